From an optimization exercise on the open Yosys and OpenROAD flow, aimed at small area, a short achievable clock period and few clock cycles; shortcuts taken in it are not production practice.
At most, simulation tests tie the RTL to the original design; equivalence was not proved.
The runs stand in the order in which they began. Some may have run side by side, so a run need not build on the results above it, and the first need not be the original design.
The series may have gaps, and a smaller design here may also do less where the tests do not look.
For runs 1 to 8, 10, 11, 18 and 19, only the layout was checked, not whether the RTL still works.
Power and IR drop assume default switching activity.

## flow/run.sh

```bash
#!/bin/bash
# synth_recipe.tcl (not shown) runs the flow's synth.tcl, then flattens the netlist and writes it again
# the make line also repeats each setting of config.mk as NAME=value (left out here)
make -C /OpenROAD-flow-scripts/flow DESIGN_CONFIG=/design/flow/config.mk WORK_HOME=/design/flow/orfs CLKGATE_MAP_FILE= SYNTH_SCRIPT=/design/flow/synth_recipe.tcl finish
```

## flow/config.mk

```make
export PLATFORM = sky130hd
export DESIGN_NAME = rm_edf_tick_scheduler
export DESIGN_NICKNAME = rm_edf_tick_scheduler
export VERILOG_FILES = /design/flow/design.v
export SDC_FILE = /design/flow/constraint.sdc
export NUM_CORES = 4
export LEC_CHECK = 0
export CAP_MARGIN = 20
export CORE_MARGIN = 2
export CORE_UTILIZATION = 40
export SLEW_MARGIN = 20
```

## flow/constraint.sdc

```tcl
create_clock -name core_clock -period 10.0 [get_ports {clk}]
set_input_delay 2.0000 -clock core_clock [delete_from_list [all_inputs] [get_ports {clk}]]
set_output_delay 2.0000 -clock core_clock [all_outputs]
set_load 0.01 [all_outputs]
```

## flow/design.v

```verilog
`default_nettype none
package rmedf_pkg;
  localparam int TASKS  = 8;
  localparam int SLOT_W = 3;
  localparam int NS_W   = 4;
  localparam int ID_W   = 4;
  localparam int TICK_W = 16;
  localparam int VAL_W  = 16;
  localparam int CNT_W  = 16;
  localparam int DL_W   = TICK_W + 1;
  localparam int OUT_W  = 32;
  localparam int ADDR_W = 4;
  localparam int DATA_W = 32;
  localparam logic [ID_W-1:0] NONE_ID = 4'd8;
  localparam logic [1:0] OP_LOAD   = 2'd0;
  localparam logic [1:0] OP_TICK   = 2'd1;
  localparam logic [1:0] OP_FINISH = 2'd2;
  localparam logic [2:0] TAG_IDLE = 3'd0;
  localparam logic [2:0] TAG_FIN  = 3'd1;
  localparam logic [2:0] TAG_LOST = 3'd2;
  localparam logic [2:0] TAG_PRE  = 3'd3;
  localparam logic [2:0] TAG_CUT  = 3'd4;
  localparam logic [15:0] SLIMIT_RESET = 16'd4096;
endpackage
`default_nettype wire
`default_nettype none
module rmedf_mod (
  input  wire logic        clk,
  input  wire logic        rst_n,
  input  wire logic        start,
  input  wire logic [15:0] dividend,
  input  wire logic [15:0] divisor,
  output logic             done,
  output logic [15:0]      rem
);
  logic [15:0] rem_r;
  logic [15:0] div_r;
  logic [3:0]  cnt_r;
  logic        run_r;
  logic        done_r;
  logic [16:0] trial;
  logic [16:0] diff;
  assign trial = {rem_r, dividend[~cnt_r]};
  assign diff  = trial - {1'b0, div_r};
  always_ff @(posedge clk) begin
    if (!rst_n) begin
      run_r  <= 1'b0;
      done_r <= 1'b0;
    end else begin
      done_r <= run_r && (cnt_r == 4'd15);
      if (start) run_r <= 1'b1;
      else if (cnt_r == 4'd15) run_r <= 1'b0;
    end
  end
  always_ff @(posedge clk) begin
    if (start) begin
      cnt_r <= '0;
      rem_r <= '0;
      div_r <= divisor;
    end else if (run_r) begin
      cnt_r <= cnt_r + 1'b1;
      rem_r <= diff[16] ? trial[15:0] : diff[15:0];
    end
  end
  assign done = done_r;
  assign rem  = rem_r;
endmodule
`default_nettype wire
`default_nettype none
module rmedf_slot (
  input  wire logic        clk,
  input  wire logic        rst_n,
  input  wire logic        in_n,        
  input  wire logic        policy,      
  input  wire logic [15:0] tick,
  input  wire logic        tick0,       
  input  wire logic        own,         
  input  wire logic        tick_en,
  input  wire logic        win,
  input  wire logic        ld_en,
  input  wire logic [15:0] ld_per,
  input  wire logic [15:0] ld_bur,
  input  wire logic [15:0] ld_dl,
  input  wire logic        ph_wr,
  input  wire logic [15:0] ph_val,
  input  wire logic        fin_en,
  input  wire logic        kill_wr,
  input  wire logic [15:0] kill_val,
  output logic [16:0]      key,
  output logic             elig,
  output logic             fin,         
  output logic             lst,         
  output logic             kf,
  output logic [15:0]      done,
  output logic [15:0]      lost,
  output logic [15:0]      killed
);
  logic [15:0] per, bur, dl;
  logic [15:0] phase, rem;
  logic [16:0] absdl;
  logic        active;
  logic        pnz, php0, rel, remz, dlhit, active1;
  logic [15:0] ph_inc, rem1;
  logic [16:0] absdl1;
  assign pnz     = (per != '0);
  assign php0    = tick0 || (phase == '0);
  assign rel     = in_n && pnz && php0;
  assign ph_inc  = (tick0 ? 16'd0 : phase) + 16'd1;
  assign remz    = (rem == '0);
  assign fin     = own && remz;
  assign dlhit   = in_n && active && !remz && (absdl == {1'b0, tick});
  assign lst     = !fin && dlhit;
  assign active1 = rel || (active && !fin && !dlhit);
  assign rem1    = rel ? bur : rem;
  assign absdl1  = rel ? ({1'b0, tick} + {1'b0, dl}) : absdl;
  assign key     = policy ? absdl1 : {1'b0, per};
  assign elig    = in_n && active1 && (rel ? (bur != '0) : !remz);
  always_ff @(posedge clk) begin
    if (ld_en) begin
      per <= ld_per;
      bur <= ld_bur;
      dl  <= ld_dl;
    end
  end
  always_ff @(posedge clk) begin
    if (ph_wr) phase <= ph_val;
    else if (tick_en && pnz) phase <= (ph_inc == per) ? 16'd0 : ph_inc;
  end
  always_ff @(posedge clk) begin
    if (tick_en) begin
      rem   <= win ? rem1 - 16'd1 : rem1;
      absdl <= absdl1;
    end
  end
  always_ff @(posedge clk) begin
    if (!rst_n || fin_en) active <= 1'b0;
    else if (tick_en) active <= active1;
  end
  always_ff @(posedge clk) begin
    if (fin_en) kf <= in_n && active && !remz;
  end
  always_ff @(posedge clk) begin
    if (!rst_n || ld_en) begin
      done   <= '0;
      lost   <= '0;
      killed <= '0;
    end else begin
      if (tick_en && fin) done <= done + 16'd1;
      if (tick_en && lst) lost <= lost + 16'd1;
      if (kill_wr) killed <= kill_val;
    end
  end
endmodule
`default_nettype wire
`default_nettype none
module rm_edf_tick_scheduler (
  input  wire logic                          clk,
  input  wire logic                          rst_n,
  input  wire logic                          start,
  output logic                               busy,
  input  wire logic [1:0]                    in_operation,
  input  wire logic [rmedf_pkg::SLOT_W-1:0]  in_task_index,
  input  wire logic [rmedf_pkg::VAL_W-1:0]   in_period,
  input  wire logic [rmedf_pkg::VAL_W-1:0]   in_burst,
  input  wire logic [rmedf_pkg::VAL_W-1:0]   in_deadline,
  output logic                               out_valid,
  output logic                               out_kind,
  output logic [rmedf_pkg::ID_W-1:0]         out_task_id,
  output logic                               out_seg_valid,
  output logic [rmedf_pkg::ID_W-1:0]         out_seg_task,
  output logic [rmedf_pkg::OUT_W-1:0]        out_seg_start,
  output logic [rmedf_pkg::OUT_W-1:0]        out_seg_end,
  output logic [2:0]                         out_seg_tag,
  output logic                               out_trace_full,
  output logic [rmedf_pkg::OUT_W-1:0]        out_count_complete,
  output logic [rmedf_pkg::OUT_W-1:0]        out_count_lost,
  output logic [rmedf_pkg::OUT_W-1:0]        out_count_killed,
  output logic                               out_last,
  input  wire logic                          psel,
  input  wire logic                          penable,
  input  wire logic                          pwrite,
  input  wire logic [rmedf_pkg::ADDR_W-1:0]  paddr,
  input  wire logic [rmedf_pkg::DATA_W-1:0]  pwdata,
  output logic [rmedf_pkg::DATA_W-1:0]       prdata,
  output logic                               pready
);
  localparam logic [3:0] NONE_ID = rmedf_pkg::NONE_ID;
  logic        policy_r;
  logic [3:0]  tcount_r;
  logic [15:0] slimit_r;
  logic        cfg_wr;
  logic [15:0] tick_r;
  logic [3:0]  owner_r;
  logic [15:0] since_r;
  logic [15:0] segcnt_r;
  logic        ldm_r;         
  logic [2:0]  ldslot_r;
  logic        fpend_r;       
  logic        tot_r;         
  logic [2:0]  ts_r;          
  logic        ov_r;
  logic [3:0]  id_r;
  logic        sv_r;
  logic [3:0]  stask_r;
  logic [15:0] sstart_r;
  logic [15:0] send_r;
  logic [2:0]  stag_r;
  logic        full_r;
  logic        last_r;
  logic        accept, do_tick, do_load, do_fin;
  logic [3:0]  n_eff;
  logic        tick0;
  logic        mod_done;
  logic [15:0] mod_rem;
  assign accept  = start && !busy;
  assign do_load = accept && (in_operation == rmedf_pkg::OP_LOAD);
  assign do_tick = accept && (in_operation == rmedf_pkg::OP_TICK);
  assign do_fin  = accept && (in_operation == rmedf_pkg::OP_FINISH);
  assign busy    = ldm_r || fpend_r;
  assign n_eff   = tcount_r[3] ? 4'd8 : tcount_r;
  assign tick0   = (tick_r == '0);
  assign pready = 1'b1;
  assign cfg_wr = psel && penable && pwrite;
  always_ff @(posedge clk) begin
    if (!rst_n) begin
      policy_r <= 1'b0;
      tcount_r <= '0;
      slimit_r <= rmedf_pkg::SLIMIT_RESET;
    end else if (cfg_wr) begin
      case (paddr[3:2])
        2'd0: policy_r <= pwdata[0];
        2'd1: tcount_r <= pwdata[3:0];
        2'd2: slimit_r <= pwdata[15:0];
        default: ;
      endcase
    end
  end
  always_comb begin
    case (paddr[3:2])
      2'd0:    prdata = {31'd0, policy_r};
      2'd1:    prdata = {28'd0, tcount_r};
      2'd2:    prdata = {16'd0, slimit_r};
      default: prdata = '0;
    endcase
  end
  rmedf_mod u_mod (
    .clk      (clk),
    .rst_n    (rst_n),
    .start    (do_load && !tick0),
    .dividend (tick_r),
    .divisor  (in_period),
    .done     (mod_done),
    .rem      (mod_rem)
  );
  logic [16:0] key  [8];
  logic [7:0]  elig, fin, lst, kf, win, own, in_n;
  logic [15:0] done_c [8];
  logic [15:0] lost_c [8];
  logic [15:0] kill_c [8];
  logic [15:0] kill_val;
  logic        ph_wr_any;
  logic [2:0]  ph_slot;
  assign ph_wr_any = (do_load && tick0) || mod_done;
  assign ph_slot   = mod_done ? ldslot_r : in_task_index;
  for (genvar i = 0; i < 8; i++) begin : g_slot
    assign in_n[i] = (4'(i) < n_eff);
    assign own[i]  = (owner_r == 4'(i));
    rmedf_slot u_slot (
      .clk      (clk),
      .rst_n    (rst_n),
      .in_n     (in_n[i]),
      .policy   (policy_r),
      .tick     (tick_r),
      .tick0    (tick0),
      .own      (own[i]),
      .tick_en  (do_tick),
      .win      (win[i]),
      .ld_en    (do_load && (in_task_index == 3'(i))),
      .ld_per   (in_period),
      .ld_bur   (in_burst),
      .ld_dl    (in_deadline),
      .ph_wr    (ph_wr_any && (ph_slot == 3'(i))),
      .ph_val   (mod_done ? mod_rem : 16'd0),
      .fin_en   (do_fin),
      .kill_wr  (tot_r && (ts_r == 3'(i))),
      .kill_val (kill_val),
      .key      (key[i]),
      .elig     (elig[i]),
      .fin      (fin[i]),
      .lst      (lst[i]),
      .kf       (kf[i]),
      .done     (done_c[i]),
      .lost     (lost_c[i]),
      .killed   (kill_c[i])
    );
  end
  logic [17:0] k1 [4];
  logic [2:0]  i1 [4];
  logic [17:0] k2 [2];
  logic [2:0]  i2 [2];
  logic [17:0] k3;
  logic [2:0]  i3;
  logic [3:0]  best;
  always_comb begin
    for (int j = 0; j < 4; j++) begin
      logic [17:0] ka, kb;
      ka = {!elig[2*j],   key[2*j]};
      kb = {!elig[2*j+1], key[2*j+1]};
      if (kb < ka) begin k1[j] = kb; i1[j] = 3'(2*j+1); end
      else         begin k1[j] = ka; i1[j] = 3'(2*j);   end
    end
    for (int j = 0; j < 2; j++) begin
      if (k1[2*j+1] < k1[2*j]) begin k2[j] = k1[2*j+1]; i2[j] = i1[2*j+1]; end
      else                     begin k2[j] = k1[2*j];   i2[j] = i1[2*j];   end
    end
    if (k2[1] < k2[0]) begin k3 = k2[1]; i3 = i2[1]; end
    else               begin k3 = k2[0]; i3 = i2[0]; end
    best = k3[17] ? NONE_ID : {1'b0, i3};
  end
  for (genvar i = 0; i < 8; i++) begin : g_win
    assign win[i] = (best == 4'(i));
  end
  logic        own_fin, own_lost, chg, s_ok, seg_room;
  logic [2:0]  s_tag;
  logic        full_n;
  assign own_fin  = |(fin & own);
  assign own_lost = |(lst & own);
  assign chg      = do_fin || own_fin || own_lost || (owner_r != best);
  assign seg_room = (segcnt_r < slimit_r);
  assign s_ok     = chg && (tick_r > since_r) && seg_room;
  assign full_n   = s_ok ? ((segcnt_r + 16'd1) == slimit_r) : !seg_room;
  always_comb begin
    if (do_fin)        s_tag = (owner_r != NONE_ID) ? rmedf_pkg::TAG_CUT : rmedf_pkg::TAG_IDLE;
    else if (own_fin)  s_tag = rmedf_pkg::TAG_FIN;
    else if (own_lost) s_tag = rmedf_pkg::TAG_LOST;
    else               s_tag = (owner_r != NONE_ID) ? rmedf_pkg::TAG_PRE : rmedf_pkg::TAG_IDLE;
  end
  logic [2:0] tsn;
  assign kill_val = kill_c[ts_r] + {15'd0, kf[ts_r]};
  assign tsn      = ts_r + 3'd1;
  always_ff @(posedge clk) begin
    if (!rst_n) begin
      tick_r   <= '0;
      owner_r  <= NONE_ID;
      since_r  <= '0;
      segcnt_r <= '0;
      ldm_r    <= 1'b0;
      fpend_r  <= 1'b0;
      tot_r    <= 1'b0;
      ov_r     <= 1'b0;
    end else begin
      if (do_load && !tick0) ldm_r <= 1'b1;
      else if (mod_done)     ldm_r <= 1'b0;
      if (do_tick) begin
        tick_r   <= tick_r + 16'd1;
        owner_r  <= best;
        if (chg) since_r <= tick_r;
        if (s_ok) segcnt_r <= segcnt_r + 16'd1;
      end else if (do_fin) begin
        tick_r   <= '0;
        owner_r  <= NONE_ID;
        since_r  <= '0;
        segcnt_r <= '0;
      end
      ov_r <= do_tick || do_fin || fpend_r;
      if (do_fin) begin
        fpend_r <= (n_eff != '0);
        tot_r   <= 1'b0;
      end else if (fpend_r) begin
        tot_r   <= 1'b1;
        fpend_r <= !((tot_r ? {1'b0, tsn} : 4'd0) + 4'd1 == n_eff);
      end else begin
        tot_r   <= 1'b0;
      end
    end
  end
  always_ff @(posedge clk) begin
    if (do_load && !tick0) ldslot_r <= in_task_index;
    if (fpend_r) ts_r <= tot_r ? tsn : 3'd0;
    if (do_tick || do_fin) begin
      id_r     <= do_fin ? NONE_ID : best;
      sv_r     <= s_ok;
      stask_r  <= s_ok ? owner_r : NONE_ID;
      sstart_r <= s_ok ? since_r : '0;
      send_r   <= s_ok ? tick_r : '0;
      stag_r   <= s_ok ? s_tag : rmedf_pkg::TAG_IDLE;
      full_r   <= full_n;
      last_r   <= do_tick || (n_eff == '0);
    end else if (fpend_r) begin
      id_r     <= {1'b0, tot_r ? tsn : 3'd0};
      sv_r     <= 1'b0;
      stask_r  <= NONE_ID;
      sstart_r <= '0;
      send_r   <= '0;
      stag_r   <= rmedf_pkg::TAG_IDLE;
      last_r   <= ((tot_r ? {1'b0, tsn} : 4'd0) + 4'd1 == n_eff);
    end
  end
  assign out_valid          = ov_r;
  assign out_kind           = tot_r;
  assign out_task_id        = id_r;
  assign out_seg_valid      = sv_r;
  assign out_seg_task       = stask_r;
  assign out_seg_start      = {16'd0, sstart_r};
  assign out_seg_end        = {16'd0, send_r};
  assign out_seg_tag        = stag_r;
  assign out_trace_full     = full_r;
  assign out_count_complete = tot_r ? {16'd0, done_c[ts_r]} : '0;
  assign out_count_lost     = tot_r ? {16'd0, lost_c[ts_r]} : '0;
  assign out_count_killed   = tot_r ? {16'd0, kill_val} : '0;
  assign out_last           = last_r;
endmodule
`default_nettype wire
```

==> summary.txt, run 1 <==
Status -> finished with violations
SO Faults -> setup timing
Least-Margin Pin Slew -> 1.30 ns
# DRC -> 0
Cells on Worst Hold Path -> 2
Setup Viol. Count Final -> 165
R2R depth -> 50
Worst Hold End -> since_r[5]
Die X -> 444 um
Final critical-path required period -> 10.50 ns
Psw -> 3.39 mW
First-pass GRT wire length -> 390000 um
Critical Path RT -> 10.67 ns
Ports -> 305
RSZ-0062 raised after global routing -> yes
Total power -> 13.2 mW
Ys flop type -> edfxtp_1
Clk slew on worst S/H paths -> 0.06 ns
Final HPWL DP -> 197000 um
Leading area contributor after synthesis -> edfxtp_1
CTS tree -> built
Worst-case clock buffer depth -> 3
WL/cell -> 23.0 um
Switching share of power -> 25.6%
Slew margin rel. -> 12.1%
CTS Sinks -> 1343
RePlAce Congestion -> 0.977
Crit-path max cell delay -> 0.54 ns
Internal Power -> 9.85 mW
Clock Skew -> 0.0561 ns
Remaining Overflow, GRT -> 0
Post-synth EDFFs -> 852
CP most frequent cell -> a21o_1
Initial antenna violation count -> 11
Skew-Pair Late Insertion Delay -> 0.85 ns
Async SR Flop Fraction -> 0%
Most instantiated library cell after synthesis -> nor2_1
Die area -> 0.197 sq mm
Critical Path End Type -> register
Hold Crit Start -> since_r[5]
CTS buffer count -> 152
Worst EP arrival -> 11.18 ns
Area grow syn2layout -> 26.6%
Clk root buf -> clkbuf_16
Final Hold Violating Endpoints -> 0
Dpl cell area -> 0.0897 sq mm
Antenna diode count -> 0
Setup ws final -> -0.505 ns
Via count -> 65600
Initial core utilization -> 40.2%
Fmax -> 0.0952 GHz
Seq/Total Area, Yosys -> 45.8%
Worst-path fanout max -> 10
Post-Syn Area -> 0.0774 sq mm
Reg2reg end -> segcnt_r[13]
Vert. Die Dim -> 444 um
Standard-cell rows -> 161
Core Box Area -> 0.192 sq mm
Crit Reg-Reg Startpoint -> tick_r[1]
GRT Total Usage -> 26.0%
Synth area leaders -> edfxtp_1 (33%), dfxtp_1 (13%), ha_1 (5.5%)
Pre-antenna DRT Iters -> 9
# hold bufs at CTS -> 0
Max cap viols -> 0
Synthesized flop and latch total -> 1343
Largest net degree at the start of global routing -> 86
Worst Hold Class -> reg2reg
Vias per cell -> 5.66
Clk pwr share -> 43.4%
PortBufs -> 189
Critical path class -> reg2reg
Syn_area_per_cell -> 9.95 sq um
Vias in the first global route -> 63100
Cell variety after synth -> 98
Sequential power share -> 46.1%
Final WL -> 266000 um
Reg2Reg Setup Slack -> -0.50 ns
Pins over their slew limit -> 0
Comb pwr share -> 10.5%
Post-route cell area -> 0.0980 sq mm
Post-route ant nets -> 0
Top-area cell type share of the netlist area -> 33.1%
Pleak -> 35.9 nW
Share of layout cells above drive strength 1 -> 22.2%
Fin crit share -> 105%
Cells after Synth -> 7776
CTS H-Tree Depth -> 4
Critical Path Source Type -> register
Drt first-iter violations -> 6031
# nets final -> 9384
Most frequent cells after synthesis -> nor2_1 (853), edfxtp_1 (852), nand2_1 (693)
Ys Warns -> 15
Slowest-stage cell, CP -> or4_4
Peak supply drop -> 0.000191 V
Fill count -> 17200
Power Density -> 135 mW/mm^2
==> how the worst max path moves through the flow <==
stage	start	to	slack, ns
6_report	tick_r[1]	segcnt_r[13]	-0.50
3_3_place_gp	tick_r[1]	segcnt_r[13]	-1.10
3_5_place_dp	tick_r[1]	full_r	-1.19
4_1_cts	tick_r[1]	full_r	-0.37
5_1_grt	tick_r[0]	segcnt_r[13]	-0.84
2_1_floorplan	tick_r[0]	g_slot[7].u_slot.rem[12]	-0.12
==> sequential cells by signal, indices dropped and copies added, names as in the netlist, 8 cells and up <==
signal	flops
g_slot.u_slot.absdl	136
g_slot.u_slot.active	8
g_slot.u_slot.bur	128
g_slot.u_slot.dl	128
g_slot.u_slot.done	128
g_slot.u_slot.kf	8
g_slot.u_slot.killed	128
g_slot.u_slot.lost	128
g_slot.u_slot.per	128
g_slot.u_slot.phase	128
g_slot.u_slot.rem	128
segcnt_r	16
send_r	16
since_r	16
slimit_r	16
sstart_r	16
tick_r	16
u_mod.div_r	16
u_mod.rem_r	16
==> area by class of cell <==
type                    instances  area [sq um]  share of cell area (%)
flip-flops and latches       1343         35400                    36.2
repair buffers               1360         11600                    11.8
multi-input cells            5822         41700                    42.6
inverters                     261           990                    1.01
well taps                    2526          3160                    3.23
clock inverters                76           960                   0.980
clock buffers                 202          4130                    4.22
==> timing repair <==
item                                    in CTS  in global routing
cloned                                       2                  4
setup buffers                               63                 40
resized for setup                          283                234
endpoints found under the setup margin     209                209
pin swaps                                  103                157
==> metal layers <==
metal,GRT usage [%],part of all wire (%),up-vias,wire (um)
met5,0,0,-,0
met4,10.8,4.5,0,11900
met3,3.81,6.8,508,18200
met2,42.3,46,2415,124000
met1,34.7,42,32100,113000
li1,-,-,30500,-
==> power groups by stage <==
stage	Clock (mW)	Combinational [mW]	Sequential (mW)
floorplan	0	0.746	6.19
global placement	0	1.21	6.21
detailed placement	0	1.23	6.21
CTS	5.83	1.31	6.10
global route	6.04	1.49	6.11
finish	5.74	1.40	6.10
==> layout by cell type, fill, tap and decap left out, types with 38 or more instances in the layout <==
master and instances:
o21ai_1 41, o22ai_1 111, xnor2_1 422, nor4_1 149, xor2_1 434, mux2_2 153, or3_1 58, clkdlybuf4s50_1 188
and3_1 91, nand4_1 159, a21o_1 51, dfxtp_1 480, a21oi_2 53, clkbuf_16 155, a211oi_1 129, and2_1 55
nand2b_1 57, nand2_1 683, o21ai_0 175, a222oi_1 48, edfxtp_1 852, inv_1 248, a21oi_1 244, mux2i_1 272
nor2_1 817, nor3_1 132, buf_12 46, a41oi_1 49, buf_4 1058, buf_6 58, o21a_1 38, ha_1 315
conb_1 97, nand3_1 248
==> critical path, delay by kind of cell (launching register included) <==
family / cells / cell delay, ns
AO/OA/AOI/OAI: 20 / 4.14
buffers and inverters: 11 / 1.58
AND/OR/NAND/NOR: 11 / 2.34
multiplexers: 3 / 0.54
adder cells (fa/ha/maj): 4 / 1.11
XOR/XNOR: 1 / 0.20
flip-flops: 1 / 0.37
==> kinds of logic after synthesis <==
logic type,synth area share [%]
AO/OA/AOI/OAI,11.1
XOR/XNOR,9.79
adder cells (fa/ha/maj),5.73
buffers and inverters,3.94
flip-flops,45.8
multiplexers,6.63
other,0.00971
AND/OR/NAND/NOR,17.0
==> through the flow <==
step | std cells | TNS, ns | hold slack (ns) | utilization (%) | worst slack [ns]
2_1_floorplan | 7871 | -0.185 | 0.444 | - | -0.122
5_1_grt | 11600 | -114.26 | 0.493 | 50.9 | -0.840
3_3_place_gp | 11200 | -165.00 | 0.452 | 46.6 | -1.10
6_report | 11600 | -49.93 | 0.465 | 50.9 | -0.505
3_5_place_dp | 11200 | -185.75 | 0.461 | 46.6 | -1.19
4_1_cts | 11600 | -32.64 | 0.472 | 50.1 | -0.371
==> run 2, diff against run 1 <==
--- a/flow/design.v
+++ b/flow/design.v
@@ -21,6 +21,47 @@
   localparam logic [2:0] TAG_PRE  = 3'd3;
   localparam logic [2:0] TAG_CUT  = 3'd4;
   localparam logic [15:0] SLIMIT_RESET = 16'd4096;
+  function automatic logic le17(input logic [16:0] a, input logic [16:0] b);
+    logic [31:0] lt, eq;
+    lt = '0;
+    eq = '1;
+    for (int k = 0; k < 17; k++) begin
+      lt[k] = ~a[k] & b[k];
+      eq[k] = ~(a[k] ^ b[k]);
+    end
+    for (int w = 16; w >= 1; w = w / 2) begin
+      for (int k = 0; k < w; k++) begin
+        lt[k] = lt[2*k+1] | (eq[2*k+1] & lt[2*k]);
+        eq[k] = eq[2*k+1] & eq[2*k];
+      end
+    end
+    le17 = lt[0] | eq[0];
+  endfunction
+  function automatic logic [16:0] add16(input logic [15:0] a, input logic [15:0] b);
+    logic [15:0] g, p, gg, pp;
+    logic [15:0] gn, pn;
+    logic [16:0] s;
+    g  = a & b;
+    p  = a ^ b;
+    gg = g;
+    pp = p;
+    for (int l = 0; l < 4; l++) begin
+      gn = gg;
+      pn = pp;
+      for (int k = 0; k < 16; k++) begin
+        if (((k >> l) & 1) == 1) begin
+          gn[k] = gg[k] | (pp[k] & gg[((k >> l) << l) - 1]);
+          pn[k] = pp[k] & pp[((k >> l) << l) - 1];
+        end
+      end
+      gg = gn;
+      pp = pn;
+    end
+    s[0] = p[0];
+    for (int k = 1; k < 16; k++) s[k] = p[k] ^ gg[k-1];
+    s[16] = gg[15];
+    add16 = s;
+  endfunction
 endpackage
 `default_nettype wire
 `default_nettype none
@@ -69,14 +110,16 @@
 `default_nettype none
 module rmedf_slot (
   input  wire logic        clk,
-  input  wire logic        rst_n,
   input  wire logic        in_n,        
   input  wire logic        policy,      
   input  wire logic [15:0] tick,
-  input  wire logic        tick0,       
+  input  wire logic        wrap,        
   input  wire logic        own,         
+  input  wire logic [15:0] own_rem,     
+  input  wire logic [15:0] own_done,    
+  input  wire logic        clr,         
+  input  wire logic        act_clr,     
   input  wire logic        tick_en,
-  input  wire logic        win,
   input  wire logic        ld_en,
   input  wire logic [15:0] ld_per,
   input  wire logic [15:0] ld_bur,
@@ -90,6 +133,7 @@
   output logic             elig,
   output logic             fin,         
   output logic             lst,         
+  output logic [15:0]      rem_q,
   output logic             kf,
   output logic [15:0]      done,
   output logic [15:0]      lost,
@@ -99,22 +143,22 @@
   logic [15:0] phase, rem;
   logic [16:0] absdl;
   logic        active;
-  logic        pnz, php0, rel, remz, dlhit, active1;
-  logic [15:0] ph_inc, rem1;
+  logic        pnz, rel, remz, dlhit, active1;
+  logic [15:0] ph_inc, rem_e;
   logic [16:0] absdl1;
   assign pnz     = (per != '0);
-  assign php0    = tick0 || (phase == '0);
-  assign rel     = in_n && pnz && php0;
-  assign ph_inc  = (tick0 ? 16'd0 : phase) + 16'd1;
-  assign remz    = (rem == '0);
+  assign rel     = in_n && pnz && (phase == '0);
+  assign ph_inc  = phase + 16'd1;
+  assign remz    = own ? (rem == 16'd1) : (rem == 16'd0);
+  assign rem_e   = own ? own_rem : rem;
   assign fin     = own && remz;
   assign dlhit   = in_n && active && !remz && (absdl == {1'b0, tick});
   assign lst     = !fin && dlhit;
   assign active1 = rel || (active && !fin && !dlhit);
-  assign rem1    = rel ? bur : rem;
-  assign absdl1  = rel ? ({1'b0, tick} + {1'b0, dl}) : absdl;
+  assign absdl1  = rel ? rmedf_pkg::add16(tick, dl) : absdl;
   assign key     = policy ? absdl1 : {1'b0, per};
   assign elig    = in_n && active1 && (rel ? (bur != '0) : !remz);
+  assign rem_q   = rem;
   always_ff @(posedge clk) begin
     if (ld_en) begin
       per <= ld_per;
@@ -124,28 +168,28 @@
   end
   always_ff @(posedge clk) begin
     if (ph_wr) phase <= ph_val;
-    else if (tick_en && pnz) phase <= (ph_inc == per) ? 16'd0 : ph_inc;
+    else if (tick_en && pnz) phase <= (wrap || (ph_inc == per)) ? 16'd0 : ph_inc;
   end
   always_ff @(posedge clk) begin
     if (tick_en) begin
-      rem   <= win ? rem1 - 16'd1 : rem1;
+      rem   <= rel ? bur : rem_e;
       absdl <= absdl1;
     end
   end
   always_ff @(posedge clk) begin
-    if (!rst_n || fin_en) active <= 1'b0;
+    if (act_clr) active <= 1'b0;
     else if (tick_en) active <= active1;
   end
   always_ff @(posedge clk) begin
     if (fin_en) kf <= in_n && active && !remz;
   end
   always_ff @(posedge clk) begin
-    if (!rst_n || ld_en) begin
+    if (clr) begin
       done   <= '0;
       lost   <= '0;
       killed <= '0;
     end else begin
-      if (tick_en && fin) done <= done + 16'd1;
+      if (tick_en && fin) done <= own_done;
       if (tick_en && lst) lost <= lost + 16'd1;
       if (kill_wr) killed <= kill_val;
     end
@@ -254,32 +298,44 @@
   );
   logic [16:0] key  [8];
   logic [7:0]  elig, fin, lst, kf, win, own, in_n;
+  logic [15:0] rem_c  [8];
   logic [15:0] done_c [8];
   logic [15:0] lost_c [8];
   logic [15:0] kill_c [8];
   logic [15:0] kill_val;
+  logic [15:0] own_rem, own_done;
+  logic [2:0]  csel;
+  logic [15:0] done_s;
   logic        ph_wr_any;
   logic [2:0]  ph_slot;
+  logic        wrap;
   assign ph_wr_any = (do_load && tick0) || mod_done;
   assign ph_slot   = mod_done ? ldslot_r : in_task_index;
+  assign wrap      = (tick_r == 16'hFFFF);
+  assign own_rem  = rem_c[owner_r[2:0]] - 16'd1;
+  assign csel     = tot_r ? ts_r : owner_r[2:0];
+  assign done_s   = done_c[csel];
+  assign own_done = done_s + 16'd1;
   for (genvar i = 0; i < 8; i++) begin : g_slot
     assign in_n[i] = (4'(i) < n_eff);
     assign own[i]  = (owner_r == 4'(i));
     rmedf_slot u_slot (
       .clk      (clk),
-      .rst_n    (rst_n),
       .in_n     (in_n[i]),
       .policy   (policy_r),
       .tick     (tick_r),
-      .tick0    (tick0),
+      .wrap     (wrap),
       .own      (own[i]),
+      .own_rem  (own_rem),
+      .own_done (own_done),
+      .clr      (!rst_n || (do_load && (in_task_index == 3'(i)))),
+      .act_clr  (!rst_n || do_fin),
       .tick_en  (do_tick),
-      .win      (win[i]),
       .ld_en    (do_load && (in_task_index == 3'(i))),
       .ld_per   (in_period),
       .ld_bur   (in_burst),
       .ld_dl    (in_deadline),
-      .ph_wr    (ph_wr_any && (ph_slot == 3'(i))),
+      .ph_wr    (do_fin || (ph_wr_any && (ph_slot == 3'(i)))),
       .ph_val   (mod_done ? mod_rem : 16'd0),
       .fin_en   (do_fin),
       .kill_wr  (tot_r && (ts_r == 3'(i))),
@@ -288,44 +344,41 @@
       .elig     (elig[i]),
       .fin      (fin[i]),
       .lst      (lst[i]),
+      .rem_q    (rem_c[i]),
       .kf       (kf[i]),
       .done     (done_c[i]),
       .lost     (lost_c[i]),
       .killed   (kill_c[i])
     );
   end
-  logic [17:0] k1 [4];
-  logic [2:0]  i1 [4];
-  logic [17:0] k2 [2];
-  logic [2:0]  i2 [2];
-  logic [17:0] k3;
-  logic [2:0]  i3;
-  logic [3:0]  best;
+  logic [7:0] le [8];
+  logic [3:0] best;
+  logic       none_w;
   always_comb begin
-    for (int j = 0; j < 4; j++) begin
-      logic [17:0] ka, kb;
-      ka = {!elig[2*j],   key[2*j]};
-      kb = {!elig[2*j+1], key[2*j+1]};
-      if (kb < ka) begin k1[j] = kb; i1[j] = 3'(2*j+1); end
-      else         begin k1[j] = ka; i1[j] = 3'(2*j);   end
-    end
-    for (int j = 0; j < 2; j++) begin
-      if (k1[2*j+1] < k1[2*j]) begin k2[j] = k1[2*j+1]; i2[j] = i1[2*j+1]; end
-      else                     begin k2[j] = k1[2*j];   i2[j] = i1[2*j];   end
-    end
-    if (k2[1] < k2[0]) begin k3 = k2[1]; i3 = i2[1]; end
-    else               begin k3 = k2[0]; i3 = i2[0]; end
-    best = k3[17] ? NONE_ID : {1'b0, i3};
-  end
-  for (genvar i = 0; i < 8; i++) begin : g_win
-    assign win[i] = (best == 4'(i));
+    for (int i = 0; i < 8; i++) le[i] = '0;
+    for (int i = 0; i < 8; i++)
+      for (int j = i + 1; j < 8; j++)
+        le[i][j] = rmedf_pkg::le17(key[i], key[j]);
+    for (int i = 0; i < 8; i++) begin
+      win[i] = elig[i];
+      for (int j = 0; j < 8; j++) begin
+        if (j < i) win[i] = win[i] && (!elig[j] || !le[j][i]);
+        if (j > i) win[i] = win[i] && (!elig[j] || le[i][j]);
+      end
+    end
+    none_w  = (elig == '0);
+    best[3] = none_w;
+    best[2] = win[4] | win[5] | win[6] | win[7];
+    best[1] = win[2] | win[3] | win[6] | win[7];
+    best[0] = win[1] | win[3] | win[5] | win[7];
   end
-  logic        own_fin, own_lost, chg, s_ok, seg_room;
+  logic        own_fin, own_lost, same, chg, s_ok, seg_room;
   logic [2:0]  s_tag;
   logic        full_n;
   assign own_fin  = |(fin & own);
   assign own_lost = |(lst & own);
-  assign chg      = do_fin || own_fin || own_lost || (owner_r != best);
+  assign same     = |(own & win) || (none_w && (owner_r == NONE_ID));
+  assign chg      = do_fin || own_fin || own_lost || !same;
   assign seg_room = (segcnt_r < slimit_r);
   assign s_ok     = chg && (tick_r > since_r) && seg_room;
   assign full_n   = s_ok ? ((segcnt_r + 16'd1) == slimit_r) : !seg_room;
@@ -335,9 +388,20 @@
     else if (own_lost) s_tag = rmedf_pkg::TAG_LOST;
     else               s_tag = (owner_r != NONE_ID) ? rmedf_pkg::TAG_PRE : rmedf_pkg::TAG_IDLE;
   end
-  logic [2:0] tsn;
-  assign kill_val = kill_c[ts_r] + {15'd0, kf[ts_r]};
-  assign tsn      = ts_r + 3'd1;
+  logic [2:0]  tsn;
+  logic [15:0] kill_s;
+  logic        kf_s;
+  assign kill_s = kill_c[ts_r];
+  assign kf_s   = kf[ts_r];
+  always_comb begin
+    logic c;
+    c = kf_s;
+    for (int k = 0; k < 16; k++) begin
+      kill_val[k] = kill_s[k] ^ c;
+      c = c & kill_s[k];
+    end
+  end
+  assign tsn = ts_r + 3'd1;
   always_ff @(posedge clk) begin
     if (!rst_n) begin
       tick_r   <= '0;
@@ -405,7 +469,7 @@
   assign out_seg_end        = {16'd0, send_r};
   assign out_seg_tag        = stag_r;
   assign out_trace_full     = full_r;
-  assign out_count_complete = tot_r ? {16'd0, done_c[ts_r]} : '0;
+  assign out_count_complete = tot_r ? {16'd0, done_s} : '0;
   assign out_count_lost     = tot_r ? {16'd0, lost_c[ts_r]} : '0;
   assign out_count_killed   = tot_r ? {16'd0, kill_val} : '0;
   assign out_last           = last_r;
==> summary.txt, run 2 <==
Skew-Pair Late Insertion Delay -> 0.84 ns (was 0.85 ns)
Initial core utilization -> 40.2% (about the same)
Synthesized flop and latch total -> 1343 (unchanged)
Final WL -> 321000 um (was 266000 um)
Postcts setup bufs -> 0 (was 63)
Hold Crit Start -> g_slot[2].u_slot.killed[9] (was since_r[5])
Via count -> 65900 (was 65600)
Cells after Synth -> 8038 (was 7776)
Peak supply drop -> 0.000170 V (was 0.000191 V)
Ys Warns -> 10 (was 15)
R2R depth -> 28 (was 50)
Reg2Reg Setup Slack -> 0.83 ns (was -0.50 ns)
Worst Hold End -> g_slot[2].u_slot.killed[9] (was since_r[5])
Synth area leaders -> edfxtp_1 (32%), dfxtp_1 (12%), ha_1 (11%) (was edfxtp_1 (33%), dfxtp_1 (13%), ha_1 (5.5%))
Crit Reg-Reg Startpoint -> tick_r[0] (was tick_r[1])
Most instantiated library cell after synthesis -> edfxtp_1 (was nor2_1)
Vias per cell -> 5.99 (was 5.66)
Standard-cell rows -> 164 (was 161)
Final Hold Violating Endpoints -> 0 (unchanged)
Max reg flops -> 136 (unchanged)
Post-Syn Area -> 0.0803 sq mm (was 0.0774 sq mm)
Top-area cell type share of the netlist area -> 31.9% (was 33.1%)
Worst-path fanout max -> 32 (was 10)
Setup Viol. Count Final -> 0 (was 165)
Ys flop type -> edfxtp_1 (unchanged)
Die X -> 452 um (was 444 um)
Seq/Total Area, Yosys -> 44.1% (was 45.8%)
Area grow syn2layout -> 12.8% (was 26.6%)
# nets final -> 9041 (was 9384)
Remaining Overflow, GRT -> 0 (unchanged)
Post-synth EDFFs -> 852 (unchanged)
Clk slew on worst S/H paths -> 0.06 ns (about the same)
Most frequent cells in the layout -> edfxtp_1 (852), nand2_1 (812), nor2_1 (774) (was buf_4 (1058), edfxtp_1 (852), nor2_1 (817))
Initial antenna violation count -> 13 (was 11)
Max cap viols -> 0 (unchanged)
Ports -> 305 (unchanged)
Cells on Worst Hold Path -> 2 (unchanged)
Final HPWL DP -> 241000 um (was 197000 um)
Async SR Flop Fraction -> 0% (unchanged)
CTS Sinks -> 1343 (unchanged)
Largest net degree at the start of global routing -> 92 (was 86)
CTS tree -> built (unchanged)
Pre-antenna DRT Iters -> 6 (was 9)
PortBufs -> 189 (unchanged)
Share of layout cells above drive strength 1 -> 9.21% (was 22.2%)
Critical path class -> reg2out (was reg2reg)
Die area -> 0.204 sq mm (was 0.197 sq mm)
Least-Margin Pin Slew -> 1.24 ns (was 1.30 ns)
Pins over their slew limit -> 0 (unchanged)
Setup_tns -> 0 ns (was -49.93 ns)
GRT Total Usage -> 30.6% (was 26.0%)
Final critical-path required period -> 9.51 ns (was 10.50 ns)
Fin crit share -> 95.1% (was 105%)
Slew margin rel. -> 16.8% (was 12.1%)
Most frequent cells after synthesis -> edfxtp_1 (852), nand2_1 (813), nor2_1 (786) (was nor2_1 (853), edfxtp_1 (852), nand2_1 (693))
Final Hold Slack -> 0.450 ns (was 0.465 ns)
Power Density -> 142 mW/mm^2 (was 135 mW/mm^2)
Status -> timing/DRC/antenna clean (was finished with violations)
First-pass GRT wire length -> 453000 um (was 390000 um)
Drt first-iter violations -> 7847 (was 6031)
Vias in the first global route -> 62500 (was 63100)
Fmax -> 0.105 GHz (was 0.0952 GHz)
Largest reg by FF count -> g_slot.u_slot.absdl (unchanged)
Core Box Area -> 0.200 sq mm (was 0.192 sq mm)
CTS buffer count -> 153 (was 152)
Worst EP arrival -> 7.51 ns (was 11.18 ns)
Critical Path RT -> 8.00 ns (was 10.67 ns)
Core Util, Final -> 45.4% (was 50.9%)
# DRC -> 0 (unchanged)
Post-route ant nets -> 0 (unchanged)
Vert. Die Dim -> 452 um (was 444 um)
Clk root buf -> clkbuf_16 (unchanged)
Total power -> 12.9 mW (was 13.2 mW)
Cell variety after synth -> 102 (was 98)
Worst-case clock buffer depth -> 3 (unchanged)
Clock Skew -> 0.0515 ns (was 0.0561 ns)
Reg2reg end -> since_r[13] (was segcnt_r[13])
Syn_area_per_cell -> 9.99 sq um (was 9.95 sq um)
RSZ-0062 raised after global routing -> no (was yes)
Pleak -> 33.7 nW (was 35.9 nW)
Leading area contributor after synthesis -> edfxtp_1 (unchanged)
Worst Hold Class -> reg2reg (unchanged)
RePlAce Congestion -> 1.05 (was 0.977)
Critical Path Source Type -> register (unchanged)
Critical Path End Type -> output port (was register)
WL/cell -> 29.1 um (was 23.0 um)
Most common cell after layout, fill and taps aside -> edfxtp_1 (was buf_4)
CTS H-Tree Depth -> 4 (unchanged)
## run 2: worst max-delay path: stages, from the launching register on
cell             delay (ns)
edfxtp_1               0.55
inv_1                  0.17
ha_1                   0.53
and2_2                 0.46
nor3_1                 0.10
nand2_1                0.10
buf_4                  0.32
a41oi_1                0.16
ha_1                   0.21
ha_1                   0.20
ha_1                   0.20
ha_1                   0.20
ha_1                   0.20
ha_1                   0.21
ha_1                   0.20
ha_1                   0.19
ha_1                   0.19
ha_1                   0.20
ha_1                   0.20
ha_1                   0.20
ha_1                   0.21
ha_1                   0.21
ha_1                   0.19
xor2_1                 0.52
nor2_1                 0.18
clkdlybuf4s50_1        0.56
## run 2: kinds of logic after synthesis
kind of cell | count (synthesis) | share of synthesized area, %
xor+xnor | 617 | 6.73
compound gates | 1563 | 12.6
fa+ha+maj | 729 | 11.7
flops | 1343 | 44.1
simple gates | 2627 | 15.3
buf+inv | 771 | 4.18
other cells | 2 | 0.00935
mux | 386 | 5.43
## run 2: cell type report
| cell class | instances | area, sq um |
|---|---|---|
| well taps | 2656 | 3320 |
| flip-flops and latches | 1343 | 35400 |
| inverters | 314 | 1190 |
| clock buffers | 206 | 4170 |
| clock inverters | 70 | 802 |
| repair buffers | 386 | 3420 |
| diodes | 8 | 20.0 |
| multi-input cells | 6019 | 42200 |
| fillers | 18700 | 109000 |
## run 2: timing repair
| item | 4_1_cts | 5_1_grt |
|---|---|---|
| setup endpoints to repair | 0 | 1 |
| gates resized for setup | 0 | 1 |
| hold buffers | 0 | 0 |
## run 2: worst max path at each step
| stage | from | to | slack [ns] |
|---|---|---|---|
| floorplan | start | g_slot[0].u_slot.phase[0] | 2.13 |
| global placement | tick_r[0] | stask_r[3] | 0.86 |
| global route | ts_r[0] | out_count_killed[15] | 0.05 |
| detailed placement | tick_r[0] | since_r[1] | 0.91 |
| finish | ts_r[0] | out_count_killed[15] | 0.49 |
| CTS | ts_r[0] | out_count_killed[15] | 0.29 |
## run 2: stage by stage
step / instance area (sq um) / setup WS [ns] / instances
floorplan: 80700 / 2.13 / 8133
global placement: 85500 / 0.860 / 10700
detailed placement: 85600 / 0.913 / 10700
CTS: 90500 / 0.286 / 11000
global route: 90500 / 0.0476 / 11000
finish: 90600 / 0.485 / 11000
## run 2: per-layer routing
layer	vias up	GRT usage, %	wire length (um)
met3	588	4.59	25500
met1	32600	40.5	132000
met4	6	16.3	19800
met2	3053	48.1	143000
met5	-	0	38
li1	29600	-	-
## run 2: power breakdown
| group | total (mW) | internal [mW] | switching, mW |
|---|---|---|---|
| clock network | 5.66 | 3.21 | 2.45 |
| registers | 6.14 | 6.01 | 0.126 |
| logic | 1.08 | 0.396 | 0.680 |
| total | 12.9 | 9.62 | 3.26 |
==> run 3, diff against run 2 <==
--- a/flow/config.mk
+++ b/flow/config.mk
@@ -5,7 +5,9 @@
 export SDC_FILE = /design/flow/constraint.sdc
 export NUM_CORES = 4
 export LEC_CHECK = 0
+export ABC_CLOCK_PERIOD_IN_PS = 5000
 export CAP_MARGIN = 20
 export CORE_MARGIN = 2
 export CORE_UTILIZATION = 40
+export SETUP_SLACK_MARGIN = 5
 export SLEW_MARGIN = 20
==> summary.txt, run 3 <==
Status -> timing/DRC/antenna clean (unchanged)
Core Util, Final -> 48.4% (was 45.4%)
Post-synth EDFFs -> 852 (unchanged)
Peak supply drop -> 0.000187 V (was 0.000170 V)
CTS H-Tree Depth -> 4 (unchanged)
Max cap viols -> 0 (unchanged)
Final WL -> 327000 um (was 321000 um)
Least-Margin Pin Slew -> 1.20 ns (was 1.24 ns)
Fin crit share -> 73.7% (was 95.1%)
First-pass GRT wire length -> 460000 um (was 453000 um)
Vias in the first global route -> 64500 (was 62500)
Post-Syn Area -> 0.0803 sq mm (unchanged)
Core Box Area -> 0.200 sq mm (unchanged)
Most common cell after layout, fill and taps aside -> edfxtp_1 (unchanged)
Most instantiated library cell after synthesis -> edfxtp_1 (unchanged)
Final HPWL DP -> 234000 um (was 241000 um)
Ys Warns -> 10 (unchanged)
Final critical-path required period -> 7.37 ns (was 9.51 ns)
R2R depth -> 30 (was 28)
Critical path class -> reg2out (unchanged)
Ports -> 305 (unchanged)
Fmax -> 0.136 GHz (was 0.105 GHz)
GRT Total Usage -> 31.0% (was 30.6%)
Synth area leaders -> edfxtp_1 (32%), dfxtp_1 (12%), ha_1 (11%) (unchanged)
Initial core utilization -> 40.2% (unchanged)
Initial antenna violation count -> 23 (was 13)
RSZ-0062 raised after global routing -> yes (was no)
Most frequent cells after synthesis -> edfxtp_1 (852), nand2_1 (813), nor2_1 (786) (unchanged)
CP Buf/Inv Count -> 3 (unchanged)
Largest net degree at the start of global routing -> 117 (was 92)
Worst EP arrival -> 5.37 ns (was 7.51 ns)
Worst-case clock buffer depth -> 3 (unchanged)
Largest reg by FF count -> g_slot.u_slot.absdl (unchanged)
WL/cell -> 29.1 um (about the same)
CTS Sinks -> 1343 (unchanged)
Slowest-stage cell, CP -> a222oi_1 (was clkdlybuf4s50_1)
Clk slew on worst S/H paths -> 0.06 ns (about the same)
Crit path max-delay family -> adder cells (unchanged)
Crit path depth -> 23 (was 25)
Critical Path Source Type -> register (unchanged)
Synthesized flop and latch total -> 1343 (unchanged)
Clock Skew -> 0.0748 ns (was 0.0515 ns)
Share of layout cells above drive strength 1 -> 17.3% (was 9.21%)
# nets final -> 9287 (was 9041)
Most frequent cells in the layout -> edfxtp_1 (852), nand2_1 (803), nor2_1 (762) (was edfxtp_1 (852), nand2_1 (812), nor2_1 (774))
Post-route ant nets -> 0 (unchanged)
Clk root buf -> clkbuf_16 (unchanged)
Setup Viol. Count Final -> 0 (unchanged)
Crit-path max cell delay -> 0.46 ns (was 0.56 ns)
Post-place setup slack -> 1.47 ns (was 0.913 ns)
CP most frequent cell -> ha_4 (was ha_1)
Cell variety after synth -> 102 (unchanged)
Critical-path cell list -> inv_2 -> ha_4 -> and2_4 -> buf_4 -> a222oi_1 -> a41oi_2 -> ha_4 -> ha_4 -> ha_4 -> ha_4 -> ha_4 -> ha_4 -> ha_4 -> ha_4 -> ha_4 -> ha_4 -> ha_4 -> ha_4 -> ha_4 -> ha_4 -> xor2_4 -> nor2_4 -> buf_6
Pins over their slew limit -> 0 (unchanged)
Final Hold Slack -> 0.453 ns (was 0.450 ns)
Worst-path fanout max -> 11 (was 32)
Vert. Die Dim -> 452 um (unchanged)
Drt first-iter violations -> 7782 (was 7847)
Setup ws final -> 2.63 ns (was 0.485 ns)
Pre-antenna DRT Iters -> 8 (was 6)
Top-area cell type share of the netlist area -> 31.9% (unchanged)
CTS tree -> built (unchanged)
Syn_area_per_cell -> 9.99 sq um (unchanged)
Critical Path End Type -> output port (unchanged)
Max reg flops -> 136 (unchanged)
Pleak -> 36.3 nW (was 33.7 nW)
Power Density -> 139 mW/mm^2 (was 142 mW/mm^2)
Slew margin rel. -> 19.4% (was 16.8%)
RePlAce Congestion -> 1.03 (was 1.05)
Final Hold Violating Endpoints -> 0 (unchanged)
Die area -> 0.204 sq mm (unchanged)
Area grow syn2layout -> 20.2% (was 12.8%)
Seq/Total Area, Yosys -> 44.1% (unchanged)
Vias per cell -> 6.03 (was 5.99)
Remaining Overflow, GRT -> 0 (unchanged)
Ys flop type -> edfxtp_1 (unchanged)
Leading area contributor after synthesis -> edfxtp_1 (unchanged)
Standard-cell rows -> 164 (unchanged)
Setup_tns -> 0 ns (unchanged)
Cells on Worst Hold Path -> 2 (unchanged)
Via count -> 67800 (was 65900)
Die X -> 452 um (unchanged)
Worst Hold Class -> reg2reg (unchanged)
PortBufs -> 189 (unchanged)
Skew-Pair Late Insertion Delay -> 0.86 ns (was 0.84 ns)
Critical Path RT -> 8.00 ns (about the same)
CTS buffer count -> 154 (was 153)
Cells after Synth -> 8038 (unchanged)
# DRC -> 0 (unchanged)
Async SR Flop Fraction -> 0% (unchanged)
-- run 3: layout make-up --
type                       count  area (sq um)
fill                       18100        103000
multi-input combinational   6024         45300
sequential                  1343         35500
timing repair buffer         625          5920
clock buffer                 204          4210
tap                         2656          3320
inverter                     314          1210
clock inverter                79          1120
antenna                        5          12.5
timing repair inverter         1          8.76
-- run 3: path summary, 6_finish.rpt --
path                              end                     start  slack [ns]
max              out_count_killed[15]                   ts_r[0]        2.63
min          g_slot[5].u_slot.done[1]  g_slot[5].u_slot.done[1]        0.45
max reg2reg                 send_r[9]                 tick_r[0]        2.78
min reg2reg  g_slot[5].u_slot.done[1]  g_slot[5].u_slot.done[1]        0.45
-- run 3: worst min-delay path: stages, from the launching register on --
cell and delay, ns:
dfxtp_1 0.31, nand2_1 0.05, a21oi_1 0.05
-- run 3: cell families (layout without fill, tap and decap cells) --
group | Yosys count | count (layout) | share of synthesized area (%)
flip-flops | 1343 | 1343 | 44.1
AO/OA/AOI/OAI | 1563 | 1566 | 12.6
buffers and inverters | 771 | 1223 | 4.18
AND/OR/NAND/NOR | 2627 | 2628 | 15.3
adder cells (fa/ha/maj) | 729 | 729 | 11.7
multiplexers | 386 | 387 | 5.43
XOR/XNOR | 617 | 617 | 6.73
other | 2 | 102 | 0.00935
-- run 3: per-stage QoR --
stage / total power, mW / instances / area [sq um]
floorplan: 6.94 / 8133 / 81600
global placement: 7.27 / 10700 / 85900
detailed placement: 7.30 / 10700 / 85900
CTS: 13.3 / 11200 / 95000
global route: 13.8 / 11200 / 96500
finish: 13.4 / 11300 / 96600
-- run 3: repair_timing --
item	4_1_cts	5_1_grt
hold buffers	0	0
gates resized for setup	652	196
setup buffers	198	66
setup endpoints to repair	463	204
pin swaps	179	108
gates cloned	18	1
-- run 3: routing by layer --
metal  GRT usage [%]  vias to the layer above  share of wire, %
li1                -                    30200                 -
met1            40.7                    33300                40
met5               0                        -             0.025
met4            19.5                       12               7.3
met2            47.5                     3515                44
met3            5.06                      772               8.7
-- run 3: report_power, final --
group | switching (mW) | leakage [nW] | internal (mW) | total [mW]
logic | 0.772 | 22.0 | 0.546 | 1.32
registers | 0.132 | 11.8 | 6.01 | 6.14
clock network | 2.51 | 2.58 | 3.47 | 5.98
total | 3.42 | 36.3 | 10.0 | 13.4
==> run 4, diff against run 3 <==
--- a/flow/config.mk
+++ b/flow/config.mk
@@ -5,7 +5,6 @@
 export SDC_FILE = /design/flow/constraint.sdc
 export NUM_CORES = 4
 export LEC_CHECK = 0
-export ABC_CLOCK_PERIOD_IN_PS = 5000
 export CAP_MARGIN = 20
 export CORE_MARGIN = 2
 export CORE_UTILIZATION = 40
==> summary.txt, run 4 <==
R2R depth -> 30 (unchanged)
CP Buf/Inv Count -> 3 (unchanged)
Cells after Synth -> 8038 (unchanged)
Most frequent cells in the layout -> edfxtp_1 (852), nand2_1 (803), nor2_1 (762) (unchanged)
First-pass GRT wire length -> 460000 um (unchanged)
Die X -> 452 um (unchanged)
# hold bufs at CTS -> 0 (unchanged)
Hold Crit Start -> g_slot[5].u_slot.done[1] (unchanged)
Crit path max-delay family -> adder cells (unchanged)
Standard-cell rows -> 164 (unchanged)
Ports -> 305 (unchanged)
Slew margin rel. -> 19.4% (unchanged)
Peak supply drop -> 0.000187 V (unchanged)
CP most frequent cell -> ha_4 (unchanged)
Drt first-iter violations -> 7782 (unchanged)
Fill count -> 18100 (unchanged)
Top-area cell type share of the netlist area -> 31.9% (unchanged)
Critical-path cell list -> inv_2 -> ha_4 -> and2_4 -> buf_4 -> a222oi_1 -> a41oi_2 -> ha_4 -> ha_4 -> ha_4 -> ha_4 -> ha_4 -> ha_4 -> ha_4 -> ha_4 -> ha_4 -> ha_4 -> ha_4 -> ha_4 -> ha_4 -> ha_4 -> xor2_4 -> nor2_4 -> buf_6 (unchanged)
Critical Path RT -> 8.00 ns (about the same)
Async SR Flop Fraction -> 0% (unchanged)
RSZ-0062 raised after global routing -> yes (unchanged)
Worst EP arrival -> 5.37 ns (about the same)
Die area -> 0.204 sq mm (unchanged)
Via count -> 67800 (unchanged)
Initial core utilization -> 40.2% (unchanged)
Switching share of power -> 25.4% (unchanged)
Crit Reg-Reg Startpoint -> tick_r[0] (unchanged)
Dpl cell area -> 0.0859 sq mm (unchanged)
WL/cell -> 29.1 um (unchanged)
Final Hold Violating Endpoints -> 0 (unchanged)
Final critical-path required period -> 7.37 ns (unchanged)
Ys flop type -> edfxtp_1 (unchanged)
Largest reg by FF count -> g_slot.u_slot.absdl (unchanged)
Core Util, Final -> 48.4% (unchanged)
Most instantiated library cell after synthesis -> edfxtp_1 (unchanged)
Vias per cell -> 6.03 (unchanged)
Most common cell after layout, fill and taps aside -> edfxtp_1 (unchanged)
Pre-antenna DRT Iters -> 8 (unchanged)
GRT Total Usage -> 31.0% (unchanged)
Met2 Use GR -> 47.5% (unchanged)
Initial antenna violation count -> 23 (unchanged)
Max cap viols -> 0 (unchanged)
Post-route ant nets -> 0 (unchanged)
Clk slew on worst S/H paths -> 0.06 ns (about the same)
Synthesized flop and latch total -> 1343 (unchanged)
M3 GR Usage -> 5.06% (unchanged)
Top Usage Layer GRT -> met2 (unchanged)
Largest net degree at the start of global routing -> 117 (unchanged)
CTS tree -> built (unchanged)
Fin crit share -> 73.7% (unchanged)
PortBufs -> 189 (unchanged)
Comb pwr share -> 9.8% (about the same)
Skew-Pair Late Insertion Delay -> 0.86 ns (about the same)
Clk pwr share -> 44.5% (about the same)
Setup Viol. Count Final -> 0 (unchanged)
Psw -> 3.42 mW (unchanged)
Status -> timing/DRC/antenna clean (unchanged)
Synth area leaders -> edfxtp_1 (32%), dfxtp_1 (12%), ha_1 (11%) (unchanged)
Critical path class -> reg2out (unchanged)
Syn_area_per_cell -> 9.99 sq um (unchanged)
CTS buffer count -> 154 (unchanged)
Pins over their slew limit -> 0 (unchanged)
RePlAce Congestion -> 1.03 (unchanged)
Reg2reg end -> send_r[9] (unchanged)
Clock Skew -> 0.0748 ns (unchanged)
Share of layout cells above drive strength 1 -> 17.3% (unchanged)
CTS H-Tree Depth -> 4 (unchanged)
Post-synth EDFFs -> 852 (unchanged)
Crit-path max cell delay -> 0.46 ns (about the same)
Seq/Total Area, Yosys -> 44.1% (unchanged)
GR Util met1 -> 40.7% (unchanged)
Worst Hold Class -> reg2reg (unchanged)
CTS Sinks -> 1343 (unchanged)
Max reg flops -> 136 (unchanged)
Final WL -> 327000 um (unchanged)
Post-Syn Area -> 0.0803 sq mm (unchanged)
Critical Path Source Type -> register (unchanged)
# DRC -> 0 (unchanged)
Cells on Worst Hold Path -> 2 (unchanged)
Cell variety after synth -> 102 (unchanged)
Area grow syn2layout -> 20.2% (unchanged)
Fmax -> 0.136 GHz (unchanged)
Remaining Overflow, GRT -> 0 (unchanged)
Internal Power -> 10.0 mW (unchanged)
Core Box Area -> 0.200 sq mm (unchanged)
Most frequent cells after synthesis -> edfxtp_1 (852), nand2_1 (813), nor2_1 (786) (unchanged)
Ys Warns -> 10 (unchanged)
Critical Path End Type -> output port (unchanged)
Sequential power share -> 45.7% (about the same)
Pleak -> 36.3 nW (unchanged)
Least-Margin Pin Slew -> 1.20 ns (unchanged)
Setup_tns -> 0 ns (unchanged)
Reg2Reg Setup Slack -> 2.78 ns (about the same)
Power Density -> 139 mW/mm^2 (unchanged)
Worst-case clock buffer depth -> 3 (unchanged)
Vert. Die Dim -> 452 um (unchanged)
Final HPWL DP -> 234000 um (unchanged)
Post-route cell area -> 0.0966 sq mm (unchanged)
Worst Hold End -> g_slot[5].u_slot.done[1] (unchanged)
Leading area contributor after synthesis -> edfxtp_1 (unchanged)
Vias in the first global route -> 64500 (unchanged)
Slowest-stage cell, CP -> a222oi_1 (unchanged)
Clk root buf -> clkbuf_16 (unchanged)
# nets final -> 9287 (unchanged)
Worst-path fanout max -> 11 (unchanged)
-- run 4: cell counts after synthesis --
Identical to the previous run, type by type.
-- run 4: cell type report --
cell class                      count  area (sq um)  area share, %
Multi-Input combinational cell   6024         45300           46.9
Sequential cell                  1343         35500           36.7
Timing Repair Buffer              625          5920           6.13
Clock buffer                      204          4210           4.36
Tap cell                         2656          3320           3.44
Inverter                          314          1210           1.25
Clock inverter                     79          1120           1.16
Antenna cell                        5          12.5         0.0130
Timing Repair inverter              1          8.76        0.00907
-- run 4: power groups by stage --
stage	sequential, mW	clock [mW]	combinational [mW]
final	6.14	5.98	1.32
after global routing	6.15	6.26	1.41
after CTS	6.13	6.04	1.15
after detailed placement	6.25	0	1.05
after global placement	6.25	0	1.03
after floorplan	6.20	0	0.735
-- run 4: worst max-delay path by stage --
stage / startpoint / endpoint / slack (ns) / depth (start not counted)
finish: ts_r[0] / out_count_killed[15] / 2.63 / 23
global route: ts_r[1] / out_count_killed[15] / 2.52 / 24
CTS: ts_r[1] / out_count_killed[15] / 2.67 / 24
detailed placement: tick_r[0] / stask_r[1] / 1.47 / 27
global placement: tick_r[0] / stask_r[1] / 1.49 / 27
floorplan: ts_r[0] / out_count_killed[15] / 3.55 / 27
-- run 4: per-layer routing --
metal / vias to the layer above / part of all wire (%)
met2: 3515 / 44
met4: 12 / 7.3
met1: 33300 / 40
met3: 772 / 8.7
li1: 30200 / -
met5: - / 0.025
-- run 4: through the flow --
step	hold slack (ns)	setup WS [ns]	total power, mW	cells
global placement	0.438	1.49	7.27	10700
CTS	0.453	2.67	13.3	11200
global route	0.473	2.52	13.8	11200
detailed placement	0.447	1.47	7.30	10700
finish	0.453	2.63	13.4	11300
floorplan	0.432	3.55	6.94	8133
-- run 4: logic make-up (layout without fill, tap and decap cells) --
| family | Yosys count | in the layout | share of synthesized area (%) |
|---|---|---|---|
| AOI/OAI and AO/OA | 1563 | 1566 | 12.6 |
| buffers and inverters | 771 | 1223 | 4.18 |
| DFF | 1343 | 1343 | 44.1 |
| other | 2 | 102 | 0.00935 |
| xor gates and xnor gates | 617 | 617 | 6.73 |
| adders and majority gates | 729 | 729 | 11.7 |
| muxes | 386 | 387 | 5.43 |
| and+or+nand+nor | 2627 | 2628 | 15.3 |
-- run 4: worst min-delay path, stage by stage (launching register included) --
cell     delay (ns)
dfxtp_1        0.31
nand2_1        0.05
a21oi_1        0.05
-- run 4: timing repair --
item / 4_1_cts / 5_1_grt
setup endpoints to repair: 463 / 204
pin swaps: 179 / 108
setup buffers: 198 / 66
resized for setup: 652 / 196
cloned: 18 / 1
==> run 5, diff against run 4 <==
--- a/flow/design.v
+++ b/flow/design.v
@@ -21,11 +21,11 @@
   localparam logic [2:0] TAG_PRE  = 3'd3;
   localparam logic [2:0] TAG_CUT  = 3'd4;
   localparam logic [15:0] SLIMIT_RESET = 16'd4096;
-  function automatic logic le17(input logic [16:0] a, input logic [16:0] b);
+  function automatic logic le18(input logic [17:0] a, input logic [17:0] b);
     logic [31:0] lt, eq;
     lt = '0;
     eq = '1;
-    for (int k = 0; k < 17; k++) begin
+    for (int k = 0; k < 18; k++) begin
       lt[k] = ~a[k] & b[k];
       eq[k] = ~(a[k] ^ b[k]);
     end
@@ -35,32 +35,7 @@
         eq[k] = eq[2*k+1] & eq[2*k];
       end
     end
-    le17 = lt[0] | eq[0];
-  endfunction
-  function automatic logic [16:0] add16(input logic [15:0] a, input logic [15:0] b);
-    logic [15:0] g, p, gg, pp;
-    logic [15:0] gn, pn;
-    logic [16:0] s;
-    g  = a & b;
-    p  = a ^ b;
-    gg = g;
-    pp = p;
-    for (int l = 0; l < 4; l++) begin
-      gn = gg;
-      pn = pp;
-      for (int k = 0; k < 16; k++) begin
-        if (((k >> l) & 1) == 1) begin
-          gn[k] = gg[k] | (pp[k] & gg[((k >> l) << l) - 1]);
-          pn[k] = pp[k] & pp[((k >> l) << l) - 1];
-        end
-      end
-      gg = gn;
-      pp = pn;
-    end
-    s[0] = p[0];
-    for (int k = 1; k < 16; k++) s[k] = p[k] ^ gg[k-1];
-    s[16] = gg[15];
-    add16 = s;
+    le18 = lt[0] | eq[0];
   endfunction
 endpackage
 `default_nettype wire
@@ -112,11 +87,10 @@
   input  wire logic        clk,
   input  wire logic        in_n,        
   input  wire logic        policy,      
-  input  wire logic [15:0] tick,
   input  wire logic        wrap,        
   input  wire logic        own,         
   input  wire logic [15:0] own_rem,     
-  input  wire logic [15:0] own_done,    
+  input  wire logic [15:0] done_bus,    
   input  wire logic        clr,         
   input  wire logic        act_clr,     
   input  wire logic        tick_en,
@@ -128,8 +102,8 @@
   input  wire logic [15:0] ph_val,
   input  wire logic        fin_en,
   input  wire logic        kill_wr,
-  input  wire logic [15:0] kill_val,
-  output logic [16:0]      key,
+  input  wire logic [15:0] kill_bus,
+  output logic [17:0]      key,
   output logic             elig,
   output logic             fin,         
   output logic             lst,         
@@ -141,22 +115,22 @@
 );
   logic [15:0] per, bur, dl;
   logic [15:0] phase, rem;
-  logic [16:0] absdl;
+  logic [17:0] rdl;
   logic        active;
   logic        pnz, rel, remz, dlhit, active1;
   logic [15:0] ph_inc, rem_e;
-  logic [16:0] absdl1;
+  logic [17:0] rdl1;
   assign pnz     = (per != '0);
   assign rel     = in_n && pnz && (phase == '0);
   assign ph_inc  = phase + 16'd1;
   assign remz    = own ? (rem == 16'd1) : (rem == 16'd0);
   assign rem_e   = own ? own_rem : rem;
   assign fin     = own && remz;
-  assign dlhit   = in_n && active && !remz && (absdl == {1'b0, tick});
+  assign dlhit   = in_n && active && !remz && (rdl == '0);
   assign lst     = !fin && dlhit;
   assign active1 = rel || (active && !fin && !dlhit);
-  assign absdl1  = rel ? rmedf_pkg::add16(tick, dl) : absdl;
-  assign key     = policy ? absdl1 : {1'b0, per};
+  assign rdl1    = rel ? {2'b00, dl} : rdl;
+  assign key     = policy ? {~rdl1[17], rdl1[16:0]} : {2'b10, per};
   assign elig    = in_n && active1 && (rel ? (bur != '0) : !remz);
   assign rem_q   = rem;
   always_ff @(posedge clk) begin
@@ -172,8 +146,8 @@
   end
   always_ff @(posedge clk) begin
     if (tick_en) begin
-      rem   <= rel ? bur : rem_e;
-      absdl <= absdl1;
+      rem <= rel ? bur : rem_e;
+      rdl <= rdl1 + (wrap ? 18'h0FFFF : 18'h3FFFF);
     end
   end
   always_ff @(posedge clk) begin
@@ -184,15 +158,10 @@
     if (fin_en) kf <= in_n && active && !remz;
   end
   always_ff @(posedge clk) begin
-    if (clr) begin
-      done   <= '0;
-      lost   <= '0;
-      killed <= '0;
-    end else begin
-      if (tick_en && fin) done <= own_done;
-      if (tick_en && lst) lost <= lost + 16'd1;
-      if (kill_wr) killed <= kill_val;
-    end
+    if (clr || (tick_en && fin)) done <= done_bus;
+    if (clr || kill_wr) killed <= kill_bus;
+    if (clr) lost <= '0;
+    else if (tick_en && lst) lost <= lost + 16'd1;
   end
 endmodule
 `default_nettype wire
@@ -296,14 +265,13 @@
     .done     (mod_done),
     .rem      (mod_rem)
   );
-  logic [16:0] key  [8];
+  logic [17:0] key  [8];
   logic [7:0]  elig, fin, lst, kf, win, own, in_n;
   logic [15:0] rem_c  [8];
   logic [15:0] done_c [8];
   logic [15:0] lost_c [8];
   logic [15:0] kill_c [8];
-  logic [15:0] kill_val;
-  logic [15:0] own_rem, own_done;
+  logic [15:0] own_rem, done_bus, kill_bus;
   logic [2:0]  csel;
   logic [15:0] done_s;
   logic        ph_wr_any;
@@ -315,7 +283,7 @@
   assign own_rem  = rem_c[owner_r[2:0]] - 16'd1;
   assign csel     = tot_r ? ts_r : owner_r[2:0];
   assign done_s   = done_c[csel];
-  assign own_done = done_s + 16'd1;
+  assign done_bus = (do_load || !rst_n) ? 16'd0 : done_s + 16'd1;
   for (genvar i = 0; i < 8; i++) begin : g_slot
     assign in_n[i] = (4'(i) < n_eff);
     assign own[i]  = (owner_r == 4'(i));
@@ -323,11 +291,10 @@
       .clk      (clk),
       .in_n     (in_n[i]),
       .policy   (policy_r),
-      .tick     (tick_r),
       .wrap     (wrap),
       .own      (own[i]),
       .own_rem  (own_rem),
-      .own_done (own_done),
+      .done_bus (done_bus),
       .clr      (!rst_n || (do_load && (in_task_index == 3'(i)))),
       .act_clr  (!rst_n || do_fin),
       .tick_en  (do_tick),
@@ -338,8 +305,8 @@
       .ph_wr    (do_fin || (ph_wr_any && (ph_slot == 3'(i)))),
       .ph_val   (mod_done ? mod_rem : 16'd0),
       .fin_en   (do_fin),
-      .kill_wr  (tot_r && (ts_r == 3'(i))),
-      .kill_val (kill_val),
+      .kill_wr  (fpend_r && (kw == 3'(i))),
+      .kill_bus (kill_bus),
       .key      (key[i]),
       .elig     (elig[i]),
       .fin      (fin[i]),
@@ -358,7 +325,7 @@
     for (int i = 0; i < 8; i++) le[i] = '0;
     for (int i = 0; i < 8; i++)
       for (int j = i + 1; j < 8; j++)
-        le[i][j] = rmedf_pkg::le17(key[i], key[j]);
+        le[i][j] = rmedf_pkg::le18(key[i], key[j]);
     for (int i = 0; i < 8; i++) begin
       win[i] = elig[i];
       for (int j = 0; j < 8; j++) begin
@@ -388,20 +355,14 @@
     else if (own_lost) s_tag = rmedf_pkg::TAG_LOST;
     else               s_tag = (owner_r != NONE_ID) ? rmedf_pkg::TAG_PRE : rmedf_pkg::TAG_IDLE;
   end
-  logic [2:0]  tsn;
+  logic [2:0]  tsn, kw;
   logic [15:0] kill_s;
   logic        kf_s;
-  assign kill_s = kill_c[ts_r];
-  assign kf_s   = kf[ts_r];
-  always_comb begin
-    logic c;
-    c = kf_s;
-    for (int k = 0; k < 16; k++) begin
-      kill_val[k] = kill_s[k] ^ c;
-      c = c & kill_s[k];
-    end
-  end
-  assign tsn = ts_r + 3'd1;
+  assign kw       = tot_r ? tsn : 3'd0;
+  assign kill_s   = kill_c[kw];
+  assign kf_s     = kf[kw];
+  assign kill_bus = (do_load || !rst_n) ? 16'd0 : kill_s + {15'd0, kf_s};
+  assign tsn      = ts_r + 3'd1;
   always_ff @(posedge clk) begin
     if (!rst_n) begin
       tick_r   <= '0;
@@ -471,7 +432,7 @@
   assign out_trace_full     = full_r;
   assign out_count_complete = tot_r ? {16'd0, done_s} : '0;
   assign out_count_lost     = tot_r ? {16'd0, lost_c[ts_r]} : '0;
-  assign out_count_killed   = tot_r ? {16'd0, kill_val} : '0;
+  assign out_count_killed   = tot_r ? {16'd0, kill_c[ts_r]} : '0;
   assign out_last           = last_r;
 endmodule
 `default_nettype wire
==> summary.txt, run 5 <==
Area grow syn2layout -> 24.0% (was 20.2%)
Vias in the first global route -> 63600 (was 64500)
Skew-Pair Late Insertion Delay -> 0.87 ns (was 0.86 ns)
Most frequent cells after synthesis -> edfxtp_1 (1116), nor2_1 (892), ha_1 (595) (was edfxtp_1 (852), nand2_1 (813), nor2_1 (786))
Slew margin rel. -> 17.1% (was 19.4%)
Sequential power share -> 47.5% (was 45.7%)
Post-route ant nets -> 0 (unchanged)
Setup Viol. Count Final -> 0 (unchanged)
CTS buffer count -> 155 (was 154)
Drt first-iter violations -> 8321 (was 7782)
Fmax -> 0.172 GHz (was 0.136 GHz)
CTS Sinks -> 1351 (was 1343)
Core Box Area -> 0.197 sq mm (was 0.200 sq mm)
Least-Margin Pin Slew -> 1.23 ns (was 1.20 ns)
Die X -> 450 um (was 452 um)
Most common cell after layout, fill and taps aside -> edfxtp_1 (unchanged)
Post-Syn Area -> 0.0796 sq mm (was 0.0803 sq mm)
Clk slew on worst S/H paths -> 0.06 ns (about the same)
Worst-case clock buffer depth -> 3 (unchanged)
Max cap viols -> 0 (unchanged)
Psw -> 3.50 mW (was 3.42 mW)
Power Density -> 138 mW/mm^2 (was 139 mW/mm^2)
CP Launch Point -> g_slot[3].u_slot.phase[2] (was ts_r[0])
First-pass GRT wire length -> 439000 um (was 460000 um)
Vias per cell -> 6.10 (was 6.03)
Post-place setup slack -> 2.04 ns (was 1.47 ns)
Initial antenna violation count -> 21 (was 23)
Post-route cell area -> 0.0987 sq mm (was 0.0966 sq mm)
Leading area contributor after synthesis -> edfxtp_1 (unchanged)
Hold Crit Start -> since_r[7] (was g_slot[5].u_slot.done[1])
Reg2Reg Setup Slack -> 4.19 ns (was 2.78 ns)
CTS tree -> built (unchanged)
Worst Hold Class -> reg2reg (unchanged)
Vert. Die Dim -> 450 um (was 452 um)
Pins over their slew limit -> 0 (unchanged)
Worst EP arrival -> 6.40 ns (was 5.37 ns)
Pre-antenna DRT Iters -> 8 (unchanged)
Top-area cell type share of the netlist area -> 42.1% (was 31.9%)
Critical Path Source Type -> register (unchanged)
Final Hold Violating Endpoints -> 0 (unchanged)
Die area -> 0.202 sq mm (was 0.204 sq mm)
Worst-path fanout max -> 6 (was 11)
Largest net degree at the start of global routing -> 68 (was 117)
Most frequent cells in the layout -> edfxtp_1 (1116), nor2_1 (867), ha_1 (576) (was edfxtp_1 (852), nand2_1 (803), nor2_1 (762))
Initial core utilization -> 40.3% (was 40.2%)
Crit Reg-Reg Startpoint -> g_slot[3].u_slot.phase[2] (was tick_r[0])
Max reg flops -> 144 (was 136)
Syn_area_per_cell -> 10.4 sq um (was 9.99 sq um)
Critical path class -> reg2reg (was reg2out)
WL/cell -> 28.1 um (was 29.1 um)
Cells after Synth -> 7666 (was 8038)
Ys Warns -> 10 (unchanged)
Synthesized flop and latch total -> 1351 (was 1343)
Synth area leaders -> edfxtp_1 (42%), ha_1 (9.4%), dfxtp_1 (5.9%) (was edfxtp_1 (32%), dfxtp_1 (12%), ha_1 (11%))
Fin crit share -> 58.1% (was 73.7%)
Via count -> 67300 (was 67800)
Non-Filler Instances -> 11000 (was 11300)
# nets final -> 8958 (was 9287)
Standard-cell rows -> 163 (was 164)
Final WL -> 310000 um (was 327000 um)
Final HPWL DP -> 212000 um (was 234000 um)
Pleak -> 35.8 nW (was 36.3 nW)
Seq/Total Area, Yosys -> 48.0% (was 44.1%)
Most instantiated library cell after synthesis -> edfxtp_1 (unchanged)
Setup_tns -> 0 ns (unchanged)
Critical Path End Type -> register (was output port)
Dpl cell area -> 0.0854 sq mm (was 0.0859 sq mm)
Total power -> 13.6 mW (was 13.4 mW)
Internal Power -> 10.1 mW (was 10.0 mW)
Status -> timing/DRC/antenna clean (unchanged)
Clk root buf -> clkbuf_16 (unchanged)
Clk pwr share -> 42.5% (was 44.5%)
# hold bufs at CTS -> 0 (unchanged)
Critical Path RT -> 10.60 ns (was 8.00 ns)
RePlAce Congestion -> 0.988 (was 1.03)
Peak supply drop -> 0.000183 V (was 0.000187 V)
Comb pwr share -> 10.0% (was 9.8%)
Final critical-path required period -> 5.81 ns (was 7.37 ns)
Cell variety after synth -> 106 (was 102)
Largest reg by FF count -> g_slot.u_slot.rdl (was g_slot.u_slot.absdl)
GRT Total Usage -> 29.4% (was 31.0%)
PortBufs -> 189 (unchanged)
Setup ws final -> 4.19 ns (was 2.63 ns)
Placed Instances -> 10400 (was 10700)
Ys flop type -> edfxtp_1 (unchanged)
Ports -> 305 (unchanged)
CTS H-Tree Depth -> 4 (unchanged)
Switching share of power -> 25.6% (was 25.4%)
Async SR Flop Fraction -> 0% (unchanged)
Share of layout cells above drive strength 1 -> 19.2% (was 17.3%)
Post-synth EDFFs -> 1116 (was 852)
Remaining Overflow, GRT -> 0 (unchanged)
Clock Skew -> 0.0871 ns (was 0.0748 ns)
RSZ-0062 raised after global routing -> yes (unchanged)
# DRC -> 0 (unchanged)
[run 5: cell count changes in the layout (fill, tap and decap cells not counted), sizes merged, moves of 49 or more]
cell	delta
a21oi	-49
dfxtp	-256
buf	+101
nand2	-225
mux2	-148
nor3	+95
ha	-101
nor2	+104
edfxtp	+264
[run 5: cells by family (layout without fill, tap and decap cells)]
logic type,after synthesis,after routing,share of synthesized area [%]
fa+ha+maj,611,611,9.57
buf+inv,664,1293,3.65
other cells,2,103,0.00944
simple gates,2703,2707,16.3
mux,258,258,3.67
flops,1351,1351,48.0
xor+xnor,586,586,6.45
compound gates,1491,1492,12.3
[run 5: timing repair]
action / CTS / global route
hold endpoints to repair: 0 / 0
pin swaps: 157 / 95
setup buffers: 252 / 84
setup endpoints to repair: 366 / 305
gates resized for setup: 899 / 256
gates cloned: 33 / 7
[run 5: final cells by class]
type / instances / area (sq um)
Antenna cell: 6 / 15.0
Clock buffer: 192 / 4100
Clock inverter: 93 / 1020
Fill cell: 17600 / 98700
Inverter: 268 / 1030
Multi-Input combinational cell: 5751 / 43200
Sequential cell: 1351 / 38300
Tap cell: 2640 / 3300
Timing Repair Buffer: 740 / 7800
[run 5: final timing paths]
path,end,cells past startpoint
max,stask_r[3],24
min reg2reg,since_r[7],1
max reg2reg,stask_r[3],24
min,since_r[7],1
[run 5: per-layer routing]
metal / part of all wire, % / track usage [%] / up-vias
li1: - / - / 29700
met3: 11 / 6.78 / 836
met2: 44 / 44.9 / 3899
met5: 0.019 / 0 / -
met1: 39 / 38.6 / 32800
met4: 6.1 / 15.8 / 8
[run 5: power by group through the flow]
stage	combinational [mW]	clock, mW	sequential [mW]
final	1.36	5.81	6.48
after global routing	1.47	6.08	6.50
after CTS	1.30	5.86	6.47
after detailed placement	1.18	0	6.58
after global placement	1.16	0	6.57
after floorplan	0.822	0	6.53
[run 5: critical path, cell delays in order (launching register included)]
cell and delay [ns]:
edfxtp_1 0.45, or4_4 0.53, nand4b_4 0.22, nor3_4 0.18, buf_12 0.15, buf_8 0.14, mux2i_4 0.10, a21oi_4 0.36
inv_2 0.10, ha_1 0.31, o21a_1 0.17, o21a_1 0.18, o221ai_2 0.21, nand3b_1 0.26, a221oi_4 0.47, nand2_1 0.16
nor4b_4 0.19, o21ai_1 0.08, o211ai_1 0.17, a211oi_4 0.25, buf_12 0.17, a31oi_4 0.10, buf_12 0.20, buf_12 0.13
or3_1 0.29
[run 5: stage by stage]
step,util (%),hold slack (ns)
2_1_floorplan,-,0.432
3_3_place_gp,43.3,0.444
3_5_place_dp,43.3,0.446
4_1_cts,49.0,0.465
5_1_grt,50.0,0.479
6_report,50.0,0.460
==> run 6, diff against run 5 <==
--- a/flow/design.v
+++ b/flow/design.v
@@ -405,19 +405,15 @@
     if (do_tick || do_fin) begin
       id_r     <= do_fin ? NONE_ID : best;
       sv_r     <= s_ok;
-      stask_r  <= s_ok ? owner_r : NONE_ID;
-      sstart_r <= s_ok ? since_r : '0;
-      send_r   <= s_ok ? tick_r : '0;
-      stag_r   <= s_ok ? s_tag : rmedf_pkg::TAG_IDLE;
+      stask_r  <= owner_r;
+      sstart_r <= since_r;
+      send_r   <= tick_r;
+      stag_r   <= s_tag;
       full_r   <= full_n;
       last_r   <= do_tick || (n_eff == '0);
     end else if (fpend_r) begin
       id_r     <= {1'b0, tot_r ? tsn : 3'd0};
       sv_r     <= 1'b0;
-      stask_r  <= NONE_ID;
-      sstart_r <= '0;
-      send_r   <= '0;
-      stag_r   <= rmedf_pkg::TAG_IDLE;
       last_r   <= ((tot_r ? {1'b0, tsn} : 4'd0) + 4'd1 == n_eff);
     end
   end
@@ -425,10 +421,10 @@
   assign out_kind           = tot_r;
   assign out_task_id        = id_r;
   assign out_seg_valid      = sv_r;
-  assign out_seg_task       = stask_r;
-  assign out_seg_start      = {16'd0, sstart_r};
-  assign out_seg_end        = {16'd0, send_r};
-  assign out_seg_tag        = stag_r;
+  assign out_seg_task       = sv_r ? stask_r : NONE_ID;
+  assign out_seg_start      = {16'd0, sv_r ? sstart_r : 16'd0};
+  assign out_seg_end        = {16'd0, sv_r ? send_r : 16'd0};
+  assign out_seg_tag        = sv_r ? stag_r : rmedf_pkg::TAG_IDLE;
   assign out_trace_full     = full_r;
   assign out_count_complete = tot_r ? {16'd0, done_s} : '0;
   assign out_count_lost     = tot_r ? {16'd0, lost_c[ts_r]} : '0;
==> summary.txt, run 6 <==
Status -> timing/DRC/antenna clean (unchanged)
Post-route ant nets -> 0 (unchanged)
Clk slew on worst S/H paths -> 0.06 ns (about the same)
Pre-antenna DRT Iters -> 10 (was 8)
Peak supply drop -> 0.000147 V (was 0.000183 V)
Setup ws final -> 4.08 ns (was 4.19 ns)
Fmax -> 0.169 GHz (was 0.172 GHz)
Slowest-stage cell, CP -> or4_4 (unchanged)
GRT Total Usage -> 29.6% (was 29.4%)
Die area -> 0.201 sq mm (was 0.202 sq mm)
Seq/Total Area, Yosys -> 48.4% (was 48.0%)
Fin crit share -> 59.2% (was 58.1%)
PortBufs -> 189 (unchanged)
Least-Margin Pin Slew -> 1.25 ns (was 1.23 ns)
CP most frequent cell -> buf_12 (unchanged)
Skew-Pair Late Insertion Delay -> 0.84 ns (was 0.87 ns)
Power Density -> 138 mW/mm^2 (about the same)
Die X -> 448 um (was 450 um)
Standard-cell rows -> 163 (unchanged)
Largest family of logic cells by synthesized area -> simple AND/OR/NAND/NOR gates (unchanged)
Max reg flops -> 144 (unchanged)
Synth area leaders -> edfxtp_1 (42%), ha_1 (9.4%), dfxtp_1 (6.0%) (was edfxtp_1 (42%), ha_1 (9.4%), dfxtp_1 (5.9%))
Core Util, Final -> 49.3% (was 50.0%)
CTS H-Tree Depth -> 4 (unchanged)
Crit path max-delay family -> compound AO/OA/AOI/OAI gates (unchanged)
Largest reg by FF count -> g_slot.u_slot.rdl (unchanged)
Slew margin rel. -> 16.3% (was 17.1%)
Vias per cell -> 6.07 (was 6.10)
Async SR Flop Fraction -> 0% (unchanged)
CP Buf/Inv Count -> 7 (was 6)
Vias in the first global route -> 63100 (was 63600)
Most frequent cells after synthesis -> edfxtp_1 (1116), nor2_1 (831), ha_1 (595) (was edfxtp_1 (1116), nor2_1 (892), ha_1 (595))
Non-Filler Instances -> 11000 (about the same)
Critical Path Source Type -> register (unchanged)
Setup Viol. Count Final -> 0 (unchanged)
Critical Path RT -> 10.72 ns (was 10.60 ns)
Final Hold Violating Endpoints -> 0 (unchanged)
Vert. Die Dim -> 448 um (was 450 um)
RePlAce Congestion -> 1.03 (was 0.988)
Initial antenna violation count -> 30 (was 21)
Placed Instances -> 10300 (was 10400)
RSZ-0062 raised after global routing -> yes (unchanged)
Most frequent cells in the layout -> edfxtp_1 (1116), nor2_1 (794), ha_1 (576) (was edfxtp_1 (1116), nor2_1 (867), ha_1 (576))
Remaining Overflow, GRT -> 0 (unchanged)
Clk root buf -> clkbuf_16 (unchanged)
Simple-gate share of the synthesized area -> 15.8% (was 16.3%)
Max cap viols -> 0 (unchanged)
Adder-Cell Fraction of Synth Area -> 9.56% (was 9.57%)
WL/cell -> 28.0 um (was 28.1 um)
Critical path class -> reg2reg (unchanged)
CTS Sinks -> 1351 (unchanged)
Largest net degree at the start of global routing -> 114 (was 68)
# nets final -> 8877 (was 8958)
# DRC -> 0 (unchanged)
Most instantiated library cell after synthesis -> edfxtp_1 (unchanged)
Area grow syn2layout -> 22.9% (was 24.0%)
Post-synthesis mux area share -> 3.64% (was 3.67%)
Worst-case clock buffer depth -> 3 (unchanged)
Post-place setup slack -> 1.88 ns (was 2.04 ns)
Leading area contributor after synthesis -> edfxtp_1 (unchanged)
Final HPWL DP -> 216000 um (was 212000 um)
XOR/XNOR share of the synthesized area -> 6.58% (was 6.45%)
Ys Warns -> 10 (unchanged)
Most common cell after layout, fill and taps aside -> edfxtp_1 (unchanged)
CTS buffer count -> 150 (was 155)
# hold bufs at CTS -> 0 (unchanged)
Final critical-path required period -> 5.92 ns (was 5.81 ns)
Via count -> 66500 (was 67300)
Setup_tns -> 0 ns (unchanged)
Share of layout cells above drive strength 1 -> 18.2% (was 19.2%)
Post-synth EDFFs -> 1116 (unchanged)
Cells after Synth -> 7561 (was 7666)
Ports -> 305 (unchanged)
Syn_area_per_cell -> 10.4 sq um (about the same)
Cell variety after synth -> 91 (was 106)
First-pass GRT wire length -> 431000 um (was 439000 um)
Pleak -> 35.7 nW (was 35.8 nW)
Post-Syn Area -> 0.0789 sq mm (was 0.0796 sq mm)
Final Hold Slack -> 0.473 ns (was 0.460 ns)
Core Box Area -> 0.197 sq mm (about the same)
Final WL -> 307000 um (was 310000 um)
Worst-path fanout max -> 7 (was 6)
Ys flop type -> edfxtp_1 (unchanged)
Crit-path max cell delay -> 0.47 ns (was 0.53 ns)
Synthesized flop and latch total -> 1351 (unchanged)
Worst Hold Class -> reg2reg (unchanged)
Drt first-iter violations -> 7848 (was 8321)
CTS tree -> built (unchanged)
Critical Path End Type -> register (unchanged)
Pins over their slew limit -> 0 (unchanged)
Clock Skew -> 0.0802 ns (was 0.0871 ns)
Initial core utilization -> 40.1% (was 40.3%)
Worst EP arrival -> 6.65 ns (was 6.40 ns)
Post-synthesis compound-gate area fraction -> 12.5% (was 12.3%)
Top-area cell type share of the netlist area -> 42.5% (was 42.1%)
run 6: cell count changes in the layout (fill, tap and decap cells not counted), sizes merged, moves of 17 or more:
cell and change:
a21o +17, a21oi +24, a22o +23, a311oi -25, a31oi -33, and2 +39
buf +26, clkinv -17, nand2 -23, nor2 -61, nor3 -61, o21ai +22
run 6: area by class of cell:
type / count / area [sq um]
fill: 17700 / 99800
multi-input combinational: 5670 / 42100
sequential: 1351 / 38200
clock inverter: 87 / 990
timing repair inverter: 1 / 7.51
inverter: 261 / 1010
tap: 2640 / 3300
timing repair buffer: 751 / 7310
antenna: 9 / 22.5
clock buffer: 187 / 4020
run 6: layer usage:
| layer | track usage, % | vias to the layer above | wire (um) |
|---|---|---|---|
| met2 | 46.2 | 3642 | 137000 |
| met4 | 16.0 | 4 | 19000 |
| met1 | 39.5 | 32700 | 122000 |
| li1 | - | 29500 | - |
| met5 | 0 | - | 21 |
| met3 | 4.57 | 690 | 28700 |
run 6: through the flow:
step | area [sq um] | power (mW)
finish | 97000 | 13.4
global route | 97000 | 13.8
CTS | 95000 | 13.4
detailed placement | 84700 | 7.69
global placement | 84700 | 7.66
floorplan | 79800 | 7.30
run 6: path summary, 6_finish.rpt:
| kind | from | endpoint | slack (ns) | cells after the start |
|---|---|---|---|---|
| max | g_slot[6].u_slot.phase[0] | segcnt_r[14] | 4.08 | 26 |
| min reg2reg | since_r[10] | sstart_r[10] | 0.47 | 0 |
| min | since_r[10] | sstart_r[10] | 0.47 | 0 |
| max reg2reg | g_slot[6].u_slot.phase[0] | segcnt_r[14] | 4.08 | 26 |
run 6: cells by family after synthesis:
group	after synthesis
AO/OA/AOI/OAI	1522
XOR/XNOR	593
adder cells (fa/ha/maj)	604
buffers and inverters	639
flip-flops	1351
multiplexers	258
other	2
AND/OR/NAND/NOR	2592
run 6: what timing repair did:
| action | CTS | global route |
|---|---|---|
| setup endpoints to repair | 405 | 254 |
| cloned | 20 | 3 |
| gates resized for setup | 864 | 256 |
| setup buffers | 252 | 108 |
| pin swaps | 120 | 107 |
run 6: report_power, final:
part	switching (mW)	total, mW	internal, mW
clock	2.42	5.71	3.29
sequential	0.167	6.47	6.30
combinational	0.757	1.26	0.501
==> run 7, diff against run 6 <==
--- a/flow/design.v
+++ b/flow/design.v
@@ -90,6 +90,8 @@
   input  wire logic        wrap,        
   input  wire logic        own,         
   input  wire logic [15:0] own_rem,     
+  input  wire logic        own_rz0,     
+  input  wire logic        own_rz1,     
   input  wire logic [15:0] done_bus,    
   input  wire logic        clr,         
   input  wire logic        act_clr,     
@@ -100,6 +102,7 @@
   input  wire logic [15:0] ld_dl,
   input  wire logic        ph_wr,
   input  wire logic [15:0] ph_val,
+  input  wire logic        ph_val0,     
   input  wire logic        fin_en,
   input  wire logic        kill_wr,
   input  wire logic [15:0] kill_bus,
@@ -117,37 +120,48 @@
   logic [15:0] phase, rem;
   logic [17:0] rdl;
   logic        active;
-  logic        pnz, rel, remz, dlhit, active1;
+  logic        pnz_r, bz_r, b1_r, ph0_r, rz0_r, rz1_r, rdz_r;
+  logic        rel, remz, dlhit, active1;
   logic [15:0] ph_inc, rem_e;
   logic [17:0] rdl1;
-  assign pnz     = (per != '0);
-  assign rel     = in_n && pnz && (phase == '0);
+  assign rel     = in_n && pnz_r && ph0_r;
   assign ph_inc  = phase + 16'd1;
-  assign remz    = own ? (rem == 16'd1) : (rem == 16'd0);
+  assign remz    = own ? rz1_r : rz0_r;
   assign rem_e   = own ? own_rem : rem;
   assign fin     = own && remz;
-  assign dlhit   = in_n && active && !remz && (rdl == '0);
+  assign dlhit   = in_n && active && !remz && rdz_r;
   assign lst     = !fin && dlhit;
   assign active1 = rel || (active && !fin && !dlhit);
   assign rdl1    = rel ? {2'b00, dl} : rdl;
   assign key     = policy ? {~rdl1[17], rdl1[16:0]} : {2'b10, per};
-  assign elig    = in_n && active1 && (rel ? (bur != '0) : !remz);
+  assign elig    = in_n && active1 && (rel ? !bz_r : !remz);
   assign rem_q   = rem;
   always_ff @(posedge clk) begin
     if (ld_en) begin
-      per <= ld_per;
-      bur <= ld_bur;
-      dl  <= ld_dl;
+      per   <= ld_per;
+      bur   <= ld_bur;
+      dl    <= ld_dl;
+      pnz_r <= (ld_per != '0);
+      bz_r  <= (ld_bur == '0);
+      b1_r  <= (ld_bur == 16'd1);
     end
   end
   always_ff @(posedge clk) begin
-    if (ph_wr) phase <= ph_val;
-    else if (tick_en && pnz) phase <= (wrap || (ph_inc == per)) ? 16'd0 : ph_inc;
+    if (ph_wr) begin
+      phase <= ph_val;
+      ph0_r <= ph_val0;
+    end else if (tick_en && pnz_r) begin
+      phase <= (wrap || (ph_inc == per)) ? 16'd0 : ph_inc;
+      ph0_r <= wrap || (ph_inc == per) || (ph_inc == '0);
+    end
   end
   always_ff @(posedge clk) begin
     if (tick_en) begin
-      rem <= rel ? bur : rem_e;
-      rdl <= rdl1 + (wrap ? 18'h0FFFF : 18'h3FFFF);
+      rem   <= rel ? bur : rem_e;
+      rz0_r <= rel ? bz_r : (own ? own_rz0 : rz0_r);
+      rz1_r <= rel ? b1_r : (own ? own_rz1 : rz1_r);
+      rdl   <= rdl1 + (wrap ? 18'h0FFFF : 18'h3FFFF);
+      rdz_r <= wrap ? (rdl1 == 18'h30001) : (rdl1 == 18'h00001);
     end
   end
   always_ff @(posedge clk) begin
@@ -294,6 +308,8 @@
       .wrap     (wrap),
       .own      (own[i]),
       .own_rem  (own_rem),
+      .own_rz0  (own_rem == 16'd0),
+      .own_rz1  (own_rem == 16'd1),
       .done_bus (done_bus),
       .clr      (!rst_n || (do_load && (in_task_index == 3'(i)))),
       .act_clr  (!rst_n || do_fin),
@@ -304,6 +320,7 @@
       .ld_dl    (in_deadline),
       .ph_wr    (do_fin || (ph_wr_any && (ph_slot == 3'(i)))),
       .ph_val   (mod_done ? mod_rem : 16'd0),
+      .ph_val0  (!mod_done || (mod_rem == 16'd0)),
       .fin_en   (do_fin),
       .kill_wr  (fpend_r && (kw == 3'(i))),
       .kill_bus (kill_bus),
==> summary.txt, run 7 <==
Status -> timing/DRC/antenna clean (unchanged)
Skew-Pair Late Insertion Delay -> 0.86 ns (was 0.84 ns)
Critical Path Source Type -> register (unchanged)
Most frequent cells after synthesis -> edfxtp_1 (1172), nor2_1 (811), nand2_1 (673) (was edfxtp_1 (1116), nor2_1 (831), ha_1 (595))
Core Box Area -> 0.198 sq mm (was 0.197 sq mm)
Remaining Overflow, GRT -> 0 (unchanged)
Dpl cell area -> 0.0853 sq mm (was 0.0847 sq mm)
Synth area leaders -> edfxtp_1 (44%), ha_1 (9.6%), dfxtp_1 (5.9%) (was edfxtp_1 (42%), ha_1 (9.4%), dfxtp_1 (6.0%))
Fmax -> 0.179 GHz (was 0.169 GHz)
Standard-cell rows -> 163 (unchanged)
# nets final -> 8739 (was 8877)
RePlAce Congestion -> 0.984 (was 1.03)
Worst EP arrival -> 6.34 ns (was 6.65 ns)
RSZ-0062 raised after global routing -> yes (unchanged)
Worst-case clock buffer depth -> 3 (unchanged)
First-pass GRT wire length -> 432000 um (was 431000 um)
WL/cell -> 28.4 um (was 28.0 um)
Pleak -> 35.8 nW (was 35.7 nW)
Initial antenna violation count -> 23 (was 30)
Leading area contributor after synthesis -> edfxtp_1 (unchanged)
Ports -> 305 (unchanged)
Total power -> 13.7 mW (was 13.4 mW)
Slew margin rel. -> 10.8% (was 16.3%)
Most instantiated library cell after synthesis -> edfxtp_1 (unchanged)
Max reg flops -> 144 (unchanged)
Vias in the first global route -> 62100 (was 63100)
Async SR Flop Fraction -> 0% (unchanged)
Synthesized flop and latch total -> 1407 (was 1351)
Initial core utilization -> 40.3% (was 40.1%)
Final Hold Slack -> 0.464 ns (was 0.473 ns)
Power Density -> 141 mW/mm^2 (was 138 mW/mm^2)
Most common cell after layout, fill and taps aside -> edfxtp_1 (unchanged)
Largest reg by FF count -> g_slot.u_slot.rdl (unchanged)
Cells after Synth -> 7448 (was 7561)
Die area -> 0.203 sq mm (was 0.201 sq mm)
Cell variety after synth -> 119 (was 91)
Largest net degree at the start of global routing -> 124 (was 114)
Final Hold Violating Endpoints -> 0 (unchanged)
Final HPWL DP -> 206000 um (was 216000 um)
Pre-antenna DRT Iters -> 7 (was 10)
Syn_area_per_cell -> 10.7 sq um (was 10.4 sq um)
Pins over their slew limit -> 0 (unchanged)
Post-route ant nets -> 0 (unchanged)
Vias per cell -> 5.99 (was 6.07)
PortBufs -> 189 (unchanged)
Clk slew on worst S/H paths -> 0.06 ns (about the same)
Drt first-iter violations -> 7770 (was 7848)
Setup Viol. Count Final -> 0 (unchanged)
CTS Sinks -> 1407 (was 1351)
Critical path class -> reg2reg (unchanged)
Post-synth EDFFs -> 1172 (was 1116)
Final WL -> 307000 um (about the same)
# DRC -> 0 (unchanged)
Peak supply drop -> 0.000170 V (was 0.000147 V)
Critical Path End Type -> register (unchanged)
Die X -> 451 um (was 448 um)
Most frequent cells in the layout -> edfxtp_1 (1172), nor2_1 (789), nand2_1 (620) (was edfxtp_1 (1116), nor2_1 (794), ha_1 (576))
Clk root buf -> clkbuf_16 (unchanged)
Area grow syn2layout -> 21.5% (was 22.9%)
CTS tree -> built (unchanged)
GRT Total Usage -> 29.2% (was 29.6%)
Setup_tns -> 0 ns (unchanged)
CTS buffer count -> 157 (was 150)
Post-route cell area -> 0.0969 sq mm (was 0.0970 sq mm)
Vert. Die Dim -> 451 um (was 448 um)
CTS H-Tree Depth -> 4 (unchanged)
# hold bufs at CTS -> 0 (unchanged)
Worst-path fanout max -> 15 (was 7)
Via count -> 64800 (was 66500)
Post-Syn Area -> 0.0798 sq mm (was 0.0789 sq mm)
Least-Margin Pin Slew -> 1.33 ns (was 1.25 ns)
Critical Path RT -> 10.76 ns (was 10.72 ns)
Max cap viols -> 0 (unchanged)
Final critical-path required period -> 5.58 ns (was 5.92 ns)
Share of layout cells above drive strength 1 -> 17.0% (was 18.2%)
Worst Hold Class -> reg2reg (unchanged)
Seq/Total Area, Yosys -> 50.0% (was 48.4%)
Fin crit share -> 55.8% (was 59.2%)
Ys flop type -> edfxtp_1 (unchanged)
Top-area cell type share of the netlist area -> 44.1% (was 42.5%)
Ys Warns -> 10 (unchanged)
Core Util, Final -> 49.0% (was 49.3%)
Clock Skew -> 0.0772 ns (was 0.0802 ns)
[run 7: changes by cell type in the layout (fill, tap and decap cells not counted), sizes merged, moves of 18 or more]
cell	previous run	this run
clkbuf	194	217
nand2	565	675
and4	35	14
a41oi	26	52
nor3	173	133
nor4	163	54
edfxtp	1116	1172
a211oi	46	67
nor2	831	813
o31ai	37	19
a21o	116	61
buf	603	543
inv	266	246
[run 7: cell families after synthesis]
| kind of cell | share of synthesized area [%] |
|---|---|
| simple gates | 14.7 |
| compound gates | 12.2 |
| flops | 50.0 |
| buf+inv | 3.50 |
| fa+ha+maj | 9.61 |
| xor+xnor | 6.38 |
| mux | 3.52 |
| other cells | 0.00942 |
[run 7: through the flow]
step | setup WS [ns] | std cells
after global routing | 4.37 | 10800
after floorplan | 4.87 | 7543
after global placement | 2.04 | 10200
final | 4.42 | 10800
after detailed placement | 2.17 | 10200
after CTS | 4.54 | 10700
[run 7: timing repair]
| action | CTS | global route |
|---|---|---|
| cloned | 34 | 3 |
| pin swaps | 123 | 98 |
| setup endpoints to repair | 360 | 156 |
| setup buffers | 205 | 78 |
| resized for setup | 776 | 202 |
[run 7: cell type report]
cell class	instances	area, sq um
Multi-Input combinational cell	5530	40400
Antenna cell	18	45.0
Tap cell	2640	3300
Sequential cell	1407	39900
Timing Repair Buffer	693	7200
Inverter	243	935
Clock inverter	79	813
Clock buffer	213	4280
Fill cell	17600	101000
[run 7: layer usage]
layer,part of all wire [%],vias up,global-route usage [%]
met4,6.4,0,16.6
li1,-,28800,-
met2,45,3316,45.6
met1,40,32100,38.2
met3,8.8,664,5.06
met5,0,-,0
[run 7: final timing paths]
kind / slack, ns / endpoint / depth (start not counted) / startpoint
hold reg to reg: 0.46 / sstart_r[8] / 0 / since_r[8]
setup reg to reg: 4.42 / segcnt_r[10] / 21 / tcount_r[3]
setup / recovery: 4.42 / segcnt_r[10] / 21 / tcount_r[3]
hold / removal: 0.46 / sstart_r[8] / 0 / since_r[8]
[run 7: power by group]
group	total [mW]	switching (mW)	internal, mW
Clock	5.77	2.55	3.22
Combinational	1.22	0.749	0.475
Sequential	6.68	0.153	6.53
[run 7: worst max-delay path, stage by stage (launching register included)]
cell,delay [ns]
dfxtp_4,0.35
buf_12,0.15
o211ai_4,0.32
buf_6,0.28
mux2i_4,0.41
a21o_1,0.38
inv_1,0.16
ha_1,0.35
nand4_1,0.19
or3_1,0.36
o2111a_1,0.15
o22ai_1,0.38
o2bb2ai_1,0.18
nor4_2,0.10
a22o_1,0.19
a211o_1,0.33
o41ai_4,0.34
buf_4,0.18
buf_12,0.14
buf_8,0.13
a41oi_2,0.12
a311oi_2,0.24
==> run 8, diff against run 7 <==
--- a/flow/design.v
+++ b/flow/design.v
@@ -220,6 +220,9 @@
   logic [3:0]  owner_r;
   logic [15:0] since_r;
   logic [15:0] segcnt_r;
+  logic        segp_r;        
+  logic        chgp_r;        
+  logic [7:0]  in_n_r;        
   logic        ldm_r;         
   logic [2:0]  ldslot_r;
   logic        fpend_r;       
@@ -234,6 +237,7 @@
   logic [2:0]  stag_r;
   logic        full_r;
   logic        last_r;
+  logic [15:0] cc_r, cl_r, ck_r;
   logic        accept, do_tick, do_load, do_fin;
   logic [3:0]  n_eff;
   logic        tick0;
@@ -252,24 +256,32 @@
     if (!rst_n) begin
       policy_r <= 1'b0;
       tcount_r <= '0;
+      in_n_r   <= '0;
       slimit_r <= rmedf_pkg::SLIMIT_RESET;
     end else if (cfg_wr) begin
       case (paddr[3:2])
         2'd0: policy_r <= pwdata[0];
-        2'd1: tcount_r <= pwdata[3:0];
+        2'd1: begin
+          tcount_r <= pwdata[3:0];
+          for (int i = 0; i < 8; i++) in_n_r[i] <= (i < (pwdata[3] ? 8 : int'(pwdata[2:0])));
+        end
         2'd2: slimit_r <= pwdata[15:0];
         default: ;
       endcase
     end
   end
-  always_comb begin
-    case (paddr[3:2])
-      2'd0:    prdata = {31'd0, policy_r};
-      2'd1:    prdata = {28'd0, tcount_r};
-      2'd2:    prdata = {16'd0, slimit_r};
-      default: prdata = '0;
-    endcase
+  logic [15:0] prd_r;
+  always_ff @(posedge clk) begin
+    if (psel && !penable) begin
+      case (paddr[3:2])
+        2'd0:    prd_r <= {15'd0, policy_r};
+        2'd1:    prd_r <= {12'd0, tcount_r};
+        2'd2:    prd_r <= slimit_r;
+        default: prd_r <= '0;
+      endcase
+    end
   end
+  assign prdata = {16'd0, prd_r};
   rmedf_mod u_mod (
     .clk      (clk),
     .rst_n    (rst_n),
@@ -295,11 +307,11 @@
   assign ph_slot   = mod_done ? ldslot_r : in_task_index;
   assign wrap      = (tick_r == 16'hFFFF);
   assign own_rem  = rem_c[owner_r[2:0]] - 16'd1;
-  assign csel     = tot_r ? ts_r : owner_r[2:0];
+  assign csel     = fpend_r ? kw : owner_r[2:0];
   assign done_s   = done_c[csel];
   assign done_bus = (do_load || !rst_n) ? 16'd0 : done_s + 16'd1;
   for (genvar i = 0; i < 8; i++) begin : g_slot
-    assign in_n[i] = (4'(i) < n_eff);
+    assign in_n[i] = in_n_r[i];
     assign own[i]  = (owner_r == 4'(i));
     rmedf_slot u_slot (
       .clk      (clk),
@@ -363,9 +375,18 @@
   assign own_lost = |(lst & own);
   assign same     = |(own & win) || (none_w && (owner_r == NONE_ID));
   assign chg      = do_fin || own_fin || own_lost || !same;
-  assign seg_room = (segcnt_r < slimit_r);
-  assign s_ok     = chg && (tick_r > since_r) && seg_room;
-  assign full_n   = s_ok ? ((segcnt_r + 16'd1) == slimit_r) : !seg_room;
+  logic [15:0] since_a, tick_m1;
+  logic [16:0] seg1, seg2;
+  logic        late_ok;
+  assign tick_m1  = tick_r - 16'd1;
+  assign since_a  = chgp_r ? tick_m1 : since_r;
+  assign seg1     = {1'b0, segcnt_r} + 17'd1;
+  assign seg2     = {1'b0, segcnt_r} + 17'd2;
+  assign seg_room = segp_r ? (seg1 < {1'b0, slimit_r}) : (segcnt_r < slimit_r);
+  assign late_ok  = chgp_r ? (tick_r != '0) : (tick_r > since_r);
+  assign s_ok     = chg && late_ok && seg_room;
+  assign full_n   = s_ok ? (segp_r ? (seg2 == {1'b0, slimit_r}) : (seg1 == {1'b0, slimit_r}))
+                         : !seg_room;
   always_comb begin
     if (do_fin)        s_tag = (owner_r != NONE_ID) ? rmedf_pkg::TAG_CUT : rmedf_pkg::TAG_IDLE;
     else if (own_fin)  s_tag = rmedf_pkg::TAG_FIN;
@@ -386,6 +407,8 @@
       owner_r  <= NONE_ID;
       since_r  <= '0;
       segcnt_r <= '0;
+      chgp_r   <= 1'b0;
+      segp_r   <= 1'b0;
       ldm_r    <= 1'b0;
       fpend_r  <= 1'b0;
       tot_r    <= 1'b0;
@@ -396,13 +419,17 @@
       if (do_tick) begin
         tick_r   <= tick_r + 16'd1;
         owner_r  <= best;
-        if (chg) since_r <= tick_r;
-        if (s_ok) segcnt_r <= segcnt_r + 16'd1;
+        since_r  <= since_a;
+        chgp_r   <= chg;
+        if (segp_r) segcnt_r <= seg1[15:0];
+        segp_r   <= s_ok;
       end else if (do_fin) begin
         tick_r   <= '0;
         owner_r  <= NONE_ID;
         since_r  <= '0;
         segcnt_r <= '0;
+        chgp_r   <= 1'b0;
+        segp_r   <= 1'b0;
       end
       ov_r <= do_tick || do_fin || fpend_r;
       if (do_fin) begin
@@ -418,12 +445,17 @@
   end
   always_ff @(posedge clk) begin
     if (do_load && !tick0) ldslot_r <= in_task_index;
-    if (fpend_r) ts_r <= tot_r ? tsn : 3'd0;
+    if (fpend_r) begin
+      ts_r <= kw;
+      cc_r <= done_s;
+      cl_r <= lost_c[kw];
+      ck_r <= kill_bus;
+    end
     if (do_tick || do_fin) begin
       id_r     <= do_fin ? NONE_ID : best;
       sv_r     <= s_ok;
       stask_r  <= owner_r;
-      sstart_r <= since_r;
+      sstart_r <= since_a;
       send_r   <= tick_r;
       stag_r   <= s_tag;
       full_r   <= full_n;
@@ -443,9 +475,9 @@
   assign out_seg_end        = {16'd0, sv_r ? send_r : 16'd0};
   assign out_seg_tag        = sv_r ? stag_r : rmedf_pkg::TAG_IDLE;
   assign out_trace_full     = full_r;
-  assign out_count_complete = tot_r ? {16'd0, done_s} : '0;
-  assign out_count_lost     = tot_r ? {16'd0, lost_c[ts_r]} : '0;
-  assign out_count_killed   = tot_r ? {16'd0, kill_c[ts_r]} : '0;
+  assign out_count_complete = {16'd0, tot_r ? cc_r : 16'd0};
+  assign out_count_lost     = {16'd0, tot_r ? cl_r : 16'd0};
+  assign out_count_killed   = {16'd0, tot_r ? ck_r : 16'd0};
   assign out_last           = last_r;
 endmodule
 `default_nettype wire
==> summary.txt, run 8 <==
Most frequent cells in the layout -> edfxtp_1 (1236), nor2_1 (840), nand2_1 (669) (was edfxtp_1 (1172), nor2_1 (789), nand2_1 (620))
Post-Syn Area -> 0.0838 sq mm (was 0.0798 sq mm)
Clk slew on worst S/H paths -> 0.06 ns (about the same)
RSZ-0062 raised after global routing -> yes (unchanged)
Fmax -> 0.193 GHz (was 0.179 GHz)
Ys flop type -> edfxtp_1 (unchanged)
Largest reg by FF count -> g_slot.u_slot.rdl (unchanged)
Die area -> 0.213 sq mm (was 0.203 sq mm)
CP Buf/Inv Count -> 4 (was 6)
Synth area leaders -> edfxtp_1 (44%), ha_1 (9.1%), dfxtp_1 (5.8%) (was edfxtp_1 (44%), ha_1 (9.6%), dfxtp_1 (5.9%))
R2R depth -> 17 (was 21)
CP most frequent cell -> buf_4 (was buf_12)
Most instantiated library cell after synthesis -> edfxtp_1 (unchanged)
Final critical-path required period -> 5.18 ns (was 5.58 ns)
# nets final -> 8885 (was 8739)
Cells after Synth -> 7902 (was 7448)
Post-synth EDFFs -> 1236 (was 1172)
Crit path max-delay family -> compound AO/OA/AOI/OAI gates (unchanged)
Clock Skew -> 0.0866 ns (was 0.0772 ns)
Async SR Flop Fraction -> 0% (unchanged)
Final WL -> 301000 um (was 307000 um)
Status -> timing/DRC/antenna clean (unchanged)
Critical Path RT -> 10.63 ns (was 10.76 ns)
Post-synthesis compound-gate area fraction -> 11.6% (was 12.2%)
Crit Reg-Reg Startpoint -> in_n_r[5] (was tcount_r[3])
Adder-Cell Fraction of Synth Area -> 9.20% (was 9.61%)
Core Util, Final -> 46.4% (was 49.0%)
Largest family of logic cells by synthesized area -> simple AND/OR/NAND/NOR gates (unchanged)
Post-route ant nets -> 0 (unchanged)
Slew margin rel. -> 14.2% (was 10.8%)
WL/cell -> 27.0 um (was 28.4 um)
Worst EP arrival -> 5.81 ns (was 6.34 ns)
Worst-case clock buffer depth -> 3 (unchanged)
Hold Crit Start -> g_slot[4].u_slot.bur[6] (was since_r[8])
Pre-antenna DRT Iters -> 8 (was 7)
CTS tree -> built (unchanged)
Initial antenna violation count -> 22 (was 23)
XOR/XNOR share of the synthesized area -> 6.28% (was 6.38%)
Top-area cell type share of the netlist area -> 44.3% (was 44.1%)
Vias in the first global route -> 62300 (was 62100)
Leading area contributor after synthesis -> edfxtp_1 (unchanged)
Power Density -> 150 mW/mm^2 (was 141 mW/mm^2)
Worst Hold Class -> reg2reg (unchanged)
Max cap viols -> 0 (unchanged)
Critical Path Source Type -> register (unchanged)
Syn_area_per_cell -> 10.6 sq um (was 10.7 sq um)
Non-Filler Instances -> 11100 (was 10800)
Remaining Overflow, GRT -> 0 (unchanged)
Cells on Worst Hold Path -> 2 (was 0)
Skew-Pair Late Insertion Delay -> 0.87 ns (was 0.86 ns)
Setup Viol. Count Final -> 0 (unchanged)
Die X -> 462 um (was 451 um)
# DRC -> 0 (unchanged)
Fin crit share -> 51.8% (was 55.8%)
Least-Margin Pin Slew -> 1.28 ns (was 1.33 ns)
Final Hold Violating Endpoints -> 0 (unchanged)
CTS H-Tree Depth -> 4 (unchanged)
Total power -> 14.5 mW (was 13.7 mW)
Critical path class -> reg2reg (unchanged)
Vias per cell -> 5.82 (was 5.99)
Ports -> 305 (unchanged)
Vert. Die Dim -> 462 um (was 451 um)
Critical-path cell list -> and3_4 -> buf_4 -> mux2i_1 -> a21oi_1 -> buf_4 -> ha_1 -> and4_1 -> nand3_1 -> nor4bb_1 -> buf_4 -> o21ai_1 -> o32ai_1 -> a211oi_2 -> a221oi_2 -> a31oi_4 -> buf_12 -> o41ai_1 (was buf_12 -> o211ai_4 -> buf_6 -> mux2i_4 -> a21o_1 -> inv_1 -> ha_1 -> nand4_1 -> or3_1 -> o2111a_1 -> o22ai_1 -> o2bb2ai_1 -> nor4_2 -> a22o_1 -> a211o_1 -> o41ai_4 -> buf_4 -> buf_12 -> buf_8 -> a41oi_2 -> a311oi_2)
Worst-path fanout max -> 7 (was 15)
Area grow syn2layout -> 15.5% (was 21.5%)
Ys Warns -> 10 (unchanged)
Placed Instances -> 10700 (was 10200)
Largest net degree at the start of global routing -> 92 (was 124)
Simple-gate share of the synthesized area -> 15.3% (was 14.7%)
Reg2Reg Setup Slack -> 4.82 ns (was 4.42 ns)
Most common cell after layout, fill and taps aside -> edfxtp_1 (unchanged)
Crit-path max cell delay -> 0.62 ns (was 0.41 ns)
Most frequent cells after synthesis -> edfxtp_1 (1236), nor2_1 (853), nand2_1 (676) (was edfxtp_1 (1172), nor2_1 (811), nand2_1 (673))
Critical Path End Type -> register (unchanged)
CTS buffer count -> 166 (was 157)
Pins over their slew limit -> 0 (unchanged)
Reg2reg end -> full_r (was segcnt_r[10])
Synthesized flop and latch total -> 1480 (was 1407)
First-pass GRT wire length -> 428000 um (was 432000 um)
Cell variety after synth -> 102 (was 119)
Seq/Total Area, Yosys -> 50.1% (was 50.0%)
Peak supply drop -> 0.000161 V (was 0.000170 V)
Via count -> 64800 (about the same)
Pleak -> 35.2 nW (was 35.8 nW)
Max reg flops -> 144 (unchanged)
Standard-cell rows -> 168 (was 163)
Final HPWL DP -> 214000 um (was 206000 um)
Slowest-stage cell, CP -> mux2i_1 (was mux2i_4)
CTS Sinks -> 1480 (was 1407)
Drt first-iter violations -> 6941 (was 7770)
Fill count -> 19300 (was 17600)
Setup_tns -> 0 ns (unchanged)
Share of layout cells above drive strength 1 -> 10.5% (was 17.0%)
Post-synthesis mux area share -> 3.73% (was 3.52%)
Initial core utilization -> 40.1% (was 40.3%)
Worst Hold End -> g_slot[4].u_slot.rem[6] (was sstart_r[8])
RePlAce Congestion -> 1.00 (was 0.984)
Core Box Area -> 0.209 sq mm (was 0.198 sq mm)
GRT Total Usage -> 27.6% (was 29.2%)
Clk root buf -> clkbuf_16 (unchanged)
PortBufs -> 189 (unchanged)
[run 8: changes by cell type after synthesis, moves of 28 or more]
| cell | delta |
|---|---|
| a21boi_0 | +51 |
| a41oi_1 | -42 |
| and2_1 | +48 |
| clkbuf_1 | +53 |
| edfxtp_1 | +64 |
| inv_1 | +28 |
| mux2_2 | -50 |
| mux2i_1 | +77 |
| nand3_1 | +73 |
| nor2_1 | +42 |
| nor3_1 | +29 |
| o22ai_1 | -98 |
| o31ai_1 | +97 |
[run 8: tightest hold or removal path, delay by kind of cell, from the launching register on]
| kind | cells | cell delay [ns] |
|---|---|---|
| DFF | 1 | 0.32 |
| and+or+nand+nor | 2 | 0.09 |
[run 8: how the worst max path moves through the flow]
stage | from | endpoint | slack [ns] | cells past startpoint
after floorplan | start | g_slot[5].u_slot.b1_r | 4.35 | 6
after global placement | in_n_r[4] | full_r | 2.78 | 16
after detailed placement | in_n_r[4] | sv_r | 2.69 | 16
after CTS | g_slot[7].u_slot.pnz_r | full_r | 4.87 | 16
after global routing | g_slot[7].u_slot.pnz_r | full_r | 4.82 | 17
final | in_n_r[5] | full_r | 4.82 | 17
[run 8: cell type report]
type / instances / area, sq um / area share (%)
flip-flops and latches: 1480 / 42000 / 43.4
multi-input cells: 5814 / 40500 / 41.8
clock buffers: 217 / 4420 / 4.57
repair buffers: 447 / 4170 / 4.31
well taps: 2805 / 3510 / 3.62
clock inverters: 88 / 1120 / 1.16
inverters: 270 / 1030 / 1.07
diodes: 8 / 20.0 / 0.0207
repair inverters: 1 / 7.51 / 0.00775
[run 8: repair_timing]
| action | 4_1_cts | 5_1_grt |
|---|---|---|
| setup buffers | 31 | 32 |
| resized for setup | 166 | 117 |
| endpoints found under the setup margin | 195 | 263 |
| hold buffers | 0 | 0 |
| cloned | 5 | 1 |
| pin swaps | 11 | 9 |
[run 8: kinds of logic (layout without fill, tap and decap cells)]
family / count (synthesis) / in the layout
adder cells (fa/ha/maj): 617 / 617
AO/OA/AOI/OAI: 1499 / 1499
flip-flops: 1480 / 1480
buffers and inverters: 706 / 1023
XOR/XNOR: 600 / 600
multiplexers: 289 / 289
other: 2 / 105
AND/OR/NAND/NOR: 2709 / 2712
[run 8: report_power, final]
part,total [mW],switching (mW),internal (mW),leakage [nW]
Sequential,7.04,0.167,6.87,13.5
Combinational,1.21,0.760,0.453,19.1
Clock,6.25,2.68,3.57,2.67
[run 8: metal layers]
layer / share of wire [%] / vias up / global-route usage, %
li1: - / 29500 / -
met1: 42 / 32100 / 37.7
met2: 45 / 2752 / 43.7
met3: 7.7 / 507 / 4.15
met4: 4.5 / 8 / 11.5
met5: 0.013 / - / 0
[run 8: per-stage QoR]
| stage | cell area, sq um | setup slack (ns) | hold slack, ns |
|---|---|---|---|
| CTS | 96000 | 4.87 | 0.469 |
| global placement | 89400 | 2.78 | 0.471 |
| detailed placement | 89400 | 2.69 | 0.481 |
| global route | 96800 | 4.82 | 0.505 |
| finish | 96900 | 4.82 | 0.480 |
| floorplan | 84400 | 4.35 | 0.403 |
==> run 9, diff against run 8 <==
--- a/flow/design.v
+++ b/flow/design.v
@@ -220,9 +220,6 @@
   logic [3:0]  owner_r;
   logic [15:0] since_r;
   logic [15:0] segcnt_r;
-  logic        segp_r;        
-  logic        chgp_r;        
-  logic [7:0]  in_n_r;        
   logic        ldm_r;         
   logic [2:0]  ldslot_r;
   logic        fpend_r;       
@@ -256,15 +253,11 @@
     if (!rst_n) begin
       policy_r <= 1'b0;
       tcount_r <= '0;
-      in_n_r   <= '0;
       slimit_r <= rmedf_pkg::SLIMIT_RESET;
     end else if (cfg_wr) begin
       case (paddr[3:2])
         2'd0: policy_r <= pwdata[0];
-        2'd1: begin
-          tcount_r <= pwdata[3:0];
-          for (int i = 0; i < 8; i++) in_n_r[i] <= (i < (pwdata[3] ? 8 : int'(pwdata[2:0])));
-        end
+        2'd1: tcount_r <= pwdata[3:0];
         2'd2: slimit_r <= pwdata[15:0];
         default: ;
       endcase
@@ -311,7 +304,7 @@
   assign done_s   = done_c[csel];
   assign done_bus = (do_load || !rst_n) ? 16'd0 : done_s + 16'd1;
   for (genvar i = 0; i < 8; i++) begin : g_slot
-    assign in_n[i] = in_n_r[i];
+    assign in_n[i] = (4'(i) < n_eff);
     assign own[i]  = (owner_r == 4'(i));
     rmedf_slot u_slot (
       .clk      (clk),
@@ -375,18 +368,9 @@
   assign own_lost = |(lst & own);
   assign same     = |(own & win) || (none_w && (owner_r == NONE_ID));
   assign chg      = do_fin || own_fin || own_lost || !same;
-  logic [15:0] since_a, tick_m1;
-  logic [16:0] seg1, seg2;
-  logic        late_ok;
-  assign tick_m1  = tick_r - 16'd1;
-  assign since_a  = chgp_r ? tick_m1 : since_r;
-  assign seg1     = {1'b0, segcnt_r} + 17'd1;
-  assign seg2     = {1'b0, segcnt_r} + 17'd2;
-  assign seg_room = segp_r ? (seg1 < {1'b0, slimit_r}) : (segcnt_r < slimit_r);
-  assign late_ok  = chgp_r ? (tick_r != '0) : (tick_r > since_r);
-  assign s_ok     = chg && late_ok && seg_room;
-  assign full_n   = s_ok ? (segp_r ? (seg2 == {1'b0, slimit_r}) : (seg1 == {1'b0, slimit_r}))
-                         : !seg_room;
+  assign seg_room = (segcnt_r < slimit_r);
+  assign s_ok     = chg && (tick_r > since_r) && seg_room;
+  assign full_n   = s_ok ? ((segcnt_r + 16'd1) == slimit_r) : !seg_room;
   always_comb begin
     if (do_fin)        s_tag = (owner_r != NONE_ID) ? rmedf_pkg::TAG_CUT : rmedf_pkg::TAG_IDLE;
     else if (own_fin)  s_tag = rmedf_pkg::TAG_FIN;
@@ -407,8 +391,6 @@
       owner_r  <= NONE_ID;
       since_r  <= '0;
       segcnt_r <= '0;
-      chgp_r   <= 1'b0;
-      segp_r   <= 1'b0;
       ldm_r    <= 1'b0;
       fpend_r  <= 1'b0;
       tot_r    <= 1'b0;
@@ -419,17 +401,13 @@
       if (do_tick) begin
         tick_r   <= tick_r + 16'd1;
         owner_r  <= best;
-        since_r  <= since_a;
-        chgp_r   <= chg;
-        if (segp_r) segcnt_r <= seg1[15:0];
-        segp_r   <= s_ok;
+        if (chg) since_r <= tick_r;
+        if (s_ok) segcnt_r <= segcnt_r + 16'd1;
       end else if (do_fin) begin
         tick_r   <= '0;
         owner_r  <= NONE_ID;
         since_r  <= '0;
         segcnt_r <= '0;
-        chgp_r   <= 1'b0;
-        segp_r   <= 1'b0;
       end
       ov_r <= do_tick || do_fin || fpend_r;
       if (do_fin) begin
@@ -455,7 +433,7 @@
       id_r     <= do_fin ? NONE_ID : best;
       sv_r     <= s_ok;
       stask_r  <= owner_r;
-      sstart_r <= since_a;
+      sstart_r <= since_r;
       send_r   <= tick_r;
       stag_r   <= s_tag;
       full_r   <= full_n;
==> summary.txt, run 9 <==
Status -> timing/DRC/antenna clean (unchanged)
Adder-Cell Fraction of Synth Area -> 9.34% (was 9.20%)
Pleak -> 35.5 nW (was 35.2 nW)
Largest net degree at the start of global routing -> 84 (was 92)
Pre-antenna DRT Iters -> 7 (was 8)
Critical Path End Type -> register (unchanged)
Non-Filler Instances -> 10800 (was 11100)
Final HPWL DP -> 205000 um (was 214000 um)
Worst EP arrival -> 5.93 ns (was 5.81 ns)
CTS H-Tree Depth -> 4 (unchanged)
Pins over their slew limit -> 0 (unchanged)
Cells on Worst Hold Path -> 0 (was 2)
Sequential power share -> 47.9% (was 48.5%)
Final Hold Slack -> 0.461 ns (was 0.480 ns)
Reg2Reg Setup Slack -> 4.81 ns (was 4.82 ns)
Most frequent cells after synthesis -> edfxtp_1 (1236), nor2_1 (801), ha_1 (606) (was edfxtp_1 (1236), nor2_1 (853), nand2_1 (676))
Psw -> 3.51 mW (was 3.60 mW)
Cells after Synth -> 7498 (was 7902)
Peak supply drop -> 0.000151 V (was 0.000161 V)
Post-route ant nets -> 0 (unchanged)
Internal Power -> 11.0 mW (was 10.9 mW)
Least-Margin Pin Slew -> 1.17 ns (was 1.28 ns)
Setup_tns -> 0 ns (unchanged)
Worst-case clock buffer depth -> 3 (unchanged)
Post-synth EDFFs -> 1236 (unchanged)
Power Density -> 148 mW/mm^2 (was 150 mW/mm^2)
Clock Skew -> 0.0659 ns (was 0.0866 ns)
Clk pwr share -> 43.8% (was 43.1%)
Via count -> 63500 (was 64800)
Post-Syn Area -> 0.0814 sq mm (was 0.0838 sq mm)
Simple-gate share of the synthesized area -> 14.8% (was 15.3%)
Ys flop type -> edfxtp_1 (unchanged)
R2R depth -> 21 (was 17)
Top-area cell type share of the netlist area -> 45.6% (was 44.3%)
PortBufs -> 189 (unchanged)
Vias per cell -> 5.87 (was 5.82)
Worst Hold Class -> reg2reg (unchanged)
Standard-cell rows -> 165 (was 168)
Largest family of logic cells by synthesized area -> simple AND/OR/NAND/NOR gates (unchanged)
Critical path class -> reg2reg (unchanged)
GRT Total Usage -> 27.9% (was 27.6%)
Fill count -> 18100 (was 19300)
Drt first-iter violations -> 7035 (was 6941)
Core Box Area -> 0.202 sq mm (was 0.209 sq mm)
Area grow syn2layout -> 20.7% (was 15.5%)
Die area -> 0.207 sq mm (was 0.213 sq mm)
Hold Crit Start -> since_r[10] (was g_slot[4].u_slot.bur[6])
Max cap viols -> 0 (unchanged)
First-pass GRT wire length -> 419000 um (was 428000 um)
XOR/XNOR share of the synthesized area -> 6.23% (was 6.28%)
Initial core utilization -> 40.2% (was 40.1%)
RSZ-0062 raised after global routing -> yes (unchanged)
Crit Reg-Reg Startpoint -> tcount_r[2] (was in_n_r[5])
Die X -> 455 um (was 462 um)
Syn_area_per_cell -> 10.9 sq um (was 10.6 sq um)
Total power -> 14.5 mW (about the same)
Vert. Die Dim -> 455 um (was 462 um)
Largest reg by FF count -> g_slot.u_slot.rdl (unchanged)
Post-synthesis compound-gate area fraction -> 11.6% (about the same)
Fin crit share -> 51.9% (was 51.8%)
# nets final -> 8712 (was 8885)
Vias in the first global route -> 60800 (was 62300)
# DRC -> 0 (unchanged)
Critical Path Source Type -> register (unchanged)
Share of layout cells above drive strength 1 -> 15.1% (was 10.5%)
Reg2reg end -> segcnt_r[10] (was full_r)
Placed Instances -> 10300 (was 10700)
Async SR Flop Fraction -> 0% (unchanged)
Cell variety after synth -> 113 (was 102)
Post-place setup slack -> 2.30 ns (was 2.69 ns)
Most common cell after layout, fill and taps aside -> edfxtp_1 (unchanged)
Remaining Overflow, GRT -> 0 (unchanged)
Skew-Pair Late Insertion Delay -> 0.85 ns (was 0.87 ns)
Final WL -> 297000 um (was 301000 um)
RePlAce Congestion -> 0.978 (was 1.00)
Seq/Total Area, Yosys -> 51.4% (was 50.1%)
CTS buffer count -> 165 (was 166)
CTS tree -> built (unchanged)
Core Util, Final -> 48.6% (was 46.4%)
Ports -> 305 (unchanged)
Setup Viol. Count Final -> 0 (unchanged)
Most instantiated library cell after synthesis -> edfxtp_1 (unchanged)
Critical Path RT -> 10.75 ns (was 10.63 ns)
Final critical-path required period -> 5.19 ns (was 5.18 ns)
Synthesized flop and latch total -> 1471 (was 1480)
Clk root buf -> clkbuf_16 (unchanged)
Synth area leaders -> edfxtp_1 (46%), ha_1 (9.3%), dfxtp_1 (5.8%) (was edfxtp_1 (44%), ha_1 (9.1%), dfxtp_1 (5.8%))
Worst-path fanout max -> 7 (unchanged)
Most frequent cells in the layout -> edfxtp_1 (1236), nor2_1 (773), ha_1 (592) (was edfxtp_1 (1236), nor2_1 (840), nand2_1 (669))
Post-route cell area -> 0.0983 sq mm (was 0.0969 sq mm)
Ys Warns -> 10 (unchanged)
Initial antenna violation count -> 19 (was 22)
CTS Sinks -> 1471 (was 1480)
Slew margin rel. -> 21.8% (was 14.2%)
Post-synthesis mux area share -> 3.09% (was 3.73%)
WL/cell -> 27.4 um (was 27.0 um)
Comb pwr share -> 8.3% (was 8.4%)
Clk slew on worst S/H paths -> 0.06 ns (about the same)
Worst Hold End -> sstart_r[10] (was g_slot[4].u_slot.rem[6])
Max reg flops -> 144 (unchanged)
Leading area contributor after synthesis -> edfxtp_1 (unchanged)
Final Hold Violating Endpoints -> 0 (unchanged)
Switching share of power -> 24.1% (was 24.9%)
Fmax -> 0.193 GHz (about the same)
Setup ws final -> 4.81 ns (was 4.82 ns)
Dpl cell area -> 0.0867 sq mm (was 0.0894 sq mm)
==> run 9: cell types whose count changed in the layout (fill, tap and decap cells not counted), sizes merged, moves of 31 or more <==
cell	delta
a21boi	-31
buf	+160
mux2i	-34
nand2	-128
nand3	-47
nor2	-48
o22ai	+95
o31ai	-97
==> run 9: kinds of logic after synthesis <==
logic type	after synthesis
AOI/OAI and AO/OA	1483
DFF	1471
other	2
and+or+nand+nor	2484
adders and majority gates	607
buffers and inverters	637
muxes	237
xor gates and xnor gates	577
==> run 9: layout make-up <==
cell class	count	area, sq um	share of cell area (%)
antenna	9	22.5	0.0229
clock buffer	202	4380	4.46
clock inverter	107	1280	1.30
inverter	261	1030	1.05
multi-input combinational	5496	40300	41.0
sequential	1471	41800	42.6
tap	2672	3340	3.40
timing repair buffer	615	6110	6.22
==> run 9: worst max-delay path: stages, from the launching register on <==
cell and delay, ns:
dfxtp_4 0.42, buf_6 0.15, nor2_4 0.37, nor3_4 0.09, buf_6 0.15, buf_16 0.15
mux2i_4 0.25, a21oi_4 0.37, inv_2 0.13, ha_4 0.18, a211oi_2 0.24, o211ai_1 0.12
o211ai_1 0.30, nand3_2 0.21, or3_1 0.40, nand4_1 0.14, nor3_1 0.07, nand4b_1 0.21
buf_6 0.18, o31a_4 0.41, or4_4 0.43, a21boi_2 0.12
==> run 9: layer usage <==
layer / share of wire (%) / vias up / GRT usage, %
li1: - / 28800 / -
met1: 41 / 31300 / 37.6
met2: 45 / 2895 / 43.3
met3: 8.5 / 531 / 4.75
met4: 5.6 / 6 / 14.3
met5: 0.012 / - / 0
==> run 9: power by group through the flow <==
| stage | combinational [mW] | sequential, mW | clock (mW) |
|---|---|---|---|
| finish | 1.21 | 6.97 | 6.36 |
| global route | 1.31 | 6.99 | 6.69 |
| CTS | 1.17 | 6.97 | 6.46 |
| detailed placement | 1.12 | 7.10 | 0 |
| global placement | 1.10 | 7.09 | 0 |
| floorplan | 0.771 | 7.04 | 0 |
==> run 9: repair_timing <==
item                                    4_1_cts  5_1_grt
setup buffers                               141       99
endpoints found under the setup margin      129      193
gates cloned                                 22        2
pin swaps                                    69       84
gates resized for setup                     525      178
hold buffers                                  0        0
==> run 9: how the worst max path moves through the flow <==
stage,start,endpoint,cells after the start
after CTS,tcount_r[3],segcnt_r[10],23
after global placement,tcount_r[2],segcnt_r[10],17
after floorplan,start,g_slot[1].u_slot.b1_r,5
final,tcount_r[2],segcnt_r[10],21
after global routing,tcount_r[2],segcnt_r[10],21
after detailed placement,tcount_r[2],segcnt_r[10],17
Testbench counts for the RTL of run 9, summed over its fixed seeds: cycles 7,036.
==> run 10, diff against run 9 <==
==> flow/design.v: back to that of run 8 <==
==> flow/flow/run.sh (new file) <==
#!/bin/bash
set -euo pipefail
bash standard.sh SETUP_SLACK_MARGIN=6 finish > standard_make.log 2>&1
==> flow/standard.sh (new file) <==
#!/bin/bash
# synth_recipe.tcl (not shown) runs the flow's synth.tcl, then flattens the netlist and writes it again
# the make line also repeats each setting of config.mk as NAME=value (left out here)
make -C /OpenROAD-flow-scripts/flow DESIGN_CONFIG=/design/flow/config.mk WORK_HOME=/design/flow/orfs CLKGATE_MAP_FILE= SYNTH_SCRIPT=/design/flow/synth_recipe.tcl "${@:-finish}"
removed: flow/run.sh
==> summary.txt, run 10 <==
Status -> timing/DRC/antenna clean (unchanged)
Cells after Synth -> 7902 (was 7498)
Worst-path fanout max -> 7 (unchanged)
Top-area cell type share of the netlist area -> 44.3% (was 45.6%)
Met2 Use GR -> 46.1% (was 43.3%)
M3 GR Usage -> 4.94% (was 4.75%)
Synthesized flop and latch total -> 1480 (was 1471)
Most common cell after layout, fill and taps aside -> edfxtp_1 (unchanged)
Core Box Area -> 0.209 sq mm (was 0.202 sq mm)
Final WL -> 320000 um (was 297000 um)
Most frequent cells after synthesis -> edfxtp_1 (1236), nor2_1 (853), nand2_1 (676) (was edfxtp_1 (1236), nor2_1 (801), ha_1 (606))
Critical-path cell list -> buf_12 -> and3_4 -> buf_12 -> mux2i_4 -> a21oi_1 -> buf_4 -> ha_1 -> o21ai_0 -> o2bb2ai_4 -> nor4_1 -> o21ai_1 -> buf_4 -> a21oi_1 -> a21o_1 -> or4_4 -> o311a_4 -> a31oi_4 -> buf_12 -> o41ai_4 (was buf_6 -> nor2_4 -> nor3_4 -> buf_6 -> buf_16 -> mux2i_4 -> a21oi_4 -> inv_2 -> ha_4 -> a211oi_2 -> o211ai_1 -> o211ai_1 -> nand3_2 -> or3_1 -> nand4_1 -> nor3_1 -> nand4b_1 -> buf_6 -> o31a_4 -> or4_4 -> a21boi_2)
Max reg flops -> 144 (unchanged)
Clk slew on worst S/H paths -> 0.06 ns (about the same)
Pleak -> 38.2 nW (was 35.5 nW)
Internal Power -> 10.9 mW (was 11.0 mW)
Setup Viol. Count Final -> 0 (unchanged)
Placed Instances -> 10700 (was 10300)
Top Usage Layer GRT -> met2 (unchanged)
Worst EP arrival -> 5.19 ns (was 5.93 ns)
Final Hold Violating Endpoints -> 0 (unchanged)
# hold bufs at CTS -> 0 (unchanged)
Syn_area_per_cell -> 10.6 sq um (was 10.9 sq um)
Area of the multi-input gates -> 0.0440 sq mm (was 0.0403 sq mm)
Drt first-iter violations -> 7266 (was 7035)
Ports -> 305 (unchanged)
First-pass GRT wire length -> 449000 um (was 419000 um)
Critical Path Source Type -> register (unchanged)
Crit path max-delay family -> compound AO/OA/AOI/OAI gates (was simple AND/OR/NAND/NOR gates)
RSZ-0062 raised after global routing -> yes (unchanged)
Fin crit share -> 46.4% (was 51.9%)
CTS Sinks -> 1480 (was 1471)
Ys flop type -> edfxtp_1 (unchanged)
Non-Filler Instances -> 11500 (was 10800)
Fmax -> 0.216 GHz (was 0.193 GHz)
Clock Skew -> 0.0784 ns (was 0.0659 ns)
Final critical-path required period -> 4.64 ns (was 5.19 ns)
WL/cell -> 27.9 um (was 27.4 um)
Vias in the first global route -> 63900 (was 60800)
Worst Hold Class -> reg2reg (unchanged)
Switching share of power -> 25.1% (was 24.1%)
Vert. Die Dim -> 462 um (was 455 um)
Critical Path End Type -> register (unchanged)
Crit-path max cell delay -> 0.52 ns (was 0.43 ns)
Final HPWL DP -> 212000 um (was 205000 um)
RePlAce Congestion -> 1.07 (was 0.978)
Peak supply drop -> 0.000178 V (was 0.000151 V)
Sequential Area -> 0.0421 sq mm (was 0.0418 sq mm)
Largest net degree at the start of global routing -> 71 (was 84)
PortBufs -> 189 (unchanged)
Async SR Flop Fraction -> 0% (unchanged)
Synth area leaders -> edfxtp_1 (44%), ha_1 (9.1%), dfxtp_1 (5.8%) (was edfxtp_1 (46%), ha_1 (9.3%), dfxtp_1 (5.8%))
CTS tree -> built (unchanged)
Fill count -> 18600 (was 18100)
Remaining Overflow, GRT -> 0 (unchanged)
GRT Total Usage -> 29.2% (was 27.9%)
GR Util met1 -> 38.8% (was 37.6%)
Clk pwr share -> 41.7% (was 43.8%)
Total power -> 14.6 mW (was 14.5 mW)
Critical Path RT -> 10.56 ns (was 10.75 ns)
Ys Warns -> 10 (unchanged)
Standard-cell rows -> 168 (was 165)
Most instantiated library cell after synthesis -> edfxtp_1 (unchanged)
Leading area contributor after synthesis -> edfxtp_1 (unchanged)
CTS H-Tree Depth -> 4 (unchanged)
Initial core utilization -> 40.1% (was 40.2%)
Slew margin rel. -> 17.6% (was 21.8%)
Comb pwr share -> 10.0% (was 8.3%)
Post-synth EDFFs -> 1236 (unchanged)
Slowest-stage cell, CP -> or4_4 (unchanged)
CP Buf/Inv Count -> 5 (unchanged)
Cell variety after synth -> 102 (was 113)
Vias per cell -> 5.88 (was 5.87)
Via count -> 67500 (was 63500)
Max cap viols -> 0 (unchanged)
Skew-Pair Late Insertion Delay -> 0.88 ns (was 0.85 ns)
Worst-case clock buffer depth -> 3 (unchanged)
Least-Margin Pin Slew -> 1.23 ns (was 1.17 ns)
Pre-antenna DRT Iters -> 7 (unchanged)
Seq/Total Area, Yosys -> 50.1% (was 51.4%)
Post-route ant nets -> 0 (unchanged)
Most frequent cells in the layout -> edfxtp_1 (1236), nor2_1 (809), nand2_1 (656) (was edfxtp_1 (1236), nor2_1 (773), ha_1 (592))
# DRC -> 0 (unchanged)
Largest reg by FF count -> g_slot.u_slot.rdl (unchanged)
Critical path class -> reg2reg (unchanged)
Die area -> 0.213 sq mm (was 0.207 sq mm)
Initial antenna violation count -> 22 (was 19)
# nets final -> 9234 (was 8712)
Setup_tns -> 0 ns (unchanged)
Power Density -> 140 mW/mm^2 (was 148 mW/mm^2)
CP most frequent cell -> buf_12 (was buf_6)
Share of layout cells above drive strength 1 -> 19.2% (was 15.1%)
Pins over their slew limit -> 0 (unchanged)
Sequential power share -> 48.3% (was 47.9%)
Clk root buf -> clkbuf_16 (unchanged)
Die X -> 462 um (was 455 um)
Area grow syn2layout -> 24.6% (was 20.7%)
Reg2Reg Setup Slack -> 5.36 ns (was 4.81 ns)
Psw -> 3.66 mW (was 3.51 mW)
Post-Syn Area -> 0.0838 sq mm (was 0.0814 sq mm)
CTS buffer count -> 161 (was 165)
-- run 10: layout make-up --
type | count | area share, %
multi-input combinational | 5823 | 42.1
sequential | 1480 | 40.3
timing repair buffer | 790 | 8.03
clock buffer | 201 | 4.14
tap | 2805 | 3.36
inverter | 270 | 1.05
clock inverter | 97 | 0.966
timing repair inverter | 3 | 0.0252
antenna | 9 | 0.0216
-- run 10: worst register-to-register path, stage by stage, from the launching register on --
cell       delay, ns
dfxtp_2         0.34
buf_12          0.14
and3_4          0.29
buf_12          0.19
mux2i_4         0.29
a21oi_1         0.11
buf_4           0.23
ha_1            0.28
o21ai_0         0.43
o2bb2ai_4       0.20
nor4_1          0.09
o21ai_1         0.17
buf_4           0.23
a21oi_1         0.10
a21o_1          0.22
or4_4           0.52
o311a_4         0.15
a31oi_4         0.20
buf_12          0.14
o41ai_4         0.08
-- run 10: worst paths after layout --
kind | from | to | depth (start not counted)
max reg2reg | in_n_r[6] | full_r | 19
min reg2reg | g_slot[5].u_slot.active | g_slot[5].u_slot.active | 2
min | g_slot[5].u_slot.active | g_slot[5].u_slot.active | 2
max | in_n_r[6] | full_r | 19
-- run 10: timing repair --
action                     in CTS  in global routing
pin swaps                     134                112
resized for setup             863                369
cloned                         46                  8
setup endpoints to repair    1668                535
setup buffers                 303                104
-- run 10: through the flow --
stage	util, %	worst slack [ns]	instance area [sq um]	hold slack [ns]
2_1_floorplan	-	4.58	85700	0.403
3_3_place_gp	43.0	3.40	89800	0.473
3_5_place_dp	43.0	3.31	89900	0.482
4_1_cts	49.0	5.44	102000	0.487
5_1_grt	50.0	5.31	104000	0.509
6_report	50.0	5.36	104000	0.492
-- run 10: logic make-up after synthesis --
group | share of synthesized area (%)
other | 0.00896
and+or+nand+nor | 15.3
muxes | 3.73
AOI/OAI and AO/OA | 11.6
xor gates and xnor gates | 6.28
buffers and inverters | 3.70
DFF | 50.1
adders and majority gates | 9.20
-- run 10: per-layer routing --
layer  share of wire [%]  vias up
met5              0.0028        -
li1                    -    30300
met4                 5.9        2
met3                 8.5      677
met1                  40    33300
met2                  45     3209
-- run 10: power groups by stage --
stage	Sequential (mW)	Combinational, mW	Clock, mW
2_1_floorplan	7.08	0.846	0
3_3_place_gp	7.17	1.14	0
3_5_place_dp	7.17	1.16	0
4_1_cts	7.04	1.36	6.14
5_1_grt	7.07	1.56	6.38
6_report	7.05	1.46	6.08
==> run 11, diff against run 10 <==
--- a/flow/design.v
+++ b/flow/design.v
@@ -238,16 +238,24 @@
   logic        full_r;
   logic        last_r;
   logic [15:0] cc_r, cl_r, ck_r;
-  logic        accept, do_tick, do_load, do_fin;
+  logic        accept, do_tick, do_load, do_fin, acc_t, acc_f;
+  logic        ptick_r, pfin_r;    
+  logic [3:0]  nfin_r;             
+  logic [7:0]  cpend_r;            
+  logic        cpend_go, clr_any;
   logic [3:0]  n_eff;
   logic        tick0;
   logic        mod_done;
   logic [15:0] mod_rem;
   assign accept  = start && !busy;
   assign do_load = accept && (in_operation == rmedf_pkg::OP_LOAD);
-  assign do_tick = accept && (in_operation == rmedf_pkg::OP_TICK);
-  assign do_fin  = accept && (in_operation == rmedf_pkg::OP_FINISH);
-  assign busy    = ldm_r || fpend_r;
+  assign acc_t   = accept && (in_operation == rmedf_pkg::OP_TICK);
+  assign acc_f   = accept && (in_operation == rmedf_pkg::OP_FINISH);
+  assign do_tick = (acc_t || ptick_r) && !fpend_r;
+  assign do_fin  = (acc_f || pfin_r) && !fpend_r;
+  assign busy    = ldm_r || ptick_r || pfin_r;
+  assign cpend_go = tot_r && !fpend_r;
+  assign clr_any  = !rst_n || (do_load && !fpend_r) || (cpend_go && (cpend_r != '0));
   assign n_eff   = tcount_r[3] ? 4'd8 : tcount_r;
   assign tick0   = (tick_r == '0);
   assign pready = 1'b1;
@@ -309,7 +317,7 @@
   assign own_rem  = rem_c[owner_r[2:0]] - 16'd1;
   assign csel     = fpend_r ? kw : owner_r[2:0];
   assign done_s   = done_c[csel];
-  assign done_bus = (do_load || !rst_n) ? 16'd0 : done_s + 16'd1;
+  assign done_bus = clr_any ? 16'd0 : done_s + 16'd1;
   for (genvar i = 0; i < 8; i++) begin : g_slot
     assign in_n[i] = in_n_r[i];
     assign own[i]  = (owner_r == 4'(i));
@@ -323,7 +331,8 @@
       .own_rz0  (own_rem == 16'd0),
       .own_rz1  (own_rem == 16'd1),
       .done_bus (done_bus),
-      .clr      (!rst_n || (do_load && (in_task_index == 3'(i)))),
+      .clr      (!rst_n || (do_load && !fpend_r && (in_task_index == 3'(i)))
+                 || (cpend_go && cpend_r[i])),
       .act_clr  (!rst_n || do_fin),
       .tick_en  (do_tick),
       .ld_en    (do_load && (in_task_index == 3'(i))),
@@ -399,7 +408,7 @@
   assign kw       = tot_r ? tsn : 3'd0;
   assign kill_s   = kill_c[kw];
   assign kf_s     = kf[kw];
-  assign kill_bus = (do_load || !rst_n) ? 16'd0 : kill_s + {15'd0, kf_s};
+  assign kill_bus = clr_any ? 16'd0 : kill_s + {15'd0, kf_s};
   assign tsn      = ts_r + 3'd1;
   always_ff @(posedge clk) begin
     if (!rst_n) begin
@@ -411,6 +420,9 @@
       segp_r   <= 1'b0;
       ldm_r    <= 1'b0;
       fpend_r  <= 1'b0;
+      ptick_r  <= 1'b0;
+      pfin_r   <= 1'b0;
+      cpend_r  <= '0;
       tot_r    <= 1'b0;
       ov_r     <= 1'b0;
     end else begin
@@ -432,12 +444,19 @@
         segp_r   <= 1'b0;
       end
       ov_r <= do_tick || do_fin || fpend_r;
+      ptick_r <= fpend_r && (ptick_r || acc_t);
+      pfin_r  <= fpend_r && (pfin_r || acc_f);
+      if (fpend_r) begin
+        if (do_load) cpend_r[in_task_index] <= 1'b1;
+      end else begin
+        cpend_r <= '0;
+      end
       if (do_fin) begin
         fpend_r <= (n_eff != '0);
         tot_r   <= 1'b0;
       end else if (fpend_r) begin
         tot_r   <= 1'b1;
-        fpend_r <= !((tot_r ? {1'b0, tsn} : 4'd0) + 4'd1 == n_eff);
+        fpend_r <= !({1'b0, kw} + 4'd1 == nfin_r);
       end else begin
         tot_r   <= 1'b0;
       end
@@ -445,6 +464,7 @@
   end
   always_ff @(posedge clk) begin
     if (do_load && !tick0) ldslot_r <= in_task_index;
+    if (do_fin) nfin_r <= n_eff;
     if (fpend_r) begin
       ts_r <= kw;
       cc_r <= done_s;
@@ -463,7 +483,7 @@
     end else if (fpend_r) begin
       id_r     <= {1'b0, tot_r ? tsn : 3'd0};
       sv_r     <= 1'b0;
-      last_r   <= ((tot_r ? {1'b0, tsn} : 4'd0) + 4'd1 == n_eff);
+      last_r   <= ({1'b0, kw} + 4'd1 == nfin_r);
     end
   end
   assign out_valid          = ov_r;
==> flow/run.sh (new file) <==
#!/bin/bash
# synth_recipe.tcl (not shown) runs the flow's synth.tcl, then flattens the netlist and writes it again
# the make line also repeats each setting of config.mk as NAME=value (left out here)
make -C /OpenROAD-flow-scripts/flow DESIGN_CONFIG=/design/flow/config.mk WORK_HOME=/design/flow/orfs CLKGATE_MAP_FILE= SYNTH_SCRIPT=/design/flow/synth_recipe.tcl finish
removed: flow/flow/run.sh
removed: flow/standard.sh
==> summary.txt, run 11 <==
Status -> timing/DRC/antenna clean (unchanged)
Fmax -> 0.194 GHz (was 0.216 GHz)
Total power -> 14.6 mW (about the same)
Skew-Pair Late Insertion Delay -> 0.88 ns (about the same)
Slew margin rel. -> 25.6% (was 17.6%)
Cells on Worst Hold Path -> 2 (unchanged)
Critical-path cell list -> nand3_2 -> buf_12 -> mux2i_4 -> nor2_1 -> a21oi_4 -> ha_1 -> o21a_1 -> nor2_1 -> maj3_1 -> a21boi_0 -> o221a_2 -> o21ai_1 -> a311oi_1 -> a31oi_2 -> a31oi_4 -> buf_6 -> or2_4 -> o31ai_1 (was buf_12 -> and3_4 -> buf_12 -> mux2i_4 -> a21oi_1 -> buf_4 -> ha_1 -> o21ai_0 -> o2bb2ai_4 -> nor4_1 -> o21ai_1 -> buf_4 -> a21oi_1 -> a21o_1 -> or4_4 -> o311a_4 -> a31oi_4 -> buf_12 -> o41ai_4)
Clock Skew -> 0.0762 ns (was 0.0784 ns)
Critical Path Source Type -> register (unchanged)
RePlAce Congestion -> 1.05 (was 1.07)
Worst-case clock buffer depth -> 3 (unchanged)
Vias in the first global route -> 61900 (was 63900)
Peak supply drop -> 0.000184 V (was 0.000178 V)
Post-Syn Area -> 0.0842 sq mm (was 0.0838 sq mm)
Crit path depth -> 18 (was 19)
RSZ-0062 raised after global routing -> yes (unchanged)
Pleak -> 35.7 nW (was 38.2 nW)
Post-route ant nets -> 0 (unchanged)
Ys flop type -> edfxtp_1 (unchanged)
CP most frequent cell -> nor2_1 (was buf_12)
Clk slew on worst S/H paths -> 0.06 ns (about the same)
Ys Warns -> 10 (unchanged)
Cells after Synth -> 8004 (was 7902)
Vias per cell -> 5.85 (was 5.88)
Syn_area_per_cell -> 10.5 sq um (was 10.6 sq um)
Critical Path End Type -> register (unchanged)
Setup Viol. Count Final -> 0 (unchanged)
CTS buffer count -> 164 (was 161)
Top-area cell type share of the netlist area -> 44.2% (was 44.3%)
Critical Path RT -> 10.78 ns (was 10.56 ns)
WL/cell -> 27.0 um (was 27.9 um)
Via count -> 66000 (was 67500)
Cell variety after synth -> 118 (was 102)
Synthesized flop and latch total -> 1494 (was 1480)
# hold bufs at CTS -> 0 (unchanged)
Power Density -> 148 mW/mm^2 (was 140 mW/mm^2)
Largest net degree at the start of global routing -> 154 (was 71)
CTS Sinks -> 1494 (was 1480)
Vert. Die Dim -> 463 um (was 462 um)
Final WL -> 305000 um (was 320000 um)
CTS H-Tree Depth -> 4 (unchanged)
Core Box Area -> 0.209 sq mm (about the same)
Critical path class -> reg2reg (unchanged)
Max cap viols -> 0 (unchanged)
Area grow syn2layout -> 17.3% (was 24.6%)
Most frequent cells after synthesis -> edfxtp_1 (1240), nor2_1 (884), nand2_1 (727) (was edfxtp_1 (1236), nor2_1 (853), nand2_1 (676))
Remaining Overflow, GRT -> 0 (unchanged)
R2R depth -> 18 (was 19)
Slowest-stage cell, CP -> o21ai_1 (was or4_4)
# nets final -> 9056 (was 9234)
Fin crit share -> 51.6% (was 46.4%)
Standard-cell rows -> 168 (unchanged)
Worst Hold Class -> reg2reg (unchanged)
GRT Total Usage -> 27.5% (was 29.2%)
Ports -> 305 (unchanged)
Final critical-path required period -> 5.16 ns (was 4.64 ns)
Max reg flops -> 144 (unchanged)
Seq/Total Area, Yosys -> 50.2% (was 50.1%)
Clk root buf -> clkbuf_16 (unchanged)
Leading area contributor after synthesis -> edfxtp_1 (unchanged)
Final Hold Violating Endpoints -> 0 (unchanged)
Least-Margin Pin Slew -> 1.11 ns (was 1.23 ns)
Synth area leaders -> edfxtp_1 (44%), ha_1 (9.1%), dfxtp_1 (6.0%) (was edfxtp_1 (44%), ha_1 (9.1%), dfxtp_1 (5.8%))
Post-synth EDFFs -> 1240 (was 1236)
CTS tree -> built (unchanged)
Crit-path max cell delay -> 0.74 ns (was 0.52 ns)
Most common cell after layout, fill and taps aside -> edfxtp_1 (unchanged)
# DRC -> 0 (unchanged)
Share of layout cells above drive strength 1 -> 11.7% (was 19.2%)
Pins over their slew limit -> 0 (unchanged)
Async SR Flop Fraction -> 0% (unchanged)
Crit path max-delay family -> compound AO/OA/AOI/OAI gates (unchanged)
Die X -> 463 um (was 462 um)
Pre-antenna DRT Iters -> 7 (unchanged)
PortBufs -> 189 (unchanged)
Worst EP arrival -> 5.94 ns (was 5.19 ns)
Setup_tns -> 0 ns (unchanged)
Worst-path fanout max -> 41 (was 7)
Most frequent cells in the layout -> edfxtp_1 (1240), nor2_1 (874), nand2_1 (721) (was edfxtp_1 (1236), nor2_1 (809), nand2_1 (656))
Core Util, Final -> 47.2% (was 50.0%)
Initial core utilization -> 40.2% (was 40.1%)
CP Buf/Inv Count -> 2 (was 5)
Die area -> 0.214 sq mm (was 0.213 sq mm)
Final HPWL DP -> 215000 um (was 212000 um)
First-pass GRT wire length -> 433000 um (was 449000 um)
Most instantiated library cell after synthesis -> edfxtp_1 (unchanged)
Initial antenna violation count -> 20 (was 22)
Largest reg by FF count -> g_slot.u_slot.rdl (unchanged)
Drt first-iter violations -> 7576 (was 7266)
[run 11: cell types whose count changed in the layout (fill, tap and decap cells not counted), sizes merged, moves of 16 or more]
cell           previous run  this run
or3                      39        68
buf                     584       289
clkbuf                  263       212
bufbuf                   23         3
mux2i                   252       205
a21oi                   471       505
nand3                   301       338
nor3                    159       140
o31ai                   116        78
clkdlybuf4s50            97       188
nand2                   676       727
inv                     270       286
nor2                    856       886
[run 11: worst paths after layout]
| kind | from | endpoint | slack [ns] |
|---|---|---|---|
| max reg2reg | g_slot[0].u_slot.ph0_r | segp_r | 4.84 |
| min | g_slot[2].u_slot.active | g_slot[2].u_slot.active | 0.47 |
| min reg2reg | g_slot[2].u_slot.active | g_slot[2].u_slot.active | 0.47 |
| max | g_slot[0].u_slot.ph0_r | segp_r | 4.84 |
[run 11: report_power, final]
group / total, mW / internal, mW / switching [mW]
logic: 1.18 / 0.434 / 0.751
clock network: 6.33 / 3.67 / 2.66
registers: 7.11 / 6.93 / 0.186
total: 14.6 / 11.0 / 3.60
[run 11: layout make-up]
cell class                      instances  area [sq um]
Antenna cell                            3          7.51
Clock buffer                          212          4410
Clock inverter                         87          1200
Fill cell                           19100        111000
Inverter                              287          1110
Multi-Input combinational cell       5914         41600
Sequential cell                      1494         42400
Tap cell                             2805          3510
Timing Repair Buffer                  480          4610
Timing Repair inverter                  3          17.5
[run 11: kinds of logic after synthesis]
| family | count (synthesis) | share of synthesized area (%) |
|---|---|---|
| AOI/OAI and AO/OA | 1540 | 11.8 |
| DFF | 1494 | 50.2 |
| muxes | 238 | 3.06 |
| other | 2 | 0.00891 |
| adders and majority gates | 623 | 9.25 |
| xor gates and xnor gates | 591 | 6.20 |
| buffers and inverters | 694 | 3.67 |
| and+or+nand+nor | 2822 | 15.8 |
[run 11: through the flow]
step,setup WS (ns),hold slack (ns),cell area [sq um],std cells
after floorplan,5.01,0.403,84700,8099
after global placement,3.10,0.464,89700,10900
after detailed placement,3.04,0.466,89700,10900
after CTS,4.96,0.473,97700,11200
after global routing,4.88,0.504,98900,11300
final,4.84,0.475,98900,11300
[run 11: timing repair]
action,in CTS,in global routing
endpoints found under the setup margin,201,165
gates resized for setup,339,152
pin swaps,24,34
setup buffers,64,36
cloned,9,0
[run 11: layer usage]
metal,up-vias,wire length (um),GRT usage (%)
li1,29900,-,-
met1,32300,126000,37.5
met2,3093,135000,42.6
met3,622,26000,4.52
met4,2,17400,13.4
met5,-,8,0
[run 11: tightest hold or removal path: stages (launching register included)]
cell	delay, ns
dfxtp_1	0.30
o21ai_0	0.06
a21oi_1	0.06
==> run 12, diff against run 11 <==
--- a/flow/design.v
+++ b/flow/design.v
@@ -87,6 +87,8 @@
   input  wire logic        clk,
   input  wire logic        in_n,        
   input  wire logic        policy,      
+  input  wire logic        in_n_d,      
+  input  wire logic        policy_d,
   input  wire logic        wrap,        
   input  wire logic        own,         
   input  wire logic [15:0] own_rem,     
@@ -122,9 +124,12 @@
   logic        active;
   logic        pnz_r, bz_r, b1_r, ph0_r, rz0_r, rz1_r, rdz_r;
   logic        rel, remz, dlhit, active1;
+  logic [17:0] key_r, rdl_d, kx_d;
+  logic [15:0] per_d, dl_d;
+  logic        rel_r, pnz_d, ph0_d, rel_d;
   logic [15:0] ph_inc, rem_e;
   logic [17:0] rdl1;
-  assign rel     = in_n && pnz_r && ph0_r;
+  assign rel     = rel_r;
   assign ph_inc  = phase + 16'd1;
   assign remz    = own ? rz1_r : rz0_r;
   assign rem_e   = own ? own_rem : rem;
@@ -133,7 +138,19 @@
   assign lst     = !fin && dlhit;
   assign active1 = rel || (active && !fin && !dlhit);
   assign rdl1    = rel ? {2'b00, dl} : rdl;
-  assign key     = policy ? {~rdl1[17], rdl1[16:0]} : {2'b10, per};
+  assign key     = key_r;
+  assign per_d = ld_en ? ld_per : per;
+  assign dl_d  = ld_en ? ld_dl : dl;
+  assign pnz_d = ld_en ? (ld_per != '0) : pnz_r;
+  assign ph0_d = ph_wr ? ph_val0
+               : (tick_en && pnz_r) ? (wrap || (ph_inc == per) || (ph_inc == '0)) : ph0_r;
+  assign rdl_d = tick_en ? rdl1 + (wrap ? 18'h0FFFF : 18'h3FFFF) : rdl;
+  assign rel_d = in_n_d && pnz_d && ph0_d;
+  assign kx_d  = rel_d ? {2'b00, dl_d} : rdl_d;
+  always_ff @(posedge clk) begin
+    rel_r <= rel_d;
+    key_r <= policy_d ? {~kx_d[17], kx_d[16:0]} : {2'b10, per_d};
+  end
   assign elig    = in_n && active1 && (rel ? !bz_r : !remz);
   assign rem_q   = rem;
   always_ff @(posedge clk) begin
@@ -149,10 +166,8 @@
   always_ff @(posedge clk) begin
     if (ph_wr) begin
       phase <= ph_val;
-      ph0_r <= ph_val0;
     end else if (tick_en && pnz_r) begin
       phase <= (wrap || (ph_inc == per)) ? 16'd0 : ph_inc;
-      ph0_r <= wrap || (ph_inc == per) || (ph_inc == '0);
     end
   end
   always_ff @(posedge clk) begin
@@ -160,11 +175,14 @@
       rem   <= rel ? bur : rem_e;
       rz0_r <= rel ? bz_r : (own ? own_rz0 : rz0_r);
       rz1_r <= rel ? b1_r : (own ? own_rz1 : rz1_r);
-      rdl   <= rdl1 + (wrap ? 18'h0FFFF : 18'h3FFFF);
       rdz_r <= wrap ? (rdl1 == 18'h30001) : (rdl1 == 18'h00001);
     end
   end
   always_ff @(posedge clk) begin
+    ph0_r <= ph0_d;
+    rdl   <= rdl_d;
+  end
+  always_ff @(posedge clk) begin
     if (act_clr) active <= 1'b0;
     else if (tick_en) active <= active1;
   end
@@ -216,6 +234,8 @@
   logic [3:0]  tcount_r;
   logic [15:0] slimit_r;
   logic        cfg_wr;
+  logic        policy_d;
+  logic [7:0]  in_n_d;
   logic [15:0] tick_r;
   logic [3:0]  owner_r;
   logic [15:0] since_r;
@@ -260,6 +280,18 @@
   assign tick0   = (tick_r == '0);
   assign pready = 1'b1;
   assign cfg_wr = psel && penable && pwrite;
+  always_comb begin
+    policy_d = policy_r;
+    in_n_d   = in_n_r;
+    if (!rst_n) begin
+      policy_d = 1'b0;
+      in_n_d   = '0;
+    end else if (cfg_wr && (paddr[3:2] == 2'd0)) begin
+      policy_d = pwdata[0];
+    end else if (cfg_wr && (paddr[3:2] == 2'd1)) begin
+      for (int i = 0; i < 8; i++) in_n_d[i] = (i < (pwdata[3] ? 8 : int'(pwdata[2:0])));
+    end
+  end
   always_ff @(posedge clk) begin
     if (!rst_n) begin
       policy_r <= 1'b0;
@@ -325,6 +357,8 @@
       .clk      (clk),
       .in_n     (in_n[i]),
       .policy   (policy_r),
+      .in_n_d   (in_n_d[i]),
+      .policy_d (policy_d),
       .wrap     (wrap),
       .own      (own[i]),
       .own_rem  (own_rem),
@@ -383,7 +417,9 @@
   assign own_fin  = |(fin & own);
   assign own_lost = |(lst & own);
   assign same     = |(own & win) || (none_w && (owner_r == NONE_ID));
-  assign chg      = do_fin || own_fin || own_lost || !same;
+  logic chg_t, s_ok_t, s_ok_f;
+  assign chg_t    = own_fin || own_lost || !same;
+  assign chg      = do_fin || chg_t;
   logic [15:0] since_a, tick_m1;
   logic [16:0] seg1, seg2;
   logic        late_ok;
@@ -393,7 +429,9 @@
   assign seg2     = {1'b0, segcnt_r} + 17'd2;
   assign seg_room = segp_r ? (seg1 < {1'b0, slimit_r}) : (segcnt_r < slimit_r);
   assign late_ok  = chgp_r ? (tick_r != '0) : (tick_r > since_r);
-  assign s_ok     = chg && late_ok && seg_room;
+  assign s_ok_t   = chg_t && late_ok && seg_room;
+  assign s_ok_f   = late_ok && seg_room;
+  assign s_ok     = do_fin ? s_ok_f : s_ok_t;
   assign full_n   = s_ok ? (segp_r ? (seg2 == {1'b0, slimit_r}) : (seg1 == {1'b0, slimit_r}))
                          : !seg_room;
   always_comb begin
==> flow/flow/run.sh (new file) <==
#!/bin/bash
set -euo pipefail
bash standard.sh SETUP_SLACK_MARGIN=6.5 finish > standard_make.log 2>&1
==> flow/standard.sh (new file) <==
#!/bin/bash
# synth_recipe.tcl (not shown) runs the flow's synth.tcl, then flattens the netlist and writes it again
# the make line also repeats each setting of config.mk as NAME=value (left out here)
make -C /OpenROAD-flow-scripts/flow DESIGN_CONFIG=/design/flow/config.mk WORK_HOME=/design/flow/orfs CLKGATE_MAP_FILE= SYNTH_SCRIPT=/design/flow/synth_recipe.tcl "${@:-finish}"
removed: flow/run.sh
==> summary.txt, run 12 <==
Initial antenna violation count -> 42 (was 20)
# nets final -> 10600 (was 9056)
Critical path class -> reg2out (was reg2reg)
Top-area cell type share of the netlist area -> 26.9% (was 44.2%)
Synthesized flop and latch total -> 1646 (was 1494)
Initial core utilization -> 40.3% (was 40.2%)
# hold bufs at CTS -> 0 (unchanged)
Adder-Cell Fraction of Synth Area -> 8.64% (was 9.25%)
Cell variety after synth -> 96 (was 118)
Pleak -> 44.9 nW (was 35.7 nW)
Final Hold Violating Endpoints -> 0 (unchanged)
Final critical-path required period -> 4.18 ns (was 5.16 ns)
Pre-antenna DRT Iters -> 6 (was 7)
Setup_tns -> 0 ns (unchanged)
Core Util, Final -> 51.6% (was 47.2%)
Ports -> 305 (unchanged)
Share of layout cells above drive strength 1 -> 25.9% (was 11.7%)
PortBufs -> 189 (unchanged)
Skew-Pair Late Insertion Delay -> 0.89 ns (was 0.88 ns)
First-pass GRT wire length -> 510000 um (was 433000 um)
Final Hold Slack -> 0.470 ns (was 0.475 ns)
Post-synthesis compound-gate area fraction -> 13.7% (was 11.8%)
CTS Sinks -> 1646 (was 1494)
Via count -> 78800 (was 66000)
Most frequent cells after synthesis -> edfxtp_1 (824), dfxtp_1 (822), nor2_1 (810) (was edfxtp_1 (1240), nor2_1 (884), nand2_1 (727))
Die X -> 483 um (was 463 um)
Most instantiated library cell after synthesis -> edfxtp_1 (unchanged)
Post-synthesis mux area share -> 7.56% (was 3.06%)
Post-synth EDFFs -> 824 (was 1240)
Fill count -> 19800 (was 19100)
Power Density -> 188 mW/mm^2 (was 148 mW/mm^2)
Simple-gate share of the synthesized area -> 15.0% (was 15.8%)
Most common cell after layout, fill and taps aside -> edfxtp_1 (unchanged)
Most frequent cells in the layout -> edfxtp_1 (824), nand2_1 (765), nor2_1 (716), dfxtp_1 (716), ha_1 (602) (was edfxtp_1 (1240), nor2_1 (874), nand2_1 (721))
Largest family of logic cells by synthesized area -> simple AND/OR/NAND/NOR gates (unchanged)
Area grow syn2layout -> 28.0% (was 17.3%)
CTS buffer count -> 183 (was 164)
Worst-case clock buffer depth -> 3 (unchanged)
Slew margin rel. -> 16.8% (was 25.6%)
Cells after Synth -> 9189 (was 8004)
Clock Skew -> 0.0654 ns (was 0.0762 ns)
Total power -> 22.1 mW (was 14.6 mW)
# DRC -> 0 (unchanged)
Fin crit share -> 41.8% (was 51.6%)
Ys flop type -> edfxtp_1 (unchanged)
Dpl cell area -> 0.0973 sq mm (was 0.0897 sq mm)
CTS tree -> built (unchanged)
Seq/Total Area, Yosys -> 44.9% (was 50.2%)
Post-route cell area -> 0.118 sq mm (was 0.0989 sq mm)
GRT Total Usage -> 29.4% (was 27.5%)
RSZ-0062 raised after global routing -> yes (unchanged)
Syn_area_per_cell -> 10.0 sq um (was 10.5 sq um)
Post-place setup slack -> 3.09 ns (was 3.04 ns)
Status -> timing/DRC/antenna clean (unchanged)
Critical Path RT -> 8.00 ns (was 10.78 ns)
Final WL -> 365000 um (was 305000 um)
Setup ws final -> 5.82 ns (was 4.84 ns)
Largest regs -> g_slot.u_slot.key_r: 144 flops, g_slot.u_slot.rdl: 144 flops
Vias in the first global route -> 73900 (was 61900)
Die area -> 0.234 sq mm (was 0.214 sq mm)
Async SR Flop Fraction -> 0% (unchanged)
Peak supply drop -> 0.000164 V (was 0.000184 V)
Post-Syn Area -> 0.0919 sq mm (was 0.0842 sq mm)
CTS H-Tree Depth -> 4 (unchanged)
Fmax -> 0.239 GHz (was 0.194 GHz)
Setup Viol. Count Final -> 0 (unchanged)
Standard-cell rows -> 175 (was 168)
RePlAce Congestion -> 0.956 (was 1.05)
Drt first-iter violations -> 8858 (was 7576)
Worst EP arrival -> 2.18 ns (was 5.94 ns)
WL/cell -> 27.9 um (was 27.0 um)
Vias per cell -> 6.02 (was 5.85)
Least-Margin Pin Slew -> 1.24 ns (was 1.11 ns)
Ys Warns -> 10 (unchanged)
Post-route ant nets -> 0 (unchanged)
Pins over their slew limit -> 0 (unchanged)
Clk slew on worst S/H paths -> 0.06 ns (about the same)
Remaining Overflow, GRT -> 0 (unchanged)
Leading area contributor after synthesis -> edfxtp_1 (unchanged)
Clk root buf -> clkbuf_16 (unchanged)
Synth area leaders -> edfxtp_1 (27%), dfxtp_1 (18%), ha_1 (8.6%) (was edfxtp_1 (44%), ha_1 (9.1%), dfxtp_1 (6.0%))
Max cap viols -> 0 (unchanged)
Placed Instances -> 12000 (was 10900)
Core Box Area -> 0.228 sq mm (was 0.209 sq mm)
Non-Filler Instances -> 13100 (was 11300)
Worst Hold Class -> reg2reg (unchanged)
Largest net degree at the start of global routing -> 124 (was 154)
XOR/XNOR share of the synthesized area -> 6.17% (was 6.20%)
Final HPWL DP -> 224000 um (was 215000 um)
Worst-path fanout max -> 5 (was 41)
Vert. Die Dim -> 483 um (was 463 um)
Critical Path Source Type -> register (unchanged)
Critical Path End Type -> output port (was register)
[run 12: changes by cell type in the layout (fill, tap and decap cells not counted), sizes merged, moves of 59 or more]
cell | before | now
a22oi | 19 | 137
buf | 289 | 831
clkbuf | 212 | 276
clkdlybuf4s50 | 188 | 44
dfxtp | 254 | 822
edfxtp | 1240 | 824
mux2 | 21 | 406
nand2 | 727 | 802
nand3 | 338 | 200
nor2 | 886 | 817
nor3 | 140 | 199
o21ai | 275 | 496
[run 12: final timing paths]
kind	slack (ns)	depth (start not counted)	from	end
setup / recovery	5.82	4	sv_r	out_seg_task[0]
setup reg to reg	6.10	15	u_mod.cnt_r[0]	u_mod.rem_r[0]
hold reg to reg	0.47	2	g_slot[1].u_slot.rdl[16]	g_slot[1].u_slot.rdl[16]
hold / removal	0.47	2	g_slot[1].u_slot.rdl[16]	g_slot[1].u_slot.rdl[16]
[run 12: cell type report]
cell class                      count  area (sq um)  area share [%]
Antenna cell                       18          45.0          0.0383
Clock buffer                      257          5220            4.44
Clock inverter                     87          1200            1.02
Inverter                          316          1410            1.20
Multi-Input combinational cell   6796         53400            45.4
Sequential cell                  1646         41400            35.2
Tap cell                         3009          3760            3.20
Timing Repair Buffer              938         11000            9.38
Timing Repair inverter             12           115          0.0979
[run 12: cells by family after synthesis]
| logic type | after synthesis |
|---|---|
| fa+ha+maj | 634 |
| mux | 628 |
| xor+xnor | 576 |
| flops | 1646 |
| other cells | 2 |
| buf+inv | 872 |
| compound gates | 1963 |
| simple gates | 2868 |
[run 12: what timing repair did]
action / in CTS / in global routing
setup endpoints to repair: 2171 / 884
pin swaps: 174 / 217
setup buffers: 367 / 199
gates cloned: 80 / 26
gates resized for setup: 1457 / 702
[run 12: worst max-delay path, cell delays in order (launching register included)]
cell and delay (ns):
edfxtp_1 0.49, buf_4 0.21, clkbuf_16 0.16, and2_1 0.14, dlygate4sd2_1 0.28
[run 12: where the power goes]
group / internal, mW / switching (mW) / leakage (nW)
Sequential: 7.86 / 0.916 / 14.6
Combinational: 2.58 / 3.51 / 27.2
Clock: 4.18 / 3.03 / 3.10
[run 12: metal layers]
| layer | track usage, % | share of wire, % | vias to the layer above |
|---|---|---|---|
| met3 | 6.05 | 9.6 | 964 |
| met4 | 17.3 | 6.8 | 12 |
| li1 | - | - | 35100 |
| met5 | 0 | 0.022 | - |
| met1 | 38.4 | 40 | 38800 |
| met2 | 45.0 | 44 | 3963 |
Testbench counts for the RTL of run 12, summed over its fixed seeds: cycles 6,919.
==> run 13, diff against run 12 <==
==> flow/flow/run.sh (replaced) <==
#!/bin/bash
set -euo pipefail
bash standard.sh SETUP_SLACK_MARGIN=6 finish > standard_make.log 2>&1
--- a/flow/config.mk
+++ b/flow/config.mk
@@ -7,6 +7,6 @@
 export LEC_CHECK = 0
 export CAP_MARGIN = 20
 export CORE_MARGIN = 2
-export CORE_UTILIZATION = 40
+export CORE_UTILIZATION = 55
 export SETUP_SLACK_MARGIN = 5
 export SLEW_MARGIN = 20
==> summary.txt, run 13 <==
Synthesized flop and latch total -> 1646 (unchanged)
Leading area contributor after synthesis -> edfxtp_1 (unchanged)
Pleak -> 41.4 nW (was 44.9 nW)
Post-synth EDFFs -> 824 (unchanged)
Critical path class -> reg2out (unchanged)
Peak supply drop -> 0.000192 V (was 0.000164 V)
Ys flop type -> edfxtp_1 (unchanged)
Clk slew on worst S/H paths -> 0.06 ns (about the same)
Share of layout cells above drive strength 1 -> 16.2% (was 25.9%)
Crit-path max cell delay -> 0.53 ns (was 0.49 ns)
Switching share of power -> 33.0% (was 33.8%)
WL/cell -> 27.9 um (about the same)
CTS H-Tree Depth -> 4 (unchanged)
Placed Instances -> 11200 (was 12000)
Syn_area_per_cell -> 10.0 sq um (unchanged)
Synth area leaders -> edfxtp_1 (27%), dfxtp_1 (18%), ha_1 (8.6%) (unchanged)
Setup ws final -> 5.89 ns (was 5.82 ns)
RSZ-0062 raised after global routing -> yes (unchanged)
Final Hold Violating Endpoints -> 0 (unchanged)
# hold bufs at CTS -> 0 (unchanged)
Critical Path End Type -> output port (unchanged)
Dpl cell area -> 0.0958 sq mm (was 0.0973 sq mm)
Post-place setup slack -> 3.78 ns (was 3.09 ns)
Most common cell after layout, fill and taps aside -> edfxtp_1 (unchanged)
Initial core utilization -> 55.6% (was 40.3%)
Largest net degree at the start of global routing -> 110 (was 124)
Top-area cell type share of the netlist area -> 26.9% (unchanged)
Pre-antenna DRT Iters -> 8 (was 6)
Vias per cell -> 6.42 (was 6.02)
# DRC -> 0 (unchanged)
Vert. Die Dim -> 413 um (was 483 um)
RePlAce Congestion -> 0.988 (was 0.956)
Drt first-iter violations -> 8527 (was 8858)
Largest regs -> g_slot.u_slot.key_r: 144 flops, g_slot.u_slot.rdl: 144 flops (unchanged)
CTS Sinks -> 1646 (unchanged)
Ports -> 305 (unchanged)
Most instantiated library cell after synthesis -> edfxtp_1 (unchanged)
Post-route cell area -> 0.107 sq mm (was 0.118 sq mm)
CTS tree -> built (unchanged)
Seq/Total Area, Yosys -> 44.9% (unchanged)
Setup Viol. Count Final -> 0 (unchanged)
Cells after Synth -> 9189 (unchanged)
Final Hold Slack -> 0.470 ns (about the same)
CTS buffer count -> 177 (was 183)
Worst-path fanout max -> 7 (was 5)
Core Box Area -> 0.165 sq mm (was 0.228 sq mm)
GRT Total Usage -> 37.2% (was 29.4%)
Critical Path Source Type -> register (unchanged)
Via count -> 75600 (was 78800)
Slew margin rel. -> 16.7% (was 16.8%)
Non-Filler Instances -> 11800 (was 13100)
Post-Syn Area -> 0.0919 sq mm (unchanged)
Internal Power -> 14.1 mW (was 14.6 mW)
Cell variety after synth -> 96 (unchanged)
Async SR Flop Fraction -> 0% (unchanged)
Worst Hold Class -> reg2reg (unchanged)
Pins over their slew limit -> 0 (unchanged)
Remaining Overflow, GRT -> 0 (unchanged)
Clk pwr share -> 32.8% (was 32.7%)
Final WL -> 329000 um (was 365000 um)
Power Density -> 197 mW/mm^2 (was 188 mW/mm^2)
Slowest-stage cell, CP -> clkdlybuf4s50_1 (was edfxtp_1)
Final HPWL DP -> 219000 um (was 224000 um)
Most frequent cells in the layout -> edfxtp_1 (824), nand2_1 (788), nor2_1 (775) (was edfxtp_1 (824), nand2_1 (765), nor2_1 (716), dfxtp_1 (716), ha_1 (602))
Area grow syn2layout -> 16.1% (was 28.0%)
Status -> timing/DRC/antenna clean (unchanged)
Most frequent cells after synthesis -> edfxtp_1 (824), dfxtp_1 (822), nor2_1 (810) (unchanged)
Sequential power share -> 41.9% (was 39.8%)
PortBufs -> 189 (unchanged)
Fill count -> 13300 (was 19800)
First-pass GRT wire length -> 467000 um (was 510000 um)
Max cap viols -> 0 (unchanged)
Setup_tns -> 0 ns (unchanged)
Fmax -> 0.244 GHz (was 0.239 GHz)
Comb pwr share -> 25.3% (was 27.6%)
Critical Path RT -> 8.00 ns (about the same)
Initial antenna violation count -> 28 (was 42)
Standard-cell rows -> 149 (was 175)
Fin crit share -> 41.1% (was 41.8%)
Least-Margin Pin Slew -> 1.25 ns (was 1.24 ns)
Ys Warns -> 10 (unchanged)
Worst-case clock buffer depth -> 3 (unchanged)
Clock Skew -> 0.0472 ns (was 0.0654 ns)
Final critical-path required period -> 4.11 ns (was 4.18 ns)
Die X -> 413 um (was 483 um)
Post-route ant nets -> 0 (unchanged)
Vias in the first global route -> 70900 (was 73900)
# nets final -> 10200 (was 10600)
Skew-Pair Late Insertion Delay -> 0.87 ns (was 0.89 ns)
Psw -> 6.93 mW (was 7.46 mW)
Die area -> 0.170 sq mm (was 0.234 sq mm)
Critical-path cell list -> buf_4 -> and2_1 -> clkdlybuf4s50_1 (was buf_4 -> clkbuf_16 -> and2_1 -> dlygate4sd2_1)
Worst EP arrival -> 2.11 ns (was 2.18 ns)
Clk root buf -> clkbuf_16 (unchanged)
-- run 13: final timing paths --
path                            slack, ns                  endpoint                        from  cells past startpoint
worst max register to register       5.97                    full_r  g_slot[0].u_slot.key_r[15]                     14
worst min register to register       0.47  g_slot[1].u_slot.rdl[16]    g_slot[1].u_slot.rdl[16]                      2
worst max-delay path                 5.89    out_count_complete[10]                       tot_r                      3
worst min-delay path                 0.47  g_slot[1].u_slot.rdl[16]    g_slot[1].u_slot.rdl[16]                      2
-- run 13: power groups by stage --
stage	clock [mW]	combinational, mW	sequential, mW
2_1_floorplan	0	3.60	8.43
3_3_place_gp	0	4.74	8.84
3_5_place_dp	0	4.91	8.87
4_1_cts	6.95	5.09	8.73
5_1_grt	7.22	5.82	8.84
6_report	6.90	5.30	8.80
-- run 13: critical path, delay by kind of cell, from the launching register on --
kind	cells	cell delay, ns
buffers and inverters	2	0.72
DFF	1	0.43
and+or+nand+nor	1	0.14
-- run 13: logic make-up after synthesis --
| logic type | after synthesis | share of synthesized area (%) |
|---|---|---|
| AO/OA/AOI/OAI | 1963 | 13.7 |
| other | 2 | 0.00818 |
| multiplexers | 628 | 7.56 |
| adder cells (fa/ha/maj) | 634 | 8.64 |
| AND/OR/NAND/NOR | 2868 | 15.0 |
| buffers and inverters | 872 | 4.05 |
| XOR/XNOR | 576 | 6.17 |
| flip-flops | 1646 | 44.9 |
-- run 13: routing by layer --
layer / vias up / global-route usage [%] / wire length [um]
li1: 34100 / - / -
met1: 37000 / 50.5 / 134000
met2: 3769 / 56.6 / 143000
met3: 773 / 6.62 / 30800
met4: 10 / 19.9 / 20500
met5: - / 0 / 89
-- run 13: timing repair --
item	4_1_cts	5_1_grt
endpoints found under the setup margin	1567	759
resized for setup	506	366
pin swaps	32	36
cloned	29	16
setup buffers	76	92
-- run 13: cell type report --
class / count / area (sq um) / share of cell area, %
multi-input cells: 6773 / 49500 / 46.4
repair inverters: 6 / 47.5 / 0.0446
inverters: 316 / 1290 / 1.21
repair buffers: 515 / 5610 / 5.26
clock buffers: 233 / 4990 / 4.68
clock inverters: 93 / 1110 / 1.04
diodes: 11 / 27.5 / 0.0258
well taps: 2189 / 2740 / 2.57
flip-flops and latches: 1646 / 41400 / 38.8
-- run 13: per-stage QoR --
stage | power (mW) | util, %
after floorplan | 12.0 | -
after global placement | 13.6 | 57.9
after detailed placement | 13.8 | 58.0
after CTS | 20.8 | 63.3
after global routing | 21.9 | 64.5
final | 21.0 | 64.5
==> run 14, diff against run 13 <==
--- a/flow/config.mk
+++ b/flow/config.mk
@@ -7,6 +7,7 @@
 export LEC_CHECK = 0
 export CAP_MARGIN = 20
 export CORE_MARGIN = 2
-export CORE_UTILIZATION = 55
+export CORE_UTILIZATION = 40
+export CTS_BUF_LIST = sky130_fd_sc_hd__clkbuf_8
 export SETUP_SLACK_MARGIN = 5
 export SLEW_MARGIN = 20
==> summary.txt, run 14 <==
Adder-Cell Fraction of Synth Area -> 8.64% (unchanged)
Initial core utilization -> 40.3% (was 55.6%)
Skew-Pair Late Insertion Delay -> 1.07 ns (was 0.87 ns)
Simple-gate share of the synthesized area -> 15.0% (unchanged)
Crit-path max cell delay -> 0.40 ns (was 0.53 ns)
Area of the multi-input gates -> 0.0497 sq mm (was 0.0495 sq mm)
Hold Crit Start -> g_slot[1].u_slot.rdl[16] (unchanged)
Pleak -> 41.7 nW (was 41.4 nW)
GRT Total Usage -> 27.4% (was 37.2%)
Final Hold Slack -> 0.466 ns (was 0.470 ns)
Remaining Overflow, GRT -> 0 (unchanged)
RePlAce Congestion -> 0.959 (was 0.988)
Synth area leaders -> edfxtp_1 (27%), dfxtp_1 (18%), ha_1 (8.6%) (unchanged)
Switching share of power -> 34.4% (was 33.0%)
Cells after Synth -> 9189 (unchanged)
Worst EP arrival -> 2.21 ns (was 2.11 ns)
Largest regs -> g_slot.u_slot.key_r: 144 flops, g_slot.u_slot.rdl: 144 flops (unchanged)
Top-area cell type share of the netlist area -> 26.9% (unchanged)
Core Box Area -> 0.228 sq mm (was 0.165 sq mm)
Largest family of logic cells by synthesized area -> simple AND/OR/NAND/NOR gates (unchanged)
Clk pwr share -> 31.3% (was 32.8%)
Largest net degree at the start of global routing -> 153 (was 110)
Worst Hold End -> g_slot[1].u_slot.rdl[16] (unchanged)
Critical Path End Type -> output port (unchanged)
Vert. Die Dim -> 483 um (was 413 um)
Ys Warns -> 10 (unchanged)
Final Hold Violating Endpoints -> 0 (unchanged)
Comb pwr share -> 26.2% (was 25.3%)
R2R depth -> 9 (was 14)
Ports -> 305 (unchanged)
Leading area contributor after synthesis -> edfxtp_1 (unchanged)
Fin crit share -> 42.1% (was 41.1%)
Clk slew on worst S/H paths -> 0.07 ns (was 0.06 ns)
RSZ-0062 raised after global routing -> yes (unchanged)
Via count -> 75800 (was 75600)
# hold bufs at CTS -> 0 (unchanged)
Initial antenna violation count -> 33 (was 28)
Final critical-path required period -> 4.21 ns (was 4.11 ns)
Post-synth EDFFs -> 824 (unchanged)
Fmax -> 0.237 GHz (was 0.244 GHz)
# nets final -> 10300 (was 10200)
Post-route ant nets -> 0 (unchanged)
Pins over their slew limit -> 0 (unchanged)
Syn_area_per_cell -> 10.0 sq um (unchanged)
Sequential Area -> 0.0413 sq mm (was 0.0414 sq mm)
CTS H-Tree Depth -> 5 (was 4)
Critical Path RT -> 8.00 ns (about the same)
Internal Power -> 13.5 mW (was 14.1 mW)
Drt first-iter violations -> 7917 (was 8527)
Fill count -> 21000 (was 13300)
CP most frequent cell -> buf_6
Sequential power share -> 42.6% (was 41.9%)
Post-synthesis compound-gate area fraction -> 13.7% (unchanged)
Worst Hold Class -> reg2reg (unchanged)
Area grow syn2layout -> 17.1% (was 16.1%)
Slowest-stage cell, CP -> dfxtp_4 (was clkdlybuf4s50_1)
Most frequent cells in the layout -> edfxtp_1 (824), nand2_1 (785), dfxtp_1 (779) (was edfxtp_1 (824), nand2_1 (788), nor2_1 (775))
Most instantiated library cell after synthesis -> edfxtp_1 (unchanged)
Post-place setup slack -> 3.08 ns (was 3.78 ns)
# DRC -> 0 (unchanged)
Setup_tns -> 0 ns (unchanged)
Post-Syn Area -> 0.0919 sq mm (unchanged)
Status -> timing/DRC/antenna clean (unchanged)
Die X -> 483 um (was 413 um)
Setup Viol. Count Final -> 0 (unchanged)
CTS buffer count -> 309 (was 177)
First-pass GRT wire length -> 479000 um (was 467000 um)
Share of layout cells above drive strength 1 -> 17.6% (was 16.2%)
Pre-antenna DRT Iters -> 8 (unchanged)
CTS Sinks -> 1646 (unchanged)
Worst-case clock buffer depth -> 4 (was 3)
Async SR Flop Fraction -> 0% (unchanged)
Most frequent cells after synthesis -> edfxtp_1 (824), dfxtp_1 (822), nor2_1 (810) (unchanged)
Critical-path cell list -> buf_6 -> buf_6 -> buf_12 -> buf_16 -> and2_4 -> buf_6 (was buf_4 -> and2_1 -> clkdlybuf4s50_1)
Least-Margin Pin Slew -> 1.26 ns (was 1.25 ns)
Cells on Worst Hold Path -> 2 (unchanged)
Critical path class -> reg2out (unchanged)
WL/cell -> 26.5 um (was 27.9 um)
Reg2Reg Setup Slack -> 5.93 ns (was 5.97 ns)
Final HPWL DP -> 227000 um (was 219000 um)
Psw -> 7.08 mW (was 6.93 mW)
PortBufs -> 189 (unchanged)
Critical Path Source Type -> register (unchanged)
Power Density -> 191 mW/mm^2 (was 197 mW/mm^2)
CP Buf/Inv Count -> 5 (was 2)
Seq/Total Area, Yosys -> 44.9% (unchanged)
Clock Skew -> 0.121 ns (was 0.0472 ns)
Die area -> 0.234 sq mm (was 0.170 sq mm)
Max cap viols -> 0 (unchanged)
Peak supply drop -> 0.000146 V (was 0.000192 V)
CTS tree -> built (unchanged)
Clk root buf -> clkbuf_8 (was clkbuf_16)
XOR/XNOR share of the synthesized area -> 6.17% (unchanged)
Post-synthesis mux area share -> 7.56% (unchanged)
Standard-cell rows -> 175 (was 149)
Vias per cell -> 5.92 (was 6.42)
Crit path max-delay family -> buffers and inverters (unchanged)
Slew margin rel. -> 15.6% (was 16.7%)
Setup ws final -> 5.79 ns (was 5.89 ns)
Vias in the first global route -> 72000 (was 70900)
Synthesized flop and latch total -> 1646 (unchanged)
Worst-path fanout max -> 6 (was 7)
Cell variety after synth -> 96 (unchanged)
Final WL -> 339000 um (was 329000 um)
Most common cell after layout, fill and taps aside -> edfxtp_1 (unchanged)
Reg2reg end -> stag_r[0] (was full_r)
Crit Reg-Reg Startpoint -> owner_r[1] (was g_slot[0].u_slot.key_r[15])
Ys flop type -> edfxtp_1 (unchanged)
==> run 14: cell types whose count changed in the layout (fill, tap and decap cells not counted), moves of 20 or more <==
cell	before	now
and2_1	129	83
and2_4	30	77
buf_4	210	190
buf_6	56	109
clkbuf_1	29	0
clkbuf_16	195	10
clkbuf_2	22	2
clkbuf_8	20	351
clkdlybuf4s15_1	22	1
dfxtp_1	743	779
dfxtp_2	57	25
inv_1	288	393
==> run 14: worst max path at each step <==
stage	end	startpoint	slack [ns]	cells past startpoint
5_1_grt	out_seg_start[15]	sv_r	5.70	6
6_report	out_count_lost[14]	tot_r	5.79	6
2_1_floorplan	owner_r[3]	in_operation[0]	5.84	10
3_3_place_gp	owner_r[3]	in_operation[0]	3.25	8
3_5_place_dp	id_r[1]	in_operation[0]	3.08	7
4_1_cts	out_count_lost[12]	tot_r	5.64	6
==> run 14: worst register-to-register path, cell delays in order (launching register included) <==
cell	delay, ns
dfxtp_4	0.38
buf_4	0.20
nor4_1	0.86
mux2i_1	0.22
and2_1	0.26
nand2_1	0.28
mux2i_1	0.14
a21oi_1	0.32
o21ai_0	0.17
a211oi_1	0.91
==> run 14: kinds of logic after synthesis <==
group                      after synthesis
AOI/OAI and AO/OA                     1963
xor gates and xnor gates               576
adders and majority gates              634
buffers and inverters                  872
DFF                                   1646
muxes                                  628
other                                    2
and+or+nand+nor                       2868
==> run 14: final cells by class <==
class / count / area share (%)
Antenna cell: 14 / 0.0326
Timing Repair inverter: 8 / 0.0570
Tap cell: 3009 / 3.50
Timing Repair Buffer: 496 / 5.14
Sequential cell: 1646 / 38.4
Clock buffer: 349 / 4.47
Inverter: 316 / 1.18
Multi-Input combinational cell: 6779 / 46.2
Clock inverter: 190 / 0.988
==> run 14: layer usage <==
layer / global-route usage [%] / up-vias / wire length (um) / share of wire [%]
li1: - / 34300 / - / -
met1: 37.5 / 37300 / 144000 / 43
met2: 42.1 / 3449 / 150000 / 44
met3: 4.20 / 725 / 27100 / 8.0
met4: 14.0 / 4 / 18100 / 5.3
met5: 0 / - / 27 / 0.0080
==> run 14: power by group through the flow <==
| stage | combinational (mW) | clock, mW | sequential [mW] |
|---|---|---|---|
| global placement | 4.83 | 0 | 8.82 |
| global route | 5.92 | 6.80 | 8.81 |
| detailed placement | 5.00 | 0 | 8.85 |
| CTS | 5.17 | 6.52 | 8.71 |
| finish | 5.39 | 6.43 | 8.76 |
| floorplan | 3.60 | 0 | 8.43 |
==> run 14: repair_timing <==
item,4_1_cts,5_1_grt
hold endpoints to repair,0,0
gates cloned,31,17
setup buffers,73,83
resized for setup,706,369
pin swaps,26,50
endpoints found under the setup margin,1559,705
==> run 14: per-stage QoR <==
step | std cells | total power [mW] | util [%] | area [sq um]
2_1_floorplan | 9284 | 12.0 | - | 92900
3_5_place_dp | 12000 | 13.9 | 42.5 | 96800
6_report | 12800 | 20.6 | 47.2 | 108000
4_1_cts | 12700 | 20.4 | 46.1 | 105000
3_3_place_gp | 12000 | 13.6 | 42.5 | 96800
5_1_grt | 12800 | 21.5 | 47.2 | 108000
==> run 15, diff against run 14 <==
--- a/flow/config.mk
+++ b/flow/config.mk
@@ -8,6 +8,5 @@
 export CAP_MARGIN = 20
 export CORE_MARGIN = 2
 export CORE_UTILIZATION = 40
-export CTS_BUF_LIST = sky130_fd_sc_hd__clkbuf_8
 export SETUP_SLACK_MARGIN = 5
 export SLEW_MARGIN = 20
==> summary.txt, run 15 <==
Post-Syn Area -> 0.0919 sq mm (unchanged)
Core Box Area -> 0.228 sq mm (unchanged)
Async SR Flop Fraction -> 0% (unchanged)
Leading area contributor after synthesis -> edfxtp_1 (unchanged)
Crit-path max cell delay -> 0.55 ns (was 0.40 ns)
Skew-Pair Late Insertion Delay -> 0.87 ns (was 1.07 ns)
Critical Path Source Type -> register (unchanged)
R2R depth -> 14 (was 9)
Die area -> 0.234 sq mm (unchanged)
Slew margin rel. -> 15.1% (was 15.6%)
Pre-antenna DRT Iters -> 6 (was 8)
Vias per cell -> 5.95 (was 5.92)
RePlAce Congestion -> 0.959 (unchanged)
CTS buffer count -> 179 (was 309)
Setup Viol. Count Final -> 0 (unchanged)
Final HPWL DP -> 227000 um (unchanged)
Worst Hold Class -> reg2reg (unchanged)
Most common cell after layout, fill and taps aside -> edfxtp_1 (unchanged)
Clk slew on worst S/H paths -> 0.06 ns (was 0.07 ns)
First-pass GRT wire length -> 483000 um (was 479000 um)
Post-route cell area -> 0.109 sq mm (was 0.108 sq mm)
Remaining Overflow, GRT -> 0 (unchanged)
CTS tree -> built (unchanged)
Vert. Die Dim -> 483 um (unchanged)
Dpl cell area -> 0.0968 sq mm (unchanged)
Non-Filler Instances -> 12600 (was 12800)
Setup_tns -> 0 ns (unchanged)
Share of layout cells above drive strength 1 -> 16.5% (was 17.6%)
Worst-path fanout max -> 25 (was 6)
Reg2reg end -> full_r (was stag_r[0])
Reg2Reg Setup Slack -> 6.01 ns (was 5.93 ns)
Final critical-path required period -> 4.16 ns (was 4.21 ns)
Drt first-iter violations -> 7772 (was 7917)
Cells on Worst Hold Path -> 2 (unchanged)
Crit path max-delay family -> buffers and inverters (unchanged)
Slowest-stage cell, CP -> clkdlybuf4s50_1 (was dfxtp_4)
Critical path class -> reg2out (unchanged)
Largest regs -> g_slot.u_slot.key_r: 144 flops, g_slot.u_slot.rdl: 144 flops (unchanged)
Syn_area_per_cell -> 10.0 sq um (unchanged)
Least-Margin Pin Slew -> 1.27 ns (was 1.26 ns)
Fill count -> 20800 (was 21000)
Fmax -> 0.241 GHz (was 0.237 GHz)
Top-area cell type share of the netlist area -> 26.9% (unchanged)
Worst Hold End -> g_slot[1].u_slot.rdl[16] (unchanged)
Most instantiated library cell after synthesis -> edfxtp_1 (unchanged)
Final WL -> 339000 um (about the same)
Setup ws final -> 5.84 ns (was 5.79 ns)
Pins over their slew limit -> 0 (unchanged)
Standard-cell rows -> 175 (unchanged)
Ports -> 305 (unchanged)
Initial core utilization -> 40.3% (unchanged)
Status -> timing/DRC/antenna clean (unchanged)
Area grow syn2layout -> 18.2% (was 17.1%)
Fin crit share -> 41.6% (was 42.1%)
Clock Skew -> 0.0654 ns (was 0.121 ns)
Worst-case clock buffer depth -> 3 (was 4)
Die X -> 483 um (unchanged)
Most frequent cells in the layout -> edfxtp_1 (824), nand2_1 (785), dfxtp_1 (780) (was edfxtp_1 (824), nand2_1 (785), dfxtp_1 (779))
Placed Instances -> 12000 (unchanged)
Core Util, Final -> 47.6% (was 47.2%)
Crit Reg-Reg Startpoint -> g_slot[0].u_slot.key_r[15] (was owner_r[1])
Final Hold Violating Endpoints -> 0 (unchanged)
Largest net degree at the start of global routing -> 153 (unchanged)
Critical Path End Type -> output port (unchanged)
GRT Total Usage -> 27.7% (was 27.4%)
CP Buf/Inv Count -> 2 (was 5)
Most frequent cells after synthesis -> edfxtp_1 (824), dfxtp_1 (822), nor2_1 (810) (unchanged)
Critical Path RT -> 8.00 ns (about the same)
PortBufs -> 189 (unchanged)
Power Density -> 195 mW/mm^2 (was 191 mW/mm^2)
Via count -> 75200 (was 75800)
Initial antenna violation count -> 29 (was 33)
Worst EP arrival -> 2.16 ns (was 2.21 ns)
Seq/Total Area, Yosys -> 44.9% (unchanged)
Synthesized flop and latch total -> 1646 (unchanged)
# DRC -> 0 (unchanged)
CTS Sinks -> 1646 (unchanged)
Hold Crit Start -> g_slot[1].u_slot.rdl[16] (unchanged)
Max cap viols -> 0 (unchanged)
Post-synth EDFFs -> 824 (unchanged)
Cell variety after synth -> 96 (unchanged)
Clk root buf -> clkbuf_16 (was clkbuf_8)
# nets final -> 10200 (was 10300)
Pleak -> 41.4 nW (was 41.7 nW)
Peak supply drop -> 0.000179 V (was 0.000146 V)
Cells after Synth -> 9189 (unchanged)
RSZ-0062 raised after global routing -> yes (unchanged)
Vias in the first global route -> 71600 (was 72000)
# hold bufs at CTS -> 0 (unchanged)
Critical-path cell list -> buf_12 -> and2_1 -> clkdlybuf4s50_1 (was buf_6 -> buf_6 -> buf_12 -> buf_16 -> and2_4 -> buf_6)
Ys flop type -> edfxtp_1 (unchanged)
WL/cell -> 26.8 um (was 26.5 um)
Ys Warns -> 10 (unchanged)
Post-place setup slack -> 3.08 ns (unchanged)
CTS H-Tree Depth -> 4 (was 5)
Synth area leaders -> edfxtp_1 (27%), dfxtp_1 (18%), ha_1 (8.6%) (unchanged)
Post-route ant nets -> 0 (unchanged)
==> run 15: timing repair <==
action,in CTS,in global routing
gates cloned,42,14
setup endpoints to repair,1738,737
setup buffers,101,75
pin swaps,39,35
gates resized for setup,659,265
==> run 15: layout make-up <==
cell class	count	area [sq um]	share of cell area, %
inverters	316	1280	1.18
well taps	3009	3760	3.47
repair inverters	8	66.3	0.0611
repair buffers	527	5990	5.52
clock buffers	227	4940	4.55
clock inverters	112	1170	1.08
diodes	13	32.5	0.0300
multi-input cells	6775	50000	46.1
flip-flops and latches	1646	41300	38.0
==> run 15: how the worst max path moves through the flow <==
stage,startpoint,end,slack (ns),cells past startpoint
final,sv_r,out_seg_task[2],5.84,3
after global routing,sv_r,out_seg_task[2],5.75,3
after CTS,sv_r,out_seg_task[0],5.77,3
after global placement,in_operation[0],owner_r[3],3.25,8
after floorplan,in_operation[0],owner_r[3],5.84,10
after detailed placement,in_operation[0],id_r[1],3.08,7
==> run 15: worst register-to-register path, stage by stage (launching register included) <==
cell and delay, ns:
dfxtp_1 0.35, clkinvlp_4 0.26, buf_4 0.24, ha_1 0.29, nand4_1 0.24, nor4_4 0.45, o21ai_1 0.27, a31oi_2 0.38
o32ai_1 0.16, nor4_1 0.28, a32oi_1 0.11, o311a_1 0.19, a41oi_4 0.24, buf_12 0.16, o31ai_1 0.08
==> run 15: metrics by stage <==
step / hold slack [ns] / power, mW
after floorplan: 0.403 / 12.0
after global placement: 0.455 / 13.6
after detailed placement: 0.453 / 13.9
after CTS: 0.463 / 21.0
after global routing: 0.499 / 22.1
final: 0.471 / 21.2
==> run 15: routing by layer <==
metal  global-route usage (%)  vias up  share of wire (%)
met1                     38.0    37200                 42
met5                        0        -              0.033
li1                         -    34100                  -
met4                     13.6       10                5.5
met3                     4.42      655                8.3
met2                     42.5     3287                 44
==> run 15: cell families (layout without fill, tap and decap cells) <==
group | Yosys count | count (layout) | share of synthesized area, %
flip-flops | 1646 | 1646 | 44.9
AO/OA/AOI/OAI | 1963 | 1966 | 13.7
multiplexers | 628 | 628 | 7.56
XOR/XNOR | 576 | 577 | 6.17
buffers and inverters | 872 | 1190 | 4.05
other | 2 | 110 | 0.00818
adder cells (fa/ha/maj) | 634 | 634 | 8.64
AND/OR/NAND/NOR | 2868 | 2873 | 15.0
==> run 15: power breakdown <==
| group | internal (mW) | switching, mW |
|---|---|---|
| Sequential | 7.85 | 0.904 |
| Clock | 3.88 | 3.04 |
| Combinational | 2.26 | 3.22 |
==> run 16, diff against run 15 <==
--- a/flow/config.mk
+++ b/flow/config.mk
@@ -7,6 +7,8 @@
 export LEC_CHECK = 0
 export CAP_MARGIN = 20
 export CORE_MARGIN = 2
-export CORE_UTILIZATION = 40
+export CORE_UTILIZATION = 65
+export CTS_BUF_LIST = sky130_fd_sc_hd__clkbuf_8
+export CTS_CLUSTER_SIZE = 30
 export SETUP_SLACK_MARGIN = 5
 export SLEW_MARGIN = 20
==> summary.txt, run 16 <==
Post-route ant nets -> 0 (unchanged)
Vert. Die Dim -> 380 um (was 483 um)
Slew margin rel. -> 17.3% (was 15.1%)
Post-route cell area -> 0.105 sq mm (was 0.109 sq mm)
Critical Path RT -> 8.00 ns (about the same)
Setup_tns -> 0 ns (unchanged)
Ys Warns -> 10 (unchanged)
Setup ws final -> 5.87 ns (was 5.84 ns)
Worst-case clock buffer depth -> 4 (was 3)
CTS H-Tree Depth -> 5 (was 4)
GRT Total Usage -> 41.9% (was 27.7%)
CTS Sinks -> 1646 (unchanged)
Fin crit share -> 41.3% (was 41.6%)
Reg2reg end -> full_r (unchanged)
Core Box Area -> 0.140 sq mm (was 0.228 sq mm)
Top-area cell type share of the netlist area -> 26.9% (unchanged)
Total power -> 20.2 mW (was 21.2 mW)
Worst-path fanout max -> 6 (was 25)
Most frequent cells in the layout -> edfxtp_1 (824), nand2_1 (785), nor2_1 (779) (was edfxtp_1 (824), nand2_1 (785), dfxtp_1 (780))
Post-synth EDFFs -> 824 (unchanged)
Seq/Total Area, Yosys -> 44.9% (unchanged)
Most instantiated library cell after synthesis -> edfxtp_1 (unchanged)
RSZ-0062 raised after global routing -> yes (unchanged)
Share of layout cells above drive strength 1 -> 17.0% (was 16.5%)
Area grow syn2layout -> 14.5% (was 18.2%)
Crit path max-delay family -> buffers and inverters (unchanged)
Most frequent cells after synthesis -> edfxtp_1 (824), dfxtp_1 (822), nor2_1 (810) (unchanged)
Cells after Synth -> 9189 (unchanged)
Least-Margin Pin Slew -> 1.24 ns (was 1.27 ns)
Setup Viol. Count Final -> 0 (unchanged)
Die X -> 380 um (was 483 um)
CP Buf/Inv Count -> 4 (was 2)
Standard-cell rows -> 137 (was 175)
Final Hold Violating Endpoints -> 0 (unchanged)
Via count -> 77100 (was 75200)
Status -> timing/DRC/antenna clean (unchanged)
Crit path depth -> 5 (was 3)
Critical Path End Type -> output port (unchanged)
Slowest-stage cell, CP -> dfxtp_4 (was clkdlybuf4s50_1)
Remaining Overflow, GRT -> 0 (unchanged)
Worst Hold Class -> reg2reg (unchanged)
Synthesized flop and latch total -> 1646 (unchanged)
Critical-path cell list -> buf_12 -> buf_8 -> buf_16 -> and2_4 -> buf_6 (was buf_12 -> and2_1 -> clkdlybuf4s50_1)
Syn_area_per_cell -> 10.0 sq um (unchanged)
Pre-antenna DRT Iters -> 7 (was 6)
Pleak -> 41.3 nW (was 41.4 nW)
# hold bufs at CTS -> 0 (unchanged)
# nets final -> 10200 (about the same)
Initial core utilization -> 65.7% (was 40.3%)
Ports -> 305 (unchanged)
Async SR Flop Fraction -> 0% (unchanged)
Final WL -> 317000 um (was 339000 um)
Post-Syn Area -> 0.0919 sq mm (unchanged)
RePlAce Congestion -> 0.993 (was 0.959)
Skew-Pair Late Insertion Delay -> 1.06 ns (was 0.87 ns)
Largest net degree at the start of global routing -> 100 (was 153)
Final Hold Slack -> 0.479 ns (was 0.471 ns)
Dpl cell area -> 0.0953 sq mm (was 0.0968 sq mm)
# DRC -> 0 (unchanged)
Leading area contributor after synthesis -> edfxtp_1 (unchanged)
Cells on Worst Hold Path -> 2 (unchanged)
Post-place setup slack -> 3.75 ns (was 3.08 ns)
Peak supply drop -> 0.000201 V (was 0.000179 V)
First-pass GRT wire length -> 455000 um (was 483000 um)
Clock Skew -> 0.0822 ns (was 0.0654 ns)
Max cap viols -> 0 (unchanged)
CTS buffer count -> 292 (was 179)
Final HPWL DP -> 207000 um (was 227000 um)
Crit Reg-Reg Startpoint -> g_slot[0].u_slot.key_r[12] (was g_slot[0].u_slot.key_r[15])
Most common cell after layout, fill and taps aside -> edfxtp_1 (unchanged)
Drt first-iter violations -> 9566 (was 7772)
Ys flop type -> edfxtp_1 (unchanged)
PortBufs -> 189 (unchanged)
Power Density -> 192 mW/mm^2 (was 195 mW/mm^2)
Pins over their slew limit -> 0 (unchanged)
Crit-path max cell delay -> 0.44 ns (was 0.55 ns)
Die area -> 0.144 sq mm (was 0.234 sq mm)
Critical path class -> reg2out (unchanged)
Clk slew on worst S/H paths -> 0.05 ns (was 0.06 ns)
Critical Path Source Type -> register (unchanged)
CTS tree -> built (unchanged)
WL/cell -> 27.4 um (was 26.8 um)
Fmax -> 0.242 GHz (was 0.241 GHz)
Reg2Reg Setup Slack -> 5.92 ns (was 6.01 ns)
Initial antenna violation count -> 21 (was 29)
Vias in the first global route -> 73200 (was 71600)
Largest regs -> g_slot.u_slot.key_r: 144 flops, g_slot.u_slot.rdl: 144 flops (unchanged)
End of the critical path -> out_count_killed[0] (was out_seg_task[2])
Vias per cell -> 6.66 (was 5.95)
CP Launch Point -> tot_r (was sv_r)
R2R depth -> 13 (was 14)
Synth area leaders -> edfxtp_1 (27%), dfxtp_1 (18%), ha_1 (8.6%) (unchanged)
Clk root buf -> clkbuf_8 (was clkbuf_16)
Final critical-path required period -> 4.13 ns (was 4.16 ns)
Worst EP arrival -> 2.13 ns (was 2.16 ns)
Cell variety after synth -> 96 (unchanged)
==> run 16: cell counts after synthesis <==
No cell type changed its count.
==> run 16: stage by stage <==
| stage | std cells | util [%] |
|---|---|---|
| floorplan | 9284 | - |
| global placement | 10900 | 68.1 |
| detailed placement | 10900 | 68.1 |
| CTS | 11500 | 73.7 |
| global route | 11600 | 75.2 |
| finish | 11600 | 75.2 |
==> run 16: logic make-up (layout without fill, tap and decap cells) <==
kind of cell / after synthesis / count (layout) / share of synthesized area (%)
adder cells (fa/ha/maj): 634 / 634 / 8.64
XOR/XNOR: 576 / 577 / 6.17
buffers and inverters: 872 / 1275 / 4.05
multiplexers: 628 / 628 / 7.56
AO/OA/AOI/OAI: 1963 / 1965 / 13.7
flip-flops: 1646 / 1646 / 44.9
other: 2 / 108 / 0.00818
AND/OR/NAND/NOR: 2868 / 2869 / 15.0
==> run 16: worst reg2reg max path: stages (launching register included) <==
cell and delay [ns]:
dfxtp_1 0.31, inv_1 0.29, ha_1 0.42, nand4_1 0.15, nor4_1 0.45, o21ai_0 0.30, a31oi_2 0.40, o32ai_1 0.16
nor4_1 0.33, a32oi_1 0.14, o311a_1 0.19, a41oi_2 0.25, buf_4 0.26, o31ai_2 0.13
==> run 16: report_power, final <==
part           switching [mW]  internal [mW]  leakage, nW
sequential              0.923           7.86         14.6
clock                    2.84           3.22         3.18
combinational            3.10           2.24         23.5
==> run 16: per-layer routing <==
layer / GRT usage (%) / part of all wire, %
met5: 0 / 0
met4: 25.8 / 7.0
met3: 10.6 / 13
met2: 62.4 / 43
met1: 54.8 / 37
==> run 16: layout make-up <==
cell class / instances / area [sq um]
Sequential cell: 1646 / 41300
Multi-Input combinational cell: 6770 / 49400
Inverter: 316 / 1310
Antenna cell: 11 / 27.5
Clock buffer: 331 / 4560
Timing Repair Buffer: 451 / 5220
Clock inverter: 170 / 931
Timing Repair inverter: 7 / 61.3
Fill cell: 9692 / 34700
Tap cell: 1876 / 2350
==> run 16: worst min path at each step <==
stage / endpoint / start / slack [ns]
floorplan: stask_r[0] / owner_r[0] / 0.40
global route: g_slot[3].u_slot.pnz_r / g_slot[3].u_slot.pnz_r / 0.52
global placement: g_slot[4].u_slot.pnz_r / g_slot[4].u_slot.pnz_r / 0.46
detailed placement: g_slot[5].u_slot.rdl[16] / g_slot[5].u_slot.rdl[16] / 0.47
finish: g_slot[1].u_slot.pnz_r / g_slot[1].u_slot.pnz_r / 0.48
CTS: g_slot[5].u_slot.rdl[16] / g_slot[5].u_slot.rdl[16] / 0.48
==> run 16: what timing repair did <==
action,in CTS,in global routing
endpoints found under the hold margin,0,0
setup buffers,59,57
pin swaps,22,57
cloned,31,16
resized for setup,746,309
endpoints found under the setup margin,1443,541
==> run 17, diff against run 16 <==
==> flow/flow/run.sh (replaced) <==
#!/bin/bash
set -euo pipefail
bash standard.sh SETUP_SLACK_MARGIN=5.8 finish > standard_make.log 2>&1
--- a/flow/config.mk
+++ b/flow/config.mk
@@ -7,8 +7,8 @@
 export LEC_CHECK = 0
 export CAP_MARGIN = 20
 export CORE_MARGIN = 2
-export CORE_UTILIZATION = 65
+export CORE_UTILIZATION = 55
 export CTS_BUF_LIST = sky130_fd_sc_hd__clkbuf_8
-export CTS_CLUSTER_SIZE = 30
+export CTS_CLUSTER_SIZE = 24
 export SETUP_SLACK_MARGIN = 5
 export SLEW_MARGIN = 20
==> summary.txt, run 17 <==
CP Buf/Inv Count -> 2 (was 4)
Pins over their slew limit -> 0 (unchanged)
Skew-Pair Late Insertion Delay -> 1.08 ns (was 1.06 ns)
Slew margin rel. -> 21.3% (was 17.3%)
Crit path max-delay family -> buffers and inverters (unchanged)
Clk slew on worst S/H paths -> 0.06 ns (was 0.05 ns)
Core Util, Final -> 62.7% (was 75.2%)
Initial antenna violation count -> 24 (was 21)
Top-area cell type share of the netlist area -> 26.9% (unchanged)
Worst-path fanout max -> 21 (was 6)
Critical Path Source Type -> register (unchanged)
Worst Hold Class -> reg2reg (unchanged)
Initial core utilization -> 55.6% (was 65.7%)
# nets final -> 10200 (about the same)
Pleak -> 40.5 nW (was 41.3 nW)
PortBufs -> 189 (unchanged)
Synth area leaders -> edfxtp_1 (27%), dfxtp_1 (18%), ha_1 (8.6%) (unchanged)
Via count -> 74500 (was 77100)
Cell variety after synth -> 96 (unchanged)
Final Hold Violating Endpoints -> 0 (unchanged)
Area of the multi-input gates -> 0.0486 sq mm (was 0.0494 sq mm)
Most frequent cells in the layout -> edfxtp_1 (824), nand2_1 (788), dfxtp_1 (783) (was edfxtp_1 (824), nand2_1 (785), nor2_1 (779))
Remaining Overflow, GRT -> 0 (unchanged)
Clock Skew -> 0.0758 ns (was 0.0822 ns)
CTS H-Tree Depth -> 5 (unchanged)
Ys Warns -> 10 (unchanged)
GRT Total Usage -> 35.6% (was 41.9%)
Crit-path max cell delay -> 0.55 ns (was 0.44 ns)
Most instantiated library cell after synthesis -> edfxtp_1 (unchanged)
Core Box Area -> 0.165 sq mm (was 0.140 sq mm)
Leading area contributor after synthesis -> edfxtp_1 (unchanged)
Setup ws final -> 5.53 ns (was 5.87 ns)
CTS buffer count -> 301 (was 292)
Async SR Flop Fraction -> 0% (unchanged)
Setup Viol. Count Final -> 0 (unchanged)
Post-place setup slack -> 3.78 ns (was 3.75 ns)
Vert. Die Dim -> 413 um (was 380 um)
Final WL -> 311000 um (was 317000 um)
Syn_area_per_cell -> 10.0 sq um (unchanged)
Vias in the first global route -> 70000 (was 73200)
Ports -> 305 (unchanged)
Largest net degree at the start of global routing -> 109 (was 100)
Drt first-iter violations -> 7741 (was 9566)
Share of layout cells above drive strength 1 -> 14.0% (was 17.0%)
# hold bufs at CTS -> 0 (unchanged)
RePlAce Congestion -> 1.00 (was 0.993)
Fill count -> 13600 (was 9692)
Final critical-path required period -> 4.47 ns (was 4.13 ns)
Critical path class -> reg2out (unchanged)
Pre-antenna DRT Iters -> 8 (was 7)
RSZ-0062 raised after global routing -> yes (unchanged)
Sequential Area -> 0.0413 sq mm (about the same)
CTS tree -> built (unchanged)
Ys flop type -> edfxtp_1 (unchanged)
Critical Path End Type -> output port (unchanged)
Critical-path cell list -> buf_12 -> and2_1 -> clkdlybuf4s50_1 (was buf_12 -> buf_8 -> buf_16 -> and2_4 -> buf_6)
CTS Sinks -> 1646 (unchanged)
Dpl cell area -> 0.0958 sq mm (was 0.0953 sq mm)
First-pass GRT wire length -> 450000 um (was 455000 um)
Die X -> 413 um (was 380 um)
Total power -> 20.1 mW (was 20.2 mW)
Least-Margin Pin Slew -> 1.18 ns (was 1.24 ns)
Post-Syn Area -> 0.0919 sq mm (unchanged)
Cells after Synth -> 9189 (unchanged)
Worst-case clock buffer depth -> 4 (unchanged)
Post-synth EDFFs -> 824 (unchanged)
Critical Path RT -> 8.00 ns (about the same)
Peak supply drop -> 0.000166 V (was 0.000201 V)
Max cap viols -> 0 (unchanged)
Die area -> 0.170 sq mm (was 0.144 sq mm)
Fin crit share -> 44.7% (was 41.3%)
Setup_tns -> 0 ns (unchanged)
Clk root buf -> clkbuf_8 (unchanged)
Seq/Total Area, Yosys -> 44.9% (unchanged)
Status -> timing/DRC/antenna clean (unchanged)
Fmax -> 0.224 GHz (was 0.242 GHz)
Vias per cell -> 6.28 (was 6.66)
Standard-cell rows -> 149 (was 137)
Final HPWL DP -> 216000 um (was 207000 um)
# DRC -> 0 (unchanged)
Post-route ant nets -> 0 (unchanged)
Most frequent cells after synthesis -> edfxtp_1 (824), dfxtp_1 (822), nor2_1 (810) (unchanged)
Largest regs -> g_slot.u_slot.key_r: 144 flops, g_slot.u_slot.rdl: 144 flops (unchanged)
Area grow syn2layout -> 12.8% (was 14.5%)
Power Density -> 194 mW/mm^2 (was 192 mW/mm^2)
Worst EP arrival -> 2.47 ns (was 2.13 ns)
Post-route cell area -> 0.104 sq mm (was 0.105 sq mm)
Synthesized flop and latch total -> 1646 (unchanged)
Slowest-stage cell, CP -> clkdlybuf4s50_1 (was dfxtp_4)
WL/cell -> 26.2 um (was 27.4 um)
Most common cell after layout, fill and taps aside -> edfxtp_1 (unchanged)
run 17: cell type report:
type / count / share of cell area (%)
timing repair buffer: 411 / 3.90
clock inverter: 160 / 0.792
multi-input combinational: 6767 / 46.9
antenna: 10 / 0.0241
inverter: 316 / 1.21
timing repair inverter: 4 / 0.0278
tap: 2189 / 2.64
sequential: 1646 / 39.8
clock buffer: 352 / 4.67
run 17: metrics by stage:
step           std cells  hold slack (ns)
2_1_floorplan       9284            0.403
3_3_place_gp       11200            0.455
3_5_place_dp       11200            0.467
4_1_cts            11800            0.474
5_1_grt            11800            0.512
6_report           11900            0.480
run 17: kinds of logic (layout without fill, tap and decap cells):
logic type,Yosys count,count (layout),synth area share [%]
and+or+nand+nor,2868,2869,15.0
AOI/OAI and AO/OA,1963,1963,13.7
DFF,1646,1646,44.9
buffers and inverters,872,1243,4.05
adders and majority gates,634,634,8.64
muxes,628,628,7.56
xor gates and xnor gates,576,576,6.17
other,2,107,0.00818
run 17: repair_timing:
item | in CTS | in global routing
gates cloned | 12 | 2
setup buffers | 41 | 34
hold endpoints to repair | 0 | 0
pin swaps | 9 | 19
resized for setup | 275 | 148
setup endpoints to repair | 841 | 612
run 17: final timing paths:
path	from	depth (start not counted)	slack, ns	to
hold reg to reg	g_slot[1].u_slot.rdl[16]	2	0.48	g_slot[1].u_slot.rdl[16]
setup reg to reg	g_slot[5].u_slot.key_r[14]	12	5.82	full_r
hold / removal	g_slot[1].u_slot.rdl[16]	2	0.48	g_slot[1].u_slot.rdl[16]
setup / recovery	tot_r	3	5.53	out_count_killed[2]
run 17: worst reg2reg max path, delay by kind of cell, from the launching register on:
| kind | cells | cell delay, ns |
|---|---|---|
| AND/OR/NAND/NOR | 3 | 0.80 |
| AO/OA/AOI/OAI | 6 | 1.53 |
| adder cells (fa/ha/maj) | 1 | 0.33 |
| buffers and inverters | 2 | 0.44 |
| flip-flops | 1 | 0.83 |
run 17: report_power, final:
part | switching [mW] | internal, mW | leakage [nW]
sequential | 0.899 | 7.85 | 14.6
clock | 2.87 | 3.33 | 3.29
combinational | 3.02 | 2.12 | 22.6
run 17: routing by layer:
| layer | vias up | wire length (um) | GRT usage [%] | share of wire (%) |
|---|---|---|---|---|
| li1 | 34000 | - | - | - |
| met1 | 36400 | 130000 | 48.6 | 42 |
| met2 | 3377 | 138000 | 55.1 | 44 |
| met3 | 663 | 27200 | 5.54 | 8.7 |
| met4 | 2 | 16700 | 17.6 | 5.4 |
| met5 | - | 12 | 0 | 0.0039 |
==> run 18, diff against run 17 <==
--- a/flow/design.v
+++ b/flow/design.v
@@ -124,7 +124,7 @@
   logic        active;
   logic        pnz_r, bz_r, b1_r, ph0_r, rz0_r, rz1_r, rdz_r;
   logic        rel, remz, dlhit, active1;
-  logic [17:0] key_r, rdl_d, kx_d;
+  logic [17:0] rdl_d, kx_d, rdl_m;
   logic [15:0] per_d, dl_d;
   logic        rel_r, pnz_d, ph0_d, rel_d;
   logic [15:0] ph_inc, rem_e;
@@ -138,18 +138,28 @@
   assign lst     = !fin && dlhit;
   assign active1 = rel || (active && !fin && !dlhit);
   assign rdl1    = rel ? {2'b00, dl} : rdl;
-  assign key     = key_r;
   assign per_d = ld_en ? ld_per : per;
   assign dl_d  = ld_en ? ld_dl : dl;
   assign pnz_d = ld_en ? (ld_per != '0) : pnz_r;
   assign ph0_d = ph_wr ? ph_val0
                : (tick_en && pnz_r) ? (wrap || (ph_inc == per) || (ph_inc == '0)) : ph0_r;
-  assign rdl_d = tick_en ? rdl1 + (wrap ? 18'h0FFFF : 18'h3FFFF) : rdl;
+  always_comb begin
+    logic [15:0] nz;
+    logic        bz;
+    for (int k = 0; k < 16; k++) begin
+      nz[k] = 1'b0;
+      for (int m = 0; m < k; m++) nz[k] = nz[k] | rdl1[m];
+    end
+    bz = !(nz[15] | rdl1[15]);
+    for (int k = 0; k < 16; k++) rdl_m[k] = rdl1[k] ^ !nz[k];
+    rdl_m[17:16] = rdl1[17:16] + {2{bz && !wrap}} + {1'b0, wrap && !bz};
+  end
+  assign rdl_d = tick_en ? rdl_m : rdl;
   assign rel_d = in_n_d && pnz_d && ph0_d;
   assign kx_d  = rel_d ? {2'b00, dl_d} : rdl_d;
+  assign key = policy_d ? {~kx_d[17], kx_d[16:0]} : {2'b10, per_d};
   always_ff @(posedge clk) begin
     rel_r <= rel_d;
-    key_r <= policy_d ? {~kx_d[17], kx_d[16:0]} : {2'b10, per_d};
   end
   assign elig    = in_n && active1 && (rel ? !bz_r : !remz);
   assign rem_q   = rem;
@@ -393,11 +403,13 @@
   logic [7:0] le [8];
   logic [3:0] best;
   logic       none_w;
-  always_comb begin
-    for (int i = 0; i < 8; i++) le[i] = '0;
+  always_ff @(posedge clk) begin
+    for (int i = 0; i < 8; i++) le[i] <= '0;
     for (int i = 0; i < 8; i++)
       for (int j = i + 1; j < 8; j++)
-        le[i][j] = rmedf_pkg::le18(key[i], key[j]);
+        le[i][j] <= rmedf_pkg::le18(key[i], key[j]);
+  end
+  always_comb begin
     for (int i = 0; i < 8; i++) begin
       win[i] = elig[i];
       for (int j = 0; j < 8; j++) begin
==> flow/flow/run.sh (replaced) <==
#!/bin/bash
set -euo pipefail
bash standard.sh SETUP_SLACK_MARGIN=6 finish > standard_make.log 2>&1
==> summary.txt, run 18 <==
GRT Total Usage -> 37.8% (was 35.6%)
Switching share of power -> 34.1% (was 33.7%)
Remaining Overflow, GRT -> 0 (unchanged)
Vias per cell -> 6.16 (was 6.28)
Die area -> 0.161 sq mm (was 0.170 sq mm)
Final WL -> 313000 um (was 311000 um)
CTS Sinks -> 1530 (was 1646)
Comb pwr share -> 31.9% (was 25.6%)
Reg2Reg Setup Slack -> 3.86 ns (was 5.82 ns)
Least-Margin Pin Slew -> 1.17 ns (was 1.18 ns)
WL/cell -> 27.1 um (was 26.2 um)
CTS H-Tree Depth -> 5 (unchanged)
R2R depth -> 28 (was 12)
Ys Warns -> 10 (unchanged)
Die X -> 401 um (was 413 um)
First-pass GRT wire length -> 454000 um (was 450000 um)
Critical Path RT -> 10.89 ns (was 8.00 ns)
Max reg flops -> 144
Pre-antenna DRT Iters -> 7 (was 8)
Worst EP arrival -> 7.13 ns (was 2.47 ns)
Clk slew on worst S/H paths -> 0.06 ns (about the same)
# DRC -> 0 (unchanged)
Initial antenna violation count -> 18 (was 24)
Crit Reg-Reg Startpoint -> g_slot[0].u_slot.phase[0] (was g_slot[5].u_slot.key_r[14])
Synthesized flop and latch total -> 1530 (was 1646)
Largest reg by FF count -> g_slot.u_slot.rdl
Clk pwr share -> 28.9% (was 30.9%)
Worst Hold End -> g_slot[5].u_slot.dl[15] (was g_slot[1].u_slot.rdl[16])
Critical Path Source Type -> input port (was register)
Power Density -> 187 mW/mm^2 (was 194 mW/mm^2)
Cell variety after synth -> 105 (was 96)
Placed Instances -> 10600 (was 11200)
Pleak -> 42.6 nW (was 40.5 nW)
Post-route ant nets -> 0 (unchanged)
Synth area leaders -> edfxtp_1 (29%), dfxtp_1 (16%), ha_1 (10%) (was edfxtp_1 (27%), dfxtp_1 (18%), ha_1 (8.6%))
Syn_area_per_cell -> 10.0 sq um (about the same)
Worst Hold Class -> reg2reg (unchanged)
Critical path class -> in2reg (was reg2out)
Via count -> 71200 (was 74500)
Met2 WL -> 143000 um (was 138000 um)
Ports -> 305 (unchanged)
Seq/Total Area, Yosys -> 44.9% (about the same)
Leading area contributor after synthesis -> edfxtp_1 (unchanged)
CTS tree -> built (unchanged)
DR WL met3 -> 23800 um (was 27200 um)
Most instantiated library cell after synthesis -> nand2_1 (was edfxtp_1)
Final critical-path required period -> 6.23 ns (was 4.47 ns)
Fmax -> 0.160 GHz (was 0.224 GHz)
Most common cell after layout, fill and taps aside -> nand2_1 (was edfxtp_1)
Post-Syn Area -> 0.0866 sq mm (was 0.0919 sq mm)
Slew margin rel. -> 22.1% (was 21.3%)
Most frequent cells in the layout -> nand2_1 (1051), edfxtp_1 (824), dfxtp_1 (674) (was edfxtp_1 (824), nand2_1 (788), dfxtp_1 (783))
Share of layout cells above drive strength 1 -> 23.7% (was 14.0%)
RSZ-0062 raised after global routing -> yes (unchanged)
Vert. Die Dim -> 401 um (was 413 um)
Dpl cell area -> 0.0917 sq mm (was 0.0958 sq mm)
Pins over their slew limit -> 0 (unchanged)
Skew-Pair Late Insertion Delay -> 1.03 ns (was 1.08 ns)
M1 wire length -> 120000 um (was 130000 um)
Top-area cell type share of the netlist area -> 28.6% (was 26.9%)
Standard-cell rows -> 145 (was 149)
Most frequent cells after synthesis -> nand2_1 (1088), edfxtp_1 (824), ha_1 (725) (was edfxtp_1 (824), dfxtp_1 (822), nor2_1 (810))
Core Box Area -> 0.156 sq mm (was 0.165 sq mm)
Peak supply drop -> 0.000185 V (was 0.000166 V)
Ys flop type -> edfxtp_1 (unchanged)
Worst-case clock buffer depth -> 4 (unchanged)
Fin crit share -> 62.3% (was 44.7%)
Initial core utilization -> 55.4% (was 55.6%)
Async SR Flop Fraction -> 0% (unchanged)
Critical Path End Type -> register (was output port)
Non-Filler Instances -> 11600 (was 11900)
Setup Viol. Count Final -> 0 (unchanged)
Hold Crit Start -> g_slot[5].u_slot.dl[15] (was g_slot[1].u_slot.rdl[16])
Cells on Worst Hold Path -> 2 (unchanged)
CTS buffer count -> 282 (was 301)
Core Util, Final -> 68.2% (was 62.7%)
Final HPWL DP -> 209000 um (was 216000 um)
Top routing layer in use -> met5 (unchanged)
Worst-path fanout max -> 8 (was 21)
Final Hold Violating Endpoints -> 0 (unchanged)
Largest net degree at the start of global routing -> 92 (was 109)
Post-route cell area -> 0.107 sq mm (was 0.104 sq mm)
Psw -> 6.82 mW (was 6.78 mW)
Total power -> 20.0 mW (was 20.1 mW)
Clock Skew -> 0.0918 ns (was 0.0758 ns)
Max cap viols -> 0 (unchanged)
Reg2reg end -> le[0][4] (was full_r)
RePlAce Congestion -> 1.03 (was 1.00)
Clk root buf -> clkbuf_8 (unchanged)
Cells after Synth -> 8661 (was 9189)
Drt first-iter violations -> 6608 (was 7741)
Setup_tns -> 0 ns (unchanged)
PortBufs -> 189 (unchanged)
Internal Power -> 13.2 mW (was 13.3 mW)
Post-synth EDFFs -> 824 (unchanged)
Area grow syn2layout -> 23.1% (was 12.8%)
Vias in the first global route -> 69500 (was 70000)
# nets final -> 10100 (was 10200)
Sequential power share -> 39.3% (was 43.6%)
Status -> timing/DRC/antenna clean (unchanged)
run 18: cell count changes in the layout (fill, tap and decap cells not counted), sizes merged, moves of 116 or more:
cell,delta
buf,+459
nand2,+290
mux2,-130
a21oi,-133
mux2i,+128
dfxtp,-116
nor2,-311
run 18: how the worst max path moves through the flow:
stage,startpoint,to,slack [ns],cells after the start
4_1_cts,tick_r[10],le[0][1],3.86,27
2_1_floorplan,in_operation[0],le[0][4],3.43,27
3_5_place_dp,in_operation[0],le[0][4],0.67,26
5_1_grt,g_slot[1].u_slot.phase[2],le[0][1],3.72,25
3_3_place_gp,in_operation[0],le[0][1],0.77,26
6_report,in_task_index[2],le[0][4],3.77,27
run 18: metrics by stage:
| step | worst slack [ns] | hold WS [ns] |
|---|---|---|
| floorplan | 3.43 | 0.406 |
| global placement | 0.768 | 0.445 |
| detailed placement | 0.669 | 0.449 |
| CTS | 3.86 | 0.459 |
| global route | 3.72 | 0.476 |
| finish | 3.77 | 0.460 |
run 18: timing repair:
action,4_1_cts,5_1_grt
pin swaps,245,186
gates resized for setup,1272,397
endpoints found under the setup margin,1453,491
setup buffers,272,126
gates cloned,30,8
hold buffers,0,0
run 18: metal layers:
metal	GRT usage, %	vias up
met3	6.00	903
met1	46.6	34600
met2	60.5	3213
met5	0	-
li1	-	32500
met4	27.0	10
run 18: worst max-delay path, cell delays in order:
cell and delay [ns]:
clkdlybuf4s15_2 0.37, inv_4 0.14, nand2_2 0.17, o22ai_4 0.12
a21oi_4 0.34, o211ai_1 0.19, buf_6 0.16, a41oi_2 0.17
a31oi_1 0.12, and3_4 0.23, buf_12 0.15, buf_12 0.13
mux2i_2 0.18, nand2_2 0.14, o21ai_1 0.13, buf_4 0.20
ha_1 0.24, o21a_1 0.12, o21a_1 0.17, o21a_1 0.17
o21a_1 0.17, o21ai_1 0.14, nand2b_1 0.09, a21oi_2 0.24
nor4_2 0.08, or3_4 0.42, maj3_2 0.32
run 18: logic make-up after synthesis:
| group | count (synthesis) | synth area share, % |
|---|---|---|
| flops | 1530 | 44.9 |
| xor+xnor | 452 | 4.76 |
| mux | 623 | 7.73 |
| buf+inv | 855 | 4.16 |
| fa+ha+maj | 744 | 10.8 |
| other cells | 2 | 0.00867 |
| compound gates | 1677 | 12.3 |
| simple gates | 2778 | 15.3 |
run 18: area by class of cell:
type | count | area (sq um)
multi-input cells | 6380 | 50300
inverters | 317 | 1290
repair inverters | 1 | 8.76
repair buffers | 783 | 8210
clock buffers | 325 | 4470
clock inverters | 152 | 757
fillers | 12200 | 49800
flip-flops and latches | 1530 | 39000
diodes | 6 | 15.0
well taps | 2058 | 2570
run 18: power by group through the flow:
stage	clock network (mW)	registers (mW)	logic, mW
2_1_floorplan	0	7.77	3.46
3_3_place_gp	0	7.93	4.90
3_5_place_dp	0	7.96	5.03
4_1_cts	5.83	7.82	5.99
5_1_grt	6.09	7.91	6.94
6_report	5.77	7.84	6.37
==> run 19, diff against run 18 <==
--- a/flow/design.v
+++ b/flow/design.v
@@ -520,19 +520,27 @@
       cc_r <= done_s;
       cl_r <= lost_c[kw];
       ck_r <= kill_bus;
+    end else if (do_tick || do_fin) begin
+      cc_r <= '0;
+      cl_r <= '0;
+      ck_r <= '0;
     end
     if (do_tick || do_fin) begin
       id_r     <= do_fin ? NONE_ID : best;
       sv_r     <= s_ok;
-      stask_r  <= owner_r;
-      sstart_r <= since_a;
-      send_r   <= tick_r;
-      stag_r   <= s_tag;
+      stask_r  <= s_ok ? owner_r : NONE_ID;
+      sstart_r <= s_ok ? since_a : 16'd0;
+      send_r   <= s_ok ? tick_r : 16'd0;
+      stag_r   <= s_ok ? s_tag : rmedf_pkg::TAG_IDLE;
       full_r   <= full_n;
       last_r   <= do_tick || (n_eff == '0);
     end else if (fpend_r) begin
-      id_r     <= {1'b0, tot_r ? tsn : 3'd0};
+      id_r     <= {1'b0, kw};
       sv_r     <= 1'b0;
+      stask_r  <= NONE_ID;
+      sstart_r <= '0;
+      send_r   <= '0;
+      stag_r   <= rmedf_pkg::TAG_IDLE;
       last_r   <= ({1'b0, kw} + 4'd1 == nfin_r);
     end
   end
@@ -540,14 +548,14 @@
   assign out_kind           = tot_r;
   assign out_task_id        = id_r;
   assign out_seg_valid      = sv_r;
-  assign out_seg_task       = sv_r ? stask_r : NONE_ID;
-  assign out_seg_start      = {16'd0, sv_r ? sstart_r : 16'd0};
-  assign out_seg_end        = {16'd0, sv_r ? send_r : 16'd0};
-  assign out_seg_tag        = sv_r ? stag_r : rmedf_pkg::TAG_IDLE;
+  assign out_seg_task       = stask_r;
+  assign out_seg_start      = {16'd0, sstart_r};
+  assign out_seg_end        = {16'd0, send_r};
+  assign out_seg_tag        = stag_r;
   assign out_trace_full     = full_r;
-  assign out_count_complete = {16'd0, tot_r ? cc_r : 16'd0};
-  assign out_count_lost     = {16'd0, tot_r ? cl_r : 16'd0};
-  assign out_count_killed   = {16'd0, tot_r ? ck_r : 16'd0};
+  assign out_count_complete = {16'd0, cc_r};
+  assign out_count_lost     = {16'd0, cl_r};
+  assign out_count_killed   = {16'd0, ck_r};
   assign out_last           = last_r;
 endmodule
 `default_nettype wire
==> summary.txt, run 19 <==
Cells after Synth -> 9073 (was 8661)
Synthesized flop and latch total -> 1530 (unchanged)
Slowest-stage cell, CP -> nor3b_4 (was or3_4)
Sequential power share -> 39.4% (was 39.3%)
Dpl cell area -> 0.0947 sq mm (was 0.0917 sq mm)
PortBufs -> 189 (unchanged)
WL/cell -> 27.4 um (was 27.1 um)
CP Buf/Inv Count -> 31 (was 6)
Switching share of power -> 34.3% (was 34.1%)
Status -> timing/DRC/antenna clean (unchanged)
Ys flop type -> edfxtp_1 (unchanged)
Clk pwr share -> 29.8% (was 28.9%)
Comb pwr share -> 30.7% (was 31.9%)
Clock Skew -> 0.104 ns (was 0.0918 ns)
Initial antenna violation count -> 15 (was 18)
Crit-path max cell delay -> 0.22 ns (was 0.42 ns)
Largest net degree at the start of global routing -> 96 (was 92)
Total power -> 20.1 mW (was 20.0 mW)
Vert. Die Dim -> 408 um (was 401 um)
Leading area contributor after synthesis -> edfxtp_1 (unchanged)
Critical Path End Type -> register (unchanged)
Most frequent cells after synthesis -> nand2_1 (1015), edfxtp_1 (824), ha_1 (736) (was nand2_1 (1088), edfxtp_1 (824), ha_1 (725))
Vias per cell -> 6.41 (was 6.16)
CTS tree -> built (unchanged)
GRT Total Usage -> 37.9% (was 37.8%)
RSZ-0062 raised after global routing -> yes (unchanged)
Synth area leaders -> edfxtp_1 (28%), dfxtp_1 (16%), ha_1 (10%) (was edfxtp_1 (29%), dfxtp_1 (16%), ha_1 (10%))
# DRC -> 0 (unchanged)
Share of layout cells above drive strength 1 -> 20.5% (was 23.7%)
Area grow syn2layout -> 21.8% (was 23.1%)
CTS H-Tree Depth -> 5 (unchanged)
Least-Margin Pin Slew -> 1.15 ns (was 1.17 ns)
Pins over their slew limit -> 0 (unchanged)
CP most frequent cell -> buf_4 (was o21a_1)
# hold bufs at CTS -> 0 (unchanged)
Drt first-iter violations -> 8694 (was 6608)
Initial core utilization -> 55.2% (was 55.4%)
Worst Hold Class -> reg2reg (unchanged)
Crit path max-delay family -> buffers and inverters (was compound AO/OA/AOI/OAI gates)
Pleak -> 42.2 nW (was 42.6 nW)
Post-Syn Area -> 0.0897 sq mm (was 0.0866 sq mm)
RePlAce Congestion -> 0.974 (was 1.03)
Internal Power -> 13.2 mW (about the same)
Post-route ant nets -> 0 (unchanged)
Max cap viols -> 0 (unchanged)
# nets final -> 10400 (was 10100)
Final critical-path required period -> 5.50 ns (was 6.23 ns)
Most common cell after layout, fill and taps aside -> nand2_1 (unchanged)
Skew-Pair Late Insertion Delay -> 1.12 ns (was 1.03 ns)
Final Hold Violating Endpoints -> 0 (unchanged)
Slew margin rel. -> 22.6% (was 22.1%)
Async SR Flop Fraction -> 0% (unchanged)
Critical Path RT -> 11.02 ns (was 10.89 ns)
Power Density -> 184 mW/mm^2 (was 187 mW/mm^2)
Fmax -> 0.182 GHz (was 0.160 GHz)
Remaining Overflow, GRT -> 0 (unchanged)
Post-synth EDFFs -> 824 (unchanged)
Max reg flops -> 144 (unchanged)
First-pass GRT wire length -> 474000 um (was 454000 um)
Vias in the first global route -> 73900 (was 69500)
Syn_area_per_cell -> 9.89 sq um (was 10.0 sq um)
Pre-antenna DRT Iters -> 8 (was 7)
Peak supply drop -> 0.000169 V (was 0.000185 V)
Most instantiated library cell after synthesis -> nand2_1 (unchanged)
Final WL -> 329000 um (was 313000 um)
Die X -> 408 um (was 401 um)
Core Box Area -> 0.162 sq mm (was 0.156 sq mm)
Setup Viol. Count Final -> 0 (unchanged)
Final HPWL DP -> 221000 um (was 209000 um)
Die area -> 0.166 sq mm (was 0.161 sq mm)
Reg2Reg Setup Slack -> 4.60 ns (was 3.86 ns)
Setup_tns -> 0 ns (unchanged)
Via count -> 76900 (was 71200)
Largest reg by FF count -> g_slot.u_slot.rdl (unchanged)
Critical Path Source Type -> input port (unchanged)
Critical path class -> in2reg (unchanged)
Most frequent cells in the layout -> nand2_1 (983), edfxtp_1 (824), dfxtp_1 (669) (was nand2_1 (1051), edfxtp_1 (824), dfxtp_1 (674))
Psw -> 6.88 mW (was 6.82 mW)
Standard-cell rows -> 148 (was 145)
Worst EP arrival -> 6.52 ns (was 7.13 ns)
Seq/Total Area, Yosys -> 43.3% (was 44.9%)
CTS Sinks -> 1530 (unchanged)
Fin crit share -> 55.0% (was 62.3%)
Top-area cell type share of the netlist area -> 27.6% (was 28.6%)
CTS buffer count -> 288 (was 282)
Cell variety after synth -> 118 (was 105)
Ports -> 305 (unchanged)
Worst-case clock buffer depth -> 4 (unchanged)
Worst-path fanout max -> 18 (was 8)
Ys Warns -> 10 (unchanged)
Clk slew on worst S/H paths -> 0.07 ns (was 0.06 ns)
Post-route cell area -> 0.109 sq mm (was 0.107 sq mm)
Clk root buf -> clkbuf_8 (unchanged)
run 19: cell families (layout without fill, tap and decap cells):
| logic type | count (synthesis) | after routing | share of synthesized area, % |
|---|---|---|---|
| simple gates | 2985 | 2990 | 16.4 |
| compound gates | 1946 | 1949 | 14.1 |
| flops | 1530 | 1530 | 43.3 |
| buf+inv | 846 | 1477 | 4.11 |
| fa+ha+maj | 745 | 745 | 10.5 |
| mux | 568 | 568 | 6.90 |
| xor+xnor | 451 | 452 | 4.66 |
| other cells | 2 | 107 | 0.00837 |
run 19: worst paths after layout:
kind	cells past startpoint	from	endpoint
worst max-delay path	35	in_operation[1]	g_slot[5].u_slot.pnz_r
worst max register to register	28	g_slot[6].u_slot.rel_r	le[6][7]
worst min register to register	2	g_slot[4].u_slot.rdl[10]	g_slot[4].u_slot.rdl[10]
worst min-delay path	2	g_slot[4].u_slot.rdl[10]	g_slot[4].u_slot.rdl[10]
run 19: worst register-to-register path, delay by kind of cell (launching register included):
kind | cells | cell delay, ns
multiplexers | 1 | 0.17
AO/OA/AOI/OAI | 3 | 0.62
XOR/XNOR | 1 | 0.15
adder cells (fa/ha/maj) | 17 | 3.09
flip-flops | 1 | 0.35
AND/OR/NAND/NOR | 3 | 0.55
buffers and inverters | 3 | 0.41
run 19: per-layer routing:
metal / track usage (%) / vias up / routed length [um]
met4: 20.8 / 2 / 20300
met5: 0 / - / 11
li1: - / 34500 / -
met3: 6.83 / 802 / 32200
met2: 58.4 / 3975 / 144000
met1: 50.7 / 37600 / 132000
run 19: what timing repair did:
action / CTS / global route
hold endpoints to repair: 0 / 0
endpoints found under the setup margin: 1504 / 532
resized for setup: 859 / 243
setup buffers: 281 / 103
pin swaps: 239 / 139
gates cloned: 27 / 11
run 19: cell type report:
class	instances	area, sq um
multi-input cells	6801	53400
fillers	12800	53200
flip-flops and latches	1530	39000
repair buffers	729	7610
clock buffers	322	4430
well taps	2175	2720
inverters	247	1030
clock inverters	175	1010
repair inverters	4	27.5
diodes	10	25.0
run 19: stage by stage:
step	util (%)	setup slack (ns)	std cells	hold WS (ns)
floorplan	-	4.13	9168	0.432
global placement	58.3	1.54	11100	0.444
detailed placement	58.3	1.51	11100	0.451
CTS	65.8	4.59	11900	0.463
global route	67.2	4.41	12000	0.482
finish	67.3	4.50	12000	0.465
run 19: power by group through the flow:
stage | clock network [mW] | logic [mW] | registers, mW
after global routing | 6.31 | 6.71 | 7.98
after CTS | 6.03 | 5.83 | 7.88
after global placement | 0 | 4.86 | 7.99
final | 5.99 | 6.17 | 7.91
after floorplan | 0 | 3.51 | 7.79
after detailed placement | 0 | 4.99 | 8.02
==> run 20, diff against run 19 <==
==> flow/design.v: back to that of run 12 <==
==> summary.txt, run 20 <==
Most frequent cells in the layout -> edfxtp_1 (824), nand2_1 (787), nor2_1 (779) (was nand2_1 (983), edfxtp_1 (824), dfxtp_1 (669))
Ys flop type -> edfxtp_1 (unchanged)
Critical Path RT -> 8.00 ns (was 11.02 ns)
Final HPWL DP -> 219000 um (was 221000 um)
Clk root buf -> clkbuf_8 (unchanged)
Async SR Flop Fraction -> 0% (unchanged)
Peak supply drop -> 0.000171 V (was 0.000169 V)
Setup ws final -> 5.80 ns (was 4.50 ns)
# DRC -> 0 (unchanged)
Pleak -> 41.5 nW (was 42.2 nW)
Cells after Synth -> 9189 (was 9073)
Post-Syn Area -> 0.0919 sq mm (was 0.0897 sq mm)
R2R depth -> 13 (was 28)
Standard-cell rows -> 149 (was 148)
Skew-Pair Late Insertion Delay -> 1.08 ns (was 1.12 ns)
Max cap viols -> 0 (unchanged)
Worst Hold Class -> reg2reg (unchanged)
Cell variety after synth -> 96 (was 118)
Vias in the first global route -> 71900 (was 73900)
Post-place setup slack -> 3.78 ns (was 1.51 ns)
Worst EP arrival -> 2.20 ns (was 6.52 ns)
RSZ-0062 raised after global routing -> yes (unchanged)
CTS Sinks -> 1646 (was 1530)
Final Hold Violating Endpoints -> 0 (unchanged)
Worst-case clock buffer depth -> 4 (unchanged)
Vias per cell -> 6.34 (was 6.41)
Initial core utilization -> 55.6% (was 55.2%)
RePlAce Congestion -> 0.988 (was 0.974)
Largest regs -> g_slot.u_slot.key_r: 144 flops, g_slot.u_slot.rdl: 144 flops
Largest net degree at the start of global routing -> 110 (was 96)
Post-synth EDFFs -> 824 (unchanged)
Clk slew on worst S/H paths -> 0.06 ns (was 0.07 ns)
CTS tree -> built (unchanged)
Drt first-iter violations -> 8163 (was 8694)
PortBufs -> 189 (unchanged)
First-pass GRT wire length -> 470000 um (was 474000 um)
Share of layout cells above drive strength 1 -> 17.1% (was 20.5%)
Critical Path Source Type -> register (was input port)
Final WL -> 328000 um (was 329000 um)
Ys Warns -> 10 (unchanged)
Leading area contributor after synthesis -> edfxtp_1 (unchanged)
Fin crit share -> 42.0% (was 55.0%)
Die area -> 0.170 sq mm (was 0.166 sq mm)
Setup Viol. Count Final -> 0 (unchanged)
Area grow syn2layout -> 15.0% (was 21.8%)
WL/cell -> 27.5 um (was 27.4 um)
Power Density -> 191 mW/mm^2 (was 184 mW/mm^2)
Post-route ant nets -> 0 (unchanged)
Worst-path fanout max -> 5 (was 18)
Pre-antenna DRT Iters -> 8 (unchanged)
Setup_tns -> 0 ns (unchanged)
Syn_area_per_cell -> 10.0 sq um (was 9.89 sq um)
Cells on Worst Hold Path -> 2 (unchanged)
Die X -> 413 um (was 408 um)
Ports -> 305 (unchanged)
Pins over their slew limit -> 0 (unchanged)
Clock Skew -> 0.0824 ns (was 0.104 ns)
Vert. Die Dim -> 413 um (was 408 um)
Seq/Total Area, Yosys -> 44.9% (was 43.3%)
Top-area cell type share of the netlist area -> 26.9% (was 27.6%)
Slew margin rel. -> 15.3% (was 22.6%)
GRT Total Usage -> 37.4% (was 37.9%)
Via count -> 75600 (was 76900)
Most instantiated library cell after synthesis -> edfxtp_1 (was nand2_1)
Critical path class -> reg2out (was in2reg)
CTS buffer count -> 298 (was 288)
CTS H-Tree Depth -> 5 (unchanged)
Synth area leaders -> edfxtp_1 (27%), dfxtp_1 (18%), ha_1 (8.6%) (was edfxtp_1 (28%), dfxtp_1 (16%), ha_1 (10%))
Most common cell after layout, fill and taps aside -> edfxtp_1 (was nand2_1)
# nets final -> 10300 (was 10400)
Critical Path End Type -> output port (was register)
# hold bufs at CTS -> 0 (unchanged)
Status -> timing/DRC/antenna clean (unchanged)
Remaining Overflow, GRT -> 0 (unchanged)
Most frequent cells after synthesis -> edfxtp_1 (824), dfxtp_1 (822), nor2_1 (810) (was nand2_1 (1015), edfxtp_1 (824), ha_1 (736))
Core Box Area -> 0.165 sq mm (was 0.162 sq mm)
Initial antenna violation count -> 26 (was 15)
Fmax -> 0.238 GHz (was 0.182 GHz)
Synthesized flop and latch total -> 1646 (was 1530)
Final critical-path required period -> 4.20 ns (was 5.50 ns)
Least-Margin Pin Slew -> 1.27 ns (was 1.15 ns)
run 20: power breakdown:
part / switching (mW) / internal [mW]
registers: 0.935 / 7.86
logic: 3.07 / 2.17
clock network: 2.90 / 3.21
total: 6.90 / 13.2
run 20: metrics by stage:
stage	instance area, sq um	utilization (%)	total power [mW]	instances	hold WS (ns)
5_1_grt	106000	63.9	21.1	11900	0.499
3_3_place_gp	95800	57.9	13.6	11200	0.448
3_5_place_dp	95800	58.0	13.8	11200	0.451
6_report	106000	63.9	20.1	11900	0.465
4_1_cts	104000	63.0	20.0	11900	0.460
2_1_floorplan	92900	-	12.0	9284	0.403
run 20: cells by family after synthesis:
group / after synthesis / synth area share (%)
AND/OR/NAND/NOR: 2868 / 15.0
AO/OA/AOI/OAI: 1963 / 13.7
flip-flops: 1646 / 44.9
buffers and inverters: 872 / 4.05
adder cells (fa/ha/maj): 634 / 8.64
multiplexers: 628 / 7.56
XOR/XNOR: 576 / 6.17
other: 2 / 0.00818
run 20: final cells by class:
class | count | area [sq um]
inverter | 316 | 1280
timing repair buffer | 484 | 5390
sequential | 1646 | 41300
fill | 13600 | 59700
clock buffer | 332 | 4570
clock inverter | 177 | 927
antenna | 3 | 7.51
multi-input combinational | 6772 | 49300
timing repair inverter | 6 | 45.0
tap | 2189 | 2740
run 20: layer usage:
metal	track usage, %	share of wire, %
met1	50.5	41
met2	56.7	43
met3	7.03	9.8
met5	0	0.027
met4	20.6	6.2
run 20: path summary, 6_finish.rpt:
kind / startpoint / slack, ns / endpoint
hold / removal: g_slot[1].u_slot.rdl[16] / 0.46 / g_slot[1].u_slot.rdl[16]
setup reg to reg: g_slot[3].u_slot.key_r[5] / 5.97 / full_r
hold reg to reg: g_slot[1].u_slot.rdl[16] / 0.46 / g_slot[1].u_slot.rdl[16]
setup / recovery: tot_r / 5.80 / out_count_lost[13]
run 20: what timing repair did:
action,4_1_cts,5_1_grt
resized for setup,801,241
endpoints found under the setup margin,1221,706
setup buffers,86,54
gates cloned,33,8
pin swaps,26,34
run 20: critical path, stage by stage (launching register included):
cell     delay [ns]
dfxtp_4        0.40
buf_6          0.15
buf_6          0.12
buf_12         0.14
buf_16         0.14
and2_4         0.13
buf_6          0.11
Testbench counts for the RTL of run 20, summed over its fixed seeds: cycles 6,919.
==> run 21, diff against run 20 <==
--- a/flow/config.mk
+++ b/flow/config.mk
@@ -9,6 +9,7 @@
 export CORE_MARGIN = 2
 export CORE_UTILIZATION = 55
 export CTS_BUF_LIST = sky130_fd_sc_hd__clkbuf_8
-export CTS_CLUSTER_SIZE = 24
+export CTS_CLUSTER_SIZE = 40
+export PLACE_DENSITY = 0.7
 export SETUP_SLACK_MARGIN = 5
 export SLEW_MARGIN = 20
==> summary.txt, run 21 <==
Critical Path Source Type -> register (unchanged)
Setup_tns -> 0 ns (unchanged)
Peak supply drop -> 0.000179 V (was 0.000171 V)
PortBufs -> 189 (unchanged)
Fmax -> 0.237 GHz (was 0.238 GHz)
Async SR Flop Fraction -> 0% (unchanged)
Synthesized flop and latch total -> 1646 (unchanged)
Ys Warns -> 10 (unchanged)
Status -> timing/DRC/antenna clean (unchanged)
Ys flop type -> edfxtp_1 (unchanged)
Most frequent cells in the layout -> edfxtp_1 (824), nand2_1 (786), nor2_1 (776) (was edfxtp_1 (824), nand2_1 (787), nor2_1 (779))
Seq/Total Area, Yosys -> 44.9% (unchanged)
Skew-Pair Late Insertion Delay -> 1.10 ns (was 1.08 ns)
Area grow syn2layout -> 15.4% (was 15.0%)
Clk slew on worst S/H paths -> 0.06 ns (about the same)
Clk root buf -> clkbuf_8 (unchanged)
Fin crit share -> 42.2% (was 42.0%)
CTS Sinks -> 1646 (unchanged)
# DRC -> 0 (unchanged)
CTS H-Tree Depth -> 5 (unchanged)
Most common cell after layout, fill and taps aside -> edfxtp_1 (unchanged)
Vert. Die Dim -> 413 um (unchanged)
Cells after Synth -> 9189 (unchanged)
CTS tree -> built (unchanged)
Post-synth EDFFs -> 824 (unchanged)
Worst Hold Class -> reg2reg (unchanged)
Final critical-path required period -> 4.22 ns (was 4.20 ns)
Pre-antenna DRT Iters -> 9 (was 8)
Most instantiated library cell after synthesis -> edfxtp_1 (unchanged)
Worst-case clock buffer depth -> 4 (unchanged)
Die X -> 413 um (unchanged)
Internal Power -> 13.4 mW (was 13.2 mW)
Initial antenna violation count -> 25 (was 26)
WL/cell -> 27.0 um (was 27.5 um)
Power Density -> 191 mW/mm^2 (about the same)
First-pass GRT wire length -> 461000 um (was 470000 um)
Critical-path cell list -> buf_6 -> buf_12 -> and2_4 -> clkdlybuf4s15_2 (was buf_6 -> buf_6 -> buf_12 -> buf_16 -> and2_4 -> buf_6)
Final WL -> 322000 um (was 328000 um)
Synth area leaders -> edfxtp_1 (27%), dfxtp_1 (18%), ha_1 (8.6%) (unchanged)
Clock Skew -> 0.0801 ns (was 0.0824 ns)
Slowest-stage cell, CP -> edfxtp_1 (was dfxtp_4)
Post-Syn Area -> 0.0919 sq mm (unchanged)
CTS buffer count -> 294 (was 298)
Largest regs -> g_slot.u_slot.key_r: 144 flops, g_slot.u_slot.rdl: 144 flops (unchanged)
Leading area contributor after synthesis -> edfxtp_1 (unchanged)
GRT Total Usage -> 36.4% (was 37.4%)
Cell variety after synth -> 96 (unchanged)
Initial core utilization -> 55.6% (unchanged)
Critical Path End Type -> output port (unchanged)
Worst EP arrival -> 2.22 ns (was 2.20 ns)
Share of layout cells above drive strength 1 -> 17.2% (was 17.1%)
Clk pwr share -> 30.8% (was 30.3%)
Largest net degree at the start of global routing -> 95 (was 110)
Critical Path RT -> 8.00 ns (about the same)
Least-Margin Pin Slew -> 1.24 ns (was 1.27 ns)
Most frequent cells after synthesis -> edfxtp_1 (824), dfxtp_1 (822), nor2_1 (810) (unchanged)
Standard-cell rows -> 149 (unchanged)
Die area -> 0.170 sq mm (unchanged)
Comb pwr share -> 25.9% (was 26.0%)
Drt first-iter violations -> 9180 (was 8163)
Crit-path max cell delay -> 0.42 ns (was 0.40 ns)
Final HPWL DP -> 213000 um (was 219000 um)
Switching share of power -> 34.1% (was 34.3%)
Via count -> 76700 (was 75600)
Worst-path fanout max -> 7 (was 5)
Vias in the first global route -> 72400 (was 71900)
Vias per cell -> 6.42 (was 6.34)
Top-area cell type share of the netlist area -> 26.9% (unchanged)
Setup Viol. Count Final -> 0 (unchanged)
Critical path class -> reg2out (unchanged)
Psw -> 6.91 mW (was 6.90 mW)
RSZ-0062 raised after global routing -> yes (unchanged)
Reg2Reg Setup Slack -> 6.00 ns (was 5.97 ns)
Final Hold Slack -> 0.462 ns (was 0.465 ns)
RePlAce Congestion -> 1.03 (was 0.988)
Final Hold Violating Endpoints -> 0 (unchanged)
Ports -> 305 (unchanged)
Pins over their slew limit -> 0 (unchanged)
Sequential power share -> 43.3% (was 43.6%)
Pleak -> 41.5 nW (about the same)
Core Box Area -> 0.165 sq mm (unchanged)
# hold bufs at CTS -> 0 (unchanged)
Slew margin rel. -> 17.3% (was 15.3%)
# nets final -> 10200 (was 10300)
Max cap viols -> 0 (unchanged)
Remaining Overflow, GRT -> 0 (unchanged)
Post-route ant nets -> 0 (unchanged)
Syn_area_per_cell -> 10.0 sq um (unchanged)
==> run 21: cell counts after synthesis <==
Identical to the previous run, type by type.
==> run 21: power groups by stage <==
stage	clock [mW]	sequential (mW)	combinational (mW)
2_1_floorplan	0	8.43	3.60
3_3_place_gp	0	8.82	4.70
3_5_place_dp	0	8.86	4.90
4_1_cts	6.28	8.72	5.06
5_1_grt	6.57	8.82	5.75
6_report	6.24	8.78	5.26
==> run 21: through the flow <==
step	util (%)	area, sq um	std cells	total power, mW	worst slack, ns
floorplan	-	92900	9284	12.0	5.84
global placement	57.9	95700	11200	13.5	3.66
detailed placement	57.9	95700	11200	13.8	3.68
CTS	63.0	104000	11800	20.1	5.73
global route	64.1	106000	11900	21.1	5.75
finish	64.1	106000	11900	20.3	5.78
==> run 21: worst max-delay path, delay by kind of cell (launching register included) <==
family                 cells  cell delay, ns
DFF                        1            0.42
and+or+nand+nor            1            0.16
buffers and inverters      3            0.53
==> run 21: cells by family after synthesis <==
| group | Yosys count | share of synthesized area (%) |
|---|---|---|
| buf+inv | 872 | 4.05 |
| mux | 628 | 7.56 |
| fa+ha+maj | 634 | 8.64 |
| flops | 1646 | 44.9 |
| compound gates | 1963 | 13.7 |
| simple gates | 2868 | 15.0 |
| other cells | 2 | 0.00818 |
| xor+xnor | 576 | 6.17 |
==> run 21: cell type report <==
type                    count  area, sq um
multi-input cells        6774        49600
repair buffers            480         5310
fillers                 13000        59300
repair inverters            6         52.6
inverters                 316         1280
clock buffers             333         4580
well taps                2189         2740
clock inverters           180         1090
diodes                     20         50.0
flip-flops and latches   1646        41300
==> run 21: repair_timing <==
item | CTS | global route
pin swaps | 35 | 41
setup buffers | 85 | 66
gates resized for setup | 733 | 320
setup endpoints to repair | 1420 | 685
cloned | 32 | 11
==> run 21: path summary, 6_finish.rpt <==
path,cells after the start,to,startpoint
max,4,out_seg_tag[0],sv_r
max reg2reg,13,full_r,g_slot[0].u_slot.key_r[5]
min,2,g_slot[1].u_slot.rdl[16],g_slot[1].u_slot.rdl[16]
min reg2reg,2,g_slot[1].u_slot.rdl[16],g_slot[1].u_slot.rdl[16]
==> run 21: per-layer routing <==
metal	routed length (um)	vias up	global-route usage, %
met5	44	-	0
met4	22900	4	23.3
met3	34100	992	7.28
met2	140000	4402	54.7
met1	125000	37100	47.9
li1	-	34200	-
==> run 22, diff against run 21 <==
--- a/flow/config.mk
+++ b/flow/config.mk
@@ -7,9 +7,8 @@
 export LEC_CHECK = 0
 export CAP_MARGIN = 20
 export CORE_MARGIN = 2
-export CORE_UTILIZATION = 55
-export CTS_BUF_LIST = sky130_fd_sc_hd__clkbuf_8
-export CTS_CLUSTER_SIZE = 40
-export PLACE_DENSITY = 0.7
+export CORE_UTILIZATION = 60
+export CTS_BUF_LIST = sky130_fd_sc_hd__clkbuf_4 sky130_fd_sc_hd__clkbuf_8
+export CTS_CLUSTER_SIZE = 24
 export SETUP_SLACK_MARGIN = 5
 export SLEW_MARGIN = 20
==> summary.txt, run 22 <==
Critical Path Source Type -> register (unchanged)
Largest family of logic cells by synthesized area -> simple AND/OR/NAND/NOR gates (unchanged)
Clk root buf -> clkbuf_8 (unchanged)
Cell variety after synth -> 96 (unchanged)
Critical-path cell list -> buf_12 -> buf_12 -> buf_12 -> buf_16 -> and2_4 -> buf_6 (was buf_6 -> buf_12 -> and2_4 -> clkdlybuf4s15_2)
Clk slew on worst S/H paths -> 0.06 ns (about the same)
Area grow syn2layout -> 15.4% (about the same)
CTS H-Tree Depth -> 5 (unchanged)
Pleak -> 41.2 nW (was 41.5 nW)
Clock Skew -> 0.0799 ns (was 0.0801 ns)
Syn_area_per_cell -> 10.0 sq um (unchanged)
Post-synthesis mux area share -> 7.56% (unchanged)
Reg2reg end -> full_r (unchanged)
Die X -> 395 um (was 413 um)
Via count -> 76400 (was 76700)
Most instantiated library cell after synthesis -> edfxtp_1 (unchanged)
Top-area cell type share of the netlist area -> 26.9% (unchanged)
Pins over their slew limit -> 0 (unchanged)
Vias per cell -> 6.50 (was 6.42)
First-pass GRT wire length -> 457000 um (was 461000 um)
Ys flop type -> edfxtp_1 (unchanged)
# nets final -> 10200 (about the same)
WL/cell -> 27.1 um (was 27.0 um)
Die area -> 0.156 sq mm (was 0.170 sq mm)
Worst Hold Class -> reg2reg (unchanged)
Peak supply drop -> 0.000178 V (was 0.000179 V)
Setup Viol. Count Final -> 0 (unchanged)
Status -> timing/DRC/antenna clean (unchanged)
CTS buffer count -> 294 (unchanged)
RePlAce Congestion -> 1.04 (was 1.03)
Synthesized flop and latch total -> 1646 (unchanged)
Post-Syn Area -> 0.0919 sq mm (unchanged)
End of the critical path -> out_count_killed[1] (was out_seg_tag[0])
Total power -> 20.5 mW (was 20.3 mW)
Max cap viols -> 0 (unchanged)
Fmax -> 0.239 GHz (was 0.237 GHz)
Synth area leaders -> edfxtp_1 (27%), dfxtp_1 (18%), ha_1 (8.6%) (unchanged)
Least-Margin Pin Slew -> 1.33 ns (was 1.24 ns)
Final Hold Violating Endpoints -> 0 (unchanged)
Sequential Area -> 0.0413 sq mm (about the same)
Ports -> 305 (unchanged)
Worst EP arrival -> 2.18 ns (was 2.22 ns)
GRT Total Usage -> 39.0% (was 36.4%)
Remaining Overflow, GRT -> 0 (unchanged)
RSZ-0062 raised after global routing -> yes (unchanged)
Post-route cell area -> 0.106 sq mm (about the same)
Core Util, Final -> 69.8% (was 64.1%)
Drt first-iter violations -> 8908 (was 9180)
CP most frequent cell -> buf_12
Pre-antenna DRT Iters -> 9 (unchanged)
Leading area contributor after synthesis -> edfxtp_1 (unchanged)
Fill count -> 11400 (was 13000)
Seq/Total Area, Yosys -> 44.9% (unchanged)
Most frequent cells in the layout -> edfxtp_1 (824), nand2_1 (789), nor2_1 (774) (was edfxtp_1 (824), nand2_1 (786), nor2_1 (776))
# DRC -> 0 (unchanged)
# hold bufs at CTS -> 0 (unchanged)
Async SR Flop Fraction -> 0% (unchanged)
Area of the multi-input gates -> 0.0496 sq mm (about the same)
PortBufs -> 189 (unchanged)
Cells after Synth -> 9189 (unchanged)
Post-route ant nets -> 0 (unchanged)
CTS tree -> built (unchanged)
Slowest-stage cell, CP -> dfxtp_4 (was edfxtp_1)
Ys Warns -> 10 (unchanged)
Core Box Area -> 0.152 sq mm (was 0.165 sq mm)
Vert. Die Dim -> 395 um (was 413 um)
Share of layout cells above drive strength 1 -> 17.9% (was 17.2%)
Most frequent cells after synthesis -> edfxtp_1 (824), dfxtp_1 (822), nor2_1 (810) (unchanged)
Simple-gate share of the synthesized area -> 15.0% (unchanged)
Final HPWL DP -> 210000 um (was 213000 um)
Crit Reg-Reg Startpoint -> g_slot[7].u_slot.key_r[17] (was g_slot[0].u_slot.key_r[5])
Setup_tns -> 0 ns (unchanged)
Critical Path End Type -> output port (unchanged)
Standard-cell rows -> 143 (was 149)
Largest net degree at the start of global routing -> 88 (was 95)
XOR/XNOR share of the synthesized area -> 6.17% (unchanged)
R2R depth -> 12 (was 13)
CP Launch Point -> tot_r (was sv_r)
Crit-path max cell delay -> 0.37 ns (was 0.42 ns)
Power Density -> 193 mW/mm^2 (was 191 mW/mm^2)
Adder-Cell Fraction of Synth Area -> 8.64% (unchanged)
Critical path class -> reg2out (unchanged)
Post-synthesis compound-gate area fraction -> 13.7% (unchanged)
Final WL -> 319000 um (was 322000 um)
Fin crit share -> 41.8% (was 42.2%)
Slew margin rel. -> 10.8% (was 17.3%)
Most common cell after layout, fill and taps aside -> edfxtp_1 (unchanged)
Worst-case clock buffer depth -> 4 (unchanged)
CTS Sinks -> 1646 (unchanged)
Critical Path RT -> 8.00 ns (about the same)
Vias in the first global route -> 72500 (was 72400)
Final critical-path required period -> 4.18 ns (was 4.22 ns)
Skew-Pair Late Insertion Delay -> 1.05 ns (was 1.10 ns)
Dpl cell area -> 0.0955 sq mm (was 0.0957 sq mm)
Initial core utilization -> 60.5% (was 55.6%)
Post-synth EDFFs -> 824 (unchanged)
Worst-path fanout max -> 7 (unchanged)
Largest regs -> g_slot.u_slot.key_r: 144 flops, g_slot.u_slot.rdl: 144 flops (unchanged)
Initial antenna violation count -> 19 (was 25)
Reg2Reg Setup Slack -> 5.94 ns (was 6.00 ns)
Final Hold Slack -> 0.476 ns (was 0.462 ns)
==> run 22: routing by layer <==
layer  routed length [um]  share of wire [%]  global-route usage (%)  vias up
met4                21900                6.9                    24.2        6
met5                   88              0.028                   0.369        -
met2               138000                 43                    58.4     4277
li1                     -                  -                       -    34200
met1               125000                 39                    52.0    37100
met3                33400                 10                    7.86      885
==> run 22: worst min path at each step <==
stage	endpoint	start	cells past startpoint
detailed placement	g_slot[1].u_slot.rdl[16]	g_slot[1].u_slot.rdl[16]	2
finish	g_slot[1].u_slot.rdl[16]	g_slot[1].u_slot.rdl[16]	2
global route	g_slot[1].u_slot.rdl[16]	g_slot[1].u_slot.rdl[16]	2
global placement	g_slot[1].u_slot.rdl[16]	g_slot[1].u_slot.rdl[16]	2
CTS	g_slot[1].u_slot.rdl[16]	g_slot[1].u_slot.rdl[16]	2
floorplan	stask_r[0]	owner_r[0]	0
==> run 22: where the power goes <==
part / internal, mW / total, mW / leakage, nW / switching (mW)
Sequential: 7.85 / 8.76 / 14.6 / 0.902
Combinational: 2.20 / 5.31 / 23.5 / 3.11
Clock: 3.57 / 6.41 / 3.14 / 2.84
Total: 13.6 / 20.5 / 41.2 / 6.85
==> run 22: cell type report <==
class | count | share of cell area (%)
Tap cell | 2030 | 2.40
Timing Repair Buffer | 458 | 4.98
Multi-Input combinational cell | 6771 | 46.8
Clock inverter | 74 | 0.492
Antenna cell | 16 | 0.0378
Sequential cell | 1646 | 39.0
Timing Repair inverter | 9 | 0.0685
Clock buffer | 433 | 5.04
Inverter | 316 | 1.23
==> run 22: through the flow <==
| stage | instances | setup slack, ns |
|---|---|---|
| after floorplan | 9284 | 5.84 |
| after global placement | 11100 | 3.24 |
| after detailed placement | 11100 | 3.16 |
| after CTS | 11700 | 5.75 |
| after global routing | 11700 | 5.77 |
| final | 11800 | 5.82 |
==> run 22: timing repair <==
item / CTS / global route
pin swaps: 19 / 33
resized for setup: 707 / 333
gates cloned: 32 / 17
hold endpoints to repair: 0 / 0
setup buffers: 77 / 54
endpoints found under the setup margin: 1551 / 545
==> run 22: kinds of logic (layout without fill, tap and decap cells) <==
group | after synthesis | in the layout
muxes | 628 | 628
adders and majority gates | 634 | 634
xor gates and xnor gates | 576 | 577
AOI/OAI and AO/OA | 1963 | 1966
buffers and inverters | 872 | 1290
DFF | 1646 | 1646
and+or+nand+nor | 2868 | 2869
other | 2 | 113
==> run 22: worst max-delay path, delay by kind of cell (launching register included) <==
family        cells  cell delay, ns
buf+inv           5            0.66
simple gates      1            0.15
flops             1            0.37
==> run 23, diff against run 22 <==
==> flow/flow/run.sh (replaced) <==
#!/bin/bash
set -euo pipefail
bash standard.sh SETUP_SLACK_MARGIN=6 \
  "CTS_ARGS=-sink_clustering_enable -repair_clock_nets -buf_list sky130_fd_sc_hd__clkbuf_8 -sink_clustering_size 30 -dont_use_dummy_load" \
  finish > standard_make.log 2>&1
--- a/flow/config.mk
+++ b/flow/config.mk
@@ -7,8 +7,8 @@
 export LEC_CHECK = 0
 export CAP_MARGIN = 20
 export CORE_MARGIN = 2
-export CORE_UTILIZATION = 60
-export CTS_BUF_LIST = sky130_fd_sc_hd__clkbuf_4 sky130_fd_sc_hd__clkbuf_8
-export CTS_CLUSTER_SIZE = 24
+export CORE_UTILIZATION = 55
+export CTS_BUF_LIST = sky130_fd_sc_hd__clkbuf_8
+export CTS_CLUSTER_SIZE = 30
 export SETUP_SLACK_MARGIN = 5
 export SLEW_MARGIN = 20
==> summary.txt, run 23 <==
Synthesized flop and latch total -> 1646 (unchanged)
Async SR Flop Fraction -> 0% (unchanged)
Fmax -> 0.238 GHz (was 0.239 GHz)
Worst Hold End -> g_slot[1].u_slot.rdl[16] (unchanged)
Initial core utilization -> 55.6% (was 60.5%)
Pre-antenna DRT Iters -> 8 (was 9)
# DRC -> 0 (unchanged)
XOR/XNOR share of the synthesized area -> 6.17% (unchanged)
WL/cell -> 28.0 um (was 27.1 um)
# nets final -> 10300 (was 10200)
CTS tree -> built (unchanged)
GRT Total Usage -> 37.3% (was 39.0%)
Critical-path cell list -> buf_6 -> buf_6 -> buf_12 -> clkbuf_16 -> and2_4 -> buf_6 (was buf_12 -> buf_12 -> buf_12 -> buf_16 -> and2_4 -> buf_6)
Critical Path Source Type -> register (unchanged)
Critical Path End Type -> output port (unchanged)
Skew-Pair Late Insertion Delay -> 1.09 ns (was 1.05 ns)
Total power -> 19.3 mW (was 20.5 mW)
Crit-path max cell delay -> 0.39 ns (was 0.37 ns)
Reg2reg end -> id_r[2] (was full_r)
Vias in the first global route -> 71600 (was 72500)
Least-Margin Pin Slew -> 1.23 ns (was 1.33 ns)
Post-synthesis mux area share -> 7.56% (unchanged)
Post-route ant nets -> 0 (unchanged)
CP most frequent cell -> buf_6 (was buf_12)
Fill count -> 13600 (was 11400)
Die X -> 413 um (was 395 um)
Syn_area_per_cell -> 10.0 sq um (unchanged)
Largest regs -> g_slot.u_slot.key_r: 144 flops, g_slot.u_slot.rdl: 144 flops (unchanged)
Area grow syn2layout -> 13.8% (was 15.4%)
Final Hold Violating Endpoints -> 0 (unchanged)
Largest net degree at the start of global routing -> 110 (was 88)
Initial antenna violation count -> 26 (was 19)
Adder-Cell Fraction of Synth Area -> 8.64% (unchanged)
Ys Warns -> 10 (unchanged)
Most frequent cells in the layout -> edfxtp_1 (824), nand2_1 (786), nor2_1 (775) (was edfxtp_1 (824), nand2_1 (789), nor2_1 (774))
Post-Syn Area -> 0.0919 sq mm (unchanged)
Clk slew on worst S/H paths -> 0.05 ns (was 0.06 ns)
Reg2Reg Setup Slack -> 5.94 ns (about the same)
Peak supply drop -> 0.000165 V (was 0.000178 V)
Clk root buf -> clkbuf_8 (unchanged)
RSZ-0062 raised after global routing -> yes (unchanged)
Top-area cell type share of the netlist area -> 26.9% (unchanged)
Seq/Total Area, Yosys -> 44.9% (unchanged)
Ports -> 305 (unchanged)
Final WL -> 328000 um (was 319000 um)
Remaining Overflow, GRT -> 0 (unchanged)
Vias per cell -> 6.43 (was 6.50)
Pleak -> 40.5 nW (was 41.2 nW)
Worst-case clock buffer depth -> 4 (unchanged)
Drt first-iter violations -> 8227 (was 8908)
Standard-cell rows -> 149 (was 143)
First-pass GRT wire length -> 467000 um (was 457000 um)
Ys flop type -> edfxtp_1 (unchanged)
Slew margin rel. -> 17.6% (was 10.8%)
Setup Viol. Count Final -> 0 (unchanged)
Setup_tns -> 0 ns (unchanged)
Status -> timing/DRC/antenna clean (unchanged)
R2R depth -> 12 (unchanged)
Max cap viols -> 0 (unchanged)
Most frequent cells after synthesis -> edfxtp_1 (824), dfxtp_1 (822), nor2_1 (810) (unchanged)
Slowest-stage cell, CP -> dfxtp_4 (unchanged)
Simple-gate share of the synthesized area -> 15.0% (unchanged)
Hold Crit Start -> g_slot[1].u_slot.rdl[16] (unchanged)
Core Box Area -> 0.165 sq mm (was 0.152 sq mm)
Die area -> 0.170 sq mm (was 0.156 sq mm)
Leading area contributor after synthesis -> edfxtp_1 (unchanged)
RePlAce Congestion -> 0.988 (was 1.04)
Vert. Die Dim -> 413 um (was 395 um)
Critical Path RT -> 8.00 ns (about the same)
Core Util, Final -> 63.2% (was 69.8%)
Most common cell after layout, fill and taps aside -> edfxtp_1 (unchanged)
Clock Skew -> 0.0926 ns (was 0.0799 ns)
Cells after Synth -> 9189 (unchanged)
Share of layout cells above drive strength 1 -> 16.9% (was 17.9%)
Worst EP arrival -> 2.21 ns (was 2.18 ns)
Cells on Worst Hold Path -> 2 (unchanged)
Crit Reg-Reg Startpoint -> g_slot[0].u_slot.key_r[10] (was g_slot[7].u_slot.key_r[17])
Worst-path fanout max -> 5 (was 7)
CTS H-Tree Depth -> 5 (unchanged)
Post-synthesis compound-gate area fraction -> 13.7% (unchanged)
Synth area leaders -> edfxtp_1 (27%), dfxtp_1 (18%), ha_1 (8.6%) (unchanged)
Critical path class -> reg2out (unchanged)
Largest family of logic cells by synthesized area -> simple AND/OR/NAND/NOR gates (unchanged)
Fin crit share -> 42.1% (was 41.8%)
Post-synth EDFFs -> 824 (unchanged)
Cell variety after synth -> 96 (unchanged)
Final HPWL DP -> 219000 um (was 210000 um)
Pins over their slew limit -> 0 (unchanged)
Via count -> 75400 (was 76400)
CTS Sinks -> 1646 (unchanged)
Final critical-path required period -> 4.21 ns (was 4.18 ns)
Power Density -> 185 mW/mm^2 (was 193 mW/mm^2)
Most instantiated library cell after synthesis -> edfxtp_1 (unchanged)
PortBufs -> 189 (unchanged)
CTS buffer count -> 298 (was 294)
Worst Hold Class -> reg2reg (unchanged)
run 23: routing by layer:
layer | GRT usage, % | vias to the layer above | wire length (um)
met5 | 0 | - | 44
met4 | 20.6 | 8 | 20300
met3 | 6.92 | 791 | 31600
met1 | 50.4 | 36800 | 134000
met2 | 56.5 | 3792 | 142000
li1 | - | 34100 | -
run 23: where the power goes:
group          leakage [nW]  internal (mW)  switching (mW)
Combinational          23.8           2.22            3.10
Sequential             14.6           7.86           0.934
Clock                  2.14           2.63            2.61
Total                  40.5           12.7            6.64
run 23: timing repair:
| item | 4_1_cts | 5_1_grt |
|---|---|---|
| pin swaps | 26 | 39 |
| gates cloned | 30 | 13 |
| resized for setup | 665 | 373 |
| setup endpoints to repair | 1244 | 615 |
| setup buffers | 83 | 63 |
| hold endpoints to repair | 0 | 0 |
| hold buffers | 0 | 0 |
run 23: layout make-up:
class | instances | area [sq um] | share of cell area [%]
diodes | 13 | 32.5 | 0.0311
clock buffers | 298 | 4100 | 3.92
inverters | 316 | 1280 | 1.23
multi-input cells | 6771 | 49500 | 47.3
flip-flops and latches | 1646 | 41300 | 39.6
well taps | 2189 | 2740 | 2.62
repair buffers | 494 | 5500 | 5.26
repair inverters | 5 | 33.8 | 0.0323
run 23: worst max-delay path, delay by kind of cell (launching register included):
kind	cells	cell delay [ns]
AND/OR/NAND/NOR	1	0.14
flip-flops	1	0.39
buffers and inverters	5	0.67
run 23: cells by family after synthesis:
kind of cell               Yosys count
xor gates and xnor gates           576
other                                2
and+or+nand+nor                   2868
DFF                               1646
buffers and inverters              872
muxes                              628
adders and majority gates          634
AOI/OAI and AO/OA                 1963
run 23: stage by stage:
stage | instance area, sq um | cells | hold slack (ns) | worst slack, ns
floorplan | 92900 | 9284 | 0.403 | 5.84
global placement | 95800 | 11200 | 0.448 | 3.55
detailed placement | 95800 | 11200 | 0.451 | 3.78
CTS | 103000 | 11600 | 0.459 | 5.69
global route | 104000 | 11700 | 0.498 | 5.75
finish | 105000 | 11700 | 0.461 | 5.79
run 23: worst max path at each step:
stage	end	cells past startpoint	slack [ns]	from
after floorplan	owner_r[3]	10	5.84	in_operation[0]
after global placement	owner_r[3]	9	3.55	in_operation[1]
after detailed placement	g_slot[3].u_slot.key_r[4]	10	3.78	in_operation[1]
after CTS	out_count_complete[11]	6	5.69	tot_r
after global routing	out_count_lost[15]	6	5.75	tot_r
final	out_count_lost[12]	6	5.79	tot_r
==> run 24, diff against run 23 <==
==> flow/flow/run.sh (replaced) <==
#!/bin/bash
set -euo pipefail
bash standard.sh SETUP_SLACK_MARGIN=6 \
  "CTS_ARGS=-sink_clustering_enable -repair_clock_nets -buf_list sky130_fd_sc_hd__clkbuf_8 -sink_clustering_size 24 -dont_use_dummy_load" \
  finish > standard_make.log 2>&1
--- a/flow/config.mk
+++ b/flow/config.mk
@@ -9,6 +9,6 @@
 export CORE_MARGIN = 2
 export CORE_UTILIZATION = 55
 export CTS_BUF_LIST = sky130_fd_sc_hd__clkbuf_8
-export CTS_CLUSTER_SIZE = 30
+export CTS_CLUSTER_SIZE = 24
 export SETUP_SLACK_MARGIN = 5
 export SLEW_MARGIN = 20
==> summary.txt, run 24 <==
Reg2Reg Setup Slack -> 5.94 ns (about the same)
CP Launch Point -> tot_r (unchanged)
Clk pwr share -> 27.1% (about the same)
Setup ws final -> 5.79 ns (unchanged)
Cells after Synth -> 9189 (unchanged)
Internal Power -> 12.7 mW (unchanged)
RePlAce Congestion -> 0.988 (unchanged)
GRT Total Usage -> 37.3% (unchanged)
Fin crit share -> 42.1% (unchanged)
Post-route cell area -> 0.105 sq mm (unchanged)
Core Util, Final -> 63.2% (unchanged)
Final Hold Violating Endpoints -> 0 (unchanged)
Setup Viol. Count Final -> 0 (unchanged)
Setup_tns -> 0 ns (unchanged)
Cell variety after synth -> 96 (unchanged)
Least-Margin Pin Slew -> 1.23 ns (unchanged)
Clock Skew -> 0.0926 ns (unchanged)
# hold bufs at CTS -> 0 (unchanged)
Worst Hold Class -> reg2reg (unchanged)
CTS buffer count -> 298 (unchanged)
# DRC -> 0 (unchanged)
Initial core utilization -> 55.6% (unchanged)
Fmax -> 0.238 GHz (unchanged)
Worst-path fanout max -> 5 (unchanged)
Synth area leaders -> edfxtp_1 (27%), dfxtp_1 (18%), ha_1 (8.6%) (unchanged)
Most frequent cells after synthesis -> edfxtp_1 (824), dfxtp_1 (822), nor2_1 (810) (unchanged)
Post-route ant nets -> 0 (unchanged)
Pre-antenna DRT Iters -> 8 (unchanged)
Critical Path Source Type -> register (unchanged)
Final WL -> 328000 um (unchanged)
R2R depth -> 12 (unchanged)
Pleak -> 40.5 nW (unchanged)
Reg2reg end -> id_r[2] (unchanged)
Comb pwr share -> 27.5% (about the same)
Post-synth EDFFs -> 824 (unchanged)
RSZ-0062 raised after global routing -> yes (unchanged)
Max cap viols -> 0 (unchanged)
Slew margin rel. -> 17.6% (unchanged)
Most frequent cells in the layout -> edfxtp_1 (824), nand2_1 (786), nor2_1 (775) (unchanged)
Power Density -> 185 mW/mm^2 (unchanged)
Most instantiated library cell after synthesis -> edfxtp_1 (unchanged)
Area grow syn2layout -> 13.8% (unchanged)
Peak supply drop -> 0.000165 V (unchanged)
CTS tree -> built (unchanged)
Sequential power share -> 45.5% (about the same)
WL/cell -> 28.0 um (unchanged)
End of the critical path -> out_count_lost[12] (unchanged)
Seq/Total Area, Yosys -> 44.9% (unchanged)
Clk slew on worst S/H paths -> 0.05 ns (about the same)
Share of layout cells above drive strength 1 -> 16.9% (unchanged)
Remaining Overflow, GRT -> 0 (unchanged)
Psw -> 6.64 mW (unchanged)
Syn_area_per_cell -> 10.0 sq um (unchanged)
Top-area cell type share of the netlist area -> 26.9% (unchanged)
Most common cell after layout, fill and taps aside -> edfxtp_1 (unchanged)
Final Hold Slack -> 0.461 ns (unchanged)
Post-place setup slack -> 3.78 ns (unchanged)
Ports -> 305 (unchanged)
Die X -> 413 um (unchanged)
Non-Filler Instances -> 11700 (unchanged)
First-pass GRT wire length -> 467000 um (unchanged)
# nets final -> 10300 (unchanged)
Die area -> 0.170 sq mm (unchanged)
Skew-Pair Late Insertion Delay -> 1.09 ns (about the same)
Critical path class -> reg2out (unchanged)
Vias per cell -> 6.43 (unchanged)
Fill count -> 13600 (unchanged)
Largest regs -> g_slot.u_slot.key_r: 144 flops, g_slot.u_slot.rdl: 144 flops (unchanged)
Ys Warns -> 10 (unchanged)
Switching share of power -> 34.3% (unchanged)
Largest net degree at the start of global routing -> 110 (unchanged)
Standard-cell rows -> 149 (unchanged)
PortBufs -> 189 (unchanged)
Critical Path RT -> 8.00 ns (about the same)
CTS Sinks -> 1646 (unchanged)
Initial antenna violation count -> 26 (unchanged)
Final critical-path required period -> 4.21 ns (unchanged)
Clk root buf -> clkbuf_8 (unchanged)
Final HPWL DP -> 219000 um (unchanged)
CTS H-Tree Depth -> 5 (unchanged)
Worst-case clock buffer depth -> 4 (unchanged)
Vert. Die Dim -> 413 um (unchanged)
Placed Instances -> 11200 (unchanged)
Drt first-iter violations -> 8227 (unchanged)
Core Box Area -> 0.165 sq mm (unchanged)
Vias in the first global route -> 71600 (unchanged)
Async SR Flop Fraction -> 0% (unchanged)
Ys flop type -> edfxtp_1 (unchanged)
Pins over their slew limit -> 0 (unchanged)
Via count -> 75400 (unchanged)
Status -> timing/DRC/antenna clean (unchanged)
Dpl cell area -> 0.0958 sq mm (unchanged)
Post-Syn Area -> 0.0919 sq mm (unchanged)
Critical Path End Type -> output port (unchanged)
Crit Reg-Reg Startpoint -> g_slot[0].u_slot.key_r[10] (unchanged)
Synthesized flop and latch total -> 1646 (unchanged)
Leading area contributor after synthesis -> edfxtp_1 (unchanged)
Total power -> 19.3 mW (unchanged)
Worst EP arrival -> 2.21 ns (about the same)
[run 24: worst min path at each step]
| stage | start | to | slack (ns) | cells past startpoint |
|---|---|---|---|---|
| detailed placement | g_slot[1].u_slot.rdl[16] | g_slot[1].u_slot.rdl[16] | 0.45 | 2 |
| global route | g_slot[1].u_slot.rdl[16] | g_slot[1].u_slot.rdl[16] | 0.50 | 2 |
| CTS | g_slot[1].u_slot.rdl[16] | g_slot[1].u_slot.rdl[16] | 0.46 | 2 |
| global placement | g_slot[1].u_slot.rdl[16] | g_slot[1].u_slot.rdl[16] | 0.45 | 2 |
| finish | g_slot[1].u_slot.rdl[16] | g_slot[1].u_slot.rdl[16] | 0.46 | 2 |
| floorplan | owner_r[0] | stask_r[0] | 0.40 | 0 |
[run 24: logic make-up after synthesis]
group           Yosys count  synth area share [%]
fa+ha+maj               634                  8.64
compound gates         1963                  13.7
xor+xnor                576                  6.17
mux                     628                  7.56
buf+inv                 872                  4.05
flops                  1646                  44.9
other cells               2               0.00818
simple gates           2868                  15.0
[run 24: critical path, cell delays in order, from the launching register on]
cell	delay, ns
dfxtp_4	0.39
buf_6	0.14
buf_6	0.11
buf_12	0.14
clkbuf_16	0.17
and2_4	0.14
buf_6	0.11
[run 24: final cells by class]
| cell class | instances | area (sq um) | area share (%) |
|---|---|---|---|
| Multi-Input combinational cell | 6771 | 49500 | 47.3 |
| Sequential cell | 1646 | 41300 | 39.6 |
| Timing Repair Buffer | 494 | 5500 | 5.26 |
| Clock buffer | 298 | 4100 | 3.92 |
| Tap cell | 2189 | 2740 | 2.62 |
| Inverter | 316 | 1280 | 1.23 |
| Timing Repair inverter | 5 | 33.8 | 0.0323 |
| Antenna cell | 13 | 32.5 | 0.0311 |
[run 24: metal layers]
metal,global-route usage (%),vias up,part of all wire (%)
li1,-,34100,-
met1,50.4,36800,41
met2,56.5,3792,43
met3,6.92,791,9.6
met4,20.6,8,6.2
met5,0,-,0.013
[run 24: timing repair]
| item | 4_1_cts | 5_1_grt |
|---|---|---|
| resized for setup | 665 | 373 |
| setup endpoints to repair | 1244 | 615 |
| pin swaps | 26 | 39 |
| cloned | 30 | 13 |
| setup buffers | 83 | 63 |
[run 24: power by group through the flow]
stage | clock [mW] | combinational, mW | sequential, mW
floorplan | 0 | 3.60 | 8.43
global placement | 0 | 4.74 | 8.84
detailed placement | 0 | 4.91 | 8.87
CTS | 5.29 | 5.06 | 8.74
global route | 5.57 | 5.84 | 8.84
finish | 5.24 | 5.32 | 8.80

static timing again, ports no longer ideal:
Ports are ideal in the flow. The routed layouts listed here were re-timed in OpenROAD.
Step 1 sets driving cells, clkbuf_16 on the clock port and buf_2 on the other inputs (assumed; they add their load-dependent delay and slew).
Step 2, shift: input delay + t, output delay - t, t = (earliest + latest rising clock arrival at the registers) / 2. This alone moves slack from input paths to output paths.
Slacks: ideal ports / drivers / drivers and shift; pairs: ideal ports / drivers.
run	t (ns)	setup WS [ns]	hold WS [ns]
run 1	0.899	-0.505 / -0.505 / -0.505	0.465 / 0.465 / 0.465
run 2	0.899	0.485 / 0.398 / 0.830	0.450 / 0.450 / 0.450
run 3	0.910	2.634 / 2.543 / 2.782	0.453 / 0.453 / 0.453
run 4	0.910	2.634 / 2.543 / 2.782	0.453 / 0.453 / 0.453
run 5	0.919	4.192 / 4.192 / 4.192	0.460 / 0.460 / 0.460
run 6	0.908	4.075 / 4.075 / 4.075	0.473 / 0.473 / 0.473
run 7	0.921	4.421 / 4.421 / 4.210	0.464 / 0.464 / 0.464
run 8	0.922	4.824 / 4.824 / 4.214	0.480 / 0.480 / 0.480
run 9	0.911	4.811 / 4.811 / 4.364	0.461 / 0.461 / 0.461
run 10	0.927	5.364 / 5.364 / 5.013	0.492 / 0.492 / 0.492
run 11	0.943	4.839 / 4.839 / 4.159	0.475 / 0.475 / 0.475
run 12	0.956	5.824 / 5.731 / 5.363	0.470 / 0.470 / 0.470
run 13	0.928	5.894 / 5.807 / 5.067	0.470 / 0.470 / 0.470
run 14	1.103	5.788 / 5.700 / 4.907	0.466 / 0.466 / 0.466
run 15	0.930	5.843 / 5.752 / 5.115	0.471 / 0.471 / 0.471
run 16	1.101	5.866 / 5.782 / 4.874	0.479 / 0.479 / 0.479
run 17	1.131	5.526 / 5.440 / 4.735	0.480 / 0.480 / 0.480
run 18	1.067	3.766 / 3.778 / 2.711	0.460 / 0.460 / 0.460
run 19	1.141	4.500 / 4.470 / 3.329	0.465 / 0.465 / 0.465
run 20	1.122	5.801 / 5.714 / 4.885	0.465 / 0.465 / 0.465
run 21	1.145	5.779 / 5.695 / 4.908	0.462 / 0.462 / 0.462
run 22	1.099	5.819 / 5.735 / 4.861	0.476 / 0.476 / 0.476
run 23	1.124	5.792 / 5.705 / 4.922	0.461 / 0.461 / 0.461
run 24	1.124	5.792 / 5.705 / 4.922	0.461 / 0.461 / 0.461
For run 19, which loses most, drivers alone change the setup slack by -0.030 ns; drivers and shift together by -1.171 ns.
